Source: an optimization exercise on an open RTL-to-GDS flow (aim: small area, a short achievable clock period and few clock cycles per item). Production flows keep margins and buffers that such runs may drop.
Only simulation tests tie the RTL to the original design; equivalence was not proved.
Runs are listed by start time; runs that overlapped did not see each other's results, and the first one shown may already differ from the original design.
Some runs may be left out. An edit can pass the tests and still lose a function that they never use.
Power and IR drop assume default switching activity.

<file path="flow/config.mk">
export PLATFORM = sky130hd
export DESIGN_NAME = dcache
export DESIGN_NICKNAME = dcache
export VERILOG_FILES = /design/flow/design.v
export SDC_FILE = /design/flow/constraint.sdc
export NUM_CORES = 4
export LEC_CHECK = 0
export CAP_MARGIN = 20
export CORE_MARGIN = 2
export CORE_UTILIZATION = 40
export SLEW_MARGIN = 20
</file>
<file path="flow/constraint.sdc">
create_clock -name core_clock -period 8.5 [get_ports {clk}]
set_input_delay 1.7000 -clock core_clock [delete_from_list [all_inputs] [get_ports {clk}]]
set_output_delay 1.7000 -clock core_clock [all_outputs]
set_load 0.01 [all_outputs]
</file>
<file path="flow/design.v">
module dcache #(
  parameter int LINES = 16,
  parameter int WORDS = 4
) (
  input  logic        clk,
  input  logic        reset,
  input  logic        read,
  input  logic        write,
  input  logic [31:0] address,
  input  logic [31:0] data_in,
  output logic [31:0] data_out,
  output logic        hit,
  output logic        done,
  output logic        busy,
  output logic        mem_req,
  output logic        mem_we,
  output logic [31:0] mem_addr,
  output logic [31:0] mem_wdata,
  input  logic [31:0] mem_rdata,
  input  logic        mem_ack
);
  localparam int IDX = $clog2(LINES);
  localparam int TW  = 28 - IDX;
  typedef enum logic [1:0] {IDLE, REFILL, WMEM} state_t;
  typedef struct packed {
    logic [31:2] addr;
    logic        whit;
  } req_t;
  state_t state, nxt;
  req_t   rq;
  logic [2:0] cnt;
  logic       fin;    
  logic [LINES-1:0]            valid;
  logic [TW-1:0]               tags [LINES];
  logic [WORDS-1:0][31:0]      data [LINES];
  logic [IDX-1:0] aidx, ridx;
  logic [TW-1:0]  atag, rtag;
  logic [1:0]     aoff, roff;
  logic           lhit, beat, unused_lsb;
  assign aidx = address[3+IDX:4];
  assign atag = address[31:4+IDX];
  assign aoff = address[3:2];
  assign ridx = rq.addr[3+IDX:4];
  assign rtag = rq.addr[31:4+IDX];
  assign roff = rq.addr[3:2];
  assign lhit = valid[aidx] && (tags[aidx] == atag);
  assign beat = (state == REFILL) && mem_req && mem_ack && !fin;
  assign busy = (state != IDLE);
  assign unused_lsb = ^address[1:0];
  always_ff @(posedge clk or posedge reset)
    if (reset) state <= IDLE;
    else       state <= nxt;
  always_comb begin
    nxt = state;
    case (state)
      IDLE:    if (write) nxt = WMEM;
               else if (read && !lhit) nxt = REFILL;
      REFILL:  if (fin) nxt = IDLE;
      WMEM:    if (fin) nxt = IDLE;
      default: nxt = IDLE;
    endcase
  end
  always_ff @(posedge clk or posedge reset) begin
    if (reset) begin
      data_out  <= '0;
      hit       <= 1'b0;
      done      <= 1'b0;
      mem_req   <= 1'b0;
      mem_we    <= 1'b0;
      mem_addr  <= '0;
      mem_wdata <= '0;
      valid     <= '0;
      cnt       <= '0;
      fin       <= 1'b0;
      rq        <= '0;
    end else begin
      done <= 1'b0;
      hit  <= 1'b0;
      case (state)
        IDLE: begin
          if (write) begin
            rq        <= {address[31:2], lhit};
            mem_req   <= 1'b1;
            mem_we    <= 1'b1;
            mem_addr  <= {address[31:2], 2'b00};
            mem_wdata <= data_in;
          end else if (read) begin
            rq <= {address[31:2], lhit};
            if (lhit) begin
              done     <= 1'b1;
              hit      <= 1'b1;
              data_out <= data[aidx][aoff];
            end else begin
              mem_req     <= 1'b1;
              mem_we      <= 1'b0;
              mem_addr    <= {address[31:4], 4'b0000};
              cnt         <= '0;
              valid[aidx] <= 1'b0;
            end
          end
        end
        REFILL: begin
          if (fin) begin
            fin <= 1'b0;
          end else if (beat) begin
            mem_req <= 1'b0;
            cnt     <= cnt + 3'd1;
            if (cnt == 3'd3) begin
              fin         <= 1'b1;
              valid[ridx] <= 1'b1;
              done        <= 1'b1;
              data_out    <= (roff == 2'd3) ? mem_rdata : data[ridx][roff];
            end
          end else if (!mem_req) begin
            mem_req  <= 1'b1;
            mem_addr <= {rq.addr[31:4], cnt[1:0], 2'b00};
          end
        end
        WMEM: begin
          if (fin) begin
            fin <= 1'b0;
          end else if (mem_req && mem_ack) begin
            mem_req <= 1'b0;
            fin     <= 1'b1;
            done    <= 1'b1;
            hit     <= rq.whit;
          end
        end
        default: ;
      endcase
    end
  end
  always_ff @(posedge clk) begin
    if (state == IDLE && write && lhit)
      data[aidx][aoff] <= data_in;
    if (beat) begin
      data[ridx][cnt[1:0]] <= mem_rdata;
      if (cnt == 3'd3) tags[ridx] <= rtag;
    end
  end
endmodule
</file>
<file path="flow/run.sh">
#!/bin/bash
# synth_recipe.tcl (not shown) runs the flow's synth.tcl, then flattens the netlist and writes it again
# the make line also repeats each setting of config.mk as NAME=value (left out here)
make -C /OpenROAD-flow-scripts/flow DESIGN_CONFIG=/design/flow/config.mk WORK_HOME=/design/flow/orfs CLKGATE_MAP_FILE= SYNTH_SCRIPT=/design/flow/synth_recipe.tcl finish
</file>
==> impl_results.md, run 1 <==
- Number of global-route vias before repair: 62100
- H-tree levels: 5
- IO Pins: around 200
- Worst-path fanout max: 68
- Setup TNS: 0 ns
- Clock Latency Late Sink: 0.88 ns
- Die ar.: 291000 µm²
- Critical path required time: 9.03 ns
- Synth Area per Inst: 21.6 µm²
- Crit. End Element: register
- CTS resizes: 0
- Final wirelength: 352000 µm
- Leak: 0.0416 µW
- 1st-iter DRT viols: 7673
- Final Cycle Share: 0.739
- Clk_skew: 0.0750 ns
- First-pass GRT wire length: between 400000 and 500000 µm
- Startpoint Class: input port
- # port buffers: just under 200
- Nets: between 5000 and 6000
- Share of cells above drive strength 1: 0.352
- Synthesis-to-finish area growth: 14.3%
- Cell Area, Synth: 115000 µm²
- Clock root cell: clkbuf_16
- Fin util: 0.459
- Num Clock Sinks: between 2000 and 3000
- Hold buffer count at cts: 0
- Async set-reset flop share out of synthesis: 0.0585
- Final Hold Vio Count: 0
- Fmax: between 150 and 200 MHz
- Final min period: between 6 and 7 ns
- Dpl hpwl: 205000 µm
- Number of synthesized flops with an enable pin: 2432
- Initial antenna violation count: 22
- Final setup violation count: 0
- WP data arrival: between 6 and 7 ns
- Maxcap violations: 0
- Syn Inst Count: 5299
- Global route overflow: 0
- Worst hold path type: register to register
- Least-Margin Pin Slew: between 1 and 1.5 ns
- Clk network pwr share: 0.330
- Avg WL per Cell: roughly 37 µm
- Seq/Total Area, Yosys: 0.671
- Commonest non-fill, non-tap cells in the layout: edfxtp_1 (2432), mux4_2 (1239), clkbuf_16 (288)
- Synth warn: 1
- Total number of vias: ~61000
- Remaining DRCs: 0
- Worst vdd ir: 0.286 mV
- Max-slew violation count: 0
- Post-synth cell types: 79
- Routability congestion estimate from global placement: 0.868
- Int Power: 25500 µW
- Slew margin rel.: 0.255
- Placeable Area: 285000 µm²
- CTS clock-pin slew for the worst setup and hold paths: 0.06 ns
- Die Wd: 539 µm
- Sequential Power Share: 0.426
- CTS tree: built
- Vias per inst: 6.40
- Number of setup buffers added after CTS: 0
- Pre-CTS setup slack: 1.31 ns
- Antenna-violating nets left: 0
- Comb pwr share: 0.244
- Post-synth top flop: edfxtp_1
- Filler cell count: 23600
- Power Density: 274 nW/µm²
- DR pass1 iterations: 6
- Status: timing/DRC/antenna clean
- Sw power: 10300 µW
- Final WS setup: 2.22 ns
- Most common cell after layout, fill and taps aside: edfxtp_1
- CTS max path bufs: 4
- RSZ-0062 raised after global routing: false
- Die span in y: roughly 540 µm
- Largest net degree at the start of global routing: 123
- Starting density of the core: 0.402
- Setup CP Type: input port to register
- # rows: ~200
- Switch share: 0.288
- Pwr Total: between 30000 and 40000 µW
- Seq cells post-synth: approximately 2600
- Total CTS buffers: around 280
- Hold slack: approximately 0.48 ns
- Gr usage total: 0.239
[cell usage after synthesis, drive strengths merged, types with 20 or more instances]
cell	count	area, µm²
nor3	29	156
nand2	153	574
mux2i	116	1160
o22ai	41	257
nor2	104	398
buf	159	846
a21oi	20	104
a22o	135	1180
o21ai	33	176
edfxtp	2432	73000
dfrtp	151	3780
clkbuf	232	871
and3	23	144
a31oi	25	171
a21o	35	263
mux4	1239	27900
mux2	119	1570
[critical path, cell delays in order]
cell and delay, ns:
buf_8 0.54, buf_4 0.70, nor2_1 0.40, a22oi_1 0.42, a21oi_1 0.16, a211o_1 0.29, a21oi_1 0.18, nand3_1 0.36
nor3_4 0.48, a22oi_2 0.09, buf_4 0.29, nor2_4 0.70, buf_4 0.35
[per-layer routing]
layer	track usage	vias up	wire length (µm)
li1	-	23700	-
met1	0.326	33700	137000
met2	0.377	3193	168000
met3	0.0610	582	35600
met4	0.0781	8	11500
met5	0	-	43
[flip-flops by register name, indices dropped and copies added, names as in the netlist]
register   cells
mem_addr      30
cnt            3
mem_we         1
mem_req        1
rq            31
data        2048
data_out      32
fin            1
state          2
hit            1
mem_wdata     32
tags         384
valid         16
done           1
[metrics by stage]
step	instance area, µm²	instances
floorplan	115000	5300
global placement	122000	9057
detailed placement	122000	9057
CTS	131000	9551
global route	131000	9559
finish	131000	9566
[power groups by stage]
| stage | registers [µW] | clock network [µW] | logic (µW) |
|---|---|---|---|
| 3_5_place_dp | 15500 | 0 | 8680 |
| 4_1_cts | 15300 | 12000 | 8710 |
| 3_3_place_gp | 15500 | 0 | 8650 |
| 2_1_floorplan | 15300 | 0 | 5630 |
| 6_report | 15300 | 11800 | 8750 |
| 5_1_grt | 15300 | 12400 | 9090 |
[logic make-up after synthesis]
group           count (synthesis)  share of synthesized area
xor+xnor                       34                    0.00260
compound gates                371                     0.0250
mux                          1474                      0.267
other cells                     1                  0.0000327
flops                        2583                      0.671
fa+ha+maj                      18                    0.00197
simple gates                  407                     0.0167
buf+inv                       411                     0.0156
[worst paths after layout]
kind,start,to,slack (ns),cells after the start
max,address[4],data[12][90],2.22,13
min,mem_wdata[21],mem_wdata[21],0.48,2
max reg2reg,tags[14][14],data[12][90],3.47,11
min reg2reg,mem_wdata[21],mem_wdata[21],0.48,2
max in group asynchronous,reset,mem_wdata[26],5.73,3
min in group asynchronous,reset,mem_addr[8],1.32,2
[final cells by class]
class                      count  area [µm²]  share of cell area
multi-input combinational   2306       36500               0.279
sequential                  2583       76800               0.587
clock inverter               115        1040             0.00795
antenna                       15        37.5            0.000287
tap                         3762        4710              0.0359
timing repair buffer         386        4080              0.0311
clock buffer                 379        7630              0.0583
inverter                      20        91.3            0.000698
Testbench counts, summed over its fixed seeds: cycles 190,550, items 24,000.
==> inputs of run 2 (changes only) <==
==> flow/design.v (replaced) <==
module dcache #(
  parameter int LINES = 16,
  parameter int WORDS = 4
) (
  input  logic        clk,
  input  logic        reset,
  input  logic        read,
  input  logic        write,
  input  logic [31:0] address,
  input  logic [31:0] data_in,
  output logic [31:0] data_out,
  output logic        hit,
  output logic        done,
  output logic        busy,
  output logic        mem_req,
  output logic        mem_we,
  output logic [31:0] mem_addr,
  output logic [31:0] mem_wdata,
  input  logic [31:0] mem_rdata,
  input  logic        mem_ack
);
  localparam int IDX = $clog2(LINES);
  localparam int TW  = 28 - IDX;
  typedef enum logic [1:0] {IDLE = 2'b00, LOOK = 2'b01, REFILL = 2'b11, WMEM = 2'b10} state_t;
  state_t     state;
  logic [31:2] ma;       
  logic [1:0]  roff;     
  logic [1:0]  woff;     
  logic        wen;      
  logic [LINES-1:0]       valid;
  logic [TW-1:0]          tags [LINES];
  logic [WORDS-1:0][31:0] data [LINES];
  logic [IDX-1:0] ridx;
  logic [TW-1:0]  rtag;
  logic           lhit, last, unused_lsb;
  logic [31:0]    wdata;
  assign ridx = ma[3+IDX:4];
  assign rtag = ma[31:4+IDX];
  logic [LINES-1:0]       lsel;
  logic [WORDS-1:0]       wsel;
  logic [TW-1:0]          tsel;
  logic [31:0]            rword;
  logic                   vsel;
  always_comb begin
    lsel = '0;
    lsel[ridx] = 1'b1;
    wsel = '0;
    wsel[ma[3:2]] = 1'b1;
    tsel = '0;
    rword = '0;
    vsel = 1'b0;
    for (int i = 0; i < LINES; i++) begin
      tsel = tsel | ({TW{lsel[i]}} & tags[i]);
      vsel = vsel | (lsel[i] & valid[i]);
      for (int w = 0; w < WORDS; w++)
        rword = rword | ({32{lsel[i] & wsel[w]}} & data[i][w]);
    end
  end
  assign lhit = vsel && (tsel == rtag);
  assign last = (ma[3:2] == roff);
  assign busy = (state != IDLE);
  assign mem_addr = {ma, 2'b00};
  assign wdata = mem_we ? mem_wdata : data_out;
  assign unused_lsb = ^address[1:0];
  always_ff @(posedge clk or posedge reset) begin
    if (reset) begin
      state   <= IDLE;
      done    <= 1'b0;
      hit     <= 1'b0;
      mem_req <= 1'b0;
      wen     <= 1'b0;
      valid   <= '0;
    end else begin
      done <= 1'b0;
      wen  <= 1'b0;
      case (state)
        IDLE: begin
          hit <= 1'b0;
          if (write) begin
            state   <= WMEM;
            mem_req <= 1'b1;
          end else if (read) begin
            state <= LOOK;
          end
        end
        LOOK: begin
          hit <= lhit;
          if (lhit) begin
            done  <= 1'b1;
            state <= IDLE;
          end else begin
            mem_req <= 1'b1;
            state   <= REFILL;
          end
        end
        REFILL: begin
          valid[ridx] <= 1'b1;
          wen <= mem_ack;
          if (mem_ack && last) begin
            mem_req <= 1'b0;
            done    <= 1'b1;
            state   <= IDLE;
          end
        end
        WMEM: begin
          hit <= lhit;
          wen <= lhit;
          if (mem_ack) begin
            mem_req <= 1'b0;
            done    <= 1'b1;
            state   <= IDLE;
          end
        end
        default: state <= IDLE;
      endcase
    end
  end
  always_ff @(posedge clk) begin
    woff <= ma[3:2];
    case (state)
      IDLE: begin
        ma        <= address[31:2];
        roff      <= address[3:2];
        mem_we    <= write;
        mem_wdata <= data_in;
      end
      LOOK: begin
        data_out <= rword;
        ma[3:2]  <= ma[3:2] + 2'd1;
      end
      REFILL: begin
        data_out <= mem_rdata;
        if (mem_ack) ma[3:2] <= ma[3:2] + 2'd1;
      end
      default: ;
    endcase
  end
  always_ff @(posedge clk) begin
    if (wen) data[ridx][woff] <= wdata;
    if (state == REFILL) tags[ridx] <= rtag;
  end
endmodule
==> run 2 against run 1 <==
Area after synthesis down 16%. Sequential share of layout area increased by 9.5 points. Register-to-register slack got worse by 0.82 ns. Via count up 7.5%. Die area is 16% lower. Final cell count decreased by 2.8%. Critical endpoint is now data_out[18]. Highest routed layer unchanged.
==> impl_results.md, run 2 <==
- Fin util: 0.471
- Final setup violation count: 0
- CTS max path bufs: 4
- Crit path max-delay family: compound AO/OA/AOI/OAI gates
- Synth area leaders: edfxtp_1 (79%), a22oi_1 (3.6%), a22o_1 (1.6%)
- Share of cells above drive strength 1: 0.158
- Most used cell, CP: buf_4
- Synthesis-to-finish area growth: 16.8%
- Worst-path fanout max: 27
- Worst stage delay on the critical path: ~1.1 ns
- Most frequent cell after synthesis: edfxtp_1
- Worst R2R Path Depth: 13
- Synth warn: 1
- Leading area contributor after synthesis: edfxtp_1
- Max-slew violation count: 0
- Number of synthesized flops with an enable pin: between 2000 and 3000
- Slowest stage cell, crit path: a21oi_2
- Commonest non-fill, non-tap cells in the layout: edfxtp_1 (2529), a22oi_1 (463), nand2_1 (360)
- Setup TNS: 0 ns
- Clk_skew: 0.0809 ns
- Worst-path cell chain: buf_4 > inv_1 > ha_4 > nor2_1 > o21ai_1 > a21oi_2 > and2_2 > buf_4 > a22o_1 > a221oi_1 > nand2_1 > nor4_1 > a2bb2oi_1
- Hold buffer count at cts: 0
- Worst vdd ir: 0.222 mV
- Seq cells post-synth: 2553
- Seq/Total Area, Yosys: 0.796
- Num Clock Sinks: 2553
- DR pass1 iterations: 9
- Avg WL per Cell: about 44 µm
- WP data arrival: about 6.5 ns
- CTS clock-pin slew for the worst setup and hold paths: roughly 0.060 ns
- Top Registers: data x2048, tags x384
- 1st-iter DRT viols: 14200
- Final Hold Vio Count: 0
- Final Cycle Share: 0.688
- Startpoint Class: register
- Crit. End Element: register
- Slew margin rel.: 0.128
- Final min period: 5.85 ns
- Critical path required time: a little over 9 ns
- Worst hold path type: register to register
- Final wirelength: between 400000 and 500000 µm
- Syn Inst Count: 5549
- Leak: roughly 0.036 µW
- Routability congestion estimate from global placement: 0.914
- Clock root cell: clkbuf_16
- CTS tree: built
- Global route overflow: 0
- Total CTS buffers: ~280
- # rows: 179
- Die Wd: 494 µm
- Post-synth cell types: 93
- Least-Margin Pin Slew: 1.31 ns
- Max reg flops: 2048
- IO Pins: 202
- Status: timing/DRC/antenna clean
- Setup CP Type: register to register
- First-pass GRT wire length: 540000 µm
- Async set-reset flop share out of synthesis: 0.00862
- Most instantiated cells after synthesis: edfxtp_1 (2529), a22oi_1 (463), nand2_1 (361)
- Starting density of the core: 0.403
- Vias per inst: 7.07
- Post-synth top flop: edfxtp_1
- Filler cell count: 20100
- Clock Latency Late Sink: 0.94 ns
- Worst hold stages: 1
- Die span in y: between 400 and 500 µm
- Most common cell after layout, fill and taps aside: edfxtp_1
- Die ar.: 244000 µm²
- CTS resizes: 0
- CP Depth: 13
- Number of global-route vias before repair: slightly above 60000
- Fmax: 171 MHz
- Power Density: 318 nW/µm²
- Synth Area per Inst: 17.3 µm²
- Nets: roughly 6000
- RSZ-0062 raised after global routing: false
- Top cell type's share of synthesized area: 0.790
- Most flops, register: data
- Number of setup buffers added after CTS: 0
- Remaining DRCs: 0
- Total number of vias: roughly 66000
- Maxcap violations: 0
- Buf+Inv Stages, Crit Path: 3
- Largest net degree at the start of global routing: 57
- Placeable Area: 238000 µm²
- Antenna-violating nets left: 0
- Gr usage total: 0.328
- H-tree levels: 5
- # port buffers: 197
- Cell Area, Synth: 96100 µm²
- Initial antenna violation count: 25
- Dpl hpwl: 222000 µm
==> run 2: cell families (layout without fill, tap and decap cells) <==
family / count (synthesis) / after routing / synth area share
DFF: 2553 / 2553 / 0.796
muxes: 117 / 117 / 0.0137
AOI/OAI and AO/OA: 1284 / 1284 / 0.109
xor gates and xnor gates: 23 / 23 / 0.00210
buffers and inverters: 399 / 965 / 0.0177
and+or+nand+nor: 1157 / 1157 / 0.0586
other: 1 / 19 / 0.0000390
adders and majority gates: 15 / 15 / 0.00195
==> run 2: per-layer routing <==
| metal | vias to the layer above | global-route usage | share of wire |
|---|---|---|---|
| met5 | - | 0.00822 | 0.00092 |
| met4 | 29 | 0.194 | 0.074 |
| met3 | 1783 | 0.140 | 0.18 |
| met2 | 7230 | 0.469 | 0.42 |
| met1 | 33000 | 0.414 | 0.33 |
| li1 | 23800 | - | - |
==> run 2: worst register-to-register path, cell delays in order, from the launching register on <==
cell       delay, ns
edfxtp_1        0.33
buf_4           0.28
inv_1           0.19
ha_4            0.34
nor2_1          0.49
o21ai_1         0.53
a21oi_2         1.10
and2_2          0.82
buf_4           0.71
a22o_1          0.24
a221oi_1        0.05
nand2_1         0.12
nor4_1          0.10
a2bb2oi_1       0.34
==> run 2: where the power goes <==
part	internal [µW]	switching [µW]	total, µW
logic	2030	5810	7840
registers	15700	517	16200
clock network	6710	4950	11700
total	24400	11300	35700
==> run 2: layout make-up <==
type | count | area [µm²] | area share
inverters | 21 | 83.8 | 0.000747
clock inverters | 123 | 1150 | 0.0102
flip-flops and latches | 2553 | 76500 | 0.682
repair buffers | 480 | 4210 | 0.0375
clock buffers | 341 | 7330 | 0.0653
multi-input cells | 2598 | 18900 | 0.168
well taps | 3167 | 3960 | 0.0353
diodes | 17 | 42.5 | 0.000379
==> run 2: path summary, 6_finish.rpt <==
check,from,end,slack [ns]
max,ma[4],data_out[18],2.65
min,valid[15],valid[15],0.46
max reg2reg,ma[4],data_out[18],2.65
min reg2reg,valid[15],valid[15],0.46
max in group asynchronous,reset,mem_req,6.69
min in group asynchronous,reset,valid[5],1.26
==> run 2: stage by stage <==
step                cell area, µm²  power [µW]  std cells  hold WS, ns  setup slack (ns)
detailed placement          103000       23800       8808        0.445              2.93
global route                112000       36200       9287        0.473              2.62
floorplan                    96100       19700       5550        0.424              4.33
global placement            103000       23700       8801        0.438              2.93
finish                      112000       35700       9300        0.456              2.65
CTS                         112000       35100       9272        0.459              2.90
Testbench counts for the RTL of run 2, summed over its fixed seeds: cycles 159,747, items 24,000.
==> inputs of run 3 (changes only) <==
==> flow/design.v (replaced) <==
module dcache #(
  parameter int LINES = 16,
  parameter int WORDS = 4
) (
  input  logic        clk,
  input  logic        reset,
  input  logic        read,
  input  logic        write,
  input  logic [31:0] address,
  input  logic [31:0] data_in,
  output logic [31:0] data_out,
  output logic        hit,
  output logic        done,
  output logic        busy,
  output logic        mem_req,
  output logic        mem_we,
  output logic [31:0] mem_addr,
  output logic [31:0] mem_wdata,
  input  logic [31:0] mem_rdata,
  input  logic        mem_ack
);
  localparam int IDX = $clog2(LINES);
  localparam int TW  = 28 - IDX;
  typedef enum logic [1:0] {IDLE = 2'b00, REFILL = 2'b11, WMEM = 2'b10} state_t;
  state_t      state;
  logic [31:2] ma;
  logic [1:0]  roff, woff;
  logic        rwen;      
  logic [LINES-1:0]       valid;
  logic [TW-1:0]          tags [LINES];
  logic [WORDS-1:0][31:0] data [LINES];
  logic [IDX-1:0] aidx, ridx;
  logic [TW-1:0]  atag, rtag;
  logic [1:0]     aoff, wo;
  logic           lhit, last, we, byp, unused_lsb;
  logic [31:0]    wdata;
  assign aidx = address[3+IDX:4];
  assign atag = address[31:4+IDX];
  assign aoff = address[3:2];
  assign ridx = ma[3+IDX:4];
  assign rtag = ma[31:4+IDX];
  logic [LINES-1:0] lsel;
  logic [WORDS-1:0] wsel;
  logic [TW-1:0]    tsel;
  logic [31:0]      rword;
  logic             vsel;
  always_comb begin
    lsel = '0;
    lsel[aidx] = 1'b1;
    wsel = '0;
    wsel[aoff] = 1'b1;
    tsel = '0;
    rword = '0;
    vsel = 1'b0;
    for (int i = 0; i < LINES; i++) begin
      tsel = tsel | ({TW{lsel[i]}} & tags[i]);
      vsel = vsel | (lsel[i] & valid[i]);
      for (int w = 0; w < WORDS; w++)
        rword = rword | ({32{lsel[i] & wsel[w]}} & data[i][w]);
    end
  end
  assign lhit = vsel && (tsel == atag);
  assign last = (ma[3:2] == roff);
  assign busy = (state != IDLE);
  assign mem_addr = {ma, 2'b00};
  assign unused_lsb = ^address[1:0];
  assign byp = rwen && (aidx == ridx) && (aoff == woff);
  assign we = rwen || (state == WMEM && hit);
  assign wo = rwen ? woff : ma[3:2];
  assign wdata = rwen ? data_out : mem_wdata;
  always_ff @(posedge clk or posedge reset) begin
    if (reset) begin
      state   <= IDLE;
      done    <= 1'b0;
      hit     <= 1'b0;
      mem_req <= 1'b0;
      rwen    <= 1'b0;
      valid   <= '0;
    end else begin
      done <= 1'b0;
      rwen <= 1'b0;
      case (state)
        IDLE: begin
          hit <= lhit;
          if (write) begin
            state   <= WMEM;
            mem_req <= 1'b1;
          end else if (read) begin
            if (lhit) done <= 1'b1;
            else begin
              mem_req <= 1'b1;
              state   <= REFILL;
            end
          end
        end
        REFILL: begin
          valid[ridx] <= 1'b1;
          rwen <= mem_ack;
          if (mem_ack && last) begin
            mem_req <= 1'b0;
            done    <= 1'b1;
            state   <= IDLE;
          end
        end
        WMEM: begin
          if (mem_ack) begin
            mem_req <= 1'b0;
            done    <= 1'b1;
            state   <= IDLE;
          end
        end
        default: state <= IDLE;
      endcase
    end
  end
  always_ff @(posedge clk) begin
    woff <= ma[3:2];
    case (state)
      IDLE: begin
        ma        <= {address[31:4], write ? aoff : aoff + 2'd1};
        roff      <= address[3:2];
        mem_we    <= write;
        mem_wdata <= data_in;
        if (!byp) data_out <= rword;
      end
      REFILL: begin
        data_out <= mem_rdata;
        if (mem_ack) ma[3:2] <= ma[3:2] + 2'd1;
      end
      default: ;
    endcase
  end
  always_ff @(posedge clk) begin
    if (we) data[ridx][wo] <= wdata;
    if (state == REFILL) tags[ridx] <= rtag;
  end
endmodule
==> run 3 against run 2 <==
Register-to-register slack improved by 1.0 ns. Die area decreased by 1.4%. Critical path depth increased by 1. Worst hold slack improved by 0.0046 ns. Sequential power about the same. Synthesized cell count decreased by 5.6%. Critical endpoint is now data_out[12]. Highest routed layer unchanged.
==> impl_results.md, run 3 <==
- M1 GR Usage: 0.422
- Vias per inst: 7.10
- CTS clock-pin slew for the worst setup and hold paths: 0.06 ns
- Seq cells post-synth: 2553
- Total CTS buffers: around 280
- Cell Area, Synth: 94700 µm²
- Initial antenna violation count: 19
- Final Hold Vio Count: 0
- Final Cycle Share: 0.755
- Nets: 5763
- Crit. End Element: register
- Sw power: ~8700 µW
- # port buffers: 197
- DP Area: 102000 µm²
- Leak: 0.0351 µW
- Worst-path cell chain: clkdlybuf4s50_1 > inv_1 > buf_4 > ha_1 > or2b_2 > o211ai_1 > and3_1 > and2_2 > buf_12 > a22o_1 > a221oi_1 > nand4_1 > nor4_1 > nor2_1
- Slew margin rel.: 0.117
- Final setup violation count: 0
- WP data arrival: slightly above 7 ns
- Filler cell count: about 20000
- Global route overflow: 0
- First-pass GRT wire length: 536000 µm
- Dpl hpwl: 215000 µm
- Switch share: 0.273
- Critical path required time: 9.14 ns
- Setup CP Type: input port to register
- Clk network pwr share: 0.360
- Multi-input logic area: 17600 µm²
- Post-synth cell types: 86
- Most frequent cell after synthesis: edfxtp_1
- 1st-iter DRT viols: about 13000
- Number of setup buffers added after CTS: 0
- Routability congestion estimate from global placement: 0.889
- GR peak layer: met2
- R2r setup slk: 3.69 ns
- Worst stage delay on the critical path: 0.87 ns
- Die span in y: about 500 µm
- Antenna-violating nets left: 0
- Async set-reset flop share out of synthesis: 0.00862
- Seq/Total Area, Yosys: 0.808
- H-tree levels: 5
- Largest net degree at the start of global routing: 46
- IO Pins: 202
- Least-Margin Pin Slew: 1.32 ns
- Synthesis-to-finish area growth: 17.2%
- Clk_skew: 0.110 ns
- Final wirelength: just over 400000 µm
- Buf+Inv Stages, Crit Path: 4
- Fmax: 156 MHz
- Most common cell after layout, fill and taps aside: edfxtp_1
- Pwr Total: about 32000 µW
- Comb pwr share: 0.135
- DR pass1 iterations: 8
- Startpoint Class: input port
- Syn Inst Count: 5241
- Post-synth top flop: edfxtp_1
- Clock root cell: clkbuf_16
- Slowest stage cell, crit path: nor4_1
- Top Registers: data x2048, tags x384
- Total number of vias: approximately 64000
- Setup TNS: 0 ns
- Crit path max-delay family: simple AND/OR/NAND/NOR gates
- Synth area leaders: edfxtp_1 (80%), a221oi_1 (3.4%), a22o_1 (2.9%)
- Area occupied by registers: 76500 µm²
- Status: timing/DRC/antenna clean
- RSZ-0062 raised after global routing: false
- Worst hold path type: register to register
- Max-slew violation count: 0
- Worst-path fanout max: 15
- Number of global-route vias before repair: 58900
- Avg WL per Cell: 45.3 µm
- Most instantiated cells after synthesis: edfxtp_1 (2529), a221oi_1 (368), a22oi_1 (352)
- Die ar.: ~240000 µm²
- Remaining DRCs: 0
- Final min period: 6.42 ns
- Starting density of the core: 0.402
- Max reg flops: 2048
- Design area: between 100000 and 150000 µm²
- Commonest non-fill, non-tap cells in the layout: edfxtp_1 (2529), a221oi_1 (368), a22oi_1 (352)
- Power Density: 286 nW/µm²
- Clock Latency Late Sink: 0.97 ns
- Worst vdd ir: between 0.2 and 0.25 mV
- Hold buffer count at cts: 0
- Synth warn: 1
- Sequential Power Share: 0.505
- Top cell type's share of synthesized area: 0.802
- Most flops, register: data
- Number of synthesized flops with an enable pin: about 2500
- CTS max path bufs: 4
- CTS resizes: 0
- Maxcap violations: 0
- CTS tree: built
- Synth Area per Inst: 18.1 µm²
- GRT met3 Usage: 0.128
- Leading area contributor after synthesis: edfxtp_1
- Int Power: roughly 23000 µW
- GR Layer Usage met2: 0.473
- Placeable Area: 235000 µm²
- Share of cells above drive strength 1: 0.161
- Die Wd: 491 µm
- Num Clock Sinks: 2553
- # rows: 178
- Gr usage total: 0.330
==> run 3: cell types whose count changed in the layout (fill, tap and decap cells not counted), sizes merged, moves of 21 or more <==
cell,before,now
mux2,27,6
a21oi,70,36
a222oi,128,74
nand2,362,106
a22oi,464,352
a22o,175,314
mux2i,81,35
a221o,54,12
nand3,138,114
nor2,248,275
a221oi,144,368
==> run 3: per-layer routing <==
metal,up-vias,wire length (µm)
li1,23000,-
met1,32600,138000
met2,6767,170000
met3,1686,68400
met4,16,31800
met5,-,204
==> run 3: final timing paths <==
path                            start            end  cells after the start
hold reg to reg              valid[4]       valid[4]                      1
setup reg to reg                 rwen  data[10][102]                      8
hold / removal               valid[4]       valid[4]                      1
max in group asynchronous       reset           rwen                      2
setup / recovery           address[5]   data_out[12]                     14
min in group asynchronous       reset           rwen                      2
==> run 3: final cells by class <==
type | instances | area share
inverters | 20 | 0.000699
repair buffers | 490 | 0.0408
multi-input cells | 2304 | 0.158
clock inverters | 131 | 0.00867
diodes | 19 | 0.000428
flip-flops and latches | 2553 | 0.689
clock buffers | 345 | 0.0662
well taps | 3150 | 0.0355
==> run 3: power by group through the flow <==
| stage | Clock [µW] | Combinational (µW) | Sequential [µW] |
|---|---|---|---|
| 3_3_place_gp | 0 | 3930 | 16300 |
| 4_1_cts | 11400 | 4030 | 16000 |
| 3_5_place_dp | 0 | 4020 | 16300 |
| 5_1_grt | 11900 | 4380 | 16100 |
| 2_1_floorplan | 0 | 1610 | 16200 |
| 6_report | 11400 | 4270 | 16000 |
==> run 3: worst reg2reg max path: stages, from the launching register on <==
cell and delay [ns]:
dfrtp_4 0.83, buf_4 0.62, nand2_1 0.17, o22a_2 0.64, inv_1 0.16, nand2_1 0.06
buf_4 0.31, nor2_4 0.85, buf_4 0.77
==> run 3: cell families (layout without fill, tap and decap cells) <==
| family | count (synthesis) | after routing | synth area share |
|---|---|---|---|
| adders and majority gates | 14 | 14 | 0.00185 |
| muxes | 41 | 41 | 0.00441 |
| DFF | 2553 | 2553 | 0.808 |
| and+or+nand+nor | 891 | 891 | 0.0483 |
| buffers and inverters | 385 | 986 | 0.0172 |
| AOI/OAI and AO/OA | 1327 | 1327 | 0.117 |
| xor gates and xnor gates | 29 | 29 | 0.00276 |
| other | 1 | 21 | 0.0000396 |
==> run 3: metrics by stage <==
stage	hold WS, ns	utilization	cells	setup WS [ns]
floorplan	0.428	-	5242	2.93
global placement	0.442	0.434	8506	1.35
detailed placement	0.446	0.435	8514	1.30
CTS	0.459	0.470	8990	2.26
global route	0.480	0.471	9000	1.99
finish	0.461	0.472	9012	2.08
Testbench counts for the RTL of run 3, summed over its fixed seeds: cycles 143,031, items 24,000.
==> inputs of run 4 (changes only) <==
==> flow/design.v: back to that of run 2 <==
--- a/flow/config.mk
+++ b/flow/config.mk
@@ -8,4 +8,5 @@
 export CAP_MARGIN = 20
 export CORE_MARGIN = 2
 export CORE_UTILIZATION = 40
+export SETUP_SLACK_MARGIN = 5
 export SLEW_MARGIN = 20
==> run 4 against run 3 <==
Still clean. Global-route usage rose by 3.0 points. Sequential share of layout area fell by 5.4 points. Clock power about the same.
==> impl_results.md, run 4 <==
- Status: timing/DRC/antenna clean
- Die ar.: 244000 µm²
- Cell Area, Synth: roughly 96000 µm²
- Maxcap violations: 0
- Commonest non-fill, non-tap cells in the layout: edfxtp_1 (2529), buf_4 (491), a22oi_1 (434)
- Async set-reset flop share out of synthesis: 0.00862
- CTS clock-pin slew for the worst setup and hold paths: 0.06 ns
- Final setup violation count: 0
- CTS max path bufs: 4
- Final wirelength: about 450000 µm
- Hold slack: 0.459 ns
- Initial antenna violation count: 45
- Clk_skew: slightly above 0.08 ns
- Largest net degree at the start of global routing: 54
- Clock Latency Late Sink: 0.98 ns
- Leading area contributor after synthesis: edfxtp_1
- Most flops, register: data
- Fin util: 0.505
- Total number of vias: 71500
- Worst vdd ir: approximately 0.35 mV
- Top cell type's share of synthesized area: 0.790
- Crit. End Element: register
- IO Pins: 202
- Die Wd: just under 500 µm
- 1st-iter DRT viols: 16000
- First-pass GRT wire length: ~590000 µm
- Number of global-route vias before repair: between 60000 and 70000
- Share of cells above drive strength 1: 0.254
- Max reg flops: 2048
- Clock root cell: clkbuf_16
- Routability congestion estimate from global placement: 0.889
- Seq cells post-synth: 2553
- Post-synth cell types: 93
- Gr usage total: 0.360
- # rows: 179
- CTS tree: built
- Dpl hpwl: roughly 220000 µm
- DR pass1 iterations: 9
- Antenna-violating nets left: 0
- FF-to-FF End: data_out[6]
- Number of synthesized flops with an enable pin: 2529
- Least-Margin Pin Slew: 1.36 ns
- Slew margin rel.: 0.0960
- Setup CP Type: register to register
- Most common cell after layout, fill and taps aside: edfxtp_1
- Starting density of the core: 0.403
- Leak: 0.0397 µW
- Critical Path End: data_out[6]
- # port buffers: 197
- Final min period: about 4.3 ns
- Nets: 6556
- Critical path required time: 9.23 ns
- Avg WL per Cell: 46.0 µm
- Syn Inst Count: 5549
- Max-slew violation count: 0
- Die span in y: 494 µm
- Placeable Area: between 200000 and 250000 µm²
- Vias per inst: 7.27
- Global route overflow: 0
- Most frequent cell after synthesis: edfxtp_1
- Origin of the critical flop-to-flop path: ma[5]
- Top Registers: data x2048, tags x384
- Synth warn: 1
- Total CTS buffers: 281
- Synthesis-to-finish area growth: 25.3%
- Hold buffer count at cts: 0
- Worst-path fanout max: 19
- Synth Area per Inst: 17.3 µm²
- Num Clock Sinks: 2553
- Critical Path Start: ma[5]
- Worst hold path type: register to register
- H-tree levels: 5
- Final Hold Vio Count: 0
- Most instantiated cells after synthesis: edfxtp_1 (2529), a22oi_1 (463), nand2_1 (361)
- Placed Cells: 8785
- RSZ-0062 raised after global routing: true
- Power Density: around 310 nW/µm²
- Startpoint Class: register
- Remaining DRCs: 0
- R2r setup slk: 4.20 ns
- Post-synth top flop: edfxtp_1
- Final Cycle Share: 0.506
- Worst R2R Path Depth: 15
- Seq/Total Area, Yosys: 0.796
- Fmax: 232 MHz
- Finished Layout Cells: 9829
- Setup TNS: 0 ns
- WP data arrival: 5.03 ns
- Synth area leaders: edfxtp_1 (79%), a22oi_1 (3.6%), a22o_1 (1.6%)
[run 4: cell count changes after synthesis, sizes merged, moves of 21 or more]
cell,change
a21oi,+34
a221o,+42
a221oi,-224
a222oi,+54
a22o,-139
a22oi,+112
mux2,+21
mux2i,+46
nand2,+256
nand3,+24
nor2,-27
[run 4: worst max-delay path, cell delays in order, from the launching register on]
cell and delay, ns:
edfxtp_1 0.38, buf_6 0.16, buf_8 0.14, inv_8 0.06, ha_4 0.24, buf_12 0.15
or3b_4 0.15, buf_4 0.17, nand2_4 0.11, and3_2 0.26, buf_6 0.21, a221oi_2 0.30
nand3_1 0.15, nor4_2 0.27, nand4_1 0.85, o21a_1 0.37
[run 4: where the power goes]
part	switching [µW]	internal (µW)
Sequential	226	15700
Combinational	6950	3040
Clock	4970	6640
Total	12200	25400
[run 4: logic make-up (layout without fill, tap and decap cells)]
logic type | count (synthesis) | after routing | share of synthesized area
AOI/OAI and AO/OA | 1284 | 1284 | 0.109
xor gates and xnor gates | 23 | 23 | 0.00210
adders and majority gates | 15 | 15 | 0.00195
buffers and inverters | 399 | 1451 | 0.0177
DFF | 2553 | 2553 | 0.796
muxes | 117 | 117 | 0.0137
other | 1 | 54 | 0.0000390
and+or+nand+nor | 1157 | 1165 | 0.0586
[run 4: timing repair]
item | 4_1_cts | 5_1_grt
endpoints found under the setup margin | 1733 | 339
resized for setup | 667 | 149
gates cloned | 30 | 2
endpoints found under the hold margin | 0 | 0
pin swaps | 175 | 124
setup buffers | 438 | 66
[run 4: per-stage QoR]
step                      power [µW]  instance area, µm²  setup slack, ns
after floorplan                19800               96400             4.41
after global placement         23700              103000             2.45
after detailed placement       23800              103000             2.73
after CTS                      36400              119000             4.49
after global routing           37900              120000             4.26
final                          37500              120000             4.20
[run 4: worst min path at each step]
| stage | end | cells past startpoint | slack (ns) | from |
|---|---|---|---|---|
| after floorplan | valid[14] | 1 | 0.42 | valid[14] |
| after global placement | valid[14] | 1 | 0.44 | valid[14] |
| after detailed placement | valid[4] | 1 | 0.45 | valid[4] |
| after CTS | valid[4] | 1 | 0.46 | valid[4] |
| after global routing | valid[5] | 1 | 0.47 | valid[5] |
| final | valid[4] | 1 | 0.46 | valid[4] |
[run 4: final cells by class]
cell class | count | area [µm²]
inverter | 21 | 105
multi-input combinational | 2606 | 20600
sequential | 2553 | 76500
clock inverter | 110 | 971
tap | 3167 | 3960
fill | 19300 | 118000
clock buffer | 343 | 7380
antenna | 52 | 130
timing repair buffer | 977 | 10700
[run 4: per-layer routing]
layer / wire (µm) / GRT usage / part of all wire / up-vias
met4: 37400 / 0.217 / 0.083 / 54
met5: 1060 / 0.0172 / 0.0023 / -
met1: 144000 / 0.448 / 0.32 / 35500
met2: 180000 / 0.490 / 0.40 / 8872
met3: 88800 / 0.190 / 0.20 / 2210
li1: - / - / - / 24900
Testbench counts for the RTL of run 4, summed over its fixed seeds: cycles 159,747, items 24,000.
==> inputs of run 5 (changes only) <==
--- a/flow/design.v
+++ b/flow/design.v
@@ -1,6 +1,7 @@
 module dcache #(
   parameter int LINES = 16,
-  parameter int WORDS = 4
+  parameter int WORDS = 4,
+  parameter int EK    = 4    
 ) (
   input  logic        clk,
   input  logic        reset,
@@ -27,6 +28,7 @@
   logic [1:0]  roff;     
   logic [1:0]  woff;     
   logic        wen;      
+  logic        wsrc;     
   logic [LINES-1:0]       valid;
   logic [TW-1:0]          tags [LINES];
   logic [WORDS-1:0][31:0] data [LINES];
@@ -36,35 +38,38 @@
   logic [31:0]    wdata;
   assign ridx = ma[3+IDX:4];
   assign rtag = ma[31:4+IDX];
-  logic [LINES-1:0]       lsel;
-  logic [WORDS-1:0]       wsel;
+  logic [LINES-1:0]       lsel;   
+  logic [WORDS-1:0]       wsel;   
   logic [TW-1:0]          tsel;
   logic [31:0]            rword;
+  logic [WORDS-1:0][31:0] rline;
   logic                   vsel;
   always_comb begin
-    lsel = '0;
-    lsel[ridx] = 1'b1;
-    wsel = '0;
-    wsel[ma[3:2]] = 1'b1;
     tsel = '0;
     rword = '0;
     vsel = 1'b0;
+    rline = '0;
     for (int i = 0; i < LINES; i++) begin
-      tsel = tsel | ({TW{lsel[i]}} & tags[i]);
-      vsel = vsel | (lsel[i] & valid[i]);
-      for (int w = 0; w < WORDS; w++)
-        rword = rword | ({32{lsel[i] & wsel[w]}} & data[i][w]);
+      tsel  = tsel | ({TW{lsel[i]}} & tags[i]);
+      vsel  = vsel | (lsel[i] & valid[i]);
+      rline = rline | ({WORDS*32{lsel[i]}} & data[i]);
     end
+    for (int w = 0; w < WORDS; w++)
+      rword = rword | ({32{wsel[w]}} & rline[w]);
   end
   assign lhit = vsel && (tsel == rtag);
+  logic [IDX-1:0] aidx;
+  logic           emiss;
+  assign aidx  = address[3+IDX:4];
+  assign emiss = !valid[aidx] || (tags[aidx][EK-1:0] != address[4+IDX+EK-1:4+IDX]);
   assign last = (ma[3:2] == roff);
-  assign busy = (state != IDLE);
   assign mem_addr = {ma, 2'b00};
-  assign wdata = mem_we ? mem_wdata : data_out;
+  assign wdata = wsrc ? mem_wdata : data_out;
   assign unused_lsb = ^address[1:0];
   always_ff @(posedge clk or posedge reset) begin
     if (reset) begin
       state   <= IDLE;
+      busy    <= 1'b0;
       done    <= 1'b0;
       hit     <= 1'b0;
       mem_req <= 1'b0;
@@ -76,17 +81,24 @@
       case (state)
         IDLE: begin
           hit <= 1'b0;
+          busy <= write | read;
           if (write) begin
             state   <= WMEM;
             mem_req <= 1'b1;
           end else if (read) begin
-            state <= LOOK;
+            if (emiss) begin
+              state   <= REFILL;
+              mem_req <= 1'b1;
+            end else begin
+              state <= LOOK;
+            end
           end
         end
         LOOK: begin
           hit <= lhit;
           if (lhit) begin
             done  <= 1'b1;
+            busy  <= 1'b0;
             state <= IDLE;
           end else begin
             mem_req <= 1'b1;
@@ -97,6 +109,7 @@
           valid[ridx] <= 1'b1;
           wen <= mem_ack;
           if (mem_ack && last) begin
+            busy    <= 1'b0;
             mem_req <= 1'b0;
             done    <= 1'b1;
             state   <= IDLE;
@@ -106,6 +119,7 @@
           hit <= lhit;
           wen <= lhit;
           if (mem_ack) begin
+            busy    <= 1'b0;
             mem_req <= 1'b0;
             done    <= 1'b1;
             state   <= IDLE;
@@ -117,19 +131,18 @@
   end
   always_ff @(posedge clk) begin
     woff <= ma[3:2];
+    data_out <= (state == LOOK) ? rword : mem_rdata;
+    wsrc <= (state == WMEM);
     case (state)
       IDLE: begin
-        ma        <= address[31:2];
+        lsel      <= LINES'(1) << address[3+IDX:4];
+        wsel      <= WORDS'(1) << address[3:2];
+        ma        <= {address[31:4], write ? address[3:2] : address[3:2] + 2'd1};
         roff      <= address[3:2];
         mem_we    <= write;
         mem_wdata <= data_in;
       end
-      LOOK: begin
-        data_out <= rword;
-        ma[3:2]  <= ma[3:2] + 2'd1;
-      end
       REFILL: begin
-        data_out <= mem_rdata;
         if (mem_ack) ma[3:2] <= ma[3:2] + 2'd1;
       end
       default: ;
--- a/flow/config.mk
+++ b/flow/config.mk
@@ -8,5 +8,7 @@
 export CAP_MARGIN = 20
 export CORE_MARGIN = 2
 export CORE_UTILIZATION = 40
+export CTS_CLUSTER_DIAMETER = 100
+export CTS_CLUSTER_SIZE = 20
 export SETUP_SLACK_MARGIN = 5
 export SLEW_MARGIN = 20
==> run 5 against run 4 <==
Sequential cell count rose by 22. Register-to-register slack improved by 0.67 ns. Power fell by 13%. First-iteration DRC count fell by 50%.
==> impl_results.md, run 5 <==
- Seq/Total Area, Yosys: 0.821
- Seq cells post-synth: 2575
- # port buffers: 197
- Area share of xor/xnor cells in the synthesized design: 0.00337
- Startpoint Class: register
- Final wirelength: 298000 µm
- Area occupied by registers: roughly 77000 µm²
- CTS max path bufs: 3
- Setup CP Type: register to register
- Final Cycle Share: 0.427
- Synthesis-to-finish area growth: 12.3%
- Pre-CTS setup slack: 3.68 ns
- 1st-iter DRT viols: 8075
- Clock Latency Late Sink: between 0.8 and 0.9 ns
- Starting density of the core: 0.402
- Vias per inst: between 6 and 7
- Most instantiated cells after synthesis: edfxtp_1 (2517), a221oi_1 (504), a22o_1 (504)
- Setup TNS: 0 ns
- Crit path max-delay family: compound AO/OA/AOI/OAI gates
- Most flops, register: data
- Nets: 5277
- Post-synth top flop: edfxtp_1
- Num Clock Sinks: 2575
- Multi-input logic area: 16200 µm²
- Worst-path cell chain: buf_12 > buf_4 > a22o_1 > a221oi_1 > nand4_1 > a22oi_1 > a41oi_1
- Clk_skew: 0.0478 ns
- Status: timing/DRC/antenna clean
- # rows: 177
- DP Area: 100000 µm²
- Simple-Gate Fraction of Synth Area: 0.0270
- Worst hold path type: register to register
- DR pass1 iterations: 8
- Slowest stage cell, crit path: a22oi_1
- Top cell type's share of synthesized area: 0.808
- Leading area contributor after synthesis: edfxtp_1
- Post-synth cell types: 53
- WP data arrival: between 4 and 5 ns
- Slew margin rel.: 0.178
- Number of synthesized flops with an enable pin: between 2000 and 3000
- Dpl hpwl: 145000 µm
- Area share of fa/ha/maj cells after synthesis: 0.00160
- Fin util: 0.452
- Worst stage delay on the critical path: 0.92 ns
- Max-slew violation count: 0
- Total CTS buffers: 150
- Max reg flops: 2048
- Global route overflow: 0
- Leak: 0.0329 µW
- Most common cell after layout, fill and taps aside: edfxtp_1
- Final min period: 3.63 ns
- Cell Area, Synth: 93600 µm²
- Synth area leaders: edfxtp_1 (81%), a221oi_1 (4.7%), a22o_1 (4.7%)
- Hold buffer count at cts: 0
- Initial antenna violation count: 7
- Maxcap violations: 0
- Share of cells above drive strength 1: 0.105
- Die Wd: 488 µm
- Filler cell count: a little under 20000
- Placeable Area: around 230000 µm²
- Synth Area per Inst: 19.0 µm²
- CTS tree: built
- Fmax: 276 MHz
- CTS clock-pin slew for the worst setup and hold paths: 0.09 ns
- Crit. End Element: register
- IO Pins: slightly above 200
- Die ar.: 238000 µm²
- Compound-Gate Fraction of Synth Area: 0.123
- Critical path required time: about 9.2 ns
- Mux cell area share after synthesis: 0.00989
- Largest net degree at the start of global routing: 101
- Largest family of logic cells by synthesized area: compound AO/OA/AOI/OAI gates
- Syn Inst Count: 4924
- Worst vdd ir: 0.402 mV
- Die span in y: 488 µm
- Final Hold Vio Count: 0
- Avg WL per Cell: roughly 36 µm
- H-tree levels: 4
- Synth warn: 1
- Remaining DRCs: 0
- Antenna-violating nets left: 0
- Design area: 105000 µm²
- Clock root cell: clkbuf_16
- Top Registers: data x2048, tags x384
- Number of global-route vias before repair: between 50000 and 60000
- Total number of vias: 53700
- Async set-reset flop share out of synthesis: 0.00893
- Routability congestion estimate from global placement: 0.785
- Buf+Inv Stages, Crit Path: 2
- Commonest non-fill, non-tap cells in the layout: edfxtp_1 (2517), a22o_1 (504), a221oi_1 (504)
- Power Density: 312 nW/µm²
- First-pass GRT wire length: 409000 µm
- Gr usage total: 0.246
- Worst-path fanout max: 88
- Least-Margin Pin Slew: 1.21 ns
- Most frequent cell after synthesis: edfxtp_1
- Final WS setup: 4.87 ns
- Final setup violation count: 0
- RSZ-0062 raised after global routing: true
-- run 5: changes by cell type after synthesis, moves of 34 or more --
| cell | before | now |
|---|---|---|
| a221o_1 | 54 | 0 |
| a221oi_1 | 142 | 504 |
| a21oi_1 | 70 | 3 |
| and3_1 | 38 | 1 |
| mux2i_1 | 81 | 37 |
| nand2_1 | 361 | 24 |
| buf_2 | 55 | 16 |
| a22oi_1 | 463 | 262 |
| buf_1 | 52 | 86 |
| a22o_1 | 175 | 504 |
| a222oi_1 | 128 | 0 |
| nand3_1 | 137 | 44 |
-- run 5: cell families (layout without fill, tap and decap cells) --
kind of cell	after synthesis	in the layout
flip-flops	2575	2575
AO/OA/AOI/OAI	1374	1374
AND/OR/NAND/NOR	524	524
buffers and inverters	341	651
multiplexers	61	61
XOR/XNOR	36	36
adder cells (fa/ha/maj)	12	12
other	1	6
-- run 5: final cells by class --
| cell class | count | share of cell area |
|---|---|---|
| flip-flops and latches | 2575 | 0.731 |
| multi-input cells | 2009 | 0.154 |
| clock buffers | 200 | 0.0381 |
| repair buffers | 418 | 0.0369 |
| well taps | 3043 | 0.0362 |
| clock inverters | 23 | 0.00326 |
| inverters | 10 | 0.000357 |
| diodes | 4 | 0.0000952 |
-- run 5: worst register-to-register path, delay by kind of cell (launching register included) --
kind	cells	cell delay, ns
AOI/OAI and AO/OA	4	1.75
buffers and inverters	2	0.90
DFF	1	0.44
and+or+nand+nor	1	0.37
-- run 5: metrics by stage --
stage | hold slack (ns) | std cells | total power (µW)
6_report | 0.496 | 8282 | 32800
5_1_grt | 0.506 | 8278 | 33600
4_1_cts | 0.494 | 8271 | 32700
3_5_place_dp | 0.475 | 8010 | 25300
3_3_place_gp | 0.468 | 8008 | 25200
2_1_floorplan | 0.444 | 4925 | 20700
-- run 5: routing by layer --
layer	vias up	global-route usage	part of all wire
li1	21300	-	-
met1	28500	0.342	0.39
met4	8	0.0924	0.041
met2	3428	0.384	0.46
met5	-	0	0.00016
met3	455	0.0484	0.11
-- run 5: final timing paths --
check                      depth (start not counted)  slack (ns)          end     start
min                                                1        0.50     valid[5]  valid[5]
max reg2reg                                        7        4.87  data_out[2]   lsel[2]
min reg2reg                                        1        0.50     valid[5]  valid[5]
max in group asynchronous                          2        6.47     valid[8]     reset
min in group asynchronous                          2        1.44         done     reset
max                                                7        4.87  data_out[2]   lsel[2]
-- run 5: repair_timing --
action                                 in CTS  in global routing
endpoints found under the hold margin       0                  0
pin swaps                                   1                  0
gates resized for setup                    91                 12
setup endpoints to repair                  85                 17
cloned                                      2                  0
setup buffers                              36                  3
-- run 5: power breakdown --
part / switching (µW) / leakage (µW) / internal, µW
registers: 261 / 0.0237 / 15800
logic: 6920 / 0.00719 / 2310
clock network: 4120 / 0.00209 / 3390
Testbench counts for the RTL of run 5, summed over its fixed seeds: cycles 150,257, items 24,000.
==> inputs of run 6 (changes only) <==
==> flow/flow/run.sh (new file) <==
#!/bin/bash
# The standard layout (standard.sh, unchanged synthesis and steps) with two
# settings passed through the environment:
#  - port buffers made from buf_4 cells instead of the resizer's default pick
#    (a slow clkdlybuf4s50_1 that later repair cannot resize across footprints);
set -o pipefail
export BUFFER_PORTS_ARGS="-buffer_cell sky130_fd_sc_hd__buf_4"
export SETUP_SLACK_MARGIN=5.4
bash standard.sh > standard.log 2>&1
==> flow/standard.sh (new file) <==
#!/bin/bash
# synth_recipe.tcl (not shown) runs the flow's synth.tcl, then flattens the netlist and writes it again
# the make line also repeats each setting of config.mk as NAME=value (left out here)
make -C /OpenROAD-flow-scripts/flow DESIGN_CONFIG=/design/flow/config.mk WORK_HOME=/design/flow/orfs CLKGATE_MAP_FILE= SYNTH_SCRIPT=/design/flow/synth_recipe.tcl "${@:-finish}"
--- a/flow/config.mk
+++ b/flow/config.mk
@@ -10,5 +10,4 @@
 export CORE_UTILIZATION = 40
 export CTS_CLUSTER_DIAMETER = 100
 export CTS_CLUSTER_SIZE = 20
-export SETUP_SLACK_MARGIN = 5
 export SLEW_MARGIN = 20
removed: flow/run.sh
==> run 6 against run 5 <==
Critical path depth stayed put. Design area is 0.87% higher. Global-route usage is 0.32 points higher. Critical path type unchanged. Synthesized cell count stayed put. Core utilization is 0.39 points higher. Die area stayed put. Sequential power hardly changed.
==> impl_results.md, run 6 <==
- Status: timing/DRC/antenna clean
- Filler cell count: between 15000 and 20000
- H-tree levels: 4
- Seq/Total Area, Yosys: 0.821
- Worst vdd ir: ~0.31 mV
- Least-Margin Pin Slew: 1.20 ns
- CTS clock-pin slew for the worst setup and hold paths: 0.08 ns
- Starting density of the core: 0.402
- Most instantiated cells after synthesis: edfxtp_1 (2517), a221oi_1 (504), a22o_1 (504)
- CTS tree: built
- Sw power: 11700 µW
- Synth area leaders: edfxtp_1 (81%), a221oi_1 (4.7%), a22o_1 (4.7%)
- Leading area contributor after synthesis: edfxtp_1
- Gr usage total: 0.249
- Clk network pwr share: 0.224
- Worst-path fanout max: 65
- Max reg flops: 2048
- Worst-path cell chain: buf_12 > buf_4 > a22o_1 > a221oi_1 > nand4_1 > a22oi_2 > a41oi_1
- RSZ-0062 raised after global routing: true
- Final Hold Vio Count: 0
- Most common cell after layout, fill and taps aside: edfxtp_1
- Final min period: 3.26 ns
- Synth warn: 1
- Antenna-violating nets left: 0
- Synthesis-to-finish area growth: 13.3%
- Largest net degree at the start of global routing: 93
- WP data arrival: about 4 ns
- Number of synthesized flops with an enable pin: 2517
- Startpoint Class: register
- Total CTS buffers: 150
- Share of cells above drive strength 1: 0.160
- DR pass1 iterations: 8
- Sequential Power Share: 0.480
- Top cell type's share of synthesized area: 0.808
- Most frequent cell after synthesis: edfxtp_1
- Finished Layout Cells: around 8300
- Int Power: 21900 µW
- Seq cells post-synth: 2575
- Nets: approximately 5300
- Number of global-route vias before repair: 52300
- Placed Cells: 8006
- Final WS setup: 5.24 ns
- Final wirelength: 307000 µm
- Crit path max-delay family: compound AO/OA/AOI/OAI gates
- Async set-reset flop share out of synthesis: 0.00893
- Switch share: 0.348
- # port buffers: 197
- Leak: 0.0335 µW
- Dpl hpwl: 145000 µm
- Crit. End Element: register
- Final Cycle Share: 0.383
- Max-slew violation count: 0
- Slowest stage cell, crit path: a22oi_2
- Cell Area, Synth: 93600 µm²
- Synth Area per Inst: 19.0 µm²
- Most flops, register: data
- Num Clock Sinks: 2575
- Total number of vias: 54400
- CTS max path bufs: 3
- Worst hold path type: register to register
- Post-synth cell types: 53
- Comb pwr share: 0.296
- IO Pins: 202
- First-pass GRT wire length: 414000 µm
- Maxcap violations: 0
- Clk_skew: around 0.048 ns
- Die span in y: 488 µm
- 1st-iter DRT viols: ~8100
- Commonest non-fill, non-tap cells in the layout: edfxtp_1 (2517), a22o_1 (504), a221oi_1 (503)
- Die ar.: 238000 µm²
- Global route overflow: 0
- Post-synth top flop: edfxtp_1
- Worst stage delay on the critical path: 0.56 ns
- Avg WL per Cell: 36.7 µm
- R2r setup slk: around 5.2 ns
- Clock Latency Late Sink: 0.85 ns
- Clock root cell: clkbuf_16
- Hold slack: ~0.50 ns
- Final setup violation count: 0
- Hold buffer count at cts: 0
- Setup CP Type: register to register
- Vias per inst: 6.51
- Routability congestion estimate from global placement: 0.787
- Initial antenna violation count: 9
- Power Density: roughly 320 nW/µm²
- Buf+Inv Stages, Crit Path: 2
- # rows: 177
- Top Registers: data x2048, tags x384
- Fmax: slightly above 300 MHz
- Critical path required time: 9.15 ns
- Die Wd: about 490 µm
- Syn Inst Count: 4924
- Placeable Area: 233000 µm²
- Setup TNS: 0 ns
- Pre-CTS setup slack: 4.02 ns
- Remaining DRCs: 0
- Slew margin rel.: 0.185
run 6: changes by cell type in the layout (fill, tap and decap cells not counted), moves of 8 or more:
cell,change
buf_4,+164
clkdlybuf4s50_1,-117
buf_6,+81
dlygate4sd2_1,-66
a22oi_1,-17
a22oi_2,+17
dfxtp_1,-13
dlymetal6s2s_1,-10
mux2i_4,+10
buf_16,+8
clkbuf_16,+8
run 6: cells by family after synthesis:
group,share of synthesized area
buffers and inverters,0.0141
xor gates and xnor gates,0.00337
adders and majority gates,0.00160
and+or+nand+nor,0.0270
DFF,0.821
muxes,0.00989
AOI/OAI and AO/OA,0.123
other,0.0000401
run 6: repair_timing:
action                                  in CTS  in global routing
gates cloned                                 3                  9
gates resized for setup                    125                 64
pin swaps                                    6                 10
setup buffers                               77                 24
endpoints found under the setup margin     825               1225
run 6: per-layer routing:
| layer | vias up | part of all wire | GRT usage |
|---|---|---|---|
| met5 | - | 0.00025 | 0 |
| met4 | 12 | 0.041 | 0.0920 |
| met3 | 490 | 0.12 | 0.0532 |
| met2 | 3605 | 0.46 | 0.390 |
| met1 | 28800 | 0.38 | 0.343 |
| li1 | 21500 | - | - |
run 6: layout make-up:
| class | instances | area [µm²] | area share |
|---|---|---|---|
| inverter | 10 | 37.5 | 0.000354 |
| timing repair buffer | 484 | 4540 | 0.0428 |
| tap | 3043 | 3810 | 0.0359 |
| multi-input combinational | 2009 | 16400 | 0.154 |
| sequential | 2575 | 76900 | 0.725 |
| clock inverter | 19 | 304 | 0.00287 |
| clock buffer | 203 | 4050 | 0.0382 |
| antenna | 6 | 15.0 | 0.000142 |
run 6: final timing paths:
check / start / endpoint / cells after the start
max in group asynchronous: reset / valid[7] / 2
worst min register to register: valid[5] / valid[5] / 1
min in group asynchronous: reset / busy / 2
worst min-delay path: valid[5] / valid[5] / 1
worst max register to register: lsel[14] / data_out[11] / 7
worst max-delay path: lsel[14] / data_out[11] / 7
run 6: metrics by stage:
| stage | util | total power, µW | cell area (µm²) |
|---|---|---|---|
| floorplan | - | 20700 | 93600 |
| global placement | 0.429 | 25200 | 99800 |
| detailed placement | 0.429 | 25300 | 99800 |
| CTS | 0.453 | 33000 | 105000 |
| global route | 0.456 | 34300 | 106000 |
| finish | 0.456 | 33500 | 106000 |
run 6: power groups by stage:
stage | clock network (µW) | registers, µW | logic [µW]
after detailed placement | 0 | 16600 | 8740
after global placement | 0 | 16500 | 8610
after floorplan | 0 | 16300 | 4400
final | 7500 | 16100 | 9910
after global routing | 7990 | 16100 | 10200
after CTS | 7560 | 16100 | 9370
==> inputs of run 7 (changes only) <==
==> flow/design.v (replaced) <==
module dcache #(
  parameter int LINES = 16,
  parameter int WORDS = 4,
  parameter int EK    = 4    
) (
  input  logic        clk,
  input  logic        reset,
  input  logic        read,
  input  logic        write,
  input  logic [31:0] address,
  input  logic [31:0] data_in,
  output logic [31:0] data_out,
  output logic        hit,
  output logic        done,
  output logic        busy,
  output logic        mem_req,
  output logic        mem_we,
  output logic [31:0] mem_addr,
  output logic [31:0] mem_wdata,
  input  logic [31:0] mem_rdata,
  input  logic        mem_ack
);
  localparam int IDX = $clog2(LINES);
  localparam int TW  = 28 - IDX;
  localparam int HW  = WORDS / 2;    
  typedef enum logic [2:0] {
    IDLE = 3'b000, LOOK = 3'b001, REFILL = 3'b011, WMEM = 3'b010, WDLY = 3'b110
  } state_t;
  state_t      state;
  logic        ph;        
  logic [31:2] ma;        
  logic [1:0]  roff;      
  logic        wfirst;    
  logic        pend;      
  logic [1:0]  pw;        
  logic [LINES-1:0]       valid;
  logic [TW-1:0]          tags [LINES];
  logic [HW-1:0][31:0]    slot0 [LINES];
  logic [HW-1:0][31:0]    slot1 [LINES];
  logic [IDX-1:0] ridx;
  logic [TW-1:0]  rtag;
  logic           lhit, last, unused_lsb;
  assign ridx = ma[3+IDX:4];
  assign rtag = ma[31:4+IDX];
  logic [LINES-1:0]       lsel;
  logic [HW-1:0][1:0]     ssel;
  logic [TW-1:0]          tsel;
  logic [31:0]            rword;
  logic [HW-1:0][1:0][31:0] rline;
  logic                   vsel;
  always_comb begin
    tsel = '0;
    rword = '0;
    vsel = 1'b0;
    rline = '0;
    for (int i = 0; i < LINES; i++) begin
      tsel = tsel | ({TW{lsel[i]}} & tags[i]);
      vsel = vsel | (lsel[i] & valid[i]);
      for (int h = 0; h < HW; h++) begin
        rline[h][0] = rline[h][0] | ({32{lsel[i]}} & slot0[i][h]);
        rline[h][1] = rline[h][1] | ({32{lsel[i]}} & slot1[i][h]);
      end
    end
    for (int h = 0; h < HW; h++)
      for (int s = 0; s < 2; s++)
        rword = rword | ({32{ssel[h][s]}} & rline[h][s]);
  end
  assign lhit = vsel && (tsel == rtag);
  logic [IDX-1:0] aidx;
  logic           emiss;
  assign aidx  = address[3+IDX:4];
  assign emiss = !valid[aidx] || (tags[aidx][EK-1:0] != address[4+IDX+EK-1:4+IDX]);
  assign last = (ma[3:2] == roff);
  assign mem_addr = {ma, 2'b00};
  assign unused_lsb = ^address[1:0];
  logic          dnow;     
  logic [HW-1:0] ldir, lstg, ld;
  logic [HW-1:0][31:0] wbus;
  always_comb begin
    dnow = (state == REFILL) && mem_ack && (ma[2] != ph);
    for (int h = 0; h < HW; h++) begin
      ldir[h] = dnow && (ma[3] == h[0]);
      lstg[h] = pend && (pw[0] != ph) && (pw[1] == h[0]);
      ld[h]   = ldir[h] || lstg[h];
      wbus[h] = lstg[h] ? mem_wdata : mem_rdata;
    end
  end
  always_ff @(posedge clk or posedge reset) begin
    if (reset) begin
      state   <= IDLE;
      ph      <= 1'b0;
      busy    <= 1'b0;
      done    <= 1'b0;
      hit     <= 1'b0;
      mem_req <= 1'b0;
      pend    <= 1'b0;
      valid   <= '0;
    end else begin
      ph   <= !ph;
      done <= 1'b0;
      pend <= 1'b0;
      case (state)
        IDLE: begin
          hit  <= 1'b0;
          busy <= write | read;
          if (write) begin
            state   <= WMEM;
            mem_req <= 1'b1;
          end else if (read) begin
            if (emiss) begin
              state   <= REFILL;
              mem_req <= 1'b1;
            end else begin
              state <= LOOK;
            end
          end
        end
        LOOK: begin
          hit <= lhit;
          if (lhit) begin
            done  <= 1'b1;
            busy  <= 1'b0;
            state <= IDLE;
          end else begin
            mem_req <= 1'b1;
            state   <= REFILL;
          end
        end
        REFILL: begin
          valid[ridx] <= 1'b1;
          pend <= mem_ack && (ma[2] == ph);
          if (mem_ack && last) begin
            busy    <= 1'b0;
            mem_req <= 1'b0;
            done    <= 1'b1;
            state   <= IDLE;
          end
        end
        WMEM: begin
          hit  <= lhit;
          pend <= lhit;
          if (mem_ack) begin
            mem_req <= 1'b0;
            if (wfirst && lhit && (ma[2] != ph)) begin
              state <= WDLY;
            end else begin
              busy  <= 1'b0;
              done  <= 1'b1;
              state <= IDLE;
            end
          end
        end
        WDLY: begin
          pend  <= 1'b1;
          busy  <= 1'b0;
          done  <= 1'b1;
          state <= IDLE;
        end
        default: state <= IDLE;
      endcase
    end
  end
  always_ff @(posedge clk) begin
    wfirst <= (state == IDLE);
    if (state == REFILL || state == WMEM) pw <= ma[3:2];
    data_out <= (state == LOOK) ? rword : mem_rdata;
    case (state)
      IDLE: begin
        lsel      <= LINES'(1) << address[3+IDX:4];
        ssel      <= (HW*2)'(1) << {address[3], address[2] ^ !ph};
        ma        <= {address[31:4], write ? address[3:2] : address[3:2] + 2'd1};
        roff      <= address[3:2];
        mem_we    <= write;
        mem_wdata <= data_in;
      end
      REFILL: begin
        mem_wdata <= mem_rdata;
        if (mem_ack) ma[3:2] <= ma[3:2] + 2'd1;
      end
      default: ;
    endcase
  end
  always_ff @(posedge clk) begin
    for (int i = 0; i < LINES; i++)
      for (int h = 0; h < HW; h++) begin
        slot1[i][h] <= slot0[i][h];
        slot0[i][h] <= (lsel[i] && ld[h]) ? wbus[h] : slot1[i][h];
      end
    if (state == REFILL) tags[ridx] <= rtag;
  end
endmodule
==> flow/run.sh (new file) <==
#!/bin/bash
# synth_recipe.tcl (not shown) runs the flow's synth.tcl, then flattens the netlist and writes it again
# the make line also repeats each setting of config.mk as NAME=value (left out here)
make -C /OpenROAD-flow-scripts/flow DESIGN_CONFIG=/design/flow/config.mk WORK_HOME=/design/flow/orfs CLKGATE_MAP_FILE= SYNTH_SCRIPT=/design/flow/synth_recipe.tcl finish
--- a/flow/config.mk
+++ b/flow/config.mk
@@ -10,4 +10,5 @@
 export CORE_UTILIZATION = 40
 export CTS_CLUSTER_DIAMETER = 100
 export CTS_CLUSTER_SIZE = 20
+export SETUP_SLACK_MARGIN = 5
 export SLEW_MARGIN = 20
removed: flow/flow/run.sh
removed: flow/standard.sh
==> run 7 against run 6 <==
Combinational power is 15% higher. Die area is 11% lower. Design area is 12% lower. Sequential power is 22% higher. Fmax is 6.6% lower. Global-route usage is 0.36 points higher. Non-clock buffer count is 87 lower. Worst hold slack worse by 0.16 ns. Core utilization is 0.40 points lower. Critical path type is now input port to register. Highest routed layer unchanged.
==> impl_results.md, run 7 <==
- Clk network pwr share: 0.191
- WP data arrival: 4.18 ns
- Worst-path fanout max: 42
- Filler cell count: 19000
- Final setup violation count: 0
- Syn Inst Count: 7158
- Least-Margin Pin Slew: 1.14 ns
- Initial antenna violation count: 5
- Metal-1 WL: 119000 µm
- Most instantiated cells after synthesis: dfxtp_1 (2081), nand2_1 (1213), o21ai_0 (1068)
- Number of global-route vias before repair: 58100
- RSZ-0062 raised after global routing: true
- Vias per inst: a little under 6
- Fin util: 0.452
- Leading area contributor after synthesis: dfxtp_1
- Synth warn: 3
- Avg WL per Cell: 27.7 µm
- Switch share: 0.359
- Status: timing/DRC/antenna clean
- CTS clock-pin slew for the worst setup and hold paths: ~0.080 ns
- 1st-iter DRT viols: 6641
- Commonest non-fill, non-tap cells in the layout: dfxtp_1 (2080), nand2_1 (1178), o21ai_0 (1068)
- Placeable Area: a little over 200000 µm²
- Total number of vias: ~59000
- DR pass1 iterations: 6
- H-tree levels: 4
- Sw power: 13800 µW
- Hold buffer count at cts: 0
- Cell Area, Synth: 83600 µm²
- Clock root cell: clkbuf_16
- Finished Layout Cells: 9965
- Final wirelength: between 200000 and 300000 µm
- Placed Cells: 9689
- Final Hold Vio Count: 0
- Total CTS buffers: between 100 and 150
- Met2 wire len: 126000 µm
- Remaining DRCs: 0
- Gr usage total: 0.253
- Slew margin rel.: 0.240
- Clk_skew: 0.0505 ns
- Clock Latency Late Sink: 0.84 ns
- Pwr Total: 38400 µW
- Num Clock Sinks: between 2000 and 3000
- # port buffers: 197
- CTS tree: built
- Metal3 WL: about 21000 µm
- Leak: 0.0343 µW
- Comb pwr share: 0.296
- Dpl hpwl: between 100000 and 150000 µm
- CTS max path bufs: 3
- Most frequent cell after synthesis: dfxtp_1
- Top Registers: slot0 x1024, slot1 x1024, tags x384
- Final min period: 3.49 ns
- Synthesis-to-finish area growth: 12.1%
- Post-synth cell types: 50
- Power Density: 410 nW/µm²
- Async set-reset flop share out of synthesis: 0.00970
- Setup CP Type: input port to register
- Starting density of the core: 0.403
- Crit. End Element: register
- Seq/Total Area, Yosys: 0.675
- Sequential Power Share: 0.513
- Worst vdd ir: 0.314 mV
- Post-synth top flop: dfxtp_1
- Int Power: approximately 25000 µW
- Startpoint Class: input port
- Routability congestion estimate from global placement: 0.826
- Worst hold path type: register to register
- Nets: 7233
- Synth area leaders: dfxtp_1 (50%), edfxtp_1 (17%), o21ai_0 (6.4%)
- Synth Area per Inst: 11.7 µm²
- Most common cell after layout, fill and taps aside: dfxtp_1
- Critical path required time: 9.19 ns
- Die span in y: 461 µm
- Final Cycle Share: 0.410
- First-pass GRT wire length: 399000 µm
- # rows: 167
- Top Metal Used: met5
- Share of cells above drive strength 1: 0.0728
- Maxcap violations: 0
- Number of synthesized flops with an enable pin: 471
- Die ar.: 213000 µm²
- Fmax: 287 MHz
- Seq cells post-synth: roughly 2600
- Top cell type's share of synthesized area: 0.499
- IO Pins: 202
- Global route overflow: 0
- Antenna-violating nets left: 0
- Largest net degree at the start of global routing: 113
- Die Wd: 461 µm
- Max-slew violation count: 0
- Setup TNS: 0 ns
[run 7: cell types whose count changed after synthesis, moves of 194 or more]
| cell | delta |
|---|---|
| a22oi_1 | -194 |
| dfxtp_1 | +2046 |
| edfxtp_1 | -2046 |
| nand2_1 | +1189 |
| nor2_1 | -221 |
| o21ai_0 | +1036 |
[run 7: per-layer routing]
metal  vias up  global-route usage
met5         -                   0
met4         2              0.0822
met3       498              0.0368
met2      2712               0.408
met1     29900               0.348
li1      26400                   -
[run 7: path summary, 6_finish.rpt]
check	start	depth (start not counted)	slack, ns	endpoint
max	mem_ack	8	5.01	slot0[13][60]
min	slot0[15][30]	0	0.34	slot1[15][30]
max reg2reg	lsel[7]	8	5.08	data_out[8]
min reg2reg	slot0[15][30]	0	0.34	slot1[15][30]
max in group asynchronous	reset	2	6.77	valid[1]
min in group asynchronous	reset	2	1.27	state[1]
[run 7: final cells by class]
cell class              count  area, µm²  share of cell area
multi-input cells        3994      25500               0.273
diodes                      3       7.51           0.0000801
flip-flops and latches   2577      56400               0.602
clock inverters            18        364             0.00389
repair buffers            397       3990              0.0426
well taps                2788       3490              0.0372
inverters                   9       33.8            0.000361
clock buffers             179       3820              0.0408
[run 7: critical path: stages]
cell             delay (ns)
clkdlybuf4s50_1        0.69
nand3_2                0.21
o21ai_4                0.20
buf_12                 0.29
nand2_4                0.36
buf_16                 0.39
nand2_1                0.11
o21ai_0                0.08
[run 7: cell families (layout without fill, tap and decap cells)]
family	after synthesis	after routing	share of synthesized area
flops	2577	2577	0.675
compound gates	2389	2389	0.203
simple gates	1468	1470	0.0726
buf+inv	590	603	0.0305
mux	90	90	0.0142
xor+xnor	38	38	0.00398
fa+ha+maj	5	5	0.000749
other cells	1	5	0.0000449
[run 7: what timing repair did]
item	CTS	global route
setup buffers	59	11
endpoints found under the setup margin	1228	327
cloned	4	2
resized for setup	112	49
pin swaps	1	0
[run 7: power by group through the flow]
| stage | clock network (µW) | registers [µW] | logic (µW) |
|---|---|---|---|
| floorplan | 0 | 19300 | 6590 |
| global placement | 0 | 19900 | 10400 |
| detailed placement | 0 | 20100 | 10500 |
| CTS | 7420 | 19600 | 11100 |
| global route | 7860 | 20100 | 12200 |
| finish | 7350 | 19700 | 11400 |
[run 7: through the flow]
stage	instance area (µm²)	hold slack (ns)	worst slack, ns
2_1_floorplan	83600	0.331	4.88
3_3_place_gp	87900	0.333	3.62
3_5_place_dp	88100	0.337	3.64
4_1_cts	93200	0.333	5.00
5_1_grt	93700	0.336	4.95
6_report	93700	0.341	5.01
Testbench counts for the RTL of run 7, summed over its fixed seeds: cycles 150,630, items 24,000.
==> inputs of run 8 (changes only) <==
--- a/flow/design.v
+++ b/flow/design.v
@@ -34,7 +34,8 @@
   logic        pend;      
   logic [1:0]  pw;        
   logic [LINES-1:0]       valid;
-  logic [TW-1:0]          tags [LINES];
+  logic [TW-1:0]          tslot0 [LINES/2];
+  logic [TW-1:0]          tslot1 [LINES/2];
   logic [HW-1:0][31:0]    slot0 [LINES];
   logic [HW-1:0][31:0]    slot1 [LINES];
   logic [IDX-1:0] ridx;
@@ -43,6 +44,7 @@
   assign ridx = ma[3+IDX:4];
   assign rtag = ma[31:4+IDX];
   logic [LINES-1:0]       lsel;
+  logic [LINES/2-1:0][1:0] tsl;   
   logic [HW-1:0][1:0]     ssel;
   logic [TW-1:0]          tsel;
   logic [31:0]            rword;
@@ -53,8 +55,9 @@
     rword = '0;
     vsel = 1'b0;
     rline = '0;
+    for (int p = 0; p < LINES/2; p++)
+      tsel = tsel | ({TW{tsl[p][0]}} & tslot0[p]) | ({TW{tsl[p][1]}} & tslot1[p]);
     for (int i = 0; i < LINES; i++) begin
-      tsel = tsel | ({TW{lsel[i]}} & tags[i]);
       vsel = vsel | (lsel[i] & valid[i]);
       for (int h = 0; h < HW; h++) begin
         rline[h][0] = rline[h][0] | ({32{lsel[i]}} & slot0[i][h]);
@@ -67,9 +70,11 @@
   end
   assign lhit = vsel && (tsel == rtag);
   logic [IDX-1:0] aidx;
+  logic [TW-1:0]  atag;
   logic           emiss;
   assign aidx  = address[3+IDX:4];
-  assign emiss = !valid[aidx] || (tags[aidx][EK-1:0] != address[4+IDX+EK-1:4+IDX]);
+  assign atag  = (aidx[0] ^ ph) ? tslot1[aidx[IDX-1:1]] : tslot0[aidx[IDX-1:1]];
+  assign emiss = !valid[aidx] || (atag[EK-1:0] != address[4+IDX+EK-1:4+IDX]);
   assign last = (ma[3:2] == roff);
   assign mem_addr = {ma, 2'b00};
   assign unused_lsb = ^address[1:0];
@@ -164,9 +169,11 @@
     wfirst <= (state == IDLE);
     if (state == REFILL || state == WMEM) pw <= ma[3:2];
     data_out <= (state == LOOK) ? rword : mem_rdata;
+    for (int p = 0; p < LINES/2; p++) tsl[p] <= {tsl[p][0], tsl[p][1]};
     case (state)
       IDLE: begin
         lsel      <= LINES'(1) << address[3+IDX:4];
+        tsl       <= LINES'(1) << {address[3+IDX:5], address[4] ^ !ph};
         ssel      <= (HW*2)'(1) << {address[3], address[2] ^ !ph};
         ma        <= {address[31:4], write ? address[3:2] : address[3:2] + 2'd1};
         roff      <= address[3:2];
@@ -186,6 +193,9 @@
         slot1[i][h] <= slot0[i][h];
         slot0[i][h] <= (lsel[i] && ld[h]) ? wbus[h] : slot1[i][h];
       end
-    if (state == REFILL) tags[ridx] <= rtag;
+    for (int p = 0; p < LINES/2; p++) begin
+      tslot1[p] <= tslot0[p];
+      tslot0[p] <= (state == REFILL && ridx[IDX-1:1] == p && ridx[0] != ph) ? rtag : tslot1[p];
+    end
   end
 endmodule
==> flow/flow/run.sh (new file) <==
#!/bin/bash
# The standard layout (standard.sh, unchanged synthesis and steps) with two
# settings passed through the environment:
#  - port buffers made from buf_4 cells instead of the resizer's default pick
#    (a slow clkdlybuf4s50_1 that later repair cannot resize across footprints);
set -o pipefail
export BUFFER_PORTS_ARGS="-buffer_cell sky130_fd_sc_hd__buf_4"
export SETUP_SLACK_MARGIN=5.4
bash standard.sh > standard.log 2>&1
==> flow/standard.sh (new file) <==
#!/bin/bash
# synth_recipe.tcl (not shown) runs the flow's synth.tcl, then flattens the netlist and writes it again
# the make line also repeats each setting of config.mk as NAME=value (left out here)
make -C /OpenROAD-flow-scripts/flow DESIGN_CONFIG=/design/flow/config.mk WORK_HOME=/design/flow/orfs CLKGATE_MAP_FILE= SYNTH_SCRIPT=/design/flow/synth_recipe.tcl "${@:-finish}"
--- a/flow/config.mk
+++ b/flow/config.mk
@@ -10,5 +10,4 @@
 export CORE_UTILIZATION = 40
 export CTS_CLUSTER_DIAMETER = 100
 export CTS_CLUSTER_SIZE = 20
-export SETUP_SLACK_MARGIN = 5
 export SLEW_MARGIN = 20
removed: flow/run.sh
==> run 8 against run 7 <==
Design area fell by 0.15%. Final cell count rose by 3.7%. Sequential cell count rose by 16. Via count rose by 6.0%. Critical path type is now register to output port. Largest cell class unchanged. Sequential share of layout area fell by 3.7 points. Register-to-register slack improved by 0.23 ns. Routed wire length rose by 7.7%. First-iteration DRC count rose by 15%. Core utilization rose by 0.12 points. Highest routed layer unchanged. Critical path depth fell by 7. Sequential power rose by 5%.
==> impl_results.md, run 8 <==
- Nets: 7688
- Pre-CTS setup slack: 3.90 ns
- Commonest non-fill, non-tap cells in the layout: dfxtp_1 (2476), nand2_1 (1163), o21ai_0 (1029)
- Total CTS buffers: ~150
- Die ar.: 211000 µm²
- Placeable Area: 206000 µm²
- Post-synth cell types: 80
- Avg WL per Cell: 28.8 µm
- Num Clock Sinks: 2593
- Final min period: around 3.2 ns
- Top Registers: slot0 x1024, slot1 x1024
- Share of cells above drive strength 1: 0.128
- Most instantiated cells after synthesis: dfxtp_1 (2481), nand2_1 (1197), o21ai_0 (1032)
- Global route overflow: 0
- Least-Margin Pin Slew: 1.07 ns
- Leak: 0.0359 µW
- Crit path max-delay family: flip-flops
- Slowest stage cell, crit path: edfxtp_1
- First-pass GRT wire length: 418000 µm
- Fin util: 0.453
- Synthesis-to-finish area growth: 12.9%
- Syn Inst Count: between 7000 and 8000
- Cell Area, Synth: approximately 83000 µm²
- Fmax: 312 MHz
- Number of synthesized flops with an enable pin: 87
- Clk_skew: ~0.064 ns
- Power Density: 429 nW/µm²
- DR pass1 iterations: 7
- Leading area contributor after synthesis: dfxtp_1
- Die Wd: 459 µm
- Worst vdd ir: between 0.3 and 0.4 mV
- Slew margin rel.: 0.271
- Buf+Inv Stages, Crit Path: 1
- GR Layer Usage met2: 0.430
- Starting density of the core: 0.401
- GRT met3 Usage: 0.0482
- Max-slew violation count: 0
- Synth area leaders: dfxtp_1 (60%), o21ai_0 (6.2%), nand2_1 (5.4%)
- Seq cells post-synth: 2593
- Final Cycle Share: 0.377
- GR peak layer: met2
- Top cell type's share of synthesized area: 0.600
- Final setup violation count: 0
- Largest net degree at the start of global routing: ~120
- CTS clock-pin slew for the worst setup and hold paths: 0.08 ns
- Setup TNS: 0 ns
- Number of global-route vias before repair: 60900
- Remaining DRCs: 0
- Final WS setup: 5.30 ns
- WP data arrival: about 1.5 ns
- Filler cell count: about 19000
- Post-synth top flop: dfxtp_1
- Async set-reset flop share out of synthesis: 0.00964
- Final wirelength: 297000 µm
- IO Pins: just over 200
- Worst-path cell chain: buf_6
- Crit. End Element: output port
- Gr usage total: 0.265
- Most common cell after layout, fill and taps aside: dfxtp_1
- Status: timing/DRC/antenna clean
- Worst-path fanout max: 1
- Hold buffer count at cts: 0
- Design area: 93500 µm²
- Clock root cell: clkbuf_16
- RSZ-0062 raised after global routing: true
- 1st-iter DRT viols: about 7600
- R2r setup slk: 5.31 ns
- Critical path required time: 6.80 ns
- Maxcap violations: 0
- Worst stage delay on the critical path: 0.51 ns
- M1 GR Usage: 0.352
- DP Area: roughly 86000 µm²
- Initial antenna violation count: 8
- # rows: 167
- Total number of vias: 63000
- Most frequent cell after synthesis: dfxtp_1
- Startpoint Class: register
- Antenna-violating nets left: 0
- CTS tree: built
- Hold slack: between 0.3 and 0.4 ns
- Setup CP Type: register to output port
- CTS max path bufs: 3
- Die span in y: 459 µm
- Seq/Total Area, Yosys: 0.639
- Final Hold Vio Count: 0
- # port buffers: 197
- Synth warn: 5
- Vias per inst: ~6
- Worst hold path type: register to register
- Clock Latency Late Sink: 0.84 ns
- H-tree levels: 4
- Dpl hpwl: 140000 µm
- Routability congestion estimate from global placement: 0.832
- Synth Area per Inst: roughly 11 µm²
-- run 8: cell families (layout without fill, tap and decap cells) --
kind of cell               Yosys count  count (layout)  share of synthesized area
AOI/OAI and AO/OA                 2474            2474                      0.208
xor gates and xnor gates            35              35                    0.00379
adders and majority gates            4               4                   0.000604
buffers and inverters              667             652                     0.0338
DFF                               2593            2593                      0.639
muxes                              269             269                     0.0359
other                                1               6                  0.0000453
and+or+nand+nor                   1554            1592                     0.0790
-- run 8: final cells by class --
type	count	area, µm²	share of cell area
diodes	4	10.0	0.000107
flip-flops and latches	2593	52900	0.566
well taps	2704	3380	0.0362
clock inverters	15	248	0.00265
repair buffers	444	4170	0.0446
multi-input cells	4376	28900	0.309
clock buffers	173	3840	0.0411
inverters	20	80.1	0.000856
-- run 8: worst paths after layout --
kind / start / end / depth (start not counted)
setup / recovery: mem_we / mem_we / 1
hold / removal: tslot0[4][6] / tslot1[4][6] / 0
setup reg to reg: lsel[1] / data_out[27] / 7
hold reg to reg: tslot0[4][6] / tslot1[4][6] / 0
max in group asynchronous: reset / ph / 3
min in group asynchronous: reset / mem_req / 2
-- run 8: metrics by stage --
stage,total power (µW),std cells
6_report,40100,10300
5_1_grt,41900,10300
4_1_cts,39500,10300
3_5_place_dp,31400,9961
3_3_place_gp,31000,9959
2_1_floorplan,26600,7598
-- run 8: routing by layer --
metal  up-vias  share of wire
met5         -        0.00013
met2      3281           0.45
met3       708          0.092
met4         6          0.040
li1      27700              -
met1     31300           0.42
-- run 8: repair_timing --
action,in CTS,in global routing
gates resized for setup,190,53
pin swaps,16,20
gates cloned,32,15
endpoints found under the hold margin,0,0
endpoints found under the setup margin,1164,1002
setup buffers,80,48
-- run 8: report_power, final --
part           switching (µW)  total, µW  leakage [µW]  internal [µW]
Clock                    4090       7340       0.00199           3240
Sequential               2930      20600        0.0217          17600
Combinational            7740      12200        0.0123           4440
Testbench counts for the RTL of run 8, summed over its fixed seeds: cycles 150,630, items 24,000.
==> inputs of run 9 (changes only) <==
--- a/flow/design.v
+++ b/flow/design.v
@@ -24,7 +24,8 @@
   localparam int TW  = 28 - IDX;
   localparam int HW  = WORDS / 2;    
   typedef enum logic [2:0] {
-    IDLE = 3'b000, LOOK = 3'b001, REFILL = 3'b011, WMEM = 3'b010, WDLY = 3'b110
+    IDLE = 3'b000, LOOK = 3'b001, LOOK2 = 3'b101, REFILL = 3'b011, WMEM = 3'b010,
+    WDLY = 3'b110
   } state_t;
   state_t      state;
   logic        ph;        
@@ -34,8 +35,9 @@
   logic        pend;      
   logic [1:0]  pw;        
   logic [LINES-1:0]       valid;
-  logic [TW-1:0]          tslot0 [LINES/2];
-  logic [TW-1:0]          tslot1 [LINES/2];
+  logic [EK-1:0]          tlow   [LINES];
+  logic [TW-1:EK]         tslot0 [LINES/2];
+  logic [TW-1:EK]         tslot1 [LINES/2];
   logic [HW-1:0][31:0]    slot0 [LINES];
   logic [HW-1:0][31:0]    slot1 [LINES];
   logic [IDX-1:0] ridx;
@@ -45,10 +47,11 @@
   assign rtag = ma[31:4+IDX];
   logic [LINES-1:0]       lsel;
   logic [LINES/2-1:0][1:0] tsl;   
-  logic [HW-1:0][1:0]     ssel;
+  logic [HW-1:0]          hsel;
+  logic                   late;   
   logic [TW-1:0]          tsel;
   logic [31:0]            rword;
-  logic [HW-1:0][1:0][31:0] rline;
+  logic [HW-1:0][31:0]    rline;
   logic                   vsel;
   always_comb begin
     tsel = '0;
@@ -56,25 +59,22 @@
     vsel = 1'b0;
     rline = '0;
     for (int p = 0; p < LINES/2; p++)
-      tsel = tsel | ({TW{tsl[p][0]}} & tslot0[p]) | ({TW{tsl[p][1]}} & tslot1[p]);
+      tsel[TW-1:EK] = tsel[TW-1:EK] | ({(TW-EK){tsl[p][0]}} & tslot0[p])
+                                    | ({(TW-EK){tsl[p][1]}} & tslot1[p]);
     for (int i = 0; i < LINES; i++) begin
+      tsel[EK-1:0] = tsel[EK-1:0] | ({EK{lsel[i]}} & tlow[i]);
       vsel = vsel | (lsel[i] & valid[i]);
-      for (int h = 0; h < HW; h++) begin
-        rline[h][0] = rline[h][0] | ({32{lsel[i]}} & slot0[i][h]);
-        rline[h][1] = rline[h][1] | ({32{lsel[i]}} & slot1[i][h]);
-      end
+      for (int h = 0; h < HW; h++)
+        rline[h] = rline[h] | ({32{lsel[i]}} & slot0[i][h]);
     end
     for (int h = 0; h < HW; h++)
-      for (int s = 0; s < 2; s++)
-        rword = rword | ({32{ssel[h][s]}} & rline[h][s]);
+      rword = rword | ({32{hsel[h]}} & rline[h]);
   end
   assign lhit = vsel && (tsel == rtag);
   logic [IDX-1:0] aidx;
-  logic [TW-1:0]  atag;
   logic           emiss;
   assign aidx  = address[3+IDX:4];
-  assign atag  = (aidx[0] ^ ph) ? tslot1[aidx[IDX-1:1]] : tslot0[aidx[IDX-1:1]];
-  assign emiss = !valid[aidx] || (atag[EK-1:0] != address[4+IDX+EK-1:4+IDX]);
+  assign emiss = !valid[aidx] || (tlow[aidx] != address[4+IDX+EK-1:4+IDX]);
   assign last = (ma[3:2] == roff);
   assign mem_addr = {ma, 2'b00};
   assign unused_lsb = ^address[1:0];
@@ -123,9 +123,13 @@
         LOOK: begin
           hit <= lhit;
           if (lhit) begin
-            done  <= 1'b1;
-            busy  <= 1'b0;
-            state <= IDLE;
+            if (late) begin
+              state <= LOOK2;
+            end else begin
+              done  <= 1'b1;
+              busy  <= 1'b0;
+              state <= IDLE;
+            end
           end else begin
             mem_req <= 1'b1;
             state   <= REFILL;
@@ -155,6 +159,11 @@
             end
           end
         end
+        LOOK2: begin
+          done  <= 1'b1;
+          busy  <= 1'b0;
+          state <= IDLE;
+        end
         WDLY: begin
           pend  <= 1'b1;
           busy  <= 1'b0;
@@ -168,13 +177,14 @@
   always_ff @(posedge clk) begin
     wfirst <= (state == IDLE);
     if (state == REFILL || state == WMEM) pw <= ma[3:2];
-    data_out <= (state == LOOK) ? rword : mem_rdata;
+    data_out <= (state == LOOK || state == LOOK2) ? rword : mem_rdata;
     for (int p = 0; p < LINES/2; p++) tsl[p] <= {tsl[p][0], tsl[p][1]};
     case (state)
       IDLE: begin
         lsel      <= LINES'(1) << address[3+IDX:4];
         tsl       <= LINES'(1) << {address[3+IDX:5], address[4] ^ !ph};
-        ssel      <= (HW*2)'(1) << {address[3], address[2] ^ !ph};
+        hsel      <= HW'(1) << address[3];
+        late      <= address[2] ^ !ph;
         ma        <= {address[31:4], write ? address[3:2] : address[3:2] + 2'd1};
         roff      <= address[3:2];
         mem_we    <= write;
@@ -193,9 +203,11 @@
         slot1[i][h] <= slot0[i][h];
         slot0[i][h] <= (lsel[i] && ld[h]) ? wbus[h] : slot1[i][h];
       end
+    if (state == REFILL) tlow[ridx] <= rtag[EK-1:0];
     for (int p = 0; p < LINES/2; p++) begin
       tslot1[p] <= tslot0[p];
-      tslot0[p] <= (state == REFILL && ridx[IDX-1:1] == p && ridx[0] != ph) ? rtag : tslot1[p];
+      tslot0[p] <= (state == REFILL && ridx[IDX-1:1] == (IDX-1)'(p) && ridx[0] != ph)
+                   ? rtag[TW-1:EK] : tslot1[p];
     end
   end
 endmodule
==> run 9 against run 8 <==
Still clean on timing, DRC and antenna. Worst setup slack worse by 0.031 ns. Routed wire length is 15% lower. Worst hold slack worse by 0.014 ns. Area after synthesis is 7.1% lower. Power is 8.1% lower. Combinational power is 22% lower. Critical path type unchanged. Largest cell class unchanged. Largest power group unchanged.
==> impl_results.md, run 9 <==
- Leak: approximately 0.035 µW
- Seq cells post-synth: 2591
- Buf+Inv Stages, Crit Path: 2
- Synthesis-to-finish area growth: 14.9%
- Gr usage total: 0.249
- Post-synth cell types: 64
- Die Wd: 443 µm
- Dpl hpwl: 126000 µm
- Most instantiated cells after synthesis: dfxtp_1 (2417), nand2_1 (1183), o21ai_0 (1078)
- Number of global-route vias before repair: 52000
- Final wirelength: 253000 µm
- Global route overflow: 0
- Worst-path cell chain: buf_6 > buf_6
- Cell Area, Synth: 76900 µm²
- Final Cycle Share: 0.380
- Worst-path fanout max: 2
- Most common cell after layout, fill and taps aside: dfxtp_1
- Starting density of the core: 0.404
- Vias per inst: 5.55
- Power Density: 417 nW/µm²
- DR pass1 iterations: 8
- CTS clock-pin slew for the worst setup and hold paths: 0.09 ns
- # port buffers: 197
- Routability congestion estimate from global placement: approximately 0.83
- Crit path max-delay family: flip-flops
- Nets: 7035
- Number of synthesized flops with an enable pin: ~150
- Startpoint Class: register
- Pre-CTS setup slack: 3.86 ns
- Critical path required time: 6.80 ns
- H-tree levels: 4
- Largest net degree at the start of global routing: roughly 70
- Total number of vias: 52600
- Setup CP Type: register to output port
- Clock root cell: clkbuf_16
- Total CTS buffers: around 150
- Synth warn: 5
- Syn Inst Count: a little under 7000
- Clock Latency Late Sink: 0.84 ns
- Final setup violation count: 0
- Avg WL per Cell: 26.6 µm
- Remaining DRCs: 0
- 1st-iter DRT viols: 5173
- Worst hold path type: register to register
- RSZ-0062 raised after global routing: true
- Crit. End Element: output port
- Most frequent cell after synthesis: dfxtp_1
- Placeable Area: 191000 µm²
- Post-synth top flop: dfxtp_1
- # rows: 160
- Least-Margin Pin Slew: 1.15 ns
- WP data arrival: 1.53 ns
- Async set-reset flop share out of synthesis: 0.00965
- Most used cell, CP: buf_6
- Die span in y: ~440 µm
- Worst stage delay on the critical path: 0.43 ns
- Fmax: 309 MHz
- IO Pins: 202
- Initial antenna violation count: 11
- Max-slew violation count: 0
- Slew margin rel.: 0.230
- Status: timing/DRC/antenna clean
- Synth Area per Inst: 11.4 µm²
- Antenna-violating nets left: 0
- Die ar.: 196000 µm²
- Final Hold Vio Count: 0
- Clk_skew: between 0.05 and 0.06 ns
- Final min period: approximately 3.2 ns
- Synth area leaders: dfxtp_1 (63%), o21ai_0 (7.0%), edfxtp_1 (5.8%)
- Setup TNS: 0 ns
- CTS max path bufs: 3
- Hold buffer count at cts: 0
- Leading area contributor after synthesis: dfxtp_1
- Maxcap violations: 0
- First-pass GRT wire length: between 300000 and 400000 µm
- Seq/Total Area, Yosys: 0.695
- Share of cells above drive strength 1: 0.145
- Top cell type's share of synthesized area: 0.629
- Num Clock Sinks: 2591
- Commonest non-fill, non-tap cells in the layout: dfxtp_1 (2399), nand2_1 (1149), o21ai_0 (1078)
- Slowest stage cell, crit path: edfxtp_1
- CTS tree: built
- Final WS setup: around 5.3 ns
- Worst vdd ir: 0.229 mV
- Top Registers: slot0 x1024, slot1 x1024
run 9: cell count changes after synthesis, sizes merged, moves of 40 or more:
cell,before,now
dfxtp,2481,2417
a22o,502,250
buf,150,110
a221oi,496,253
edfxtp,87,149
clkbuf,497,391
a22oi,286,228
nand4,153,78
run 9: logic make-up (layout without fill, tap and decap cells):
kind of cell	Yosys count	in the layout	share of synthesized area
DFF	2591	2591	0.695
AOI/OAI and AO/OA	1871	1871	0.156
and+or+nand+nor	1460	1463	0.0767
buffers and inverters	514	739	0.0269
muxes	254	254	0.0397
xor gates and xnor gates	41	41	0.00467
adders and majority gates	5	5	0.000813
other	1	8	0.0000487
run 9: layer usage:
metal,track usage,up-vias,routed length [µm]
met2,0.402,1968,116000
met1,0.337,26300,109000
met3,0.0351,439,17000
met4,0.0993,8,10600
met5,0,-,57
li1,-,23900,-
run 9: area by class of cell:
class	count	area (µm²)
sequential	2591	53500
fill	17300	102000
antenna	6	15.0
timing repair buffer	538	5530
clock inverter	15	263
clock buffer	173	3860
inverter	13	51.3
multi-input combinational	3636	22000
tap	2511	3140
run 9: through the flow:
stage               total power, µW  hold WS (ns)  cell area [µm²]  std cells  utilization
CTS                           36500         0.304            87800       9427        0.461
finish                        36800         0.309            88400       9483        0.464
detailed placement            28100         0.336            80900       9085        0.425
floorplan                     24100         0.331            77000       6738            -
global placement              27700         0.334            80900       9084        0.425
global route                  38400         0.320            88400       9478        0.464
run 9: repair_timing:
item / 4_1_cts / 5_1_grt
setup buffers: 127 / 46
setup endpoints to repair: 1109 / 482
resized for setup: 216 / 40
cloned: 27 / 4
pin swaps: 16 / 9
run 9: worst paths after layout:
kind,start,to,slack [ns],cells past startpoint
setup / recovery,ma[9],mem_addr[9],5.27,2
hold / removal,slot0[7][54],slot1[7][54],0.31,0
setup reg to reg,lsel[2],state[1],5.35,11
hold reg to reg,slot0[7][54],slot1[7][54],0.31,0
max in group asynchronous,reset,state[2],7.07,2
min in group asynchronous,reset,hit,0.95,2
run 9: power breakdown:
part	switching, µW	internal, µW	total [µW]	leakage, µW
combinational	5900	3640	9540	0.0111
sequential	2340	17700	20000	0.0217
clock	4020	3260	7290	0.00200
total	12300	24600	36800	0.0347
Testbench counts for the RTL of run 9, summed over its fixed seeds: cycles 154,456, items 24,000.
==> inputs of run 10 (changes only) <==
--- a/flow/design.v
+++ b/flow/design.v
@@ -82,10 +82,10 @@
   logic [HW-1:0] ldir, lstg, ld;
   logic [HW-1:0][31:0] wbus;
   always_comb begin
-    dnow = (state == REFILL) && mem_ack && (ma[2] != ph);
+    dnow = (state == REFILL) && mem_ack && (ma[3] != ph);
     for (int h = 0; h < HW; h++) begin
-      ldir[h] = dnow && (ma[3] == h[0]);
-      lstg[h] = pend && (pw[0] != ph) && (pw[1] == h[0]);
+      ldir[h] = dnow && (ma[2] == h[0]);
+      lstg[h] = pend && (pw[1] != ph) && (pw[0] == h[0]);
       ld[h]   = ldir[h] || lstg[h];
       wbus[h] = lstg[h] ? mem_wdata : mem_rdata;
     end
@@ -137,7 +137,7 @@
         end
         REFILL: begin
           valid[ridx] <= 1'b1;
-          pend <= mem_ack && (ma[2] == ph);
+          pend <= mem_ack && (ma[3] == ph);
           if (mem_ack && last) begin
             busy    <= 1'b0;
             mem_req <= 1'b0;
@@ -150,7 +150,7 @@
           pend <= lhit;
           if (mem_ack) begin
             mem_req <= 1'b0;
-            if (wfirst && lhit && (ma[2] != ph)) begin
+            if (wfirst && lhit && (ma[3] != ph)) begin
               state <= WDLY;
             end else begin
               busy  <= 1'b0;
@@ -183,8 +183,8 @@
       IDLE: begin
         lsel      <= LINES'(1) << address[3+IDX:4];
         tsl       <= LINES'(1) << {address[3+IDX:5], address[4] ^ !ph};
-        hsel      <= HW'(1) << address[3];
-        late      <= address[2] ^ !ph;
+        hsel      <= HW'(1) << address[2];
+        late      <= address[3] ^ !ph;
         ma        <= {address[31:4], write ? address[3:2] : address[3:2] + 2'd1};
         roff      <= address[3:2];
         mem_we    <= write;
==> run 10 against run 9 <==
Core utilization shrank 0.32 points. Via count fell by 0.55%. Highest routed layer unchanged. Still clean. Power fell by 1.8%. Combinational power is 4.2% lower. Routed wire length is 3.3% lower. Worst hold slack better by 0.0030 ns. Worst setup slack worse by 0.034 ns. Area after synthesis barely moved. Clock power about the same.
==> impl_results.md, run 10 <==
- Status: timing/DRC/antenna clean
- CTS clock-pin slew for the worst setup and hold paths: ~0.080 ns
- Worst Hold Endpoint: slot1[13][48]
- Setup CP Type: register to output port
- H-tree levels: 4
- WP data arrival: 1.56 ns
- Final wirelength: around 240000 µm
- Total CTS buffers: 149
- Worst-path fanout max: 2
- Multi-input logic area: 22300 µm²
- Crit path max-delay family: flip-flops
- Post-synth cell types: 60
- Cell Area, Synth: about 77000 µm²
- Final Hold Vio Count: 0
- Initial antenna violation count: 7
- Worst hold path type: register to register
- Setup TNS: 0 ns
- Simple-Gate Fraction of Synth Area: 0.0766
- Die Wd: 442 µm
- Slew margin rel.: 0.257
- Buf+Inv Stages, Crit Path: 1
- Clock root cell: clkbuf_16
- Origin of the critical flop-to-flop path: lsel[3]
- Hold path start: slot0[13][48]
- CTS max path bufs: 3
- # rows: 160
- Antenna-violating nets left: 0
- DP Area: 80900 µm²
- Largest net degree at the start of global routing: 67
- Critical path required time: 6.80 ns
- Max-slew violation count: 0
- Remaining DRCs: 0
- Post-synth top flop: dfxtp_1
- Worst-path cell chain: buf_6
- Power Density: 412 nW/µm²
- Worst R2R Path Depth: 11
- Crit. End Element: output port
- Synth area leaders: dfxtp_1 (63%), o21ai_0 (6.7%), edfxtp_1 (5.8%)
- Synth Area per Inst: 11.4 µm²
- Starting density of the core: 0.404
- IO Pins: a little over 200
- Leak: about 0.034 µW
- Most common cell after layout, fill and taps aside: dfxtp_1
- Die span in y: 442 µm
- Critical Path Start: ma[3]
- Die ar.: 196000 µm²
- Top Registers: slot0 x1024, slot1 x1024
- Synth warn: 5
- Clock Latency Late Sink: 0.85 ns
- Seq cells post-synth: 2591
- Filler cell count: 17300
- Avg WL per Cell: 25.9 µm
- Most instantiated cells after synthesis: dfxtp_1 (2417), nand2_1 (1184), o21ai_0 (1030)
- Number of synthesized flops with an enable pin: 149
- Syn Inst Count: 6737
- Total number of vias: 52300
- Area occupied by registers: 53500 µm²
- Worst vdd ir: 0.218 mV
- Placeable Area: ~190000 µm²
- Seq/Total Area, Yosys: 0.696
- Compound-Gate Fraction of Synth Area: 0.156
- Slowest stage cell, crit path: edfxtp_1
- Area share of fa/ha/maj cells after synthesis: 0.000814
- Fmax: 306 MHz
- Top cell type's share of synthesized area: 0.629
- Share of cells above drive strength 1: 0.136
- Leading area contributor after synthesis: dfxtp_1
- Design area: 87800 µm²
- Dpl hpwl: 129000 µm
- Final min period: between 3 and 4 ns
- Mux cell area share after synthesis: 0.0398
- Area share of xor/xnor cells in the synthesized design: 0.00456
- Global route overflow: 0
- Nets: 6976
- # port buffers: ~200
- Num Clock Sinks: 2591
- Worst hold stages: 0
- Startpoint Class: register
- Commonest non-fill, non-tap cells in the layout: dfxtp_1 (2411), nand2_1 (1151), o21ai_0 (1021)
- Final setup violation count: 0
- Maxcap violations: 0
- Worst stage delay on the critical path: 0.54 ns
- Async set-reset flop share out of synthesis: 0.00965
- Routability congestion estimate from global placement: 0.830
- Number of global-route vias before repair: 50600
- Least-Margin Pin Slew: 1.11 ns
- Clk_skew: 0.0691 ns
- Final Cycle Share: 0.384
- Largest family of logic cells by synthesized area: compound AO/OA/AOI/OAI gates
- First-pass GRT wire length: approximately 340000 µm
- CTS tree: built
- Vias per inst: 5.55
- Synthesis-to-finish area growth: 14.1%
- 1st-iter DRT viols: between 5000 and 6000
- R2r setup slk: approximately 5.3 ns
- RSZ-0062 raised after global routing: true
- Most frequent cell after synthesis: dfxtp_1
- FF-to-FF End: state[1]
- DR pass1 iterations: 6
- Gr usage total: 0.234
-- run 10: changes by cell type after synthesis, moves of 2 or more --
| cell | before | now |
|---|---|---|
| o21ai_1 | 1 | 51 |
| buf_6 | 11 | 8 |
| o21ai_0 | 1078 | 1030 |
| nand4_1 | 78 | 74 |
| buf_4 | 3 | 6 |
| nand3_1 | 64 | 70 |
| a22oi_1 | 228 | 220 |
| buf_2 | 39 | 36 |
| a22o_1 | 250 | 254 |
| a221oi_1 | 246 | 251 |
| clkbuf_1 | 390 | 392 |
-- run 10: area by class of cell --
| cell class | instances | share of cell area |
|---|---|---|
| Antenna cell | 9 | 0.000257 |
| Clock inverter | 18 | 0.00395 |
| Timing Repair Buffer | 470 | 0.0522 |
| Multi-Input combinational cell | 3645 | 0.254 |
| Tap cell | 2511 | 0.0358 |
| Inverter | 13 | 0.000599 |
| Clock buffer | 173 | 0.0435 |
| Sequential cell | 2591 | 0.610 |
-- run 10: kinds of logic after synthesis --
| family | after synthesis |
|---|---|
| other | 1 |
| and+or+nand+nor | 1461 |
| adders and majority gates | 5 |
| buffers and inverters | 514 |
| muxes | 254 |
| DFF | 2591 |
| AOI/OAI and AO/OA | 1871 |
| xor gates and xnor gates | 40 |
-- run 10: metrics by stage --
step	util	hold slack [ns]	instances	total power [µW]	setup WS, ns
after floorplan	-	0.331	6738	24000	4.87
after global placement	0.424	0.333	9080	27500	4.13
after detailed placement	0.424	0.336	9082	27900	4.15
after CTS	0.457	0.314	9385	35900	5.13
after global routing	0.460	0.319	9423	37800	5.10
final	0.461	0.312	9430	36200	5.24
-- run 10: routing by layer --
metal,routed length (µm),GRT usage
met5,18,0
met3,17500,0.0392
met2,112000,0.379
met4,7990,0.0753
met1,107000,0.319
-- run 10: worst max-delay path by stage --
stage	depth (start not counted)	slack, ns	endpoint
after floorplan	9	4.87	mem_req
after global placement	9	4.13	mem_req
after detailed placement	9	4.15	mem_req
after CTS	6	5.13	slot0[0][20]
after global routing	11	5.10	state[1]
final	1	5.24	mem_addr[3]
-- run 10: what timing repair did --
item | CTS | global route
hold buffers | 0 | 0
pin swaps | 12 | 6
gates cloned | 11 | 13
gates resized for setup | 200 | 57
setup buffers | 101 | 22
endpoints found under the hold margin | 0 | 0
setup endpoints to repair | 1290 | 762
-- run 10: power by group --
group          switching (µW)  internal [µW]
clock                    4060           3250
sequential               2210          17500
combinational            5750           3380
total                   12000          24200
Testbench counts for the RTL of run 10, summed over its fixed seeds: cycles 153,843, items 24,000.
==> inputs of run 11 (changes only) <==
--- a/flow/config.mk
+++ b/flow/config.mk
@@ -7,7 +7,7 @@
 export LEC_CHECK = 0
 export CAP_MARGIN = 20
 export CORE_MARGIN = 2
-export CORE_UTILIZATION = 40
+export CORE_UTILIZATION = 50
 export CTS_CLUSTER_DIAMETER = 100
 export CTS_CLUSTER_SIZE = 20
 export SLEW_MARGIN = 20
==> run 11 against run 10 <==
Clock skew shrank 0.039 ns. Worst hold slack improved by 0.024 ns. Global-route usage rose by 6.3 points. First-iteration DRC count shrank 9.7%. Non-clock buffer count down 6. Largest cell class unchanged. Highest routed layer unchanged.
==> impl_results.md, run 11 <==
- Status: timing/DRC/antenna clean
- CP Depth: 10
- Max-slew violation count: 0
- Pre-CTS setup slack: between 4 and 5 ns
- Origin of the critical flop-to-flop path: lsel[14]
- Synth warn: 5
- Post-synth top flop: dfxtp_1
- Seq/Total Area, Yosys: 0.696
- Clock Latency Late Sink: ~0.80 ns
- Worst-path cell chain: buf_12 > a221oi_1 > nand4_1 > xor2_1 > nor4_2 > nand4_1 > nor4_2 > buf_4 > mux2_1 > a221o_1
- Least-Margin Pin Slew: 1.20 ns
- Cell Area, Synth: 76900 µm²
- Syn Inst Count: 6737
- Die span in y: 396 µm
- Most frequent cell after synthesis: dfxtp_1
- Worst hold path type: register to register
- 1st-iter DRT viols: 4726
- Total CTS buffers: 147
- Final wirelength: between 200000 and 250000 µm
- Fmax: 311 MHz
- Critical path required time: 9.19 ns
- Setup TNS: 0 ns
- Area occupied by registers: roughly 54000 µm²
- Vias per inst: 5.80
- CTS tree: built
- Dpl hpwl: 122000 µm
- Gr usage total: 0.297
- # port buffers: 197
- Most common cell after layout, fill and taps aside: dfxtp_1
- Hold buffer count at cts: 0
- Worst hold stages: 0
- Worst vdd ir: 0.239 mV
- # rows: about 140
- Synthesis-to-finish area growth: 12.5%
- Slew margin rel.: 0.192
- Final Cycle Share: 0.378
- Routability congestion estimate from global placement: 0.811
- Antenna-violating nets left: 0
- Final WS setup: 5.29 ns
- WP data arrival: between 3 and 4 ns
- Buf+Inv Stages, Crit Path: 2
- CTS max path bufs: 3
- Remaining DRCs: 0
- Die ar.: 157000 µm²
- Multi-input logic area: 22000 µm²
- Final Hold Vio Count: 0
- Int Power: 24100 µW
- Hold path start: slot0[10][49]
- Initial antenna violation count: 10
- Share of cells above drive strength 1: 0.132
- Most instantiated cells after synthesis: dfxtp_1 (2417), nand2_1 (1184), o21ai_0 (1030)
- Top Registers: slot0 x1024, slot1 x1024
- RSZ-0062 raised after global routing: true
- CTS clock-pin slew for the worst setup and hold paths: 0.09 ns
- H-tree levels: 4
- Critical Path Start: lsel[14]
- Crit. End Element: register
- Filler cell count: 13000
- Slowest stage cell, crit path: edfxtp_1
- Synth Area per Inst: approximately 11 µm²
- Startpoint Class: register
- Die Wd: 396 µm
- Worst R2R Path Depth: 10
- Placeable Area: 152000 µm²
- Comb pwr share: 0.250
- Number of synthesized flops with an enable pin: around 150
- Worst-path fanout max: 40
- Power Density: 415 nW/µm²
- Clk network pwr share: 0.200
- Commonest non-fill, non-tap cells in the layout: dfxtp_1 (2406), nand2_1 (1151), o21ai_0 (1030)
- Maxcap violations: 0
- Leading area contributor after synthesis: dfxtp_1
- Global route overflow: 0
- Final min period: 3.21 ns
- Total number of vias: 51800
- Clock root cell: clkbuf_16
- Async set-reset flop share out of synthesis: 0.00965
- Synth area leaders: dfxtp_1 (63%), o21ai_0 (6.7%), edfxtp_1 (5.8%)
- IO Pins: 202
- Largest net degree at the start of global routing: 72
- Leak: ~0.034 µW
- Sw power: 11700 µW
- Crit path max-delay family: simple AND/OR/NAND/NOR gates
- Number of global-route vias before repair: roughly 50000
- Post-synth cell types: 60
- First-pass GRT wire length: ~340000 µm
- Final setup violation count: 0
- Sequential Power Share: 0.550
- DR pass1 iterations: 5
- Num Clock Sinks: 2591
- Top cell type's share of synthesized area: 0.629
- Seq cells post-synth: 2591
- Starting density of the core: 0.505
- Setup CP Type: register to register
- Nets: 6956
- Worst stage delay on the critical path: 0.51 ns
- Avg WL per Cell: 26.6 µm
- Clk_skew: roughly 0.03 ns
- Switch share: 0.327
-- run 11: per-stage QoR --
step	hold WS, ns	std cells	utilization	area, µm²	total power (µW)
6_report	0.336	8921	0.568	86500	35900
5_1_grt	0.353	8919	0.568	86500	37600
4_1_cts	0.339	8889	0.564	85900	35600
3_5_place_dp	0.337	8598	0.527	80300	27800
3_3_place_gp	0.333	8598	0.527	80300	27500
2_1_floorplan	0.331	6738	-	76900	24000
-- run 11: kinds of logic after synthesis --
group	synth area share
AO/OA/AOI/OAI	0.156
XOR/XNOR	0.00456
adder cells (fa/ha/maj)	0.000814
buffers and inverters	0.0268
flip-flops	0.696
multiplexers	0.0398
other	0.0000488
AND/OR/NAND/NOR	0.0766
-- run 11: final timing paths --
kind | to | slack [ns]
hold reg to reg | slot1[10][49] | 0.34
hold / removal | slot1[10][49] | 0.34
setup reg to reg | state[1] | 5.29
min in group asynchronous | hit | 0.96
max in group asynchronous | state[2] | 7.10
setup / recovery | state[1] | 5.29
-- run 11: power groups by stage --
| stage | sequential, µW | clock, µW | combinational, µW |
|---|---|---|---|
| finish | 19700 | 7180 | 8960 |
| global route | 20200 | 7710 | 9670 |
| CTS | 19700 | 7250 | 8690 |
| detailed placement | 20100 | 0 | 7740 |
| global placement | 19900 | 0 | 7600 |
| floorplan | 19300 | 0 | 4690 |
-- run 11: final cells by class --
type / count / area share
sequential: 2591 / 0.619
multi-input combinational: 3633 / 0.254
antenna: 2 / 0.0000579
clock buffer: 177 / 0.0451
tap: 2030 / 0.0294
inverter: 13 / 0.000564
clock inverter: 11 / 0.00149
timing repair buffer: 464 / 0.0506
-- run 11: per-layer routing --
layer | routed length, µm | global-route usage | vias to the layer above
li1 | - | - | 23800
met1 | 108000 | 0.437 | 25600
met2 | 104000 | 0.451 | 2022
met3 | 19800 | 0.0568 | 335
met4 | 5470 | 0.0717 | 8
met5 | 47 | 0 | -
-- run 11: what timing repair did --
action	in CTS	in global routing
cloned	15	1
resized for setup	107	63
setup buffers	88	29
pin swaps	3	3
endpoints found under the setup margin	321	995
==> inputs of run 12 (changes only) <==
--- a/flow/config.mk
+++ b/flow/config.mk
@@ -9,5 +9,5 @@
 export CORE_MARGIN = 2
 export CORE_UTILIZATION = 50
 export CTS_CLUSTER_DIAMETER = 100
-export CTS_CLUSTER_SIZE = 20
+export CTS_CLUSTER_SIZE = 25
 export SLEW_MARGIN = 20
==> run 12 against run 11 <==
Sequential power barely moved. Worst hold slack improved by 0.0047 ns. Die area did not move. Count of clock-buffer cells in the layout fell by 40. Routed wire length rose by 0.17%. Global-route usage fell by 0.40 points. Clock skew rose by 0.011 ns. Sequential cell count did not move. Via count fell by 0.35%. Critical endpoint unchanged. Largest power group unchanged.
==> impl_results.md, run 12 <==
- Dpl hpwl: 122000 µm
- Initial antenna violation count: 11
- Number of synthesized flops with an enable pin: 149
- Setup CP Type: register to register
- Status: timing/DRC/antenna clean
- Gr usage total: 0.293
- Leak: 0.0336 µW
- Die Wd: 396 µm
- Clock Latency Late Sink: 0.77 ns
- Synth area leaders: dfxtp_1 (63%), o21ai_0 (6.7%), edfxtp_1 (5.8%)
- Power Density: 408 nW/µm²
- Origin of the critical flop-to-flop path: lsel[1]
- 1st-iter DRT viols: 4984
- Most frequent cell after synthesis: dfxtp_1
- Worst R2R Path Depth: 11
- WP data arrival: 3.88 ns
- Num Clock Sinks: 2591
- Max-slew violation count: 0
- Slowest stage cell, crit path: edfxtp_1
- IO Pins: 202
- DR pass1 iterations: 6
- Worst-path fanout max: 13
- Crit. End Element: register
- Worst-path cell chain: buf_6 > a22o_1 > a221oi_1 > nand4_1 > xor2_1 > nor4_2 > nand4_1 > nor4_2 > buf_4 > mux2_1 > a221o_1
- Vias per inst: 5.81
- Final min period: 3.21 ns
- Finished Layout Cells: 8881
- Die span in y: around 400 µm
- Synth warn: 5
- Async set-reset flop share out of synthesis: 0.00965
- Slew margin rel.: 0.228
- Seq/Total Area, Yosys: 0.696
- H-tree levels: 3
- Routability congestion estimate from global placement: 0.811
- FF-to-FF End: state[1]
- CTS clock-pin slew for the worst setup and hold paths: 0.11 ns
- Worst hold stages: 0
- R2r setup slk: around 5.3 ns
- CTS max path bufs: 3
- Placeable Area: 152000 µm²
- Clk_skew: slightly above 0.04 ns
- Post-synth top flop: dfxtp_1
- Simple-Gate Fraction of Synth Area: 0.0766
- Design area: 85500 µm²
- Largest family of logic cells by synthesized area: compound AO/OA/AOI/OAI gates
- Setup TNS: 0 ns
- Most instantiated cells after synthesis: dfxtp_1 (2417), nand2_1 (1184), o21ai_0 (1030)
- Total number of vias: 51600
- Worst hold path type: register to register
- Most common cell after layout, fill and taps aside: dfxtp_1
- Number of global-route vias before repair: 49800
- Final setup violation count: 0
- Total CTS buffers: 113
- Syn Inst Count: 6737
- Remaining DRCs: 0
- Final Hold Vio Count: 0
- Global route overflow: 0
- Critical path required time: about 9 ns
- Mux cell area share after synthesis: 0.0398
- Top cell type's share of synthesized area: 0.629
- Hold path start: slot0[15][20]
- Starting density of the core: 0.505
- Fmax: 312 MHz
- Compound-Gate Fraction of Synth Area: 0.156
- First-pass GRT wire length: ~340000 µm
- Top Registers: slot0 x1024, slot1 x1024
- RSZ-0062 raised after global routing: true
- Area share of fa/ha/maj cells after synthesis: 0.000814
- Synthesis-to-finish area growth: 11.2%
- Area share of xor/xnor cells in the synthesized design: 0.00456
- Final wirelength: 238000 µm
- Leading area contributor after synthesis: dfxtp_1
- Nets: 6928
- Avg WL per Cell: between 20 and 30 µm
- Share of cells above drive strength 1: 0.129
- Antenna-violating nets left: 0
- DP Area: 80300 µm²
- Worst Hold Endpoint: slot1[15][20]
- Largest net degree at the start of global routing: 72
- Placed Cells: 8598
- # rows: 143
- Commonest non-fill, non-tap cells in the layout: dfxtp_1 (2401), nand2_1 (1151), o21ai_0 (1030)
- Die ar.: 157000 µm²
- Clock root cell: clkbuf_16
- Maxcap violations: 0
- Cell Area, Synth: 76900 µm²
- Worst vdd ir: 0.228 mV
- Final Cycle Share: 0.377
- CTS tree: built
- Least-Margin Pin Slew: 1.15 ns
- Worst stage delay on the critical path: 0.43 ns
- Seq cells post-synth: 2591
- Synth Area per Inst: 11.4 µm²
- # port buffers: 197
- Startpoint Class: register
- Post-synth cell types: 60
## run 12: worst max-delay path: cells and delay by family, from the launching register on
kind	cells	cell delay, ns
buf+inv	2	0.41
simple gates	4	0.90
flops	1	0.43
compound gates	3	0.80
xor+xnor	1	0.22
mux	1	0.33
## run 12: layout make-up
type                       count  area [µm²]
tap                         2030        2540
clock inverter                 5        47.5
inverter                      13        48.8
fill                       13100       66700
timing repair buffer         470        4380
sequential                  2591       53500
multi-input combinational   3633       22100
clock buffer                 137        2940
antenna                        2        5.00
## run 12: cells by family after synthesis
| logic type | count (synthesis) |
|---|---|
| flip-flops | 2591 |
| AO/OA/AOI/OAI | 1871 |
| AND/OR/NAND/NOR | 1461 |
| buffers and inverters | 514 |
| multiplexers | 254 |
| XOR/XNOR | 40 |
| adder cells (fa/ha/maj) | 5 |
| other | 1 |
## run 12: power by group
group | internal, µW | switching (µW) | leakage (µW) | total (µW)
Combinational | 3340 | 5660 | 0.0104 | 9000
Clock | 2450 | 3710 | 0.00146 | 6160
Sequential | 17500 | 2190 | 0.0217 | 19700
Total | 23300 | 11600 | 0.0336 | 34900
## run 12: routing by layer
| layer | wire length, µm | vias to the layer above | global-route usage |
|---|---|---|---|
| met5 | 70 | - | 0 |
| met4 | 4860 | 10 | 0.0602 |
| met3 | 20900 | 297 | 0.0510 |
| met2 | 104000 | 2036 | 0.447 |
| met1 | 108000 | 25500 | 0.437 |
| li1 | - | 23700 | - |
## run 12: what timing repair did
item / CTS / global route
setup endpoints to repair: 337 / 955
cloned: 13 / 6
resized for setup: 91 / 89
pin swaps: 4 / 4
setup buffers: 84 / 36
endpoints found under the hold margin: 0 / 0
hold buffers: 0 / 0
## run 12: worst max-delay path by stage
stage                             from            to  slack [ns]  cells after the start
final                          lsel[1]      state[1]        5.29                     11
after global routing          lsel[14]      state[1]        5.20                     10
after CTS                 mem_wdata[9]  mem_wdata[9]        5.27                      1
after detailed placement    address[4]       mem_req        4.21                      9
after global placement      address[4]       mem_req        4.21                      9
after floorplan             address[4]       mem_req        4.87                      9
## run 12: metrics by stage
step	total power, µW	hold WS [ns]	utilization	setup slack [ns]
after global placement	27500	0.333	0.527	4.21
after global routing	36500	0.349	0.562	5.20
after CTS	34500	0.343	0.557	5.27
final	34900	0.341	0.562	5.29
after detailed placement	27800	0.337	0.527	4.21
after floorplan	24000	0.331	-	4.87
==> inputs of run 13 (changes only) <==
--- a/flow/config.mk
+++ b/flow/config.mk
@@ -7,7 +7,7 @@
 export LEC_CHECK = 0
 export CAP_MARGIN = 20
 export CORE_MARGIN = 2
-export CORE_UTILIZATION = 50
+export CORE_UTILIZATION = 60
 export CTS_CLUSTER_DIAMETER = 100
-export CTS_CLUSTER_SIZE = 25
+export CTS_CLUSTER_SIZE = 20
 export SLEW_MARGIN = 20
==> run 13 against run 12 <==
Worst hold slack improved by 0.00084 ns. Count of clock-buffer cells in the layout rose by 38. Combinational power fell by 3.7%. Sequential share of layout area fell by 0.27 points. Still clean. Core utilization rose by 11 points. Final cell count fell by 4.0%. Largest cell class unchanged. Worst setup slack got worse by 0.055 ns. Sequential cell count did not move. Power rose by 1.8%. Clock power rose by 15%. Sequential power barely moved. Highest routed layer is now met4. Clock skew fell by 0.013 ns.
==> impl_results.md, run 13 <==
- Placeable Area: 127000 µm²
- Total number of vias: 51500
- DR pass1 iterations: 5
- Number of synthesized flops with an enable pin: around 150
- Fin util: 0.675
- Simple-Gate Fraction of Synth Area: 0.0766
- CTS tree: built
- Critical path required time: between 9 and 10 ns
- Largest net degree at the start of global routing: 65
- Initial antenna violation count: 2
- Final setup violation count: 0
- Worst Hold Endpoint: slot1[13][33]
- Die span in y: 362 µm
- Hold buffer count at cts: 0
- IO Pins: 202
- DP Area: 79800 µm²
- Syn Inst Count: about 6700
- CTS max path bufs: 3
- Avg WL per Cell: 26.9 µm
- Hold path start: slot0[13][33]
- Setup CP Type: input port to register
- Post-synth cell types: 60
- Fmax: 306 MHz
- Least-Margin Pin Slew: ~1.1 ns
- Die ar.: 131000 µm²
- Commonest non-fill, non-tap cells in the layout: dfxtp_1 (2396), nand2_1 (1151), o21ai_0 (1030)
- Top cell type's share of synthesized area: 0.629
- RSZ-0062 raised after global routing: true
- Clk_skew: 0.0288 ns
- FF-to-FF End: state[1]
- Max-slew violation count: 0
- Status: timing/DRC/antenna clean
- Vias per inst: 6.04
- Area share of xor/xnor cells in the synthesized design: 0.00456
- Setup TNS: 0 ns
- Most common cell after layout, fill and taps aside: dfxtp_1
- Routability congestion estimate from global placement: around 0.85
- Final wirelength: 230000 µm
- Origin of the critical flop-to-flop path: lsel[3]
- Pre-CTS setup slack: 3.99 ns
- Global route overflow: 0
- R2r setup slk: 5.28 ns
- Largest family of logic cells by synthesized area: compound AO/OA/AOI/OAI gates
- Nets: 6936
- Worst vdd ir: 0.253 mV
- Area share of fa/ha/maj cells after synthesis: 0.000814
- Clock Latency Late Sink: just over 0.8 ns
- Slew margin rel.: 0.285
- Compound-Gate Fraction of Synth Area: 0.156
- Synth Area per Inst: 11.4 µm²
- Num Clock Sinks: 2591
- # port buffers: 197
- Seq/Total Area, Yosys: 0.696
- Synth warn: 5
- Worst hold path type: register to register
- Most frequent cell after synthesis: dfxtp_1
- Synthesis-to-finish area growth: 11.7%
- Power Density: 413 nW/µm²
- Final Hold Vio Count: 0
- Final min period: 3.26 ns
- Total CTS buffers: 147
- Cell Area, Synth: ~77000 µm²
- Top Registers: slot0 x1024, slot1 x1024
- Share of cells above drive strength 1: 0.133
- Filler cell count: 9845
- Number of global-route vias before repair: 49800
- Starting density of the core: 0.604
- Synth area leaders: dfxtp_1 (63%), o21ai_0 (6.7%), edfxtp_1 (5.8%)
- Die Wd: 362 µm
- Seq cells post-synth: 2591
- Mux cell area share after synthesis: 0.0398
- Async set-reset flop share out of synthesis: 0.00965
- Final Cycle Share: 0.384
- GR Layer Usage met2: 0.541
- Gr usage total: 0.348
- Leak: approximately 0.034 µW
- GR peak layer: met2
- Final WS setup: 5.24 ns
- WP data arrival: 3.96 ns
- Dpl hpwl: 116000 µm
- Clock root cell: clkbuf_16
- Worst hold stages: 0
- Design area: 85900 µm²
- H-tree levels: 4
- Worst-path fanout max: 6
- GRT met3 Usage: 0.0547
- Startpoint Class: input port
- Post-synth top flop: dfxtp_1
- M1 GR Usage: 0.501
- First-pass GRT wire length: 335000 µm
- Hold slack: 0.342 ns
- # rows: 131
- Remaining DRCs: 0
- Worst R2R Path Depth: 9
- Antenna-violating nets left: 0
- Leading area contributor after synthesis: dfxtp_1
- Crit. End Element: register
- CTS clock-pin slew for the worst setup and hold paths: 0.09 ns
- Maxcap violations: 0
- Most instantiated cells after synthesis: dfxtp_1 (2417), nand2_1 (1184), o21ai_0 (1030)
- 1st-iter DRT viols: 5590
==> run 13: cell count changes in the layout (fill, tap and decap cells not counted), moves of 6 or more <==
cell / before / now
mux2i_1: 58 / 52
buf_6: 54 / 65
clkbuf_16: 120 / 152
buf_4: 380 / 349
nand2_2: 8 / 1
dfxtp_2: 11 / 18
mux2i_2: 2 / 17
nand2_8: 20 / 27
mux2i_4: 10 / 1
==> run 13: layout make-up <==
type	instances	area (µm²)	share of cell area
Clock inverter	5	53.8	0.000626
Inverter	13	48.8	0.000568
Multi-Input combinational cell	3633	22200	0.258
Clock buffer	175	3890	0.0453
Sequential cell	2591	53500	0.623
Timing Repair Buffer	444	4150	0.0483
Antenna cell	2	5.00	0.0000583
Tap cell	1662	2080	0.0242
==> run 13: through the flow <==
step / instances / total power [µW]
floorplan: 6738 / 24000
global placement: 8197 / 27300
detailed placement: 8199 / 27700
CTS: 8506 / 35200
global route: 8524 / 37200
finish: 8525 / 35500
==> run 13: kinds of logic after synthesis <==
kind of cell	Yosys count
XOR/XNOR	40
AO/OA/AOI/OAI	1871
flip-flops	2591
other	1
multiplexers	254
AND/OR/NAND/NOR	1461
buffers and inverters	514
adder cells (fa/ha/maj)	5
==> run 13: worst max-delay path, stage by stage <==
cell and delay, ns:
buf_16 0.11, mux4_2 0.50, mux4_2 0.54, xor2_2 0.18, nor3_2 0.24, nand4b_1 0.20, buf_4 0.18, a221o_1 0.29
==> run 13: power breakdown <==
part / total, µW / switching [µW] / internal, µW
sequential: 19800 / 2240 / 17500
clock: 7060 / 3830 / 3230
combinational: 8670 / 5390 / 3280
==> run 13: repair_timing <==
item / 4_1_cts / 5_1_grt
pin swaps: 15 / 8
setup buffers: 116 / 17
setup endpoints to repair: 1134 / 429
hold endpoints to repair: 0 / 0
gates cloned: 11 / 0
gates resized for setup: 97 / 66
==> run 13: how the worst max path moves through the flow <==
stage,startpoint,end,depth (start not counted)
global placement,address[4],mem_req,9
floorplan,address[4],mem_req,9
global route,address[4],mem_req,9
CTS,address[4],mem_req,9
finish,address[4],state[1],8
detailed placement,mem_ack,slot0[7][16],5
==> run 13: routing by layer <==
layer | part of all wire | wire length, µm
met1 | 0.45 | 103000
met3 | 0.074 | 16900
met5 | 0 | 0
met4 | 0.030 | 6870
met2 | 0.45 | 103000
==> inputs of run 14 (changes only) <==
--- a/flow/flow/run.sh
+++ b/flow/flow/run.sh
@@ -5,5 +5,5 @@
 #    (a slow clkdlybuf4s50_1 that later repair cannot resize across footprints);
 set -o pipefail
 export BUFFER_PORTS_ARGS="-buffer_cell sky130_fd_sc_hd__buf_4"
-export SETUP_SLACK_MARGIN=5.4
+export SETUP_SLACK_MARGIN=5.7
 bash standard.sh > standard.log 2>&1
--- a/flow/config.mk
+++ b/flow/config.mk
@@ -7,7 +7,7 @@
 export LEC_CHECK = 0
 export CAP_MARGIN = 20
 export CORE_MARGIN = 2
-export CORE_UTILIZATION = 60
+export CORE_UTILIZATION = 50
 export CTS_CLUSTER_DIAMETER = 100
-export CTS_CLUSTER_SIZE = 20
+export CTS_CLUSTER_SIZE = 25
 export SLEW_MARGIN = 20
==> run 14 against run 13 <==
Worst hold slack lost 0.021 ns. Power fell by 0.54%. Critical endpoint is now mem_req. Count of clock-buffer cells in the layout is 40 lower. Area after synthesis did not move. Still clean. Register-to-register slack improved by 0.05 ns. Design area rose by 1.2%. Fmax shrank 1.6%. Worst setup slack worse by 0.055 ns. Sequential share of layout area down 0.71 points. First-iteration DRC count up 16%. Clock power fell by 11%. Clock skew is 0.041 ns higher.
==> impl_results.md, run 14 <==
- Top cell type's share of synthesized area: 0.629
- Seq cells post-synth: 2591
- Remaining DRCs: 0
- Worst hold stages: 0
- Max-slew violation count: 0
- Dpl hpwl: 119000 µm
- Origin of the critical flop-to-flop path: lsel[1]
- Final Hold Vio Count: 0
- Most common cell after layout, fill and taps aside: dfxtp_1
- Async set-reset flop share out of synthesis: 0.00965
- Placeable Area: 152000 µm²
- Final wirelength: 261000 µm
- CTS max path bufs: 3
- # port buffers: between 150 and 200
- WP data arrival: 3.99 ns
- Gr usage total: 0.289
- Hold slack: 0.321 ns
- Startpoint Class: input port
- Num Clock Sinks: 2591
- Hold buffer count at cts: 0
- Worst-path fanout max: 9
- Cell Area, Synth: just under 80000 µm²
- Vias per inst: 6.00
- Die span in y: 396 µm
- Maxcap violations: 0
- IO Pins: ~200
- Share of cells above drive strength 1: 0.143
- Worst Hold Endpoint: slot1[1][23]
- RSZ-0062 raised after global routing: true
- Critical path required time: just over 9 ns
- Worst R2R Path Depth: 10
- Crit. End Element: register
- Setup TNS: 0 ns
- Setup CP Type: input port to register
- Worst stage delay on the critical path: between 0.5 and 0.6 ns
- Synth area leaders: dfxtp_1 (63%), o21ai_0 (6.7%), edfxtp_1 (5.8%)
- Worst hold path type: register to register
- Total number of vias: 53500
- Synth warn: 5
- Global route overflow: 0
- 1st-iter DRT viols: 6484
- Top Registers: slot0 x1024, slot1 x1024
- Clock root cell: clkbuf_16
- Routability congestion estimate from global placement: 0.830
- Clock Latency Late Sink: approximately 0.79 ns
- H-tree levels: 3
- Most instantiated cells after synthesis: dfxtp_1 (2417), nand2_1 (1184), o21ai_0 (1030)
- Most used cell, CP: mux4_2
- R2r setup slk: ~5.3 ns
- Final setup violation count: 0
- Synth Area per Inst: between 10 and 15 µm²
- Pre-CTS setup slack: 3.92 ns
- Filler cell count: 12900
- Die ar.: 157000 µm²
- Worst vdd ir: 0.262 mV
- Starting density of the core: 0.505
- Hold path start: slot0[1][23]
- Final min period: 3.32 ns
- CTS tree: built
- Commonest non-fill, non-tap cells in the layout: dfxtp_1 (2376), nand2_1 (1151), o21ai_0 (1022)
- Synthesis-to-finish area growth: 13.1%
- Most frequent cell after synthesis: dfxtp_1
- Final Cycle Share: 0.390
- # rows: 143
- Number of global-route vias before repair: slightly below 50000
- Slew margin rel.: 0.333
- Nets: about 7000
- Post-synth cell types: 60
- Avg WL per Cell: 29.3 µm
- Total CTS buffers: between 100 and 150
- Slowest stage cell, crit path: mux4_2
- Final WS setup: 5.18 ns
- Number of synthesized flops with an enable pin: between 100 and 150
- Clk_skew: 0.0697 ns
- Status: timing/DRC/antenna clean
- Least-Margin Pin Slew: 0.995 ns
- First-pass GRT wire length: about 340000 µm
- Leak: 0.0338 µW
- Fmax: 301 MHz
- Power Density: 406 nW/µm²
- Initial antenna violation count: 19
- Worst-path cell chain: buf_16 > mux4_2 > mux4_2 > xor2_2 > nor3_4 > nand4b_1 > a21oi_1 > a2111oi_2 > o22a_1
- Syn Inst Count: 6737
- Leading area contributor after synthesis: dfxtp_1
- CTS clock-pin slew for the worst setup and hold paths: 0.10 ns
- Largest net degree at the start of global routing: 67
- Antenna-violating nets left: 0
- Die Wd: just under 400 µm
- DR pass1 iterations: 5
- FF-to-FF End: state[1]
- Seq/Total Area, Yosys: 0.696
- Post-synth top flop: dfxtp_1
==> run 14: kinds of logic (layout without fill, tap and decap cells) <==
logic type | after synthesis | count (layout) | synth area share
buf+inv | 514 | 626 | 0.0268
flops | 2591 | 2591 | 0.696
simple gates | 1461 | 1499 | 0.0766
mux | 254 | 254 | 0.0398
fa+ha+maj | 5 | 5 | 0.000814
other cells | 1 | 6 | 0.0000488
compound gates | 1871 | 1871 | 0.156
xor+xnor | 40 | 40 | 0.00456
==> run 14: per-layer routing <==
layer	vias up	part of all wire	global-route usage	routed length [µm]
met2	2628	0.45	0.451	117000
met4	6	0.031	0.0679	7980
met5	-	0.00014	0	37
met3	391	0.092	0.0416	24100
met1	26600	0.43	0.425	112000
li1	23800	-	-	-
==> run 14: final cells by class <==
type,instances,area [µm²],share of cell area
well taps,2030,2540,0.0292
clock buffers,135,2950,0.0340
clock inverters,9,151,0.00174
inverters,13,51.3,0.000590
diodes,4,10.0,0.000115
multi-input cells,3671,23100,0.266
repair buffers,469,4590,0.0528
flip-flops and latches,2591,53600,0.616
==> run 14: per-stage QoR <==
step,util,instance area (µm²),total power [µW],cells
6_report,0.571,87000,35300,8922
5_1_grt,0.571,87000,36900,8918
4_1_cts,0.563,85700,34600,8837
3_5_place_dp,0.527,80200,27700,8571
3_3_place_gp,0.526,80200,27400,8568
2_1_floorplan,-,77100,24000,6738
==> run 14: critical path: cells and delay by family <==
family                    cells  cell delay [ns]
and+or+nand+nor               2             0.45
muxes                         2             1.05
AOI/OAI and AO/OA             3             0.46
xor gates and xnor gates      1             0.19
buffers and inverters         1             0.12
==> run 14: what timing repair did <==
| action | in CTS | in global routing |
|---|---|---|
| cloned | 8 | 38 |
| setup buffers | 114 | 43 |
| gates resized for setup | 281 | 85 |
| setup endpoints to repair | 1291 | 953 |
| pin swaps | 28 | 11 |
==> run 14: report_power, final <==
part           switching, µW  total, µW  internal (µW)  leakage (µW)
combinational           5860       9310           3450        0.0107
sequential              2210      19800          17500        0.0217
clock                   3770       6260           2480       0.00150
==> run 14: worst max path at each step <==
| stage | startpoint | end | slack, ns | depth (start not counted) |
|---|---|---|---|---|
| after floorplan | address[4] | mem_req | 4.87 | 9 |
| after detailed placement | address[4] | mem_req | 3.92 | 9 |
| after global placement | address[4] | mem_req | 3.94 | 9 |
| after CTS | mem_wdata[31] | mem_wdata[31] | 5.24 | 1 |
| after global routing | address[4] | mem_req | 5.17 | 9 |
| final | address[4] | mem_req | 5.18 | 9 |
==> inputs of run 15 (changes only) <==
--- a/flow/flow/run.sh
+++ b/flow/flow/run.sh
@@ -5,5 +5,5 @@
 #    (a slow clkdlybuf4s50_1 that later repair cannot resize across footprints);
 set -o pipefail
 export BUFFER_PORTS_ARGS="-buffer_cell sky130_fd_sc_hd__buf_4"
-export SETUP_SLACK_MARGIN=5.7
+export SETUP_SLACK_MARGIN=5.4
 bash standard.sh > standard.log 2>&1
--- a/flow/config.mk
+++ b/flow/config.mk
@@ -9,5 +9,5 @@
 export CORE_MARGIN = 2
 export CORE_UTILIZATION = 50
 export CTS_CLUSTER_DIAMETER = 100
-export CTS_CLUSTER_SIZE = 25
+export CTS_CLUSTER_SIZE = 30
 export SLEW_MARGIN = 20
==> run 15 against run 14 <==
Register-to-register slack got worse by 0.05 ns. Via count fell by 4.1%. Final cell count fell by 0.91%. Count of clock-buffer cells in the layout fell by 17. First-iteration DRC count fell by 28%. Critical path type is now register to register. Die area did not move.
==> impl_results.md, run 15 <==
- Status: timing/DRC/antenna clean
- RSZ-0062 raised after global routing: true
- Global route overflow: 0
- Clock Latency Late Sink: 0.76 ns
- Compound-Gate Fraction of Synth Area: 0.156
- Worst hold path type: register to register
- Slowest stage cell, crit path: edfxtp_1
- Leak: 0.0332 µW
- Num Clock Sinks: 2591
- Final wirelength: 235000 µm
- Share of cells above drive strength 1: 0.122
- Starting density of the core: 0.505
- Synth Area per Inst: 11.4 µm²
- Seq cells post-synth: 2591
- Synth warn: 5
- Dpl hpwl: 122000 µm
- First-pass GRT wire length: 341000 µm
- Hold slack: 0.345 ns
- Top cell type's share of synthesized area: 0.629
- Synthesis-to-finish area growth: 10.3%
- Crit. End Element: register
- Crit path max-delay family: simple AND/OR/NAND/NOR gates
- Least-Margin Pin Slew: 1.22 ns
- Leading area contributor after synthesis: dfxtp_1
- R2r setup slk: 5.28 ns
- Pre-CTS setup slack: 4.21 ns
- Most instantiated cells after synthesis: dfxtp_1 (2417), nand2_1 (1184), o21ai_0 (1030)
- Worst Hold Endpoint: slot1[11][20]
- FF-to-FF End: state[1]
- Design area: 84800 µm²
- Nets: 6888
- Fmax: 310 MHz
- Worst hold stages: 0
- Post-synth top flop: dfxtp_1
- Buf+Inv Stages, Crit Path: 2
- CP Depth: 11
- Remaining DRCs: 0
- WP data arrival: 3.88 ns
- 1st-iter DRT viols: 4640
- Final WS setup: 5.28 ns
- Final min period: 3.22 ns
- IO Pins: 202
- Total CTS buffers: between 90 and 100
- Largest net degree at the start of global routing: 72
- Max-slew violation count: 0
- Origin of the critical flop-to-flop path: lsel[1]
- CTS tree: built
- Setup CP Type: register to register
- Filler cell count: 13200
- Most frequent cell after synthesis: dfxtp_1
- Worst-path cell chain: buf_6 > a22o_1 > a221oi_1 > nand4_1 > xor2_1 > nor4_2 > nand4_1 > nor4_2 > buf_4 > mux2_1 > a221o_1
- Hold path start: slot0[11][20]
- Syn Inst Count: 6737
- Worst stage delay on the critical path: about 0.44 ns
- Power Density: 405 nW/µm²
- Routability congestion estimate from global placement: 0.811
- Final setup violation count: 0
- Clock root cell: clkbuf_16
- DP Area: around 80000 µm²
- Total number of vias: approximately 51000
- Async set-reset flop share out of synthesis: 0.00965
- Number of global-route vias before repair: 49700
- Critical path required time: 9.16 ns
- Gr usage total: 0.294
- Vias per inst: 5.80
- Mux cell area share after synthesis: 0.0398
- Largest family of logic cells by synthesized area: compound AO/OA/AOI/OAI gates
- Top Registers: slot0 x1024, slot1 x1024
- Placed Cells: 8598
- Avg WL per Cell: 26.6 µm
- CTS max path bufs: 3
- Maxcap violations: 0
- Area occupied by registers: between 50000 and 60000 µm²
- Post-synth cell types: 60
- Multi-input logic area: 22000 µm²
- # port buffers: slightly below 200
- Finished Layout Cells: 8841
- Number of synthesized flops with an enable pin: roughly 150
- Antenna-violating nets left: 0
- CTS clock-pin slew for the worst setup and hold paths: around 0.12 ns
- Final Cycle Share: 0.379
- Commonest non-fill, non-tap cells in the layout: dfxtp_1 (2408), nand2_1 (1151), o21ai_0 (1030)
- Cell Area, Synth: 76900 µm²
- Startpoint Class: register
- Die Wd: 396 µm
- Placeable Area: 152000 µm²
- Die ar.: around 160000 µm²
- Worst R2R Path Depth: 11
- Die span in y: 396 µm
- Synth area leaders: dfxtp_1 (63%), o21ai_0 (6.7%), edfxtp_1 (5.8%)
- Worst-path fanout max: 13
- Seq/Total Area, Yosys: 0.696
- Area share of xor/xnor cells in the synthesized design: 0.00456
- Simple-Gate Fraction of Synth Area: 0.0766
- H-tree levels: 3
- # rows: 143
- Final Hold Vio Count: 0
- Worst vdd ir: between 0.2 and 0.25 mV
- Area share of fa/ha/maj cells after synthesis: 0.000814
- DR pass1 iterations: 5
- Setup TNS: 0 ns
- Most common cell after layout, fill and taps aside: dfxtp_1
- Slew margin rel.: 0.181
- Hold buffer count at cts: 0
- Initial antenna violation count: 10
- Clk_skew: 0.0343 ns
## run 15: changes by cell type in the layout (fill, tap and decap cells not counted), moves of 19 or more
| cell | previous run | this run |
|---|---|---|
| clkbuf_16 | 116 | 97 |
| buf_4 | 300 | 369 |
| dfxtp_1 | 2376 | 2408 |
| buf_6 | 125 | 45 |
| nand2_8 | 58 | 20 |
| dfxtp_2 | 31 | 5 |
## run 15: timing repair
action,in CTS,in global routing
setup buffers,84,17
pin swaps,4,2
cloned,14,1
resized for setup,88,67
setup endpoints to repair,350,981
## run 15: kinds of logic (layout without fill, tap and decap cells)
group | after synthesis | count (layout)
adders and majority gates | 5 | 5
other | 1 | 5
and+or+nand+nor | 1461 | 1461
DFF | 2591 | 2591
buffers and inverters | 514 | 584
muxes | 254 | 254
AOI/OAI and AO/OA | 1871 | 1871
xor gates and xnor gates | 40 | 40
## run 15: final cells by class
type                    count  area share
diodes                      3   0.0000885
well taps                2030      0.0299
repair buffers            447      0.0489
clock buffers             118      0.0293
clock inverters             6    0.000796
flip-flops and latches   2591       0.631
inverters                  13    0.000575
multi-input cells        3633       0.260
## run 15: worst max path at each step
stage,from,to
after global placement,address[4],mem_req
final,lsel[1],state[1]
after floorplan,address[4],mem_req
after global routing,lsel[10],state[1]
after detailed placement,address[4],mem_req
after CTS,mem_wdata[9],mem_wdata[9]
## run 15: per-layer routing
metal	up-vias	wire length [µm]	GRT usage
met4	6	6000	0.0684
li1	23600	-	-
met5	-	42	0
met2	1840	102000	0.446
met1	25500	109000	0.437
met3	309	17900	0.0487
## run 15: report_power, final
| part | leakage (µW) | switching [µW] | internal [µW] |
|---|---|---|---|
| Clock | 0.00124 | 3640 | 2100 |
| Sequential | 0.0217 | 2190 | 17500 |
| Combinational | 0.0103 | 5600 | 3280 |
| Total | 0.0332 | 11400 | 22900 |
## run 15: stage by stage
stage | util | power, µW
4_1_cts | 0.554 | 34100
3_5_place_dp | 0.527 | 27800
2_1_floorplan | - | 24000
6_report | 0.557 | 34300
3_3_place_gp | 0.527 | 27500
5_1_grt | 0.557 | 36000
==> inputs of run 16 (changes only) <==
==> flow/design.v (replaced) <==
module dcache #(
  parameter int LINES = 16,
  parameter int WORDS = 4,
  parameter int EK    = 4    
) (
  input  logic        clk,
  input  logic        reset,
  input  logic        read,
  input  logic        write,
  input  logic [31:0] address,
  input  logic [31:0] data_in,
  output logic [31:0] data_out,
  output logic        hit,
  output logic        done,
  output logic        busy,
  output logic        mem_req,
  output logic        mem_we,
  output logic [31:0] mem_addr,
  output logic [31:0] mem_wdata,
  input  logic [31:0] mem_rdata,
  input  logic        mem_ack
);
  localparam int IDX = $clog2(LINES);
  localparam int TW  = 28 - IDX;
  localparam int HW  = WORDS / 2;    
  logic        st_look;     
  logic        st_look2;    
  logic        st_refill;   
  logic        st_wmem;     
  logic        st_wdly;     
  logic        ph;        
  logic [31:2] ma;        
  logic [1:0]  roff;      
  logic        wfirst;    
  logic        pend;      
  logic [1:0]  pw;        
  logic [LINES-1:0]       valid;
  logic [EK-1:0]          tlow   [LINES];
  logic [TW-1:EK]         tslot0 [LINES/2];
  logic [TW-1:EK]         tslot1 [LINES/2];
  logic [HW-1:0][31:0]    slot0 [LINES];
  logic [HW-1:0][31:0]    slot1 [LINES];
  logic [IDX-1:0] ridx;
  logic [TW-1:0]  rtag;
  logic           lhit, last, unused_lsb;
  assign ridx = ma[3+IDX:4];
  assign rtag = ma[31:4+IDX];
  logic [LINES-1:0]       lsel;
  logic [LINES/2-1:0][1:0] tsl;   
  logic [HW-1:0][LINES-1:0] rsel;  
  logic                   late;   
  logic [TW-1:0]          tsel;
  logic [31:0]            rword;
  logic [HW-1:0][31:0]    rline;
  logic                   vsel;
  always_comb begin
    tsel = '0;
    rword = '0;
    vsel = 1'b0;
    rline = '0;
    for (int p = 0; p < LINES/2; p++)
      tsel[TW-1:EK] = tsel[TW-1:EK] | ({(TW-EK){tsl[p][0]}} & tslot0[p])
                                    | ({(TW-EK){tsl[p][1]}} & tslot1[p]);
    for (int i = 0; i < LINES; i++) begin
      tsel[EK-1:0] = tsel[EK-1:0] | ({EK{lsel[i]}} & tlow[i]);
      vsel = vsel | (lsel[i] & valid[i]);
      for (int h = 0; h < HW; h++)
        rline[h] = rline[h] | ({32{rsel[h][i]}} & slot0[i][h]);
    end
    for (int h = 0; h < HW; h++)
      rword = rword | rline[h];
  end
  assign lhit = vsel && (tsel == rtag);
  logic [IDX-1:0] aidx;
  logic           emiss;
  assign aidx  = address[3+IDX:4];
  assign emiss = !valid[aidx] || (tlow[aidx] != address[4+IDX+EK-1:4+IDX]);
  assign last = (ma[3:2] == roff);
  assign mem_addr = {ma, 2'b00};
  assign unused_lsb = ^address[1:0];
  logic          dnow;     
  logic [HW-1:0] ldir, lstg, ld;
  logic [HW-1:0][31:0] wbus;
  always_comb begin
    dnow = st_refill && mem_ack && (ma[3] != ph);
    for (int h = 0; h < HW; h++) begin
      ldir[h] = dnow && (ma[2] == h[0]);
      lstg[h] = pend && (pw[1] != ph) && (pw[0] == h[0]);
      ld[h]   = ldir[h] || lstg[h];
      wbus[h] = lstg[h] ? mem_wdata : mem_rdata;
    end
  end
  always_ff @(posedge clk or posedge reset) begin
    if (reset) begin
      st_look   <= 1'b0;
      st_look2  <= 1'b0;
      st_refill <= 1'b0;
      st_wmem   <= 1'b0;
      st_wdly   <= 1'b0;
      ph        <= 1'b0;
      busy      <= 1'b0;
      done      <= 1'b0;
      hit       <= 1'b0;
      mem_req   <= 1'b0;
      pend      <= 1'b0;
      valid     <= '0;
    end else begin
      ph <= !ph;
      if (!busy) begin
        hit       <= 1'b0;
        done      <= 1'b0;
        pend      <= 1'b0;
        busy      <= write | read;
        st_wmem   <= write;
        st_refill <= !write && read && emiss;
        st_look   <= !write && read && !emiss;
        mem_req   <= write | (read && emiss);
      end else begin
        st_look   <= 1'b0;
        st_look2  <= st_look && lhit && late;
        st_wdly   <= st_wmem && mem_ack && wfirst && lhit && (ma[3] != ph);
        st_refill <= (st_look && !lhit) || (st_refill && !(mem_ack && last));
        st_wmem   <= st_wmem && !mem_ack;
        mem_req   <= (st_look && !lhit) || (st_refill && !(mem_ack && last))
                  || (st_wmem && !mem_ack);
        if (st_look || st_wmem) hit <= lhit;
        pend <= (st_refill && mem_ack && (ma[3] == ph)) || (st_wmem && lhit) || st_wdly;
        done <= (st_look && lhit && !late) || st_look2 || (st_refill && mem_ack && last)
             || (st_wmem && mem_ack && !(wfirst && lhit && (ma[3] != ph))) || st_wdly;
        busy <= !((st_look && lhit && !late) || st_look2 || (st_refill && mem_ack && last)
               || (st_wmem && mem_ack && !(wfirst && lhit && (ma[3] != ph))) || st_wdly);
        if (st_refill) valid[ridx] <= 1'b1;
      end
    end
  end
  always_ff @(posedge clk) begin
    wfirst <= !busy;
    if (st_refill || st_wmem) pw <= ma[3:2];
    data_out <= (st_look || st_look2) ? rword : mem_rdata;
    for (int p = 0; p < LINES/2; p++) tsl[p] <= {tsl[p][0], tsl[p][1]};
    if (!busy) begin
        lsel      <= LINES'(1) << address[3+IDX:4];
        tsl       <= LINES'(1) << {address[3+IDX:5], address[4] ^ !ph};
        for (int h = 0; h < HW; h++)
          rsel[h] <= (address[2] == h[0]) ? LINES'(1) << address[3+IDX:4] : '0;
        late      <= address[3] ^ !ph;
        ma        <= {address[31:4], write ? address[3:2] : address[3:2] + 2'd1};
        roff      <= address[3:2];
        mem_we    <= write;
        mem_wdata <= data_in;
    end else if (st_refill) begin
        mem_wdata <= mem_rdata;
        if (mem_ack) ma[3:2] <= ma[3:2] + 2'd1;
    end
  end
  always_ff @(posedge clk) begin
    for (int i = 0; i < LINES; i++)
      for (int h = 0; h < HW; h++) begin
        slot1[i][h] <= slot0[i][h];
        slot0[i][h] <= (lsel[i] && ld[h]) ? wbus[h] : slot1[i][h];
      end
    if (st_refill) tlow[ridx] <= rtag[EK-1:0];
    for (int p = 0; p < LINES/2; p++) begin
      tslot1[p] <= tslot0[p];
      tslot0[p] <= (st_refill && ridx[IDX-1:1] == (IDX-1)'(p) && ridx[0] != ph)
                   ? rtag[TW-1:EK] : tslot1[p];
    end
  end
endmodule
--- a/flow/config.mk
+++ b/flow/config.mk
@@ -9,5 +9,5 @@
 export CORE_MARGIN = 2
 export CORE_UTILIZATION = 50
 export CTS_CLUSTER_DIAMETER = 100
-export CTS_CLUSTER_SIZE = 30
+export CTS_CLUSTER_SIZE = 25
 export SLEW_MARGIN = 20
==> run 16 against run 15 <==
Fmax grew 2.4%. Clock skew increased by 0.013 ns. Non-clock buffer count is 26 higher. Sequential power down 5%. Critical path depth down 10. Worst setup slack better by 0.075 ns. Register-to-register slack better by 0.17 ns. Via count is 2.3% higher. Critical endpoint is now mem_addr[2]. Still clean on timing, DRC and antenna. Highest routed layer unchanged.
==> impl_results.md, run 16 <==
- Maxcap violations: 0
- Startpoint Class: register
- Power Density: 351 nW/µm²
- Syn Inst Count: 6746
- Number of global-route vias before repair: 50500
- Top Metal Used: met5
- Multi-input logic area: between 20000 and 25000 µm²
- Largest net degree at the start of global routing: 73
- Gr usage total: 0.308
- Seq/Total Area, Yosys: 0.702
- Most instantiated cells after synthesis: dfxtp_1 (2417), nand2_1 (1110), o21ai_0 (1044)
- Setup CP Type: register to output port
- Area occupied by registers: between 50000 and 60000 µm²
- Final Cycle Share: 0.370
- Vias per inst: roughly 5.9
- Final Hold Vio Count: 0
- Filler cell count: 13400
- Setup TNS: 0 ns
- Nets: 6959
- Clock root cell: clkbuf_16
- Cell Area, Synth: about 78000 µm²
- Routability congestion estimate from global placement: approximately 0.83
- Leak: 0.0332 µW
- Status: timing/DRC/antenna clean
- Synth Area per Inst: 11.5 µm²
- Final setup violation count: 0
- Worst stage delay on the critical path: 0.49 ns
- Final wirelength: 249000 µm
- Die Wd: 398 µm
- Pre-CTS setup slack: 3.92 ns
- CTS tree: built
- Die span in y: 398 µm
- Avg WL per Cell: 27.8 µm
- Metal3 WL: 18900 µm
- Post-synth cell types: 54
- Num Clock Sinks: approximately 2600
- Starting density of the core: 0.504
- Initial antenna violation count: 3
- Clk_skew: 0.0472 ns
- Hold slack: 0.336 ns
- Top cell type's share of synthesized area: 0.623
- Synth warn: 5
- Crit. End Element: output port
- Metal-1 WL: around 110000 µm
- Total number of vias: 52500
- Max-slew violation count: 0
- 1st-iter DRT viols: 5457
- CTS max path bufs: 3
- Share of cells above drive strength 1: 0.132
- WP data arrival: roughly 1.5 ns
- CTS clock-pin slew for the worst setup and hold paths: around 0.1 ns
- Worst hold path type: register to register
- Critical path required time: approximately 6.8 ns
- Fmax: between 300 and 400 MHz
- Slew margin rel.: 0.190
- Clock Latency Late Sink: 0.79 ns
- Met2 wire len: 113000 µm
- RSZ-0062 raised after global routing: true
- DR pass1 iterations: 6
- Leading area contributor after synthesis: dfxtp_1
- Synthesis-to-finish area growth: 10.6%
- Synth area leaders: dfxtp_1 (62%), edfxtp_1 (7.0%), o21ai_0 (6.7%)
- Placeable Area: ~150000 µm²
- H-tree levels: 3
- Worst-path cell chain: buf_6
- Top Registers: slot0 x1024, slot1 x1024
- Commonest non-fill, non-tap cells in the layout: dfxtp_1 (2403), nand2_1 (1076), o21ai_0 (1042)
- First-pass GRT wire length: 356000 µm
- Final min period: 3.15 ns
- Antenna-violating nets left: 0
- Post-synth top flop: dfxtp_1
- Most common cell after layout, fill and taps aside: dfxtp_1
- Hold buffer count at cts: 0
- Most frequent cell after synthesis: dfxtp_1
- Total CTS buffers: between 100 and 150
- Dpl hpwl: 130000 µm
- Worst-path fanout max: 2
- # rows: 144
- Slowest stage cell, crit path: edfxtp_1
- Crit path max-delay family: flip-flops
- # port buffers: 197
- Remaining DRCs: 0
- Async set-reset flop share out of synthesis: 0.0103
- Least-Margin Pin Slew: approximately 1.2 ns
- Number of synthesized flops with an enable pin: 180
- Final WS setup: 5.35 ns
- Worst vdd ir: between 0.15 and 0.2 mV
- IO Pins: just over 200
- Die ar.: approximately 160000 µm²
- Seq cells post-synth: 2624
- Global route overflow: 0
- Buf+Inv Stages, Crit Path: 1
==> run 16: changes by cell type after synthesis, sizes merged, moves of 31 or more <==
cell,change
a221oi,-131
edfxtp,+31
a22oi,+179
o21ai,-36
mux2,+33
nand2,-74
a21oi,+60
nor4,+44
buf,-46
a22o,-127
a222oi,+32
==> run 16: stage by stage <==
step           utilization  total power, µW  instances  area [µm²]
2_1_floorplan            -            21200       6747       77700
3_3_place_gp         0.528            23300       8653       81300
3_5_place_dp         0.528            23600       8654       81300
4_1_cts              0.554            29900       8897       85400
5_1_grt              0.557            31400       8935       85900
6_report             0.557            30100       8936       85900
==> run 16: metal layers <==
| metal | vias up | track usage |
|---|---|---|
| li1 | 23800 | - |
| met1 | 26200 | 0.442 |
| met2 | 2106 | 0.489 |
| met3 | 344 | 0.0496 |
| met4 | 4 | 0.0721 |
| met5 | - | 0 |
==> run 16: repair_timing <==
item / CTS / global route
gates resized for setup: 48 / 44
setup buffers: 85 / 37
pin swaps: 7 / 6
setup endpoints to repair: 900 / 156
cloned: 3 / 1
==> run 16: layout make-up <==
type	count	area share
multi-input combinational	3630	0.253
timing repair buffer	473	0.0456
tap	2044	0.0298
antenna	1	0.0000291
clock inverter	9	0.00109
clock buffer	146	0.0354
sequential	2624	0.635
inverter	9	0.000423
==> run 16: path summary, 6_finish.rpt <==
path / from / to / slack (ns) / cells past startpoint
min in group asynchronous: reset / mem_req / 0.98 / 3
hold / removal: slot0[3][61] / slot1[3][61] / 0.34 / 0
max in group asynchronous: reset / busy / 7.20 / 3
hold reg to reg: slot0[3][61] / slot1[3][61] / 0.34 / 0
setup reg to reg: busy / mem_req / 5.45 / 8
setup / recovery: ma[2] / mem_addr[2] / 5.35 / 1
==> run 16: cell families (layout without fill, tap and decap cells) <==
family                     after synthesis  after routing  synth area share
DFF                                   2624           2624             0.702
AOI/OAI and AO/OA                     1828           1828             0.147
and+or+nand+nor                       1469           1469            0.0789
buffers and inverters                  493            637            0.0246
muxes                                  284            284            0.0427
xor gates and xnor gates                42             42           0.00474
adders and majority gates                5              5          0.000806
other                                    1              3         0.0000483
==> run 16: report_power, final <==
part / leakage, µW / internal [µW] / switching (µW)
Sequential: 0.0219 / 16700 / 2070
Combinational: 0.00977 / 2040 / 2960
Clock: 0.00152 / 2530 / 3820
Total: 0.0332 / 21200 / 8850
Testbench counts for the RTL of run 16, summed over its fixed seeds: cycles 153,843, items 24,000.
==> inputs of run 17 (changes only) <==
--- a/flow/design.v
+++ b/flow/design.v
@@ -23,6 +23,7 @@
   localparam int IDX = $clog2(LINES);
   localparam int TW  = 28 - IDX;
   localparam int HW  = WORDS / 2;    
+  logic        idle;
   logic        st_look;     
   logic        st_look2;    
   logic        st_refill;   
@@ -31,6 +32,8 @@
   logic        ph;        
   logic [31:2] ma;        
   logic [1:0]  roff;      
+  logic [1:0]  bw;        
+  logic [IDX-1:0] ix;     
   logic        wfirst;    
   logic        pend;      
   logic [1:0]  pw;        
@@ -43,7 +46,7 @@
   logic [IDX-1:0] ridx;
   logic [TW-1:0]  rtag;
   logic           lhit, last, unused_lsb;
-  assign ridx = ma[3+IDX:4];
+  assign ridx = ix;
   assign rtag = ma[31:4+IDX];
   logic [LINES-1:0]       lsel;
   logic [LINES/2-1:0][1:0] tsl;   
@@ -75,16 +78,16 @@
   logic           emiss;
   assign aidx  = address[3+IDX:4];
   assign emiss = !valid[aidx] || (tlow[aidx] != address[4+IDX+EK-1:4+IDX]);
-  assign last = (ma[3:2] == roff);
+  assign last = (bw == roff);
   assign mem_addr = {ma, 2'b00};
   assign unused_lsb = ^address[1:0];
   logic          dnow;     
   logic [HW-1:0] ldir, lstg, ld;
   logic [HW-1:0][31:0] wbus;
   always_comb begin
-    dnow = st_refill && mem_ack && (ma[3] != ph);
+    dnow = st_refill && mem_ack && (bw[1] != ph);
     for (int h = 0; h < HW; h++) begin
-      ldir[h] = dnow && (ma[2] == h[0]);
+      ldir[h] = dnow && (bw[0] == h[0]);
       lstg[h] = pend && (pw[1] != ph) && (pw[0] == h[0]);
       ld[h]   = ldir[h] || lstg[h];
       wbus[h] = lstg[h] ? mem_wdata : mem_rdata;
@@ -92,6 +95,7 @@
   end
   always_ff @(posedge clk or posedge reset) begin
     if (reset) begin
+      idle      <= 1'b1;
       st_look   <= 1'b0;
       st_look2  <= 1'b0;
       st_refill <= 1'b0;
@@ -106,11 +110,12 @@
       valid     <= '0;
     end else begin
       ph <= !ph;
-      if (!busy) begin
+      if (idle) begin
         hit       <= 1'b0;
         done      <= 1'b0;
         pend      <= 1'b0;
         busy      <= write | read;
+        idle      <= !(write | read);
         st_wmem   <= write;
         st_refill <= !write && read && emiss;
         st_look   <= !write && read && !emiss;
@@ -118,27 +123,32 @@
       end else begin
         st_look   <= 1'b0;
         st_look2  <= st_look && lhit && late;
-        st_wdly   <= st_wmem && mem_ack && wfirst && lhit && (ma[3] != ph);
+        st_wdly   <= st_wmem && mem_ack && wfirst && lhit && (roff[1] != ph);
         st_refill <= (st_look && !lhit) || (st_refill && !(mem_ack && last));
         st_wmem   <= st_wmem && !mem_ack;
         mem_req   <= (st_look && !lhit) || (st_refill && !(mem_ack && last))
                   || (st_wmem && !mem_ack);
         if (st_look || st_wmem) hit <= lhit;
-        pend <= (st_refill && mem_ack && (ma[3] == ph)) || (st_wmem && lhit) || st_wdly;
+        pend <= (st_refill && mem_ack && (bw[1] == ph)) || (st_wmem && lhit) || st_wdly;
         done <= (st_look && lhit && !late) || st_look2 || (st_refill && mem_ack && last)
-             || (st_wmem && mem_ack && !(wfirst && lhit && (ma[3] != ph))) || st_wdly;
+             || (st_wmem && mem_ack && !(wfirst && lhit && (roff[1] != ph))) || st_wdly;
         busy <= !((st_look && lhit && !late) || st_look2 || (st_refill && mem_ack && last)
-               || (st_wmem && mem_ack && !(wfirst && lhit && (ma[3] != ph))) || st_wdly);
+               || (st_wmem && mem_ack && !(wfirst && lhit && (roff[1] != ph))) || st_wdly);
+        idle <= (st_look && lhit && !late) || st_look2 || (st_refill && mem_ack && last)
+             || (st_wmem && mem_ack && !(wfirst && lhit && (roff[1] != ph))) || st_wdly;
         if (st_refill) valid[ridx] <= 1'b1;
       end
     end
   end
   always_ff @(posedge clk) begin
-    wfirst <= !busy;
-    if (st_refill || st_wmem) pw <= ma[3:2];
+    wfirst <= idle;
+    if (st_refill)    pw <= bw;
+    else if (st_wmem) pw <= roff;
     data_out <= (st_look || st_look2) ? rword : mem_rdata;
     for (int p = 0; p < LINES/2; p++) tsl[p] <= {tsl[p][0], tsl[p][1]};
-    if (!busy) begin
+    if (idle) begin
+        if (read) bw <= address[3:2] + 2'd1;
+        if (read || write) ix <= address[3+IDX:4];
         lsel      <= LINES'(1) << address[3+IDX:4];
         tsl       <= LINES'(1) << {address[3+IDX:5], address[4] ^ !ph};
         for (int h = 0; h < HW; h++)
@@ -150,7 +160,10 @@
         mem_wdata <= data_in;
     end else if (st_refill) begin
         mem_wdata <= mem_rdata;
-        if (mem_ack) ma[3:2] <= ma[3:2] + 2'd1;
+        if (mem_ack) begin
+          ma[3:2] <= ma[3:2] + 2'd1;
+          bw      <= bw + 2'd1;
+        end
     end
   end
   always_ff @(posedge clk) begin
==> run 17 against run 16 <==
Still clean on timing, DRC and antenna. Combinational power up 19%. Synthesized cell count is 0.12% lower. Sequential power hardly changed. Fmax up 0.39%. Die area is 0.40% higher. Final cell count shrank 0.55%. Clock skew fell by 0.0076 ns. Worst hold slack better by 0.0012 ns.
==> impl_results.md, run 17 <==
- Status: timing/DRC/antenna clean
- Hold buffer count at cts: 0
- Area share of fa/ha/maj cells after synthesis: 0.000803
- Simple-Gate Fraction of Synth Area: 0.0779
- Most frequent cell after synthesis: dfxtp_1
- RSZ-0062 raised after global routing: true
- Max-slew violation count: 0
- Number of global-route vias before repair: 50500
- Setup TNS: 0 ns
- Commonest non-fill, non-tap cells in the layout: dfxtp_1 (2414), nand2_1 (1045), o21ai_0 (1028)
- Int Power: 21500 µW
- First-pass GRT wire length: 358000 µm
- Nets: roughly 6900
- Seq cells post-synth: 2631
- Gr usage total: 0.309
- Clock root cell: clkbuf_16
- DR pass1 iterations: 7
- Number of synthesized flops with an enable pin: around 190
- Compound-Gate Fraction of Synth Area: 0.145
- Sw power: ~9600 µW
- Post-synth cell types: 55
- Syn Inst Count: a little under 7000
- Worst-path fanout max: 38
- Final min period: 3.13 ns
- Comb pwr share: 0.191
- Die Wd: 399 µm
- CTS max path bufs: 3
- H-tree levels: 3
- CTS tree: built
- Starting density of the core: 0.505
- Critical path required time: 9.17 ns
- Vias per inst: 5.85
- Most common cell after layout, fill and taps aside: dfxtp_1
- Synthesis-to-finish area growth: 10.1%
- Pre-CTS setup slack: 4.22 ns
- Share of cells above drive strength 1: 0.123
- CTS clock-pin slew for the worst setup and hold paths: 0.11 ns
- Final Cycle Share: 0.369
- Crit. End Element: register
- # rows: 144
- Initial antenna violation count: 2
- Startpoint Class: input port
- Clk network pwr share: 0.204
- Async set-reset flop share out of synthesis: 0.0106
- # port buffers: 197
- Mux cell area share after synthesis: 0.0441
- Die span in y: approximately 400 µm
- Num Clock Sinks: between 2000 and 3000
- Switch share: 0.308
- Least-Margin Pin Slew: around 1.2 ns
- Power Density: roughly 360 nW/µm²
- Total CTS buffers: 115
- Pwr Total: 31100 µW
- Largest family of logic cells by synthesized area: compound AO/OA/AOI/OAI gates
- Top cell type's share of synthesized area: 0.621
- Maxcap violations: 0
- Routability congestion estimate from global placement: 0.845
- IO Pins: 202
- Total number of vias: 52000
- Global route overflow: 0
- Final wirelength: roughly 250000 µm
- Top Registers: slot0 x1024, slot1 x1024
- Leading area contributor after synthesis: dfxtp_1
- Final WS setup: between 5 and 6 ns
- Cell Area, Synth: slightly below 80000 µm²
- Slew margin rel.: 0.199
- Fmax: 319 MHz
- Final Hold Vio Count: 0
- Avg WL per Cell: 28.1 µm
- Largest net degree at the start of global routing: 65
- Synth area leaders: dfxtp_1 (62%), edfxtp_1 (7.2%), o21ai_0 (6.6%)
- Synth Area per Inst: roughly 12 µm²
- Clock Latency Late Sink: 0.80 ns
- Remaining DRCs: 0
- Die ar.: 159000 µm²
- Worst vdd ir: 0.243 mV
- Synth warn: 5
- Setup CP Type: input port to register
- Sequential Power Share: 0.605
- Final setup violation count: 0
- Most instantiated cells after synthesis: dfxtp_1 (2417), nand2_1 (1077), o21ai_0 (1029)
- WP data arrival: 3.81 ns
- Antenna-violating nets left: 0
- Clk_skew: 0.0396 ns
- 1st-iter DRT viols: 4931
- Leak: 0.0331 µW
- Seq/Total Area, Yosys: 0.701
- Area share of xor/xnor cells in the synthesized design: 0.00506
- Dpl hpwl: 132000 µm
- Post-synth top flop: dfxtp_1
- Placeable Area: approximately 150000 µm²
- Worst hold path type: register to register
==> run 17: cell count changes in the layout (fill, tap and decap cells not counted), moves of 10 or more <==
| cell | previous run | this run |
|---|---|---|
| o22ai_1 | 0 | 16 |
| nand2_1 | 1076 | 1045 |
| nor2_1 | 70 | 60 |
| dfxtp_1 | 2403 | 2414 |
| inv_1 | 8 | 21 |
| buf_4 | 421 | 374 |
| and3_1 | 7 | 21 |
| o21ai_0 | 1042 | 1028 |
==> run 17: cell families (layout without fill, tap and decap cells) <==
kind of cell / after synthesis / after routing
xor+xnor: 45 / 45
simple gates: 1444 / 1444
compound gates: 1819 / 1819
flops: 2631 / 2631
mux: 284 / 284
other cells: 1 / 3
fa+ha+maj: 5 / 5
buf+inv: 509 / 612
==> run 17: worst paths after layout <==
path / end / cells after the start / slack, ns / startpoint
max: mem_req / 8 / 5.37 / address[4]
min: slot1[9][3] / 0 / 0.34 / slot0[9][3]
max reg2reg: data_out[0] / 5 / 5.47 / rsel[7]
min reg2reg: slot1[9][3] / 0 / 0.34 / slot0[9][3]
max in group asynchronous: valid[5] / 2 / 7.10 / reset
min in group asynchronous: mem_req / 2 / 0.96 / reset
==> run 17: metrics by stage <==
stage                     cell area [µm²]  instances  hold slack [ns]  utilization
final                               85800       8887            0.337        0.556
after global routing                85800       8886            0.338        0.556
after CTS                           85500       8871            0.337        0.554
after detailed placement            81700       8657            0.336        0.529
after global placement              81600       8656            0.333        0.529
after floorplan                     77900       6739            0.330            -
==> run 17: critical path, stage by stage <==
cell and delay, ns:
buf_16 0.22, mux4_1 0.60, mux4_2 0.54, xnor2_1 0.17, nand3_1 0.17, nor2_2 0.14, nor2_1 0.04, nand4bb_1 0.17
==> run 17: power by group through the flow <==
stage / Combinational (µW) / Clock [µW] / Sequential [µW]
final: 5950 / 6330 / 18800
after global routing: 6440 / 6820 / 19200
after CTS: 5850 / 6390 / 18700
after detailed placement: 5520 / 0 / 19100
after global placement: 5410 / 0 / 18900
after floorplan: 3300 / 0 / 18300
==> run 17: layer usage <==
layer | track usage | routed length (µm) | share of wire
met1 | 0.428 | 109000 | 0.44
met2 | 0.508 | 116000 | 0.46
met3 | 0.0402 | 16400 | 0.066
met4 | 0.0908 | 7790 | 0.031
met5 | 0 | 0 | 0
==> run 17: cell type report <==
| class | count | area, µm² |
|---|---|---|
| fillers | 13300 | 68600 |
| inverters | 22 | 82.6 |
| flip-flops and latches | 2631 | 54700 |
| repair buffers | 435 | 3580 |
| clock inverters | 10 | 135 |
| well taps | 2044 | 2560 |
| clock buffers | 145 | 3000 |
| diodes | 1 | 2.50 |
| multi-input cells | 3599 | 21700 |
==> run 17: timing repair <==
item	in CTS	in global routing
resized for setup	63	34
endpoints found under the hold margin	0	0
setup buffers	59	15
endpoints found under the setup margin	936	309
pin swaps	2	0
Testbench counts for the RTL of run 17, summed over its fixed seeds: cycles 153,843, items 24,000.
==> inputs of run 18 (changes only) <==
==> flow/design.v: back to that of run 16 <==
==> flow/run.sh (new file) <==
#!/bin/bash
# synth_recipe.tcl (not shown) runs the flow's synth.tcl, then flattens the netlist and writes it again
# the make line also repeats each setting of config.mk as NAME=value (left out here)
make -C /OpenROAD-flow-scripts/flow DESIGN_CONFIG=/design/flow/config.mk WORK_HOME=/design/flow/orfs CLKGATE_MAP_FILE= SYNTH_SCRIPT=/design/flow/synth_recipe.tcl finish
--- a/flow/config.mk
+++ b/flow/config.mk
@@ -10,4 +10,5 @@
 export CORE_UTILIZATION = 50
 export CTS_CLUSTER_DIAMETER = 100
 export CTS_CLUSTER_SIZE = 25
+export SETUP_SLACK_MARGIN = 5
 export SLEW_MARGIN = 20
removed: flow/flow/run.sh
removed: flow/standard.sh
==> run 18 against run 17 <==
Still clean. Die area down 0.40%. Design area about the same. Sequential share of layout area down 0.29 points. Power down 3.2%. Global-route usage down 0.29 points. Routed wire length down 0.75%. Worst setup slack worse by 0.34 ns. Largest cell class unchanged. Largest power group unchanged.
==> impl_results.md, run 18 <==
- Routability congestion estimate from global placement: 0.835
- IO Pins: 202
- Synth Area per Inst: 11.5 µm²
- Critical path required time: about 9.1 ns
- Crit. End Element: register
- CTS clock-pin slew for the worst setup and hold paths: 0.10 ns
- Synth area leaders: dfxtp_1 (62%), edfxtp_1 (7.0%), o21ai_0 (6.7%)
- # port buffers: 197
- Top Registers: slot0 x1024, slot1 x1024
- Status: timing/DRC/antenna clean
- Antenna-violating nets left: 0
- Setup CP Type: input port to register
- Worst hold path type: register to register
- Hold buffer count at cts: 0
- Leading area contributor after synthesis: dfxtp_1
- Final WS setup: around 5.0 ns
- Top cell type's share of synthesized area: 0.623
- Synth warn: 5
- Async set-reset flop share out of synthesis: 0.0103
- Final min period: 3.48 ns
- Most frequent cell after synthesis: dfxtp_1
- Seq/Total Area, Yosys: 0.702
- CTS tree: built
- DR pass1 iterations: 6
- Maxcap violations: 0
- Synthesis-to-finish area growth: 10.6%
- Post-synth cell types: 54
- Final Cycle Share: 0.409
- Total CTS buffers: 115
- WP data arrival: 4.11 ns
- Slowest stage cell, crit path: clkdlybuf4s50_1
- Seq cells post-synth: about 2600
- Placeable Area: 154000 µm²
- Final Hold Vio Count: 0
- Pre-CTS setup slack: 3.46 ns
- Fin util: 0.557
- First-pass GRT wire length: roughly 360000 µm
- Fmax: 287 MHz
- CTS max path bufs: 3
- Worst-path fanout max: 52
- Leak: 0.0327 µW
- Cell Area, Synth: 77600 µm²
- Number of synthesized flops with an enable pin: 180
- Slew margin rel.: 0.201
- Die span in y: 398 µm
- Clock root cell: clkbuf_16
- Dpl hpwl: 131000 µm
- Number of global-route vias before repair: 50500
- Die ar.: 158000 µm²
- Global route overflow: 0
- Vias per inst: 5.88
- Max-slew violation count: 0
- Power Density: 350 nW/µm²
- Avg WL per Cell: roughly 28 µm
- Largest net degree at the start of global routing: 66
- Die Wd: roughly 400 µm
- Remaining DRCs: 0
- Worst stage delay on the critical path: 0.61 ns
- 1st-iter DRT viols: between 5000 and 6000
- Commonest non-fill, non-tap cells in the layout: dfxtp_1 (2417), nand2_1 (1076), o21ai_0 (1043)
- Share of cells above drive strength 1: 0.0916
- RSZ-0062 raised after global routing: true
- Final setup violation count: 0
- Post-synth top flop: dfxtp_1
- Startpoint Class: input port
- Nets: ~6900
- # rows: about 140
- Num Clock Sinks: 2624
- Initial antenna violation count: 7
- Most instantiated cells after synthesis: dfxtp_1 (2417), nand2_1 (1110), o21ai_0 (1044)
- R2r setup slk: 5.12 ns
- Least-Margin Pin Slew: around 1.2 ns
- Gr usage total: 0.306
- Worst-path cell chain: clkdlybuf4s50_1 > nand3_1 > o21ai_4 > buf_12 > buf_4 > nand2_4 > buf_6 > nand2_1 > o21ai_0
- Syn Inst Count: between 6000 and 7000
- Worst vdd ir: 0.209 mV
- H-tree levels: 3
- Most common cell after layout, fill and taps aside: dfxtp_1
- Clk_skew: 0.0354 ns
- Filler cell count: about 13000
- Total number of vias: approximately 52000
- Setup TNS: 0 ns
- Clock Latency Late Sink: 0.78 ns
- Final wirelength: about 250000 µm
- Starting density of the core: 0.504
-- run 18: logic make-up (layout without fill, tap and decap cells) --
| logic type | Yosys count | count (layout) | synth area share |
|---|---|---|---|
| muxes | 284 | 284 | 0.0427 |
| other | 1 | 7 | 0.0000483 |
| buffers and inverters | 493 | 579 | 0.0246 |
| xor gates and xnor gates | 42 | 42 | 0.00474 |
| and+or+nand+nor | 1469 | 1469 | 0.0789 |
| AOI/OAI and AO/OA | 1828 | 1828 | 0.147 |
| adders and majority gates | 5 | 5 | 0.000806 |
| DFF | 2624 | 2624 | 0.702 |
-- run 18: path summary, 6_finish.rpt --
path | startpoint | end | cells after the start
max | mem_ack | slot0[7][38] | 9
min | slot0[10][25] | slot1[10][25] | 0
max reg2reg | ph | slot0[7][38] | 9
min reg2reg | slot0[10][25] | slot1[10][25] | 0
max in group asynchronous | reset | busy | 3
min in group asynchronous | reset | valid[13] | 3
-- run 18: repair_timing --
action | 4_1_cts | 5_1_grt
cloned | 0 | 1
setup endpoints to repair | 892 | 279
setup buffers | 55 | 2
pin swaps | 3 | 0
gates resized for setup | 33 | 43
-- run 18: metrics by stage --
stage | instance area (µm²) | instances | power (µW) | hold slack [ns]
finish | 85800 | 8882 | 30100 | 0.336
CTS | 85600 | 8874 | 30000 | 0.335
global placement | 81800 | 8657 | 23400 | 0.333
detailed placement | 81800 | 8661 | 23600 | 0.335
global route | 85800 | 8877 | 31300 | 0.335
floorplan | 77600 | 6747 | 21200 | 0.330
-- run 18: critical path, delay by kind of cell --
family                 cells  cell delay, ns
AO/OA/AOI/OAI              2            0.35
buffers and inverters      4            1.38
AND/OR/NAND/NOR            3            0.59
-- run 18: area by class of cell --
type	count	area, µm²	share of cell area
inverters	9	36.3	0.000423
multi-input cells	3630	21800	0.254
clock inverters	7	105	0.00122
diodes	5	12.5	0.000146
repair buffers	412	3800	0.0443
clock buffers	151	3080	0.0359
flip-flops and latches	2624	54500	0.635
well taps	2044	2560	0.0298
-- run 18: power by group --
group / switching [µW] / internal [µW]
clock: 3820 / 2590
combinational: 2970 / 1970
sequential: 2030 / 16700
total: 8820 / 21200
-- run 18: layer usage --
| layer | track usage | share of wire |
|---|---|---|
| met5 | 0 | 0 |
| met4 | 0.0678 | 0.025 |
| met2 | 0.486 | 0.45 |
| met1 | 0.444 | 0.45 |
| met3 | 0.0433 | 0.076 |
Testbench counts for the RTL of run 18, summed over its fixed seeds: cycles 153,843, items 24,000.
==> inputs of run 19 (changes only) <==
--- a/flow/design.v
+++ b/flow/design.v
@@ -33,6 +33,7 @@
   logic [1:0]  roff;      
   logic        wfirst;    
   logic        pend;      
+  logic        wsrc;      
   logic [1:0]  pw;        
   logic [LINES-1:0]       valid;
   logic [EK-1:0]          tlow   [LINES];
@@ -87,7 +88,7 @@
       ldir[h] = dnow && (ma[2] == h[0]);
       lstg[h] = pend && (pw[1] != ph) && (pw[0] == h[0]);
       ld[h]   = ldir[h] || lstg[h];
-      wbus[h] = lstg[h] ? mem_wdata : mem_rdata;
+      wbus[h] = lstg[h] ? (wsrc ? mem_wdata : data_out) : mem_rdata;
     end
   end
   always_ff @(posedge clk or posedge reset) begin
@@ -135,6 +136,7 @@
   end
   always_ff @(posedge clk) begin
     wfirst <= !busy;
+    wsrc   <= st_wmem || st_wdly;
     if (st_refill || st_wmem) pw <= ma[3:2];
     data_out <= (st_look || st_look2) ? rword : mem_rdata;
     for (int p = 0; p < LINES/2; p++) tsl[p] <= {tsl[p][0], tsl[p][1]};
@@ -149,7 +151,6 @@
         mem_we    <= write;
         mem_wdata <= data_in;
     end else if (st_refill) begin
-        mem_wdata <= mem_rdata;
         if (mem_ack) ma[3:2] <= ma[3:2] + 2'd1;
     end
   end
==> flow/flow/run.sh (new file) <==
#!/bin/bash
# The standard layout (standard.sh, unchanged synthesis and steps) with two
# settings passed through the environment:
#  - port buffers made from buf_4 cells instead of the resizer's default pick
#    (a slow clkdlybuf4s50_1 that later repair cannot resize across footprints);
set -o pipefail
export BUFFER_PORTS_ARGS="-buffer_cell sky130_fd_sc_hd__buf_4"
export SETUP_SLACK_MARGIN=5.4
bash standard.sh > standard.log 2>&1
==> flow/standard.sh (new file) <==
#!/bin/bash
# synth_recipe.tcl (not shown) runs the flow's synth.tcl, then flattens the netlist and writes it again
# the make line also repeats each setting of config.mk as NAME=value (left out here)
make -C /OpenROAD-flow-scripts/flow DESIGN_CONFIG=/design/flow/config.mk WORK_HOME=/design/flow/orfs CLKGATE_MAP_FILE= SYNTH_SCRIPT=/design/flow/synth_recipe.tcl "${@:-finish}"
--- a/flow/config.mk
+++ b/flow/config.mk
@@ -10,5 +10,4 @@
 export CORE_UTILIZATION = 50
 export CTS_CLUSTER_DIAMETER = 100
 export CTS_CLUSTER_SIZE = 25
-export SETUP_SLACK_MARGIN = 5
 export SLEW_MARGIN = 20
removed: flow/run.sh
==> run 19 against run 18 <==
Still clean. Sequential cell count up 1. Combinational power is 27% higher. Sequential share of layout area up 0.33 points. Clock power is 0.9% lower. Worst setup slack gained 0.25 ns. Final cell count increased by 0.65%. Largest cell class unchanged. Design area is 0.45% lower. Routed wire length is 0.18% higher. Die area is 0.10% higher.
==> impl_results.md, run 19 <==
- IO Pins: 202
- Synthesis-to-finish area growth: 9.98%
- Top cell type's share of synthesized area: 0.623
- Clk_skew: 0.0331 ns
- Remaining DRCs: 0
- Vias per inst: 5.88
- Status: timing/DRC/antenna clean
- Async set-reset flop share out of synthesis: 0.0103
- Worst-path cell chain: buf_6
- Comb pwr share: 0.196
- Worst hold path type: register to register
- Cell Area, Synth: roughly 78000 µm²
- Sequential Power Share: 0.606
- Post-synth top flop: dfxtp_1
- Switch share: 0.311
- Initial antenna violation count: 7
- CP Depth: 1
- Buf+Inv Stages, Crit Path: 1
- Seq cells post-synth: 2625
- Setup TNS: 0 ns
- Seq/Total Area, Yosys: 0.701
- Most common cell after layout, fill and taps aside: dfxtp_1
- Share of cells above drive strength 1: 0.124
- Most instantiated cells after synthesis: dfxtp_1 (2418), nand2_1 (1136), o21ai_0 (1072)
- Fin util: 0.554
- FF-to-FF End: slot0[7][8]
- Gr usage total: 0.307
- 1st-iter DRT viols: 5721
- Least-Margin Pin Slew: roughly 1.2 ns
- Commonest non-fill, non-tap cells in the layout: dfxtp_1 (2402), nand2_1 (1101), o21ai_0 (1066)
- Crit. End Element: output port
- Slowest stage cell, crit path: edfxtp_1
- Number of synthesized flops with an enable pin: between 150 and 200
- DR pass1 iterations: 6
- Global route overflow: 0
- Final min period: 3.23 ns
- Clock root cell: clkbuf_16
- Sw power: 9970 µW
- Worst vdd ir: 0.209 mV
- CTS max path bufs: 3
- Origin of the critical flop-to-flop path: ph
- Slew margin rel.: 0.217
- Die span in y: about 400 µm
- Maxcap violations: 0
- Antenna-violating nets left: 0
- Fmax: 309 MHz
- Avg WL per Cell: 27.7 µm
- Max-slew violation count: 0
- Hold buffer count at cts: 0
- Setup CP Type: register to output port
- Int Power: 22100 µW
- CTS clock-pin slew for the worst setup and hold paths: 0.10 ns
- Post-synth cell types: 56
- Critical Path Start: mem_wdata[0]
- Syn Inst Count: 6792
- Die ar.: 159000 µm²
- # rows: ~140
- Total number of vias: between 50000 and 60000
- Die Wd: 398 µm
- Nets: 6961
- Critical Path End: mem_wdata[0]
- Final setup violation count: 0
- Worst stage delay on the critical path: 0.55 ns
- Synth area leaders: dfxtp_1 (62%), edfxtp_1 (7.0%), o21ai_0 (6.9%)
- RSZ-0062 raised after global routing: true
- First-pass GRT wire length: 356000 µm
- Top Registers: slot0 x1024, slot1 x1024
- Placeable Area: 154000 µm²
- H-tree levels: 3
- Leading area contributor after synthesis: dfxtp_1
- Synth warn: 5
- R2r setup slk: 5.48 ns
- WP data arrival: 1.53 ns
- Clk network pwr share: 0.198
- Startpoint Class: register
- Power Density: between 300 and 400 nW/µm²
- Total CTS buffers: 115
- Starting density of the core: 0.504
- Most frequent cell after synthesis: dfxtp_1
- Final wirelength: 248000 µm
- Pwr Total: about 32000 µW
- Hold slack: 0.335 ns
- Critical path required time: 6.80 ns
- Clock Latency Late Sink: 0.78 ns
- Number of global-route vias before repair: 50800
- Routability congestion estimate from global placement: approximately 0.83
- Crit path max-delay family: flip-flops
- Leak: approximately 0.033 µW
- Final Hold Vio Count: 0
- Largest net degree at the start of global routing: 68
- Num Clock Sinks: 2625
- Synth Area per Inst: 11.4 µm²
- Worst-path fanout max: 2
- # port buffers: around 200
- CTS tree: built
- Final Cycle Share: 0.380
- Dpl hpwl: 126000 µm
- Worst R2R Path Depth: 8
run 19: cell types whose count changed in the layout (fill, tap and decap cells not counted), sizes merged, moves of 7 or more:
cell,delta
a21oi,+30
a22oi,-9
and2,-12
and3,+10
buf,+216
clkdlybuf4s50,-186
mux2,-34
mux2i,-40
mux4,+7
nand2,+26
nor2,+33
o21ai,+28
run 19: through the flow:
stage,instance area (µm²),std cells,setup slack [ns]
5_1_grt,85400,8934,5.25
4_1_cts,85000,8898,5.25
3_3_place_gp,81100,8686,3.94
3_5_place_dp,81200,8689,3.92
2_1_floorplan,77700,6793,4.85
6_report,85500,8940,5.27
run 19: layout make-up:
type,count,area [µm²]
Fill cell,13400,68800
Multi-Input combinational cell,3669,21700
Antenna cell,6,15.0
Tap cell,2044,2560
Timing Repair Buffer,435,3510
Inverter,9,38.8
Sequential cell,2625,54500
Clock inverter,6,83.8
Clock buffer,146,3060
run 19: kinds of logic after synthesis:
group / after synthesis / share of synthesized area
flip-flops: 2625 / 0.701
AO/OA/AOI/OAI: 1881 / 0.151
AND/OR/NAND/NOR: 1520 / 0.0813
buffers and inverters: 501 / 0.0263
multiplexers: 217 / 0.0346
XOR/XNOR: 42 / 0.00473
adder cells (fa/ha/maj): 5 / 0.000805
other: 1 / 0.0000483
run 19: timing repair:
action | CTS | global route
setup endpoints to repair | 885 | 342
pin swaps | 2 | 3
resized for setup | 53 | 28
setup buffers | 55 | 33
gates cloned | 2 | 1
run 19: power groups by stage:
stage	logic, µW	clock network, µW	registers (µW)
after floorplan	3680	0	18900
after global routing	6870	6850	19900
after detailed placement	5780	0	19700
after global placement	5630	0	19600
final	6290	6350	19500
after CTS	6090	6400	19400
run 19: worst min-delay path by stage:
stage                  start       endpoint  slack [ns]  cells after the start
6_report        slot0[11][9]   slot1[11][9]        0.34                      0
5_1_grt        slot0[14][24]  slot1[14][24]        0.34                      0
4_1_cts         slot0[11][9]   slot1[11][9]        0.33                      0
3_5_place_dp    slot0[9][21]   slot1[9][21]        0.33                      0
3_3_place_gp   slot0[15][30]  slot1[15][30]        0.33                      0
2_1_floorplan   slot0[4][30]   slot1[4][30]        0.33                      0
run 19: layer usage:
layer	part of all wire	wire length (µm)	global-route usage	vias up
met5	0.00025	62	0	-
met4	0.028	6980	0.0856	10
met1	0.45	111000	0.443	26300
met2	0.45	111000	0.481	2034
li1	-	-	-	23800
met3	0.077	19200	0.0452	376
Testbench counts for the RTL of run 19, summed over its fixed seeds: cycles 153,843, items 24,000.
==> inputs of run 20 (changes only) <==
==> flow/run.sh (new file) <==
#!/bin/bash
# synth_recipe.tcl (not shown) runs the flow's synth.tcl, then flattens the netlist and writes it again
# the make line also repeats each setting of config.mk as NAME=value (left out here)
make -C /OpenROAD-flow-scripts/flow DESIGN_CONFIG=/design/flow/config.mk WORK_HOME=/design/flow/orfs CLKGATE_MAP_FILE= SYNTH_SCRIPT=/design/flow/synth_recipe.tcl finish
--- a/flow/config.mk
+++ b/flow/config.mk
@@ -10,4 +10,5 @@
 export CORE_UTILIZATION = 50
 export CTS_CLUSTER_DIAMETER = 100
 export CTS_CLUSTER_SIZE = 25
+export SETUP_SLACK_MARGIN = 5
 export SLEW_MARGIN = 20
removed: flow/flow/run.sh
removed: flow/standard.sh
==> run 20 against run 19 <==
Sequential cell count unchanged. Sequential power about the same. Still clean. Highest routed layer unchanged. Worst setup slack got worse by 0.30 ns. Non-clock buffer count decreased by 38. Area after synthesis unchanged. Synthesized cell count unchanged. Register-to-register slack got worse by 0.30 ns. Final cell count decreased by 0.47%.
==> impl_results.md, run 20 <==
- Num Clock Sinks: 2625
- Final min period: about 3.5 ns
- Status: timing/DRC/antenna clean
- Crit. End Element: register
- Antenna-violating nets left: 0
- Number of synthesized flops with an enable pin: 180
- Total number of vias: between 50000 and 60000
- Clk_skew: 0.0327 ns
- Power Density: around 370 nW/µm²
- Leak: around 0.032 µW
- Commonest non-fill, non-tap cells in the layout: dfxtp_1 (2408), nand2_1 (1103), o21ai_0 (1066)
- GRT met3 Usage: 0.0565
- First-pass GRT wire length: 352000 µm
- Die span in y: between 300 and 400 µm
- Final Cycle Share: 0.415
- R2r setup slk: approximately 5.2 ns
- Pwr Total: 32000 µW
- Number of global-route vias before repair: roughly 50000
- Worst-path fanout max: 38
- Routability congestion estimate from global placement: 0.823
- Post-synth top flop: dfxtp_1
- Max-slew violation count: 0
- Total CTS buffers: 115
- 1st-iter DRT viols: 5400
- GR Layer Usage met2: 0.479
- Final wirelength: 247000 µm
- Share of cells above drive strength 1: 0.0889
- Seq cells post-synth: between 2000 and 3000
- Top cell type's share of synthesized area: 0.623
- Synthesis-to-finish area growth: 10.0%
- Critical Path Start: mem_ack
- Largest net degree at the start of global routing: 66
- CTS tree: built
- Clock Latency Late Sink: 0.78 ns
- Final Hold Vio Count: 0
- Least-Margin Pin Slew: 1.21 ns
- Dpl hpwl: 130000 µm
- Vias per inst: roughly 5.8
- Final WS setup: just under 5 ns
- Synth area leaders: dfxtp_1 (62%), edfxtp_1 (7.0%), o21ai_0 (6.9%)
- Setup CP Type: input port to register
- Final setup violation count: 0
- Synth warn: 5
- Leading area contributor after synthesis: dfxtp_1
- Clock root cell: clkbuf_16
- Filler cell count: 13300
- Startpoint Class: input port
- Worst R2R Path Depth: 8
- Maxcap violations: 0
- Critical path required time: around 9 ns
- RSZ-0062 raised after global routing: true
- # port buffers: 197
- M1 GR Usage: 0.433
- Origin of the critical flop-to-flop path: ph
- Die Wd: 398 µm
- Hold slack: 0.339 ns
- FF-to-FF End: slot0[14][9]
- CTS max path bufs: 3
- Placeable Area: ~150000 µm²
- Seq/Total Area, Yosys: 0.701
- # rows: 144
- Pre-CTS setup slack: 3.34 ns
- Worst vdd ir: 0.243 mV
- Global route overflow: 0
- CTS clock-pin slew for the worst setup and hold paths: around 0.1 ns
- Most instantiated cells after synthesis: dfxtp_1 (2418), nand2_1 (1136), o21ai_0 (1072)
- WP data arrival: 4.14 ns
- Synth Area per Inst: 11.4 µm²
- Async set-reset flop share out of synthesis: 0.0103
- Die ar.: 159000 µm²
- H-tree levels: 3
- Cell Area, Synth: a little under 80000 µm²
- Post-synth cell types: 56
- Top Registers: slot0 x1024, slot1 x1024
- Remaining DRCs: 0
- Syn Inst Count: 6792
- Most frequent cell after synthesis: dfxtp_1
- DR pass1 iterations: 8
- Initial antenna violation count: 4
- Fmax: 283 MHz
- Starting density of the core: 0.504
- Hold buffer count at cts: 0
- Nets: around 6900
- Setup TNS: 0 ns
- Avg WL per Cell: ~28 µm
- IO Pins: 202
- Slew margin rel.: 0.194
- GR peak layer: met2
- Most common cell after layout, fill and taps aside: dfxtp_1
- Critical Path End: slot0[13][25]
- Gr usage total: 0.306
- Worst hold path type: register to register
-- run 20: cell counts after synthesis --
Identical to the previous run, type by type.
-- run 20: metrics by stage --
stage          area [µm²]   util  instances
3_5_place_dp        81800  0.530       8702
3_3_place_gp        81700  0.530       8700
4_1_cts             85300  0.553       8894
6_report            85500  0.554       8898
2_1_floorplan       77700      -       6793
5_1_grt             85500  0.554       8897
-- run 20: area by class of cell --
class	instances	area (µm²)	area share
repair buffers	397	3670	0.0430
multi-input cells	3667	21600	0.252
clock buffers	147	3050	0.0357
inverters	9	38.8	0.000454
clock inverters	7	83.8	0.000981
flip-flops and latches	2625	54500	0.638
diodes	2	5.00	0.0000585
well taps	2044	2560	0.0299
-- run 20: per-layer routing --
layer / vias up / share of wire / wire length [µm]
met1: 25600 / 0.44 / 109000
met4: 2 / 0.033 / 8170
met2: 1955 / 0.45 / 110000
li1: 23800 / - / -
met3: 436 / 0.078 / 19200
met5: - / 0.000045 / 11
-- run 20: worst max-delay path: stages --
cell and delay [ns]:
clkdlybuf4s50_1 0.67, nand3_1 0.30, o22ai_4 0.32, buf_4 0.22, nand2_4 0.33, buf_12 0.37
nand2_1 0.10, o21ai_0 0.09
-- run 20: timing repair --
action                     4_1_cts  5_1_grt
gates resized for setup         40       45
setup endpoints to repair      935      373
cloned                           0        0
hold endpoints to repair         0        0
pin swaps                        2        0
setup buffers                   38        0
-- run 20: power breakdown --
| group | switching, µW | internal (µW) | leakage [µW] |
|---|---|---|---|
| sequential | 2190 | 17300 | 0.0219 |
| clock | 3780 | 2540 | 0.00152 |
| combinational | 3920 | 2200 | 0.00904 |
-- run 20: kinds of logic after synthesis --
family | count (synthesis) | share of synthesized area
AOI/OAI and AO/OA | 1881 | 0.151
and+or+nand+nor | 1520 | 0.0813
adders and majority gates | 5 | 0.000805
other | 1 | 0.0000483
xor gates and xnor gates | 42 | 0.00473
buffers and inverters | 501 | 0.0263
muxes | 217 | 0.0346
DFF | 2625 | 0.701
-- run 20: worst min-delay path by stage --
| stage | start | cells after the start | to | slack [ns] |
|---|---|---|---|---|
| 5_1_grt | slot0[5][56] | 0 | slot1[5][56] | 0.34 |
| 6_report | slot0[1][26] | 0 | slot1[1][26] | 0.34 |
| 4_1_cts | slot0[1][26] | 0 | slot1[1][26] | 0.34 |
| 2_1_floorplan | slot0[4][30] | 0 | slot1[4][30] | 0.33 |
| 3_5_place_dp | tslot0[1][10] | 0 | tslot1[1][10] | 0.34 |
| 3_3_place_gp | tslot0[5][8] | 0 | tslot1[5][8] | 0.33 |

-- static timing again, ports no longer ideal --
The results above use ideal ports. As a check the final layouts listed here were re-extracted and re-timed, cells and wires unchanged.
Step 1 (the two cells are an assumption about what drives the block):
set clk [get_ports {clk}]
set_driving_cell -lib_cell sky130_fd_sc_hd__clkbuf_16 $clk
set_driving_cell -lib_cell sky130_fd_sc_hd__buf_2 [delete_from_list [all_inputs] $clk]
Step 2 moves the port delays by t, midway between the first and last clock arrival at a register: inputs arrive t later, outputs are due t later. That takes back most of the time a late clock gives input paths.
Three values: no drivers, after step 1, after step 2; two values: the first two.
| run | t (ns) | setup WS [ns] | worst setup path after step 2 | clock arrival spread, ns | worst data-port slew with drivers (ns) |
|---|---|---|---|---|---|
| run 1 | 0.950 | 2.217 / 2.276 / 1.326 | input to register | 0.077 / 0.077 | 0.20 |
| run 2 | 1.005 | 2.648 / 2.648 / 2.648 | register to register | 0.112 / 0.112 | 0.10 |
| run 3 | 1.002 | 2.082 / 2.144 / 1.142 | input to register | 0.112 / 0.112 | 0.22 |
| run 4 | 1.044 | 4.198 / 4.198 / 4.198 | register to register | 0.087 / 0.087 | 0.09 |
| run 5 | 0.939 | 4.871 / 4.871 / 4.122 | input to register | 0.050 / 0.049 | 0.14 |
| run 6 | 0.916 | 5.243 / 5.109 / 4.193 | input to register | 0.052 / 0.052 | 0.25 |
| run 7 | 0.906 | 5.012 / 4.976 / 4.167 | input to register | 0.060 / 0.060 | 0.07 |
| run 8 | 0.901 | 5.300 / 5.211 / 4.337 | input to register | 0.065 / 0.065 | 0.29 |
| run 9 | 0.897 | 5.269 / 5.185 / 4.331 | input to register | 0.062 / 0.062 | 0.21 |
| run 10 | 0.906 | 5.235 / 5.149 / 4.388 | input to register | 0.080 / 0.081 | 0.17 |
| run 11 | 0.874 | 5.286 / 5.212 / 4.424 | input to register | 0.032 / 0.032 | 0.18 |
| run 12 | 0.835 | 5.292 / 5.218 / 4.419 | input to register | 0.045 / 0.045 | 0.19 |
| run 13 | 0.881 | 5.237 / 5.174 / 4.293 | input to register | 0.030 / 0.031 | 0.18 |
| run 14 | 0.840 | 5.182 / 5.126 / 4.286 | input to register | 0.072 / 0.071 | 0.22 |
| run 15 | 0.827 | 5.279 / 5.221 / 4.435 | input to register | 0.041 / 0.041 | 0.18 |
| run 16 | 0.854 | 5.354 / 5.232 / 4.378 | input to register | 0.051 / 0.050 | 0.26 |
| run 17 | 0.859 | 5.366 / 5.306 / 4.485 | input to register | 0.043 / 0.043 | 0.10 |
| run 18 | 0.852 | 5.021 / 4.985 / 4.147 | input to register | 0.036 / 0.036 | 0.11 |
| run 19 | 0.859 | 5.268 / 5.176 / 4.494 | input to register | 0.037 / 0.037 | 0.19 |
| run 20 | 0.839 | 4.971 / 4.991 / 4.183 | input to register | 0.036 / 0.036 | 0.13 |
After both steps every run listed still meets setup and hold. For run 6, which loses most, drivers alone change the setup slack by -0.134 ns; drivers and shift together by -1.050 ns.
